Source: an optimization exercise on an open RTL-to-GDS flow (aim: a short achievable clock period and few clock cycles per item). Production flows keep margins and buffers that such runs may drop.
Where RTL was checked, it was by simulation tests only, not by an equivalence proof against the original.
Order is by start time. A run may have started before the one above it ended, and the first run may already hold edits.
Not every run is shown, and edits may drop behaviour that the tests do not exercise.
Only the layout flow was run in runs 2 to 4; the RTL was not checked for function there.
Power figures rest on the tool's default switching activity, not on a simulated workload.

### design/flow/design.v
`timescale 1ns/1ps
`default_nettype none
package dlx_isa_pkg;
  localparam int WORD_WIDTH   = 32;
  localparam int REG_COUNT    = 32;
  localparam int REG_BITS     = 5;
  localparam int OPCODE_WIDTH = 6;
  localparam int FUNCT_WIDTH  = 6;
  localparam int IMM_WIDTH    = 16;
  typedef logic [WORD_WIDTH-1:0]   word_t;
  typedef logic [REG_BITS-1:0]     reg_addr_t;
  typedef logic [OPCODE_WIDTH-1:0] opcode_t;
  typedef logic [FUNCT_WIDTH-1:0]  funct_t;
  typedef logic [IMM_WIDTH-1:0]    imm16_t;
  localparam opcode_t OP_RTYPE = 6'h00;
  localparam opcode_t OP_J     = 6'h02;
  localparam opcode_t OP_JAL   = 6'h03;
  localparam opcode_t OP_BEQZ  = 6'h04;
  localparam opcode_t OP_BNEZ  = 6'h05;
  localparam opcode_t OP_ADDI  = 6'h08;
  localparam opcode_t OP_ANDI  = 6'h0c;
  localparam opcode_t OP_ORI   = 6'h0d;
  localparam opcode_t OP_XORI  = 6'h0e;
  localparam opcode_t OP_JR    = 6'h12;
  localparam opcode_t OP_JALR  = 6'h13;
  localparam funct_t FN_ADD = 6'h20;
  localparam funct_t FN_SUB = 6'h22;
  localparam funct_t FN_AND = 6'h24;
  localparam funct_t FN_OR  = 6'h25;
  localparam funct_t FN_XOR = 6'h26;
  localparam funct_t FN_SLT = 6'h2a;
  localparam reg_addr_t LINK_REG = 5'd31;  
endpackage
`default_nettype wire
`timescale 1ns/1ps
`default_nettype none
package dlx_core_pkg;
  typedef enum logic [2:0] {
    ALU_ADD,
    ALU_SUB,
    ALU_AND,
    ALU_OR,
    ALU_XOR,
    ALU_SLT,
    ALU_PASS_B
  } alu_op_t;
  typedef enum logic [2:0] {
    FLOW_NEXT,
    FLOW_BEQZ,
    FLOW_BNEZ,
    FLOW_JUMP_REL,
    FLOW_JUMP_REG
  } flow_t;
  typedef struct packed {
    logic [31:0]           pc;
    logic [31:0]           pc_plus_four;
    alu_op_t                alu_op;
    flow_t                  flow;
    logic [31:0]           operand_a;
    logic [31:0]           operand_b;    
    logic [31:0]           offset;       
    logic [4:0]             dest;
    logic                   write;
    logic                   link;
  } decoded_t;
  typedef struct packed {
    logic               taken;
    logic [31:0]        target;
  } redirect_t;
  typedef struct packed {
    logic [31:0]           pc;
    logic                   write;
    logic [4:0]             dest;
    logic [31:0]           data;
  } retire_t;
endpackage
`default_nettype wire
`timescale 1ns/1ps
`default_nettype none
import dlx_isa_pkg::*;
module instr_fetch #(
  parameter dlx_isa_pkg::word_t reset_address = '0
) (
  input  wire logic                    clk,
  input  wire logic                    reset,
  input  wire logic                    stall,
  input  wire dlx_core_pkg::redirect_t redirect,
  output      dlx_isa_pkg::word_t      instr_addr,
  output      dlx_isa_pkg::word_t      pc_plus_four
);
  dlx_isa_pkg::word_t pc;
  dlx_isa_pkg::word_t next_pc;
  assign pc_plus_four = pc + 32'd4;
  assign next_pc = redirect.taken ? redirect.target : pc_plus_four;
  always_ff @(posedge clk or posedge reset) begin
    if (reset) begin
      pc <= reset_address;
    end else if (!stall) begin
      pc <= next_pc;
    end  
  end
  assign instr_addr = pc;
endmodule
`default_nettype wire
`timescale 1ns/1ps
`default_nettype none
import dlx_isa_pkg::*; import dlx_core_pkg::*;
module instr_decode (
  input  wire dlx_isa_pkg::word_t     instr_data,
  input  wire dlx_isa_pkg::word_t     pc,
  input  wire dlx_isa_pkg::word_t     pc_plus_four,
  output      dlx_isa_pkg::reg_addr_t rs1_addr,
  output      dlx_isa_pkg::reg_addr_t rs2_addr,
  input  wire dlx_isa_pkg::word_t     rs1_data,
  input  wire dlx_isa_pkg::word_t     rs2_data,
  output      dlx_core_pkg::decoded_t decoded
);
  dlx_isa_pkg::opcode_t   opcode;
  dlx_isa_pkg::funct_t    funct;
  dlx_isa_pkg::reg_addr_t rd;
  dlx_isa_pkg::imm16_t    imm;
  dlx_isa_pkg::word_t     imm_sext;
  dlx_isa_pkg::word_t     imm_zext;
  dlx_isa_pkg::word_t     disp_sext;
  logic      writes_reg;
  assign opcode   = instr_data[31:26];
  assign rs1_addr = instr_data[25:21];
  assign rs2_addr = instr_data[20:16];  
  assign rd       = instr_data[15:11];
  assign funct    = instr_data[5:0];
  assign imm      = instr_data[15:0];
  assign imm_sext  = {{16{imm[15]}}, imm};
  assign imm_zext  = {16'h0000, imm};
  assign disp_sext = {{6{instr_data[25]}}, instr_data[25:0]};
  always_comb begin
    decoded              = '0;
    decoded.pc           = pc;
    decoded.pc_plus_four = pc_plus_four;
    decoded.alu_op       = ALU_PASS_B;
    decoded.flow         = FLOW_NEXT;
    decoded.operand_a    = rs1_data;
    decoded.operand_b    = imm_sext;
    decoded.offset       = imm_sext;
    decoded.dest         = rs2_addr;
    decoded.link         = 1'b0;
    writes_reg           = 1'b0;
    case (opcode)
      OP_RTYPE: begin
        decoded.operand_b = rs2_data;
        decoded.dest      = rd;
        writes_reg        = 1'b1;
        case (funct)
          FN_ADD:  decoded.alu_op = ALU_ADD;
          FN_SUB:  decoded.alu_op = ALU_SUB;
          FN_AND:  decoded.alu_op = ALU_AND;
          FN_OR:   decoded.alu_op = ALU_OR;
          FN_XOR:  decoded.alu_op = ALU_XOR;
          FN_SLT:  decoded.alu_op = ALU_SLT;
          default: writes_reg     = 1'b0;  
        endcase
      end
      OP_ADDI: begin
        decoded.alu_op = ALU_ADD;
        writes_reg     = 1'b1;
      end
      OP_ANDI, OP_ORI, OP_XORI: begin
        decoded.operand_b = imm_zext;  
        decoded.alu_op    = (opcode == OP_ANDI) ? ALU_AND :
                            (opcode == OP_ORI)  ? ALU_OR  : ALU_XOR;
        writes_reg        = 1'b1;
      end
      OP_BEQZ: decoded.flow = FLOW_BEQZ;
      OP_BNEZ: decoded.flow = FLOW_BNEZ;
      OP_J, OP_JAL: begin
        decoded.flow   = FLOW_JUMP_REL;
        decoded.offset = disp_sext;
        decoded.link   = (opcode == OP_JAL);
        decoded.dest   = LINK_REG;
        writes_reg     = (opcode == OP_JAL);
      end
      OP_JR, OP_JALR: begin
        decoded.flow      = FLOW_JUMP_REG;
        decoded.operand_a = {rs1_data[31:2], 2'b00};  
        decoded.link      = (opcode == OP_JALR);
        decoded.dest      = LINK_REG;
        writes_reg        = (opcode == OP_JALR);
      end
      default: ;  
    endcase
    decoded.write = writes_reg && (decoded.dest != '0);  
  end
endmodule
`default_nettype wire
`timescale 1ns/1ps
`default_nettype none
import dlx_isa_pkg::*; import dlx_core_pkg::*;
module execute_unit (
  input  wire dlx_core_pkg::decoded_t  decoded,
  output      dlx_core_pkg::redirect_t redirect,
  output      dlx_core_pkg::retire_t   result
);
  dlx_isa_pkg::word_t a;
  dlx_isa_pkg::word_t b;
  dlx_isa_pkg::word_t alu_out;
  dlx_isa_pkg::word_t rel_target;
  logic  a_is_zero;
  assign a = decoded.operand_a;
  assign b = decoded.operand_b;
  always_comb begin
    case (decoded.alu_op)
      ALU_ADD:    alu_out = a + b;
      ALU_SUB:    alu_out = a - b;
      ALU_AND:    alu_out = a & b;
      ALU_OR:     alu_out = a | b;
      ALU_XOR:    alu_out = a ^ b;
      ALU_SLT:    alu_out = {31'd0, $signed(a) < $signed(b)};  
      ALU_PASS_B: alu_out = b;
      default:    alu_out = b;
    endcase
  end
  assign rel_target = decoded.pc_plus_four + decoded.offset;
  assign a_is_zero  = (a == '0);
  always_comb begin
    redirect.taken  = 1'b0;
    redirect.target = rel_target;
    case (decoded.flow)
      FLOW_BEQZ:     redirect.taken = a_is_zero;
      FLOW_BNEZ:     redirect.taken = !a_is_zero;
      FLOW_JUMP_REL: redirect.taken = 1'b1;
      FLOW_JUMP_REG: begin
        redirect.taken  = 1'b1;
        redirect.target = a;  
      end
      default:       redirect.taken = 1'b0;
    endcase
  end
  assign result.pc    = decoded.pc;
  assign result.write = decoded.write;
  assign result.dest  = decoded.dest;
  assign result.data  = decoded.link ? decoded.pc_plus_four : alu_out;  
endmodule
`default_nettype wire
`timescale 1ns/1ps
`default_nettype none
import dlx_isa_pkg::*; import dlx_core_pkg::*;
module result_writeback (
  input  wire logic                   clk,
  input  wire logic                   reset,
  input  wire logic                   stall,
  input  wire dlx_isa_pkg::reg_addr_t rs1_addr,
  input  wire dlx_isa_pkg::reg_addr_t rs2_addr,
  output      dlx_isa_pkg::word_t     rs1_data,
  output      dlx_isa_pkg::word_t     rs2_data,
  input  wire dlx_core_pkg::retire_t  result,
  output      dlx_core_pkg::retire_t  retire,
  output      logic                   retire_valid
);
  dlx_isa_pkg::word_t regs [REG_COUNT];
  assign rs1_data = (rs1_addr == '0) ? '0 : regs[rs1_addr];
  assign rs2_data = (rs2_addr == '0) ? '0 : regs[rs2_addr];
  always_ff @(posedge clk or posedge reset) begin
    if (reset) begin
      for (int i = 0; i < REG_COUNT; i++) begin
        regs[i] <= '0;
      end
    end else if (!stall && result.write) begin
      regs[result.dest] <= result.data;
    end
  end
  always_ff @(posedge clk or posedge reset) begin
    if (reset) begin
      retire       <= '0;
      retire_valid <= 1'b0;
    end else begin
      retire_valid <= !stall;
      if (!stall) begin
        retire <= result;
      end else begin
        retire.write <= 1'b0;  
      end
    end
  end
endmodule
`default_nettype wire
`timescale 1ns/1ps
`default_nettype none
import dlx_isa_pkg::*; import dlx_core_pkg::*;
module dlx_core_top #(
  parameter dlx_isa_pkg::word_t reset_address = '0
) (
  input  wire logic                  clk,
  input  wire logic                  reset,
  input  wire logic                  stall,
  input  wire dlx_isa_pkg::word_t    instr_data,
  output      dlx_isa_pkg::word_t    instr_addr,
  output      dlx_core_pkg::retire_t retire,
  output      logic                  retire_valid
);
  dlx_isa_pkg::word_t     pc_plus_four;
  dlx_core_pkg::redirect_t redirect;
  dlx_isa_pkg::reg_addr_t rs1_addr;
  dlx_isa_pkg::reg_addr_t rs2_addr;
  dlx_isa_pkg::word_t     rs1_data;
  dlx_isa_pkg::word_t     rs2_data;
  dlx_core_pkg::decoded_t  decoded;
  dlx_core_pkg::retire_t   result;
  instr_fetch #(
    .reset_address(reset_address)
  ) fetch_i (
    .clk         (clk),
    .reset       (reset),
    .stall       (stall),
    .redirect    (redirect),
    .instr_addr  (instr_addr),
    .pc_plus_four(pc_plus_four)
  );
  instr_decode decode_i (
    .instr_data  (instr_data),
    .pc          (instr_addr),  
    .pc_plus_four(pc_plus_four),
    .rs1_addr    (rs1_addr),
    .rs2_addr    (rs2_addr),
    .rs1_data    (rs1_data),
    .rs2_data    (rs2_data),
    .decoded     (decoded)
  );
  execute_unit execute_i (
    .decoded (decoded),
    .redirect(redirect),
    .result  (result)
  );
  result_writeback writeback_i (
    .clk         (clk),
    .reset       (reset),
    .stall       (stall),
    .rs1_addr    (rs1_addr),
    .rs2_addr    (rs2_addr),
    .rs1_data    (rs1_data),
    .rs2_data    (rs2_data),
    .result      (result),
    .retire      (retire),
    .retire_valid(retire_valid)
  );
endmodule
`default_nettype wire
`timescale 1ns/1ps
`default_nettype none
module dlx_core (
  input  wire logic        clk,
  input  wire logic        reset,
  input  wire logic        stall,
  input  wire logic [31:0] instr_data,
  output      logic [31:0] instr_addr,
  output      logic [31:0] retire_pc,
  output      logic        retire_write,
  output      logic [4:0]  retire_dest,
  output      logic [31:0] retire_data,
  output      logic        retire_valid
);
  dlx_core_pkg::retire_t retire;
  dlx_core_top #(
    .reset_address(32'h0000_0000)
  ) core_i (
    .clk         (clk),
    .reset       (reset),
    .stall       (stall),
    .instr_data  (instr_data),
    .instr_addr  (instr_addr),
    .retire      (retire),
    .retire_valid(retire_valid)
  );
  assign retire_pc    = retire.pc;
  assign retire_write = retire.write;
  assign retire_dest  = retire.dest;
  assign retire_data  = retire.data;
endmodule
`default_nettype wire
### design/flow/run.sh
#!/bin/bash
# synth_recipe.tcl (not shown) runs the flow's synth.tcl, then flattens the netlist and writes it again
# the make line also repeats each setting of config.mk as NAME=value (left out here)
make -C /OpenROAD-flow-scripts/flow DESIGN_CONFIG=/design/flow/config.mk WORK_HOME=/design/flow/orfs CLKGATE_MAP_FILE= SYNTH_SCRIPT=/design/flow/synth_recipe.tcl finish
### design/flow/config.mk
export PLATFORM = sky130hd
export DESIGN_NAME = dlx_core
export DESIGN_NICKNAME = dlx_core
export VERILOG_FILES = /design/flow/design.v
export SDC_FILE = /design/flow/constraint.sdc
export NUM_CORES = 8
export LEC_CHECK = 0
export CAP_MARGIN = 20
export CORE_MARGIN = 2
export CORE_UTILIZATION = 40
export PLACE_DENSITY = 0.6
export SLEW_MARGIN = 20
### design/flow/constraint.sdc
create_clock -name core_clock -period 9.0 [get_ports {clk}]
set_input_delay 1.8000 -clock core_clock [delete_from_list [all_inputs] [get_ports {clk}]]
set_output_delay 1.8000 -clock core_clock [all_outputs]
set_load 0.01 [all_outputs]
==> impl_metrics.ini, run 1 <==
[floorplan]
start_util_pct = 40.2
die_w_um = 395
fp.coreArea_um2 = 152000
rows = 143
num_io_pins = 138
die_h_um = 395
die-area_um2 = 156000

[clocking]
postCtsHoldBufs = 0
clock_latency_ps = 820
htree_levels = 3
ctsResizeCount = 0
clock_path_buffers = 3
cts-root-buf = clkbuf_16
path_clk_slew_ps = 60
cts_setup_buffers = 0
cts_tree = built
cts_made_buffers = 120
clock-sinks = 1095

[placement]
gp_congestion = 1.04
dpl.hpwl_um = 226000
place_ws_ps = 84.7
place_inst = 9108
io_buffers = 137

[route]
drtAntennaViolNets = 0
drt-total-wl_um = 343000
drtPass1Iterations = 9
drtIter0Drc = 11100
viasPerCell = 6.96
vias = 65300
drc = 0
avgRoutedWirePerCell_um = 36.5

[synthesis]
synth_area_leader_cell = dfrtp_1
synthXorXnorAreaFrac_pct = 0.961
synth_comb_area_leader = compound AO/OA/AOI/OAI gates
synthArstFlopShare_pct = 100
ys_ff_latch = 1095
syn-cell-area_um2 = 61100
synth_fa_ha_area_share_pct = 2.78
ys_seq_area_share_pct = 44.9
muxShareOfSynthArea_pct = 2.39
syn_area_per_cell_um2 = 8.59
synth_top_area_share_pct = 44.9
syn_inst = 7112
syn_nets = 7281
netlist_top_cells_area = dfrtp_1, o21ai_0, nand2_1
synth_ff_type = dfrtp_1
ys_types = 83
synth_compound_area_share_pct = 24.3
synth-simple-area-share_pct = 19.2
ys_warn_count = 5
synth_edf_count = 0

[setup_path]
worstSetupEndpointType = flop
required_ps = 9710
critPathKind = primary input to flop
r2r_cells = 22
critPathSlowestCell = a211oi_1
max_stage_delay_ps = 810
crit_path_start_kind = primary input
cp_common_cell = buf_4
cp_data_arrival_time_ps = 9180
path_max_fanout = 14

[timing]
fmax_ghz = 0.118
rsz0062_at_grt = false
setup_violations = 0
slew_headroom_pct = 9.28
tightestPinTransition_ps = 1350
holdWs_ps = 485
drv_slew = 0
period_share_pct = 94.2
hold_violations = 0
post-route-min-period_ps = 8480
fin_skew_ps = 76.3
setup_ws_ps = 523

[grt]
grt_usage_pct = 42.7
grt_pass1_wl_um = 476000
grt_start_max_net_pins = 168
antenna_found_initial = 24
grt_pass1_vias = 60500
grt_overflow = 0

[power]
swShare_pct = 31.6
leakagePower_nw = 32.1
power.density_nw_per_um2 = 191
p_int_mw = 9.40
peakVddDrop_uv = 168
p_seq_share_pct = 41.7
clkPwrFrac_pct = 39.6
switchingPower_mw = 4.35
p_comb_share_pct = 18.7
total_power_mw = 13.8

[layout]
layout.nets = 7369
multi_input_comb_area_um2 = 31100
seq_area_um2 = 27400
final_cells = 9384
drive_gt1_share_pct = 14.1
fillers = 14800
area_growth_pct = 18.1

[run_status]
status = no timing/DRC/antenna violations

[min_path]
hp-class = flop to flop
min_path_cells = 2

[job]
max_cap_viol_count = 0
critical path: cells and delay by family:
| kind | cells | cell delay, ps |
|---|---|---|
| buffers and inverters | 10 | 2510 |
| AO/OA/AOI/OAI | 10 | 2340 |
| AND/OR/NAND/NOR | 9 | 2280 |
| adder cells (fa/ha/maj) | 1 | 180 |
cell type report:
type / count / area share (%)
timing repair buffer: 662 / 8.39
clock inverter: 56 / 1.12
inverter: 146 / 0.765
tap: 2030 / 3.52
clock buffer: 169 / 4.84
multi-input combinational: 5175 / 43.2
antenna: 51 / 0.177
sequential: 1095 / 38.0
per-stage QoR:
| stage | util, % | TNS (ps) | cell area, um^2 |
|---|---|---|---|
| 3_5_place_dp | 44.6 | 0 | 67700 |
| 6_report | 47.5 | 0 | 72100 |
| 5_1_grt | 47.4 | 0 | 72000 |
| 4_1_cts | 47.4 | 0 | 72000 |
| 2_1_floorplan | - | -8658220 | 61100 |
| 3_3_place_gp | 44.6 | 0 | 67700 |
cells in the mapped netlist, types with 17 or more instances:
cell       number
a2111oi_0      57
a211oi_1       63
a21o_1         45
a21oi_1       256
a221oi_1       62
a222oi_1       37
a22o_1         50
a22oi_1       493
a31oi_1        31
and3_1        217
and4_1         28
buf_1          44
buf_2          39
buf_4          33
clkbuf_1      580
dfrtp_1      1095
ha_1          131
inv_1         143
mux2_2        122
nand2_1      1178
nand2b_1       26
nand3_1       368
nand4_1       165
nor2_1        257
nor3_1         91
nor4_1         59
o21ai_0      1008
o21bai_1       26
o31ai_1        21
xnor2_1        50
xor2_1         17
flip-flops by register name (all words and copies together), names as in the netlist:
register and count:
core_i.fetch_i.pc 32, core_i.writeback_i.regs 992, core_i.writeback_i.retire 70, core_i.writeback_i.retire_valid 1
power groups by stage:
stage                     Sequential (mW)  Clock (mW)  Combinational (mW)
after floorplan                      5.68           0                1.42
after global placement               5.80           0                2.47
after detailed placement             5.81           0                2.48
after CTS                            5.72        5.44                2.49
after global routing                 5.77        5.65                2.72
final                                5.74        5.44                2.57
final timing paths:
kind / startpoint / to / slack (ps)
min: core_i.writeback_i.retire[65] / core_i.writeback_i.retire[65] / 490
max: instr_data[20] / core_i.writeback_i.regs[8][28] / 520
max in group asynchronous: reset / core_i.writeback_i.retire[24] / 5670
max reg2reg: core_i.writeback_i.regs[5][11] / core_i.writeback_i.retire[24] / 2810
min reg2reg: core_i.writeback_i.retire[65] / core_i.writeback_i.retire[65] / 490
min in group asynchronous: reset / core_i.writeback_i.regs[17][23] / 1330
cell usage in the layout, fill, tap and decap left out, types with 27 or more instances in the layout:
cell             Yosys  layout
a2111oi_0           57      56
diode_2              0      51
clkdlybuf4s50_1      0     131
clkbuf_8             0      28
a211oi_1            63      62
a31oi_1             31      27
mux2_2             122     122
nand3_1            368     368
a221oi_1            62      62
nor3_1              91      88
and4_1              28      28
nor2_4               0      39
a222oi_1            37      37
xnor2_1             50      50
a22oi_1            493     492
buf_4               33     466
nand2_1           1178    1146
nand4_1            165     165
nor4_1              59      58
ha_1               131     131
a22o_1              50      50
and3_1             217     215
nor2_1             257     202
a21oi_1            256     246
clkbuf_16            0     121
o21ai_0           1008    1000
a21o_1              45      45
buf_12               0      60
inv_1              143     141
dfrtp_1           1095    1095
per-layer routing:
metal | global-route usage [%] | part of all wire [%] | routed length (um) | vias to the layer above
met4 | 30.9 | 9.4 | 32400 | 18
met2 | 58.1 | 39 | 134000 | 5776
li1 | - | - | - | 26200
met5 | 0.431 | 0.055 | 189 | -
met3 | 17.1 | 15 | 50600 | 1863
met1 | 54.5 | 37 | 126000 | 31500
kinds of logic (layout without fill, tap and decap cells):
kind of cell | after synthesis | count (layout)
AND/OR/NAND/NOR | 2508 | 2508
adder cells (fa/ha/maj) | 134 | 134
AO/OA/AOI/OAI | 2336 | 2336
buffers and inverters | 842 | 1033
other | 0 | 51
XOR/XNOR | 67 | 67
flip-flops | 1095 | 1095
multiplexers | 130 | 130
Testbench counts, summed over its fixed seeds: cycles 40,016, instructions 40,000.
==> run 2: changes to the inputs <==
==> design/flow/design.v (replaced) <==
`timescale 1ns/1ps
`default_nettype none
package dlx_isa_pkg;
  localparam int WORD_WIDTH   = 32;
  localparam int REG_COUNT    = 32;
  localparam int REG_BITS     = 5;
  localparam int OPCODE_WIDTH = 6;
  localparam int FUNCT_WIDTH  = 6;
  localparam int IMM_WIDTH    = 16;
  typedef logic [WORD_WIDTH-1:0]   word_t;
  typedef logic [REG_BITS-1:0]     reg_addr_t;
  typedef logic [OPCODE_WIDTH-1:0] opcode_t;
  typedef logic [FUNCT_WIDTH-1:0]  funct_t;
  typedef logic [IMM_WIDTH-1:0]    imm16_t;
  localparam opcode_t OP_RTYPE = 6'h00;
  localparam opcode_t OP_J     = 6'h02;
  localparam opcode_t OP_JAL   = 6'h03;
  localparam opcode_t OP_BEQZ  = 6'h04;
  localparam opcode_t OP_BNEZ  = 6'h05;
  localparam opcode_t OP_ADDI  = 6'h08;
  localparam opcode_t OP_ANDI  = 6'h0c;
  localparam opcode_t OP_ORI   = 6'h0d;
  localparam opcode_t OP_XORI  = 6'h0e;
  localparam opcode_t OP_JR    = 6'h12;
  localparam opcode_t OP_JALR  = 6'h13;
  localparam funct_t FN_ADD = 6'h20;
  localparam funct_t FN_SUB = 6'h22;
  localparam funct_t FN_AND = 6'h24;
  localparam funct_t FN_OR  = 6'h25;
  localparam funct_t FN_XOR = 6'h26;
  localparam funct_t FN_SLT = 6'h2a;
  localparam reg_addr_t LINK_REG = 5'd31;  
endpackage
`default_nettype wire
`timescale 1ns/1ps
`default_nettype none
package dlx_core_pkg;
  typedef enum logic [2:0] {
    ALU_ADD,
    ALU_SUB,
    ALU_AND,
    ALU_OR,
    ALU_XOR,
    ALU_SLT,
    ALU_PASS_B
  } alu_op_t;
  typedef enum logic [2:0] {
    FLOW_NEXT,
    FLOW_BEQZ,
    FLOW_BNEZ,
    FLOW_JUMP_REL,
    FLOW_JUMP_REG
  } flow_t;
  typedef struct packed {
    logic [31:0]           pc;
    logic [31:0]           pc_plus_four;
    alu_op_t                alu_op;
    flow_t                  flow;
    logic [31:0]           operand_a;
    logic [31:0]           operand_b;    
    logic [31:0]           offset;       
    logic [4:0]             dest;
    logic                   write;
    logic                   link;
  } decoded_t;
  typedef struct packed {
    logic               taken;
    logic [31:0]        target;
  } redirect_t;
  typedef struct packed {
    logic [31:0]           pc;
    logic                   write;
    logic [4:0]             dest;
    logic [31:0]           data;
  } retire_t;
endpackage
`default_nettype wire
`timescale 1ns/1ps
`default_nettype none
module dlx_core (
  input  wire logic        clk,
  input  wire logic        reset,
  input  wire logic        stall,
  input  wire logic [31:0] instr_data,
  output      logic [31:0] instr_addr,
  output      logic [31:0] retire_pc,
  output      logic        retire_write,
  output      logic [4:0]  retire_dest,
  output      logic [31:0] retire_data,
  output      logic        retire_valid
);
  logic [31:0] pc;
  logic        d_valid;
  logic [31:0] d_ir;
  logic [31:0] d_pc;
  logic [31:0] d_pc4;
  logic [31:0] d_tgt;     
  logic        d_pred;    
  logic        e_valid;
  logic        e_wr;
  logic [4:0]  e_dest;
  logic [31:0] e_pc;
  logic [31:0] e_a;
  logic [31:0] e_b;
  logic        e_fa;      
  logic        e_fb;      
  logic        e_add, e_sub, e_and, e_or, e_xor, e_slt, e_pass;
  logic        r_valid;
  logic        r_wr;
  logic [4:0]  r_dest;
  logic [31:0] r_pc;
  logic [31:0] r_data;
  logic        r_zero;    
  wire  [32*32-1:0] rf;   
  wire  [31:0]      nz;   
  logic [31:0] pc4;
  logic [5:0]  f_op;
  logic        f_j;
  logic        f_br;
  logic        f_pred;
  logic [31:0] f_tgt_b;
  logic [31:0] f_tgt_j;
  logic [31:0] f_tgt;
  assign instr_addr = pc;
  assign pc4     = pc + 32'd4;
  assign f_op    = instr_data[31:26];
  assign f_j     = (f_op[5:1] == 5'b00001);    
  assign f_br    = (f_op[5:1] == 5'b00010);    
  assign f_pred  = f_j | (f_br & instr_data[15]);
  assign f_tgt_b = pc4 + {{16{instr_data[15]}}, instr_data[15:0]};
  assign f_tgt_j = pc4 + {{6{instr_data[25]}}, instr_data[25:0]};
  assign f_tgt   = f_j ? f_tgt_j : f_tgt_b;
  logic [5:0]  op;
  logic [4:0]  rs1, rs2, rd;
  logic [5:0]  fn;
  logic [15:0] imm;
  logic        op_r, r_alu;
  logic        fn_add, fn_sub, fn_and, fn_or, fn_xor, fn_slt;
  logic        op_addi, op_andi, op_ori, op_xori, op_imm;
  logic        op_br, op_beqz, op_jr, op_link;
  logic        rs1_zero;
  logic [4:0]  dest;
  logic        d_wr;
  assign op   = d_ir[31:26];
  assign rs1  = d_ir[25:21];
  assign rs2  = d_ir[20:16];
  assign rd   = d_ir[15:11];
  assign fn   = d_ir[5:0];
  assign imm  = d_ir[15:0];
  assign op_r    = (op == 6'h00);
  assign fn_add  = (fn == 6'h20);
  assign fn_sub  = (fn == 6'h22);
  assign fn_and  = (fn == 6'h24);
  assign fn_or   = (fn == 6'h25);
  assign fn_xor  = (fn == 6'h26);
  assign fn_slt  = (fn == 6'h2a);
  assign r_alu   = op_r & (fn_add | fn_sub | fn_and | fn_or | fn_xor | fn_slt);
  assign op_addi = (op == 6'h08);
  assign op_andi = (op == 6'h0c);
  assign op_ori  = (op == 6'h0d);
  assign op_xori = (op == 6'h0e);
  assign op_imm  = op_addi | op_andi | op_ori | op_xori;
  assign op_br   = (op[5:1] == 5'b00010);       
  assign op_beqz = ~op[0];
  assign op_jr   = (op[5:1] == 5'b01001);       
  assign op_link = (op == 6'h03) | (op == 6'h13);
  assign rs1_zero = (rs1 == 5'd0);
  assign dest = op_r ? rd : (op_link ? 5'd31 : rs2);
  assign d_wr = (r_alu | op_imm | op_link) & (dest != 5'd0);
  logic [31:0] rf_a, rf_b, a_val, b_val;
  logic        r_hit_a, r_hit_b, e_hit_a, e_hit_b;
  assign rf_a    = rf[32*rs1 +: 32];
  assign rf_b    = rf[32*rs2 +: 32];
  assign r_hit_a = r_wr & (r_dest == rs1);
  assign r_hit_b = r_wr & (r_dest == rs2);
  assign e_hit_a = e_wr & (e_dest == rs1);
  assign e_hit_b = e_wr & (e_dest == rs2);
  assign a_val   = r_hit_a ? r_data : rf_a;
  assign b_val   = r_hit_b ? r_data : rf_b;
  logic        pass;
  logic [31:0] b_next;
  assign pass = op_link | (op_imm & rs1_zero);
  always_comb begin
    if (op_link)                 b_next = d_pc4;
    else if (op_r)               b_next = b_val;
    else if (op_addi)            b_next = {{16{imm[15]}}, imm};
    else if (op_andi & rs1_zero) b_next = 32'd0;
    else                         b_next = {16'h0000, imm};
  end
  logic e_fz;       
  logic a_nz;
  logic br_taken;
  logic d_hold;
  logic d_redir;
  logic [31:0] jr_val;
  logic [31:0] redir_tgt;
  assign a_nz     = e_hit_a ? ~e_fz : (r_hit_a ? ~r_zero : nz[rs1]);
  assign br_taken = op_beqz ? ~a_nz : a_nz;
  assign d_hold = d_valid & e_hit_a & ((op_br & e_slt) | (op_jr & ~e_pass));
  assign jr_val    = e_hit_a ? e_b : a_val;
  assign d_redir   = d_valid & ~d_hold & ((op_br & (br_taken ^ d_pred)) | op_jr);
  assign redir_tgt = op_jr ? {jr_val[31:2], 2'b00} : (br_taken ? d_tgt : d_pc4);
  logic [31:0] ea, eb, sum, diff, x_and, x_or, x_xor, add_t, res;
  logic        lt;
  assign ea    = e_fa ? r_data : e_a;
  assign eb    = e_fb ? r_data : e_b;
  assign sum   = ea + eb;
  assign diff  = ea - eb;
  assign x_and = ea & eb;
  assign x_or  = ea | eb;
  assign x_xor = ea ^ eb;
  assign lt    = (ea[31] ^ eb[31]) ? ea[31] : diff[31];
  assign add_t = x_xor ^ {x_or[30:0], 1'b0};
  assign e_fz  = ~|(({32{e_add}} & add_t) |
                    ({32{e_sub | e_xor}} & x_xor) |
                    ({32{e_and}} & x_and) |
                    ({32{e_or}} & x_or) |
                    ({32{e_pass}} & eb));
  assign res = ({32{e_add}} & sum) |
               ({32{e_sub}} & diff) |
               ({32{e_and}} & x_and) |
               ({32{e_or}} & x_or) |
               ({32{e_xor}} & x_xor) |
               {31'd0, e_slt & lt} |
               ({32{e_pass}} & eb);
  always_ff @(posedge clk or posedge reset) begin
    if (reset) begin
      pc <= 32'd0;
    end else if (d_redir) begin
      pc <= redir_tgt;
    end else if (!d_hold && !stall) begin
      pc <= f_pred ? f_tgt : pc4;
    end
  end
  always_ff @(posedge clk or posedge reset) begin
    if (reset) begin
      d_valid <= 1'b0;
      d_ir    <= 32'd0;
      d_pc    <= 32'd0;
      d_pc4   <= 32'd0;
      d_tgt   <= 32'd0;
      d_pred  <= 1'b0;
    end else if (d_redir) begin
      d_valid <= 1'b0;
    end else if (!d_hold) begin
      d_valid <= !stall;
      d_ir    <= instr_data;
      d_pc    <= pc;
      d_pc4   <= pc4;
      d_tgt   <= f_tgt;
      d_pred  <= f_pred;
    end
  end
  logic d_go;
  assign d_go = d_valid & ~d_hold;
  always_ff @(posedge clk or posedge reset) begin
    if (reset) begin
      e_valid <= 1'b0;
      e_wr    <= 1'b0;
      e_dest  <= 5'd0;
      e_pc    <= 32'd0;
      e_a     <= 32'd0;
      e_b     <= 32'd0;
      e_fa    <= 1'b0;
      e_fb    <= 1'b0;
      e_add   <= 1'b0;
      e_sub   <= 1'b0;
      e_and   <= 1'b0;
      e_or    <= 1'b0;
      e_xor   <= 1'b0;
      e_slt   <= 1'b0;
      e_pass  <= 1'b0;
    end else begin
      e_valid <= d_go;
      e_wr    <= d_go & d_wr;
      e_dest  <= dest;
      e_pc    <= d_pc;
      e_a     <= a_val;
      e_b     <= b_next;
      e_fa    <= e_hit_a;
      e_fb    <= e_hit_b & op_r;
      e_add   <= ~pass & ((op_r & fn_add) | op_addi);
      e_sub   <= op_r & fn_sub;
      e_and   <= ~pass & ((op_r & fn_and) | op_andi);
      e_or    <= ~pass & ((op_r & fn_or) | op_ori);
      e_xor   <= ~pass & ((op_r & fn_xor) | op_xori);
      e_slt   <= op_r & fn_slt;
      e_pass  <= pass;
    end
  end
  always_ff @(posedge clk or posedge reset) begin
    if (reset) begin
      r_valid <= 1'b0;
      r_wr    <= 1'b0;
      r_dest  <= 5'd0;
      r_pc    <= 32'd0;
      r_data  <= 32'd0;
      r_zero  <= 1'b1;
    end else begin
      r_valid <= e_valid;
      r_wr    <= e_wr;
      r_dest  <= e_dest;
      r_pc    <= e_pc;
      r_data  <= res;
      r_zero  <= e_slt ? ~lt : e_fz;
    end
  end
  assign rf[31:0] = 32'd0;
  assign nz[0]    = 1'b0;
  for (genvar g = 1; g < 32; g++) begin : gen_rf
    logic [31:0] q;
    logic        q_nz;
    always_ff @(posedge clk or posedge reset) begin
      if (reset) begin
        q    <= 32'd0;
        q_nz <= 1'b0;
      end else if (r_wr && r_dest == 5'(g)) begin
        q    <= r_data;
        q_nz <= ~r_zero;
      end
    end
    assign rf[32*g +: 32] = q;
    assign nz[g]          = q_nz;
  end
  assign retire_valid = r_valid;
  assign retire_pc    = r_pc;
  assign retire_write = r_wr;
  assign retire_dest  = r_dest;
  assign retire_data  = r_data;
endmodule
`default_nettype wire
==> run 2 against run 1 <==
Net effect: non-clock buffer count fell by 377; critical path depth fell by 15; still clean on timing, DRC and antenna; via count fell by 21%; final cell count fell by 12%; worst setup slack improved by 2000 ps; highest routed layer is now met4; synthesized area rose by 25%; power rose by 16%; combinational power fell by about 10%; sequential share of layout area rose by 2.1 points.
==> impl_metrics.ini, run 2 <==
[layout]
area_growth_pct = 12.3
largest_reg_flops = 992
drive_gt1_share_pct = 39.1
layout_commonest_cell = dfrtp_1
layout.nets = 5805
top_register = gen_rf.q
final_cell_mix = dfrtp_1, mux2_2, mux4_2, nand2_1, o21ai_0
final_cells = 8280

[timing]
rsz0062_at_grt = false
setup_violations = 0
fin_skew_ps = 39.9
tightestPinTransition_ps = 1210
fmax_ghz = 0.155
setup_tns_ps = 0
hold_violations = 0
period_share_pct = 71.5
slew_headroom_pct = 18.6
drv_slew = 0
post-route-min-period_ps = 6440

[synthesis]
syn_nets = 5909
synthXorXnorAreaFrac_pct = 1.70
ys_seq_area_share_pct = 44.9
netlist_top_cells_area = dfrtp_1, mux2_2, mux4_2
synth_most_common_cell = dfrtp_1
syn-cell-area_um2 = 76100
ys_types = 78
synthArstFlopShare_pct = 100
ys_ff_latch = 1367
syn_area_per_cell_um2 = 13.3
synth_area_leader_cell = dfrtp_1
synth_compound_area_share_pct = 6.19
synth_fa_ha_area_share_pct = 2.21
ys_top_cells_by_count = dfrtp_1, mux2_2, mux4_2
synth_edf_count = 0
synth-simple-area-share_pct = 4.50
muxShareOfSynthArea_pct = 37.0
ys_warn_count = 1
synth_ff_type = dfrtp_1
synth_comb_area_leader = multiplexers
synth_top_area_share_pct = 44.9
syn_inst = 5743

[setup_path]
required_ps = 9750
regToRegSetupSlack_ps = 2560
crit_path_start_kind = flop
critPathKind = flop to flop
cp_data_arrival_time_ps = 7190
worstSetupEndpointType = flop
path_max_fanout = 24

[route]
wl_met1_um = 112000
drtAntennaViolNets = 0
drtIter0Drc = 4888
viasPerCell = 6.24
routed-wl-met3_um = 19600
dr_wl_met2_um = 116000
drt-total-wl_um = 259000
avgRoutedWirePerCell_um = 31.2
drc = 0
vias = 51600
drtPass1Iterations = 8
routed.top_layer = met4

[power]
leakagePower_nw = 38.3
peakVddDrop_uv = 154
power.density_nw_per_um2 = 187

[placement]
dpl.hpwl_um = 161000
gp_congestion = 1.02
io_buffers = 137
place_inst = 7993

[clocking]
cts_setup_buffers = 0
ctsResizeCount = 0
htree_levels = 4
clock_path_buffers = 3
cts_tree = built
cts-root-buf = clkbuf_16
postCtsHoldBufs = 0
cts_made_buffers = 155
clock_latency_ps = 840
clock-sinks = 1367
path_clk_slew_ps = 60

[grt]
grt_overflow = 0
grt_usage_pct = 26.7
antenna_found_initial = 3
grt_pass1_wl_um = 376000
grt_start_max_net_pins = 165
grt_pass1_vias = 51800

[floorplan]
start_util_pct = 40.2
die_w_um = 440
fp.coreArea_um2 = 190000
rows = 160
num_io_pins = 138
die_h_um = 440
die-area_um2 = 194000

[job]
max_cap_viol_count = 0

[run_status]
status = no timing/DRC/antenna violations

[min_path]
hp-class = flop to flop
==> run 2: changes by cell type in the layout (fill, tap and decap cells not counted), moves of 57 or more <==
cell     delta
mux2_2   +1071
nand2_1   -854
o21ai_0   -774
mux4_2    +583
a22oi_1   -481
buf_4     -333
nand3_1   -312
dfrtp_1   +255
and3_1    -202
mux2i_1   +134
nand4_1   -134
a21oi_1    -72
nor3_1     -57
==> run 2: cell families (layout without fill, tap and decap cells) <==
group                      count (synthesis)  count (layout)
muxes                                   1936            1936
DFF                                     1367            1367
and+or+nand+nor                          755             755
AOI/OAI and AO/OA                        735             735
buffers and inverters                    673             696
xor gates and xnor gates                 145             145
adders and majority gates                132             132
other                                      0               3
==> run 2: worst max-delay path: stages (launching register included) <==
cell and delay [ps]:
dfrtp_2 720, buf_4 460, mux2_2 420, inv_1 90, ha_1 330, or4_1 640
or4_1 440, nor3_1 220, a31oi_1 130, o41a_1 590, xnor3_1 330, a21o_2 420
and2_1 800, buf_4 300, buf_4 210, mux2i_1 210
==> run 2: cell type report <==
class / count / area, um^2
tap: 2511 / 3140
timing repair buffer: 285 / 2670
sequential: 1367 / 34300
clock inverter: 56 / 897
fill: 16800 / 104000
multi-input combinational: 3703 / 39500
clock buffer: 228 / 4520
inverter: 127 / 480
antenna: 3 / 7.51
==> run 2: metrics by stage <==
stage	instance area (um^2)	worst slack, ps	hold slack [ps]	power [mW]	utilization [%]
2_1_floorplan	76100	-11710	331	8.48	-
3_3_place_gp	80100	2860	332	9.34	42.2
3_5_place_dp	80100	2690	335	9.38	42.2
4_1_cts	85500	2680	349	16.1	45.1
5_1_grt	85500	2410	352	16.6	45.1
6_report	85500	2560	347	16.0	45.1
==> run 2: path summary, 6_finish.rpt <==
kind	from	to	cells after the start
setup / recovery	e_fb	pc[2]	15
hold / removal	e_pc[28]	r_pc[28]	0
setup reg to reg	e_fb	pc[2]	15
hold reg to reg	e_pc[28]	r_pc[28]	0
max in group asynchronous	reset	gen_rf[29].q[22]	4
min in group asynchronous	reset	d_tgt[28]	2
==> run 2: report_power, final <==
part	total (mW)	leakage (nW)	internal (mW)	switching, mW
Sequential	6.98	18.5	6.56	0.424
Clock	6.73	2.63	3.95	2.77
Combinational	2.31	17.1	1.01	1.30
Total	16.0	38.3	11.5	4.49
==> run 2: metal layers <==
layer  track usage (%)  vias up
met5                 0        -
met4              10.6        0
met3              5.32      447
met2              40.3     2134
met1              37.7    27700
li1                  -    21400
==> run 3: changes to the inputs <==
--- a/design/flow/config.mk
+++ b/design/flow/config.mk
@@ -5,8 +5,10 @@
 export SDC_FILE = /design/flow/constraint.sdc
 export NUM_CORES = 8
 export LEC_CHECK = 0
+export ABC_CLOCK_PERIOD_IN_PS = 2500
 export CAP_MARGIN = 20
 export CORE_MARGIN = 2
 export CORE_UTILIZATION = 40
 export PLACE_DENSITY = 0.6
+export SETUP_SLACK_MARGIN = 5
 export SLEW_MARGIN = 20
==> run 3 against run 2 <==
Net effect: global-route usage rose by 0.85 points; routed wire length rose by 4.4%; final cell count rose by 1.9%; critical endpoint is now d_pc[26]; largest power group unchanged; highest routed layer unchanged.
==> impl_metrics.ini, run 3 <==
[run_status]
status = no timing/DRC/antenna violations

[job]
max_cap_viol_count = 0

[power]
p_comb_share_pct = 16.4
leakagePower_nw = 40.0
power.density_nw_per_um2 = 184
clkPwrFrac_pct = 40.9
p_seq_share_pct = 42.6
p_int_mw = 11.8
swShare_pct = 28.6
peakVddDrop_uv = 149
total_power_mw = 16.5
switchingPower_mw = 4.72

[setup_path]
crit_family = compound AO/OA/AOI/OAI gates
path_cells = buf_8, buf_12, mux2_4, inv_1, ha_4, xor2_1, nand4_1, nor4_2, nand4_1, a22o_1, o41a_1, xnor3_2, a31o_4, buf_12, clkbuf_16, mux2_2
critPathKind = flop to flop
worst-path-buf-inv = 5
worstSetupEndpointType = flop
path_max_fanout = 8
crit_path_start_kind = flop
critPathSlowestCell = dfrtp_4
required_ps = 9710
cp_data_arrival_time_ps = 5260
max_stage_delay_ps = 560

[clocking]
cts_tree = built
htree_levels = 4
cts_made_buffers = 155
path_clk_slew_ps = 60
postCtsHoldBufs = 0
clock_latency_ps = 840
cts-root-buf = clkbuf_16
clock_path_buffers = 3
clock-sinks = 1367

[synthesis]
synth_most_common_cell = dfrtp_1
ys_top_cells_by_count = dfrtp_1, mux2_2, mux4_2
syn_nets = 5909
ys_types = 78
syn_area_per_cell_um2 = 13.3
ys_seq_area_share_pct = 44.9
synth_edf_count = 0
synth_ff_type = dfrtp_1
synthArstFlopShare_pct = 100
synth_top_area_share_pct = 44.9
syn_inst = 5743
synth_area_leader_cell = dfrtp_1
netlist_top_cells_area = dfrtp_1, mux2_2, mux4_2
ys_ff_latch = 1367
ys_warn_count = 1
syn-cell-area_um2 = 76100

[layout]
layout.nets = 5963
largest_reg_flops = 992
top_register = gen_rf.q
drive_gt1_share_pct = 45.4
final_cell_mix = dfrtp_1, mux2_2, mux4_2, nand2_1, buf_4
fillers = 16400
final_cells = 8437
layout_commonest_cell = dfrtp_1
final_area_um2 = 89600
area_growth_pct = 17.7
utilization_pct = 47.3

[timing]
tightestPinTransition_ps = 1210
drv_slew = 0
post-route-min-period_ps = 4550
hold_violations = 0
slew_headroom_pct = 19.5
fin_skew_ps = 45.8
rsz0062_at_grt = true
fmax_ghz = 0.220
setup_tns_ps = 0
setup_violations = 0
period_share_pct = 50.6

[route]
drtAntennaViolNets = 0
vias = 53000
drc = 0
viasPerCell = 6.28
drt-total-wl_um = 270000
avgRoutedWirePerCell_um = 32.0
drtPass1Iterations = 6
drtIter0Drc = 5353

[grt]
grt_pass1_wl_um = 387000
grt_start_max_net_pins = 165
grt_overflow = 0
grt_pass1_vias = 52900
grt_usage_pct = 27.5
antenna_found_initial = 6

[floorplan]
die_w_um = 440
start_util_pct = 40.2
num_io_pins = 138
fp.coreArea_um2 = 190000
rows = 160
die_h_um = 440
die-area_um2 = 194000

[placement]
place_inst = 7993
place_area_um2 = 80100
dpl.hpwl_um = 161000
gp_congestion = 1.02
io_buffers = 137

[min_path]
hp-class = flop to flop
==> run 3: cell families after synthesis <==
family                   count (synthesis)  synth area share (%)
buffers and inverters                  673                  3.43
AO/OA/AOI/OAI                          735                  6.19
flip-flops                            1367                  44.9
multiplexers                          1936                  37.0
adder cells (fa/ha/maj)                132                  2.21
AND/OR/NAND/NOR                        755                  4.50
XOR/XNOR                               145                  1.70
==> run 3: what timing repair did <==
| item | in CTS | in global routing |
|---|---|---|
| setup buffers | 84 | 41 |
| gates resized for setup | 323 | 298 |
| endpoints found under the setup margin | 256 | 195 |
| gates cloned | 16 | 16 |
| pin swaps | 54 | 67 |
==> run 3: layer usage <==
| metal | part of all wire (%) | wire length (um) | track usage, % |
|---|---|---|---|
| met5 | 0 | 0 | 0 |
| met3 | 8.6 | 23300 | 6.05 |
| met1 | 42 | 113000 | 38.3 |
| met4 | 5.0 | 13600 | 11.9 |
| met2 | 44 | 120000 | 41.4 |
==> run 3: path summary, 6_finish.rpt <==
kind	from	to	slack, ps	depth (start not counted)
worst max-delay path	e_fb	d_pc[26]	4450	16
worst min-delay path	e_pc[20]	r_pc[20]	350	0
worst max register to register	e_fb	d_pc[26]	4450	16
worst min register to register	e_pc[20]	r_pc[20]	350	0
max in group asynchronous	reset	gen_rf[30].q[28]	5790	4
min in group asynchronous	reset	gen_rf[25].q[15]	1300	2
==> run 3: through the flow <==
stage                     worst slack [ps]  hold slack [ps]
after global placement                2860              332
after global routing                  4400              352
final                                 4450              346
after CTS                             4540              349
after floorplan                     -11710              331
after detailed placement              2690              335
==> run 3: worst register-to-register path, stage by stage (launching register included) <==
cell	delay, ps
dfrtp_4	560
buf_8	180
buf_12	160
mux2_4	340
inv_1	140
ha_4	190
xor2_1	200
nand4_1	120
nor4_2	300
nand4_1	130
a22o_1	250
o41a_1	550
xnor3_2	360
a31o_4	250
buf_12	190
clkbuf_16	180
mux2_2	330
==> run 3: power by group through the flow <==
stage / Combinational, mW / Sequential (mW) / Clock, mW
CTS: 2.49 / 6.97 / 6.83
finish: 2.71 / 7.02 / 6.74
global placement: 2.27 / 7.07 / 0
detailed placement: 2.30 / 7.08 / 0
floorplan: 1.55 / 6.93 / 0
global route: 2.88 / 7.05 / 7.09
==> run 3: final cells by class <==
cell class / count / area (um^2) / area share [%]
Multi-Input combinational cell: 3709 / 41400 / 46.2
Sequential cell: 1367 / 34300 / 38.3
Timing Repair Buffer: 437 / 4850 / 5.42
Clock buffer: 228 / 4520 / 5.05
Tap cell: 2511 / 3140 / 3.51
Clock inverter: 56 / 897 / 1.00
Inverter: 127 / 504 / 0.563
Antenna cell: 2 / 5.00 / 0.00559
==> run 4: changes to the inputs <==
--- a/design/flow/design.v
+++ b/design/flow/design.v
@@ -126,10 +126,8 @@
   assign f_op    = instr_data[31:26];
   assign f_j     = (f_op[5:1] == 5'b00001);    
   assign f_br    = (f_op[5:1] == 5'b00010);    
-  assign f_pred  = f_j | (f_br & instr_data[15]);
   assign f_tgt_b = pc4 + {{16{instr_data[15]}}, instr_data[15:0]};
   assign f_tgt_j = pc4 + {{6{instr_data[25]}}, instr_data[25:0]};
-  assign f_tgt   = f_j ? f_tgt_j : f_tgt_b;
   logic [5:0]  op;
   logic [4:0]  rs1, rs2, rd;
   logic [5:0]  fn;
@@ -196,10 +194,40 @@
   logic [31:0] redir_tgt;
   assign a_nz     = e_hit_a ? ~e_fz : (r_hit_a ? ~r_zero : nz[rs1]);
   assign br_taken = op_beqz ? ~a_nz : a_nz;
-  assign d_hold = d_valid & e_hit_a & ((op_br & e_slt) | (op_jr & ~e_pass));
+  assign d_hold = d_valid & e_hit_a & ((op_br & e_slt) | (op_jr & ~d_pred & ~e_pass));
   assign jr_val    = e_hit_a ? e_b : a_val;
-  assign d_redir   = d_valid & ~d_hold & ((op_br & (br_taken ^ d_pred)) | op_jr);
+  assign d_redir   = d_valid & ~d_hold & ((op_br & (br_taken ^ d_pred)) | (op_jr & ~d_pred));
   assign redir_tgt = op_jr ? {jr_val[31:2], 2'b00} : (br_taken ? d_tgt : d_pc4);
+  logic       f_jr;
+  logic [4:0] f_rs;
+  logic       fd_hit, fe_hit, fr_hit;
+  logic       f_jr_known;
+  logic [31:0] f_jr_val;
+  assign f_jr   = (f_op[5:1] == 5'b01001);
+  assign f_rs   = instr_data[25:21];
+  assign fd_hit = d_valid & d_wr & (dest == f_rs);
+  assign fe_hit = e_wr & (e_dest == f_rs);
+  assign fr_hit = r_wr & (r_dest == f_rs);
+  always_comb begin
+    if (fd_hit) begin
+      f_jr_known = pass;
+      f_jr_val   = b_next;
+    end else if (fe_hit) begin
+      f_jr_known = e_pass;
+      f_jr_val   = e_b;
+    end else if (fr_hit) begin
+      f_jr_known = 1'b1;
+      f_jr_val   = r_data;
+    end else if (f_rs == 5'd31) begin
+      f_jr_known = 1'b1;
+      f_jr_val   = rf[32*31 +: 32];
+    end else begin
+      f_jr_known = (f_rs == 5'd0);
+      f_jr_val   = 32'd0;
+    end
+  end
+  assign f_pred = f_j | (f_br & instr_data[15]) | (f_jr & f_jr_known);
+  assign f_tgt  = f_jr ? {f_jr_val[31:2], 2'b00} : (f_j ? f_tgt_j : f_tgt_b);
   logic [31:0] ea, eb, sum, diff, x_and, x_or, x_xor, add_t, res;
   logic        lt;
   assign ea    = e_fa ? r_data : e_a;
==> design/flow/flow/run.sh (new file) <==
#!/bin/bash
set -euo pipefail
bash standard.sh SETUP_SLACK_MARGIN=6.3 finish > standard_flow.log 2>&1
==> design/flow/standard.sh (new file) <==
#!/bin/bash
# synth_recipe.tcl (not shown) runs the flow's synth.tcl, then flattens the netlist and writes it again
# the make line also repeats each setting of config.mk as NAME=value (left out here)
make -C /OpenROAD-flow-scripts/flow DESIGN_CONFIG=/design/flow/config.mk WORK_HOME=/design/flow/orfs CLKGATE_MAP_FILE= SYNTH_SCRIPT=/design/flow/synth_recipe.tcl "${@:-finish}"
--- a/design/flow/config.mk
+++ b/design/flow/config.mk
@@ -10,5 +10,4 @@
 export CORE_MARGIN = 2
 export CORE_UTILIZATION = 40
 export PLACE_DENSITY = 0.6
-export SETUP_SLACK_MARGIN = 5
 export SLEW_MARGIN = 20
removed: design/flow/run.sh
==> run 4 against run 3 <==
Net effect: still clean on timing, DRC and antenna; hold slack better by 1.2 ps; clock skew down 4.4 ps; sequential cell count unchanged; register-to-register slack worse by 360 ps; via count up 17%; die area up 2.7%; sequential share of layout area down 3.7 points; synthesized cell count up 9.5%; critical path type unchanged; largest cell class unchanged.
==> impl_metrics.ini, run 4 <==
[job]
max_cap_viol_count = 0

[power]
peakVddDrop_uv = 167
total_power_mw = 16.6
leakagePower_nw = 44.4
power.density_nw_per_um2 = 168

[synthesis]
netlist_top_cells_area = dfrtp_1, mux4_2, mux2_2
ys_top_cells_by_count = dfrtp_1, mux2_2, mux4_2
syn_nets = 6457
ys_ff_latch = 1367
syn-cell-area_um2 = 78200
syn_inst = 6291
synth_area_leader_cell = dfrtp_1
synthArstFlopShare_pct = 100
ys_types = 86
synth_ff_type = dfrtp_1
synth_edf_count = 0
synth_top_area_share_pct = 43.7
ys_seq_area_share_pct = 43.7
ys_warn_count = 1
syn_area_per_cell_um2 = 12.4
synth_most_common_cell = dfrtp_1

[min_path]
hp-class = flop to flop
min_path_cells = 0
hold_path_startpoint = e_pc[15]
hold-path-endpoint = r_pc[15]

[timing]
slew_headroom_pct = 28.1
tightestPinTransition_ps = 1080
period_share_pct = 54.5
setup_ws_ps = 4090
post-route-min-period_ps = 4910
fmax_ghz = 0.204
fin_skew_ps = 41.5
drv_slew = 0
setup_tns_ps = 0
hold_violations = 0
holdWs_ps = 347
setup_violations = 0
rsz0062_at_grt = true

[clocking]
clock_path_buffers = 3
clock-sinks = 1367
postCtsHoldBufs = 0
cts-root-buf = clkbuf_16
htree_levels = 4
cts_tree = built
clock_latency_ps = 850
cts_made_buffers = 153
path_clk_slew_ps = 60

[layout]
final_area_um2 = 99300
utilization_pct = 51.0
final_cell_mix = dfrtp_1, mux2_2, mux4_2, nand2_1, buf_4
drive_gt1_share_pct = 47.9
layout.nets = 6862
final_cells = 9368
top_register = gen_rf.q
largest_reg_flops = 992
fillers = 16300
layout_commonest_cell = dfrtp_1
area_growth_pct = 26.9

[floorplan]
rows = 162
die-area_um2 = 199000
start_util_pct = 40.2
fp.coreArea_um2 = 195000
num_io_pins = 138
die_h_um = 446
die_w_um = 446

[setup_path]
max_stage_delay_ps = 600
regToRegSetupSlack_ps = 4090
cp_data_arrival_time_ps = 5640
crit_start = e_fb
r2r-end = d_tgt[1]
critPathKind = flop to flop
worst-path-buf-inv = 5
path_cells = buf_12, buf_12, mux2i_4, inv_2, ha_4, or4_4, or4_4, a2111oi_4, a41oi_4, o21a_1, or4_4, nor3_4, buf_6, buf_12, mux2_4
path_max_fanout = 7
worstSetupEndpointType = flop
crit_path_start_kind = flop
r2r_start = e_fb
r2r_cells = 15
critPathSlowestCell = or4_4
required_ps = 9730
crit_family = simple AND/OR/NAND/NOR gates

[route]
drtIter0Drc = 7634
viasPerCell = 6.60
drtAntennaViolNets = 0
avgRoutedWirePerCell_um = 35.3
vias = 61800
drc = 0
drt-total-wl_um = 331000
drtPass1Iterations = 7

[placement]
place_inst = 8541
dpl.hpwl_um = 182000
place_ws_ps = 2470
io_buffers = 137
place_area_um2 = 82000
gp_congestion = 1.01

[grt]
grt_pass1_wl_um = 462000
antenna_found_initial = 22
grt_overflow = 0
grt_pass1_vias = 61100
grt_start_max_net_pins = 101
grt_usage_pct = 32.4

[run_status]
status = no timing/DRC/antenna violations
==> run 4: cell types whose count changed after synthesis, sizes merged, moves of 31 or more <==
cell	before	now
mux4	583	544
a21oi	174	213
xor2	68	34
nand2	301	508
a22o	69	38
mux2	1212	1072
and2	5	51
clkbuf	412	444
mux2i	141	201
xnor2	76	118
a211oi	18	69
==> run 4: per-layer routing <==
metal	vias up	part of all wire [%]	GRT usage (%)
met1	32300	37	41.8
met4	14	7.4	20.3
met2	4001	43	47.9
met5	-	0.028	0
li1	24400	-	-
met3	1118	12	9.39
==> run 4: what timing repair did <==
| item | 4_1_cts | 5_1_grt |
|---|---|---|
| pin swaps | 118 | 85 |
| resized for setup | 1512 | 262 |
| endpoints found under the setup margin | 2106 | 1248 |
| cloned | 98 | 24 |
| setup buffers | 299 | 121 |
==> run 4: area by class of cell <==
class	count	area (um^2)	area share, %
flip-flops and latches	1367	34300	34.6
well taps	2542	3180	3.20
inverters	157	602	0.606
multi-input cells	4184	44600	44.9
repair buffers	832	11500	11.6
diodes	14	35.0	0.0353
clock buffers	224	4450	4.48
clock inverters	47	582	0.586
repair inverters	1	5.00	0.00504
==> run 4: worst max path at each step <==
| stage | depth (start not counted) | to |
|---|---|---|
| 2_1_floorplan | 1 | d_ir[0] |
| 3_3_place_gp | 16 | pc[31] |
| 3_5_place_dp | 16 | pc[31] |
| 4_1_cts | 18 | r_data[31] |
| 5_1_grt | 16 | d_pc4[4] |
| 6_report | 15 | d_tgt[1] |
==> run 4: report_power, final <==
group | internal [mW] | switching, mW | leakage (nW) | total, mW
combinational | 1.45 | 1.84 | 23.3 | 3.29
clock | 3.72 | 2.77 | 2.47 | 6.49
sequential | 6.52 | 0.337 | 18.6 | 6.86
==> run 4: kinds of logic after synthesis <==
| group | share of synthesized area [%] |
|---|---|
| buffers and inverters | 3.81 |
| XOR/XNOR | 1.70 |
| AND/OR/NAND/NOR | 6.60 |
| multiplexers | 33.7 |
| AO/OA/AOI/OAI | 8.35 |
| adder cells (fa/ha/maj) | 2.13 |
| flip-flops | 43.7 |
==> run 5: changes to the inputs <==
--- a/design/flow/design.v
+++ b/design/flow/design.v
@@ -96,15 +96,18 @@
   logic [31:0] d_pc4;
   logic [31:0] d_tgt;     
   logic        d_pred;    
+  logic [31:1] d_sel_a;   
+  logic [31:1] d_sel_b;   
   logic        e_valid;
   logic        e_wr;
   logic [4:0]  e_dest;
   logic [31:0] e_pc;
-  logic [31:0] e_a;
-  logic [31:0] e_b;
-  logic        e_fa;      
-  logic        e_fb;      
-  logic        e_add, e_sub, e_and, e_or, e_xor, e_slt, e_pass;
+  logic [31:0] e_g;       
+  logic [31:0] e_t;       
+  logic        e_cin;     
+  logic        e_a31;     
+  logic        e_b31;
+  logic        e_add, e_and, e_or, e_xor, e_slt, e_pass;
   logic        r_valid;
   logic        r_wr;
   logic [4:0]  r_dest;
@@ -114,20 +117,11 @@
   wire  [32*32-1:0] rf;   
   wire  [31:0]      nz;   
   logic [31:0] pc4;
-  logic [5:0]  f_op;
-  logic        f_j;
-  logic        f_br;
+  logic [31:0] pc_next;
   logic        f_pred;
-  logic [31:0] f_tgt_b;
-  logic [31:0] f_tgt_j;
-  logic [31:0] f_tgt;
-  assign instr_addr = pc;
-  assign pc4     = pc + 32'd4;
-  assign f_op    = instr_data[31:26];
-  assign f_j     = (f_op[5:1] == 5'b00001);    
-  assign f_br    = (f_op[5:1] == 5'b00010);    
-  assign f_tgt_b = pc4 + {{16{instr_data[15]}}, instr_data[15:0]};
-  assign f_tgt_j = pc4 + {{6{instr_data[25]}}, instr_data[25:0]};
+  logic [31:0] f_tgt;     
+  dlx_port_reg #(.W(32)) pc_port_i (.clk(clk), .reset(reset), .d(pc_next), .q(instr_addr));
+  assign pc4        = {pc[31:2] + 30'd1, pc[1:0]};
   logic [5:0]  op;
   logic [4:0]  rs1, rs2, rd;
   logic [5:0]  fn;
@@ -167,8 +161,14 @@
   assign d_wr = (r_alu | op_imm | op_link) & (dest != 5'd0);
   logic [31:0] rf_a, rf_b, a_val, b_val;
   logic        r_hit_a, r_hit_b, e_hit_a, e_hit_b;
-  assign rf_a    = rf[32*rs1 +: 32];
-  assign rf_b    = rf[32*rs2 +: 32];
+  always_comb begin
+    rf_a = 32'd0;
+    rf_b = 32'd0;
+    for (int i = 1; i < 32; i++) begin
+      rf_a = rf_a | ({32{d_sel_a[i]}} & rf[32*i +: 32]);
+      rf_b = rf_b | ({32{d_sel_b[i]}} & rf[32*i +: 32]);
+    end
+  end
   assign r_hit_a = r_wr & (r_dest == rs1);
   assign r_hit_b = r_wr & (r_dest == rs2);
   assign e_hit_a = e_wr & (e_dest == rs1);
@@ -188,76 +188,72 @@
   logic e_fz;       
   logic a_nz;
   logic br_taken;
-  logic d_hold;
+  logic d_haz;
   logic d_redir;
   logic [31:0] jr_val;
   logic [31:0] redir_tgt;
   assign a_nz     = e_hit_a ? ~e_fz : (r_hit_a ? ~r_zero : nz[rs1]);
   assign br_taken = op_beqz ? ~a_nz : a_nz;
-  assign d_hold = d_valid & e_hit_a & ((op_br & e_slt) | (op_jr & ~d_pred & ~e_pass));
-  assign jr_val    = e_hit_a ? e_b : a_val;
-  assign d_redir   = d_valid & ~d_hold & ((op_br & (br_taken ^ d_pred)) | (op_jr & ~d_pred));
-  assign redir_tgt = op_jr ? {jr_val[31:2], 2'b00} : (br_taken ? d_tgt : d_pc4);
-  logic       f_jr;
-  logic [4:0] f_rs;
-  logic       fd_hit, fe_hit, fr_hit;
-  logic       f_jr_known;
-  logic [31:0] f_jr_val;
-  assign f_jr   = (f_op[5:1] == 5'b01001);
-  assign f_rs   = instr_data[25:21];
-  assign fd_hit = d_valid & d_wr & (dest == f_rs);
-  assign fe_hit = e_wr & (e_dest == f_rs);
-  assign fr_hit = r_wr & (r_dest == f_rs);
+  assign d_haz = d_valid & e_hit_a & ((op_br & e_slt) | (op_jr & ~d_pred & ~e_pass));
+  assign jr_val    = e_hit_a ? e_t : a_val;
+  assign d_redir   = d_valid & (d_haz | (op_br & (br_taken ^ d_pred)) | (op_jr & ~d_pred));
+  assign redir_tgt = d_haz ? d_pc :
+                     op_jr ? {jr_val[31:2], 2'b00} : (d_pred ? d_pc4 : d_tgt);
+  logic [31:0] lv31;
+  logic        lv31_ok;
+  logic [31:1] f_sel_a, f_sel_b;
   always_comb begin
-    if (fd_hit) begin
-      f_jr_known = pass;
-      f_jr_val   = b_next;
-    end else if (fe_hit) begin
-      f_jr_known = e_pass;
-      f_jr_val   = e_b;
-    end else if (fr_hit) begin
-      f_jr_known = 1'b1;
-      f_jr_val   = r_data;
-    end else if (f_rs == 5'd31) begin
-      f_jr_known = 1'b1;
-      f_jr_val   = rf[32*31 +: 32];
-    end else begin
-      f_jr_known = (f_rs == 5'd0);
-      f_jr_val   = 32'd0;
+    for (int i = 1; i < 32; i++) begin
+      f_sel_a[i] = (instr_data[25:21] == 5'(i));
+      f_sel_b[i] = (instr_data[20:16] == 5'(i));
     end
   end
-  assign f_pred = f_j | (f_br & instr_data[15]) | (f_jr & f_jr_known);
-  assign f_tgt  = f_jr ? {f_jr_val[31:2], 2'b00} : (f_j ? f_tgt_j : f_tgt_b);
-  logic [31:0] ea, eb, sum, diff, x_and, x_or, x_xor, add_t, res;
+  dlx_fetch_next fetch_next_i (
+    .instr_data(instr_data),
+    .stall     (stall),
+    .pc        (pc),
+    .pc4       (pc4),
+    .d_redir   (d_redir),
+    .redir_tgt (redir_tgt),
+    .d_wr      (d_valid & d_wr),
+    .d_dest    (dest),
+    .d_pass    (pass),
+    .d_val     (b_next),
+    .lv31      (lv31),
+    .lv31_ok   (lv31_ok),
+    .pc_next   (pc_next),
+    .f_pred    (f_pred)
+  );
+  dlx_branch_target branch_target_i (.pc4(pc4), .imm(instr_data[15:0]), .tgt(f_tgt));
+  logic [31:0] res;
   logic        lt;
-  assign ea    = e_fa ? r_data : e_a;
-  assign eb    = e_fb ? r_data : e_b;
-  assign sum   = ea + eb;
-  assign diff  = ea - eb;
-  assign x_and = ea & eb;
-  assign x_or  = ea | eb;
-  assign x_xor = ea ^ eb;
-  assign lt    = (ea[31] ^ eb[31]) ? ea[31] : diff[31];
-  assign add_t = x_xor ^ {x_or[30:0], 1'b0};
-  assign e_fz  = ~|(({32{e_add}} & add_t) |
-                    ({32{e_sub | e_xor}} & x_xor) |
-                    ({32{e_and}} & x_and) |
-                    ({32{e_or}} & x_or) |
-                    ({32{e_pass}} & eb));
-  assign res = ({32{e_add}} & sum) |
-               ({32{e_sub}} & diff) |
-               ({32{e_and}} & x_and) |
-               ({32{e_or}} & x_or) |
-               ({32{e_xor}} & x_xor) |
-               {31'd0, e_slt & lt} |
-               ({32{e_pass}} & eb);
+  dlx_alu alu_i (
+    .g    (e_g),
+    .t    (e_t),
+    .cin  (e_cin),
+    .a31  (e_a31),
+    .b31  (e_b31),
+    .op_add(e_add),
+    .op_and(e_and),
+    .op_or (e_or),
+    .op_xor(e_xor),
+    .op_slt(e_slt),
+    .res  (res),
+    .lt   (lt),
+    .zero (e_fz)
+  );
+  logic [31:0] a_fwd, b_fwd, a_op, b_op;
+  logic        sub;
+  assign sub   = op_r & (fn_sub | fn_slt);
+  assign a_fwd = e_hit_a ? res : a_val;
+  assign b_fwd = (e_hit_b & op_r) ? res : b_next;
+  assign a_op  = pass ? 32'd0 : a_fwd;
+  assign b_op  = sub ? ~b_fwd : b_fwd;
   always_ff @(posedge clk or posedge reset) begin
     if (reset) begin
       pc <= 32'd0;
-    end else if (d_redir) begin
-      pc <= redir_tgt;
-    end else if (!d_hold && !stall) begin
-      pc <= f_pred ? f_tgt : pc4;
+    end else begin
+      pc <= pc_next;
     end
   end
   always_ff @(posedge clk or posedge reset) begin
@@ -268,10 +264,12 @@
       d_pc4   <= 32'd0;
       d_tgt   <= 32'd0;
       d_pred  <= 1'b0;
-    end else if (d_redir) begin
-      d_valid <= 1'b0;
-    end else if (!d_hold) begin
-      d_valid <= !stall;
+      d_sel_a <= '0;
+      d_sel_b <= '0;
+    end else begin
+      d_valid <= !stall & !d_redir;
+      d_sel_a <= f_sel_a;
+      d_sel_b <= f_sel_b;
       d_ir    <= instr_data;
       d_pc    <= pc;
       d_pc4   <= pc4;
@@ -280,19 +278,19 @@
     end
   end
   logic d_go;
-  assign d_go = d_valid & ~d_hold;
+  assign d_go = d_valid & ~d_haz;
   always_ff @(posedge clk or posedge reset) begin
     if (reset) begin
       e_valid <= 1'b0;
       e_wr    <= 1'b0;
       e_dest  <= 5'd0;
       e_pc    <= 32'd0;
-      e_a     <= 32'd0;
-      e_b     <= 32'd0;
-      e_fa    <= 1'b0;
-      e_fb    <= 1'b0;
+      e_g     <= 32'd0;
+      e_t     <= 32'd0;
+      e_cin   <= 1'b0;
+      e_a31   <= 1'b0;
+      e_b31   <= 1'b0;
       e_add   <= 1'b0;
-      e_sub   <= 1'b0;
       e_and   <= 1'b0;
       e_or    <= 1'b0;
       e_xor   <= 1'b0;
@@ -303,14 +301,14 @@
       e_wr    <= d_go & d_wr;
       e_dest  <= dest;
       e_pc    <= d_pc;
-      e_a     <= a_val;
-      e_b     <= b_next;
-      e_fa    <= e_hit_a;
-      e_fb    <= e_hit_b & op_r;
-      e_add   <= ~pass & ((op_r & fn_add) | op_addi);
-      e_sub   <= op_r & fn_sub;
+      e_g     <= a_op & b_op;
+      e_t     <= a_op | b_op;
+      e_cin   <= sub;
+      e_a31   <= a_fwd[31];
+      e_b31   <= b_fwd[31];
+      e_add   <= ~pass & ((op_r & (fn_add | fn_sub)) | op_addi);
       e_and   <= ~pass & ((op_r & fn_and) | op_andi);
-      e_or    <= ~pass & ((op_r & fn_or) | op_ori);
+      e_or    <= pass | (op_r & fn_or) | op_ori;
       e_xor   <= ~pass & ((op_r & fn_xor) | op_xori);
       e_slt   <= op_r & fn_slt;
       e_pass  <= pass;
@@ -318,6 +316,18 @@
   end
   always_ff @(posedge clk or posedge reset) begin
     if (reset) begin
+      lv31    <= 32'd0;
+      lv31_ok <= 1'b1;
+    end else if (d_go && d_wr && dest == 5'd31) begin
+      lv31    <= b_next;
+      lv31_ok <= pass;
+    end else if (e_wr && e_dest == 5'd31) begin
+      lv31    <= res;
+      lv31_ok <= 1'b1;
+    end
+  end
+  always_ff @(posedge clk or posedge reset) begin
+    if (reset) begin
       r_valid <= 1'b0;
       r_wr    <= 1'b0;
       r_dest  <= 5'd0;
@@ -333,8 +343,6 @@
       r_zero  <= e_slt ? ~lt : e_fz;
     end
   end
-  assign rf[31:0] = 32'd0;
-  assign nz[0]    = 1'b0;
   for (genvar g = 1; g < 32; g++) begin : gen_rf
     logic [31:0] q;
     logic        q_nz;
@@ -350,10 +358,214 @@
     assign rf[32*g +: 32] = q;
     assign nz[g]          = q_nz;
   end
+  assign rf[31:0] = 32'd0;
+  assign nz[0]    = 1'b0;
   assign retire_valid = r_valid;
   assign retire_pc    = r_pc;
-  assign retire_write = r_wr;
-  assign retire_dest  = r_dest;
-  assign retire_data  = r_data;
+  dlx_port_reg #(.W(38)) retire_port_i (
+    .clk  (clk),
+    .reset(reset),
+    .d    ({e_wr, e_dest, res}),
+    .q    ({retire_write, retire_dest, retire_data})
+  );
+endmodule
+module dlx_carries (
+  input  wire logic [31:0] g,
+  input  wire logic [31:0] t,
+  input  wire logic        cin,
+  output      logic [31:0] c
+);
+  logic [31:0] gg [6];
+  logic [31:0] tt [6];
+  assign gg[0] = {g[31:1], g[0] | (t[0] & cin)};
+  assign tt[0] = t;
+  for (genvar k = 0; k < 5; k++) begin : gen_level
+    for (genvar i = 0; i < 32; i++) begin : gen_bit
+      if (i >= (1 << k)) begin : gen_op
+        assign gg[k+1][i] = gg[k][i] | (tt[k][i] & gg[k][i-(1<<k)]);
+        assign tt[k+1][i] = tt[k][i] & tt[k][i-(1<<k)];
+      end else begin : gen_pass
+        assign gg[k+1][i] = gg[k][i];
+        assign tt[k+1][i] = tt[k][i];
+      end
+    end
+  end
+  assign c = {gg[5][30:0], cin};
+endmodule
+module dlx_alu (
+  input  wire logic [31:0] g,
+  input  wire logic [31:0] t,
+  input  wire logic        cin,
+  input  wire logic        a31,
+  input  wire logic        b31,
+  input  wire logic        op_add,
+  input  wire logic        op_and,
+  input  wire logic        op_or,
+  input  wire logic        op_xor,
+  input  wire logic        op_slt,
+  output      logic [31:0] res,
+  output      logic        lt,
+  output      logic        zero     
+);
+  logic [31:0] p, c, sum;
+  logic        z_add;
+  assign p   = t & ~g;                   
+  dlx_carries carries_i (.g(g), .t(t), .cin(cin), .c(c));
+  assign sum = p ^ c;                    
+  assign lt  = (a31 ^ b31) ? a31 : sum[31];
+  assign res = ({32{op_add}} & sum) |
+               ({32{op_and}} & g) |
+               ({32{op_or}}  & t) |
+               ({32{op_xor}} & p) |
+               {31'd0, op_slt & lt};
+  assign z_add = ~|(p ^ {t[30:0], cin});
+  assign zero  = ~((op_add & ~z_add) | (op_and & |g) | (op_or & |t) | (op_xor & |p));
+endmodule
+module dlx_fetch_next (
+  input  wire logic [31:0] instr_data,
+  input  wire logic        stall,
+  input  wire logic [31:0] pc,
+  input  wire logic [31:0] pc4,
+  input  wire logic        d_redir,
+  input  wire logic [31:0] redir_tgt,
+  input  wire logic        d_wr,
+  input  wire logic [4:0]  d_dest,
+  input  wire logic        d_pass,
+  input  wire logic [31:0] d_val,
+  input  wire logic [31:0] lv31,
+  input  wire logic        lv31_ok,
+  output      logic [31:0] pc_next,
+  output      logic        f_pred
+);
+  function automatic logic [16:0] carries16(input logic [15:0] a, input logic [15:0] b,
+                                            input logic cin);
+    logic [15:0] gg, tt, gn, tn;
+    gg    = a & b;
+    tt    = a | b;
+    gg[0] = gg[0] | (tt[0] & cin);
+    for (int k = 1; k < 16; k = k * 2) begin
+      gn = gg;
+      tn = tt;
+      for (int i = k; i < 16; i++) begin
+        gn[i] = gg[i] | (tt[i] & gg[i-k]);
+        tn[i] = tt[i] & tt[i-k];
+      end
+      gg = gn;
+      tt = tn;
+    end
+    carries16 = {gg, cin};
+  endfunction
+  logic [5:0]  f_op;
+  logic        f_j, f_br, f_jr;
+  logic [4:0]  f_rs;
+  logic        fd_hit;
+  logic        jr_known;
+  logic [31:0] jr_val, jr_tgt;
+  assign f_op  = instr_data[31:26];
+  assign f_j   = (f_op[5:1] == 5'b00001);    
+  assign f_br  = (f_op[5:1] == 5'b00010);    
+  assign f_jr  = (f_op[5:1] == 5'b01001);    
+  assign f_rs     = instr_data[25:21];
+  assign fd_hit   = d_wr & (d_dest == f_rs);
+  assign jr_known = fd_hit ? d_pass : ((f_rs == 5'd31) ? lv31_ok : (f_rs == 5'd0));
+  assign jr_val   = fd_hit ? d_val : ({32{f_rs == 5'd31}} & lv31);
+  assign jr_tgt = {jr_val[31:2], 2'b00};
+  assign f_pred = f_j | (f_br & instr_data[15]) | (f_jr & jr_known);
+  logic        sel_tgt, sel_j, sel_b;
+  logic [31:0] other;
+  assign sel_tgt = ~d_redir & ~stall & f_pred;
+  assign sel_j   = f_j;
+  assign sel_b   = ~f_j & ~f_jr;
+  assign other   = d_redir ? redir_tgt : (stall ? pc : pc4);
+  logic [16:0] c_lo;
+  logic [15:0] p_lo;
+  assign c_lo = carries16(pc4[15:0], instr_data[15:0], 1'b0);
+  assign p_lo = pc4[15:0] ^ instr_data[15:0];
+  logic [16:0] c_mid0, c_mid1;
+  logic [9:0]  s_mid0, s_mid1;
+  assign c_mid0 = carries16({6'd0, pc4[25:16]}, {6'd0, instr_data[25:16]}, 1'b0);
+  assign c_mid1 = carries16({6'd0, pc4[25:16]}, {6'd0, instr_data[25:16]}, 1'b1);
+  assign s_mid0 = pc4[25:16] ^ instr_data[25:16] ^ c_mid0[9:0];
+  assign s_mid1 = pc4[25:16] ^ instr_data[25:16] ^ c_mid1[9:0];
+  logic [15:0] hi16, hi16_p1, hi16_m1;
+  logic [5:0]  hi6, hi6_p1, hi6_m1;
+  assign hi16    = pc4[31:16];
+  assign hi16_p1 = pc4[31:16] + 16'd1;
+  assign hi16_m1 = pc4[31:16] - 16'd1;
+  assign hi6     = pc4[31:26];
+  assign hi6_p1  = pc4[31:26] + 6'd1;
+  assign hi6_m1  = pc4[31:26] - 6'd1;
+  logic [15:0] tb_hi0, tb_hi1;
+  logic [15:0] tj_hi0, tj_hi1;
+  logic        up0, dn0, up1, dn1, uj0, dj0, uj1, dj1;
+  assign dn0    = instr_data[15];
+  assign up1    = ~instr_data[15];
+  assign tb_hi0 = ({16{dn0}} & hi16_m1) | ({16{~dn0}} & hi16);
+  assign tb_hi1 = ({16{up1}} & hi16_p1) | ({16{~up1}} & hi16);
+  assign uj0    = ~instr_data[25] & c_mid0[10];
+  assign dj0    = instr_data[25] & ~c_mid0[10];
+  assign uj1    = ~instr_data[25] & c_mid1[10];
+  assign dj1    = instr_data[25] & ~c_mid1[10];
+  assign tj_hi0 = {({6{uj0}} & hi6_p1) | ({6{dj0}} & hi6_m1) | ({6{~uj0 & ~dj0}} & hi6), s_mid0};
+  assign tj_hi1 = {({6{uj1}} & hi6_p1) | ({6{dj1}} & hi6_m1) | ({6{~uj1 & ~dj1}} & hi6), s_mid1};
+  logic [31:0] n0, n1, b0, b1;
+  logic [31:0] cy;
+  assign cy = {{16{c_lo[16]}}, c_lo[15:0]};
+  assign b0 = {tb_hi0, p_lo};
+  assign b1 = {tb_hi1, ~p_lo};
+  assign n0 = ({32{sel_tgt & f_jr}}  & jr_tgt) |
+              ({32{sel_tgt & sel_j}} & {tj_hi0, p_lo}) |
+              ({32{sel_tgt & sel_b}} & b0) |
+              ({32{~sel_tgt}}        & other);
+  assign n1 = ({32{sel_tgt & f_jr}}  & jr_tgt) |
+              ({32{sel_tgt & sel_j}} & {tj_hi1, ~p_lo}) |
+              ({32{sel_tgt & sel_b}} & b1) |
+              ({32{~sel_tgt}}        & other);
+  assign pc_next = (cy & n1) | (~cy & n0);
+endmodule
+module dlx_branch_target (
+  input  wire logic [31:0] pc4,
+  input  wire logic [15:0] imm,
+  output      logic [31:0] tgt
+);
+  function automatic logic [16:0] carries16(input logic [15:0] a, input logic [15:0] b);
+    logic [15:0] gg, tt, gn, tn;
+    gg = a & b;
+    tt = a | b;
+    for (int k = 1; k < 16; k = k * 2) begin
+      gn = gg;
+      tn = tt;
+      for (int i = k; i < 16; i++) begin
+        gn[i] = gg[i] | (tt[i] & gg[i-k]);
+        tn[i] = tt[i] & tt[i-k];
+      end
+      gg = gn;
+      tt = tn;
+    end
+    carries16 = {gg, 1'b0};
+  endfunction
+  logic [16:0] c;
+  logic [15:0] hi_p1, hi_m1;
+  logic        up, dn;
+  assign c     = carries16(pc4[15:0], imm);
+  assign hi_p1 = pc4[31:16] + 16'd1;
+  assign hi_m1 = pc4[31:16] - 16'd1;
+  assign up    = ~imm[15] & c[16];
+  assign dn    = imm[15] & ~c[16];
+  assign tgt   = {({16{up}} & hi_p1) | ({16{dn}} & hi_m1) | ({16{~up & ~dn}} & pc4[31:16]),
+                  pc4[15:0] ^ imm ^ c[15:0]};
+endmodule
+module dlx_port_reg #(
+  parameter int W = 1
+) (
+  input  wire logic         clk,
+  input  wire logic         reset,
+  input  wire logic [W-1:0] d,
+  output      logic [W-1:0] q
+);
+  always_ff @(posedge clk or posedge reset) begin
+    if (reset) q <= '0;
+    else       q <= d;
+  end
 endmodule
 `default_nettype wire
==> design/flow/flow/run.sh (replaced) <==
#!/bin/bash
set -euo pipefail
here=$(pwd)
rm -rf "$here/scripts"
cp -r "$FLOW_HOME/scripts" "$here/scripts"
cp "$here/flow/abc_speed.script" "$here/scripts/abc_speed.script"
bash standard.sh SCRIPTS_DIR="$here/scripts" ADDER_MAP_FILE= SETUP_SLACK_MARGIN=6.3 \
  "BUFFER_PORTS_ARGS=-buffer_cell sky130_fd_sc_hd__buf_4" finish > "$here/standard_flow.log" 2>&1
==> design/flow/flow/abc_speed.script (new file) <==
strash
dch
map -D 100
strash
dch
map -D 100
buffer -c
topo
stime -c
upsize -c
dnsize -c
==> design/flow/config.mk (replaced) <==
export PLATFORM = sky130hd
export DESIGN_NAME = dlx_core
export DESIGN_NICKNAME = dlx_core
export VERILOG_FILES = /design/flow/design.v
export SDC_FILE = /design/flow/constraint.sdc
export NUM_CORES = 8
export LEC_CHECK = 0
export CAP_MARGIN = 20
export CORE_MARGIN = 2
export CORE_UTILIZATION = 30
export PLACE_DENSITY = 0.5
export SLEW_MARGIN = 20
export SYNTH_HIERARCHICAL = 1
==> run 5 against run 4 <==
Net effect: highest routed layer unchanged; maximum frequency up 32%; power grew 21%; still clean on timing, DRC and antenna; critical path depth fell by 2; utilization shrank 9.9 points; largest power group unchanged; critical path type unchanged.
==> impl_metrics.ini, run 5 <==
[grt]
grt_pass1_vias = 80500
grt_pass1_wl_um = 682000
grt_usage_pct = 37.3
grt_overflow = 0
antenna_found_initial = 74
grt_start_max_net_pins = 162

[layout]
top_register = gen_rf.q
largest_reg_flops = 992
largestRegisters = gen_rf.q x992, retire_port_i.q x38
area_growth_pct = 36.5
layout_commonest_cell = nand2_1
layout.nets = 10400
final_cell_mix = nand2_1, dfrtp_1, inv_1, o21ai_0, nor2_1
drive_gt1_share_pct = 24.9
final_area_um2 = 106000

[power]
total_power_mw = 20.1
power.density_nw_per_um2 = 189
leakagePower_nw = 45.0
p_comb_share_pct = 21.7
p_seq_share_pct = 40.1
p_int_mw = 13.4
peakVddDrop_uv = 223
swShare_pct = 33.4
switchingPower_mw = 6.69
clkPwrFrac_pct = 38.2

[clocking]
clock_latency_ps = 900
cts-root-buf = clkbuf_16
clock-sinks = 1530
cts_made_buffers = 171
postCtsHoldBufs = 0
cts_tree = built
clock_path_buffers = 3
path_clk_slew_ps = 60
htree_levels = 4

[placement]
place_area_um2 = 83500
gp_congestion = 1.00
dpl.hpwl_um = 306000
io_buffers = 137

[setup_path]
cp_data_arrival_time_ps = 4440
r2r_start = d_sel_a[27]
regToRegSetupSlack_ps = 5290
path_max_fanout = 11
crit_path_start_kind = flop
r2r-end = pc[2]
required_ps = 9720
r2r_cells = 13
worstSetupEndpointType = flop
critPathKind = flop to flop

[timing]
fin_skew_ps = 73.7
rsz0062_at_grt = true
slew_headroom_pct = 7.42
drv_slew = 0
hold_violations = 0
post-route-min-period_ps = 3710
period_share_pct = 41.3
fmax_ghz = 0.269
setup_tns_ps = 0
holdWs_ps = 347
setup_violations = 0
tightestPinTransition_ps = 1380

[floorplan]
die_h_um = 514
die_w_um = 514
fp.coreArea_um2 = 259000
start_util_pct = 30.1
rows = 187
die-area_um2 = 264000
num_io_pins = 138

[synthesis]
syn_nets = 9591
syn_area_per_cell_um2 = 8.16
ys_warn_count = 14
syn-cell-area_um2 = 78000
syn_inst = 9556

[route]
avgRoutedWirePerCell_um = 36.9
drtIter0Drc = 15500
drt-total-wl_um = 515000
drtPass1Iterations = 13
drtAntennaViolNets = 0
drc = 0
viasPerCell = 6.36
vias = 88800

[min_path]
hold_path_startpoint = e_pc[15]
hp-class = flop to flop
hold-path-endpoint = r_pc[15]
min_path_cells = 0

[run_status]
status = no timing/DRC/antenna violations

[job]
max_cap_viol_count = 0
==> run 5: power groups by stage <==
stage | combinational (mW) | sequential (mW) | clock [mW]
2_1_floorplan | 1.77 | 7.90 | 0
3_3_place_gp | 3.07 | 8.11 | 0
3_5_place_dp | 3.07 | 8.09 | 0
4_1_cts | 3.77 | 8.01 | 7.64
5_1_grt | 4.53 | 8.07 | 7.93
6_report | 4.36 | 8.04 | 7.66
==> run 5: per-stage QoR <==
| step | utilization [%] | setup slack (ps) | instances |
|---|---|---|---|
| 2_1_floorplan | - | -13010 | 9556 |
| 3_3_place_gp | 32.2 | 3090 | 12800 |
| 3_5_place_dp | 32.2 | 3000 | 12800 |
| 4_1_cts | 39.0 | 5420 | 13600 |
| 5_1_grt | 41.0 | 5240 | 13900 |
| 6_report | 41.1 | 5290 | 14000 |
==> run 5: per-layer routing <==
layer,up-vias,share of wire [%],GRT usage (%),wire [um]
met1,43100,35,44.4,179000
met2,8265,39,51.0,201000
li1,34700,-,-,-
met3,2671,15,17.0,79000
met5,-,0.15,1.06,790
met4,62,11,30.4,55600
==> run 5: cell type report <==
cell class | count | area, um^2
clock buffers | 238 | 4860
fillers | 25500 | 153000
clock inverters | 72 | 1070
diodes | 58 | 145
repair inverters | 1 | 7.51
inverters | 1071 | 4520
well taps | 3402 | 4260
repair buffers | 1281 | 14900
flip-flops and latches | 1530 | 38400
multi-input cells | 6304 | 38200
==> run 5: worst max-delay path: stages, from the launching register on <==
cell and delay, ps:
dfrtp_1 370, buf_4 270, clkinvlp_4 170, buf_6 250, o22ai_1 150, a221oi_1 230
nand4_1 190, nor2_1 140, nand4_1 550, o211ai_1 460, nand2_2 190, a22o_1 280
o22ai_1 200, o221ai_2 120
==> run 5: repair_timing <==
item	CTS	global route
endpoints found under the setup margin	1616	1182
pin swaps	284	322
setup buffers	525	260
gates cloned	40	12
resized for setup	1417	676
==> run 5: worst max path at each step <==
stage | from | to | slack, ps | cells past startpoint
global route | e_t[30] | pc[21] | 5240 | 22
global placement | d_ir[21] | pc[7] | 3090 | 16
finish | d_sel_a[27] | pc[2] | 5290 | 13
CTS | e_g[3] | pc_port_i.q[23] | 5420 | 20
floorplan | reset | d_ir[0] | -13010 | 1
detailed placement | d_ir[21] | pc_port_i.q[11] | 3000 | 16
Testbench counts for the RTL of run 5, summed over its fixed seeds: cycles 41,299, instructions 40,000.
==> run 6: changes to the inputs <==
==> design/flow/design.v (replaced) <==
`timescale 1ns/1ps
`default_nettype none
package dlx_isa_pkg;
  localparam int WORD_WIDTH   = 32;
  localparam int REG_COUNT    = 32;
  localparam int REG_BITS     = 5;
  localparam int OPCODE_WIDTH = 6;
  localparam int FUNCT_WIDTH  = 6;
  localparam int IMM_WIDTH    = 16;
  typedef logic [WORD_WIDTH-1:0]   word_t;
  typedef logic [REG_BITS-1:0]     reg_addr_t;
  typedef logic [OPCODE_WIDTH-1:0] opcode_t;
  typedef logic [FUNCT_WIDTH-1:0]  funct_t;
  typedef logic [IMM_WIDTH-1:0]    imm16_t;
  localparam opcode_t OP_RTYPE = 6'h00;
  localparam opcode_t OP_J     = 6'h02;
  localparam opcode_t OP_JAL   = 6'h03;
  localparam opcode_t OP_BEQZ  = 6'h04;
  localparam opcode_t OP_BNEZ  = 6'h05;
  localparam opcode_t OP_ADDI  = 6'h08;
  localparam opcode_t OP_ANDI  = 6'h0c;
  localparam opcode_t OP_ORI   = 6'h0d;
  localparam opcode_t OP_XORI  = 6'h0e;
  localparam opcode_t OP_JR    = 6'h12;
  localparam opcode_t OP_JALR  = 6'h13;
  localparam funct_t FN_ADD = 6'h20;
  localparam funct_t FN_SUB = 6'h22;
  localparam funct_t FN_AND = 6'h24;
  localparam funct_t FN_OR  = 6'h25;
  localparam funct_t FN_XOR = 6'h26;
  localparam funct_t FN_SLT = 6'h2a;
  localparam reg_addr_t LINK_REG = 5'd31;  
endpackage
`default_nettype wire
`timescale 1ns/1ps
`default_nettype none
package dlx_core_pkg;
  typedef enum logic [2:0] {
    ALU_ADD,
    ALU_SUB,
    ALU_AND,
    ALU_OR,
    ALU_XOR,
    ALU_SLT,
    ALU_PASS_B
  } alu_op_t;
  typedef enum logic [2:0] {
    FLOW_NEXT,
    FLOW_BEQZ,
    FLOW_BNEZ,
    FLOW_JUMP_REL,
    FLOW_JUMP_REG
  } flow_t;
  typedef struct packed {
    logic [31:0]           pc;
    logic [31:0]           pc_plus_four;
    alu_op_t                alu_op;
    flow_t                  flow;
    logic [31:0]           operand_a;
    logic [31:0]           operand_b;    
    logic [31:0]           offset;       
    logic [4:0]             dest;
    logic                   write;
    logic                   link;
  } decoded_t;
  typedef struct packed {
    logic               taken;
    logic [31:0]        target;
  } redirect_t;
  typedef struct packed {
    logic [31:0]           pc;
    logic                   write;
    logic [4:0]             dest;
    logic [31:0]           data;
  } retire_t;
endpackage
`default_nettype wire
`timescale 1ns/1ps
`default_nettype none
module dlx_core (
  input  wire logic        clk,
  input  wire logic        reset,
  input  wire logic        stall,
  input  wire logic [31:0] instr_data,
  output      logic [31:0] instr_addr,
  output      logic [31:0] retire_pc,
  output      logic        retire_write,
  output      logic [4:0]  retire_dest,
  output      logic [31:0] retire_data,
  output      logic        retire_valid
);
  function automatic logic [31:0] carries(input logic [31:0] g, input logic [31:0] t,
                                          input logic cin);
    logic [31:0] gg, tt, gn, tn;
    gg    = g;
    tt    = t;
    gg[0] = g[0] | (t[0] & cin);
    for (int k = 1; k < 32; k = k * 2) begin
      gn = gg;
      tn = tt;
      for (int i = k; i < 32; i++) begin
        gn[i] = gg[i] | (tt[i] & gg[i-k]);
        tn[i] = tt[i] & tt[i-k];
      end
      gg = gn;
      tt = tn;
    end
    carries = {gg[30:0], cin};
  endfunction
  logic [31:0] pc;
  logic        d_valid;
  logic [31:0] d_ir;
  logic [31:0] d_pc;
  logic [31:0] d_pc4;
  logic        d_pred;    
  logic        d_jr_ok;   
  logic [31:1] d_sel_a;   
  logic [31:1] d_sel_b;   
  logic        e_valid;
  logic        e_wr;
  logic [4:0]  e_dest;
  logic [31:0] e_pc;
  logic [31:0] e_g;       
  logic [31:0] e_t;       
  logic        e_cin;     
  logic        e_a31;     
  logic        e_b31;
  logic        e_add, e_and, e_or, e_xor, e_slt, e_pass;
  logic        r_valid;
  logic        r_wr;
  logic [4:0]  r_dest;
  logic [31:0] r_pc;
  logic [31:0] r_data;
  logic        r_zero;    
  logic [31:1] r_we;      
  logic [31:0] lv31;      
  logic        lv31_ok;   
  logic        nopred;    
  wire  [32*32-1:0] rf;   
  wire  [31:0]      nz;   
  wire  [31:0]      one;  
  logic [31:0] pc4;
  logic [31:0] pc_next;
  logic        f_pred;
  logic        f_jr_ok;
  dlx_port_reg #(.W(32)) pc_port_i (
    .clk  (clk),
    .reset(reset),
    .en   (d_redir | ~stall),
    .d    (pc_next),
    .q    (instr_addr)
  );
  assign pc4        = {pc[31:2] + 30'd1, pc[1:0]};
  logic [5:0]  op;
  logic [4:0]  rs1, rs2, rd;
  logic [5:0]  fn;
  logic [15:0] imm;
  logic        op_r, r_alu;
  logic        fn_add, fn_sub, fn_and, fn_or, fn_xor, fn_slt;
  logic        op_addi, op_andi, op_ori, op_xori, op_imm;
  logic        op_br, op_beqz, op_jr, op_j, op_link;
  logic        rs1_zero;
  logic [4:0]  dest;
  logic        d_wr;
  assign op   = d_ir[31:26];
  assign rs1  = d_ir[25:21];
  assign rs2  = d_ir[20:16];
  assign rd   = d_ir[15:11];
  assign fn   = d_ir[5:0];
  assign imm  = d_ir[15:0];
  assign op_r    = (op == 6'h00);
  assign fn_add  = (fn == 6'h20);
  assign fn_sub  = (fn == 6'h22);
  assign fn_and  = (fn == 6'h24);
  assign fn_or   = (fn == 6'h25);
  assign fn_xor  = (fn == 6'h26);
  assign fn_slt  = (fn == 6'h2a);
  assign r_alu   = op_r & (fn_add | fn_sub | fn_and | fn_or | fn_xor | fn_slt);
  assign op_addi = (op == 6'h08);
  assign op_andi = (op == 6'h0c);
  assign op_ori  = (op == 6'h0d);
  assign op_xori = (op == 6'h0e);
  assign op_imm  = op_addi | op_andi | op_ori | op_xori;
  assign op_br   = (op[5:1] == 5'b00010);       
  assign op_beqz = ~op[0];
  assign op_jr   = (op[5:1] == 5'b01001);       
  assign op_j    = (op[5:1] == 5'b00001);       
  assign op_link = (op == 6'h03) | (op == 6'h13);
  assign rs1_zero = (rs1 == 5'd0);
  assign dest = op_r ? rd : (op_link ? 5'd31 : rs2);
  assign d_wr = (r_alu | op_imm | op_link) & (dest != 5'd0);
  logic [31:0] rf_a, rf_b, a_val, b_val;
  logic        r_hit_a, r_hit_b, e_hit_a, e_hit_b;
  always_comb begin
    rf_a = 32'd0;
    rf_b = 32'd0;
    for (int i = 1; i < 32; i++) begin
      rf_a = rf_a | ({32{d_sel_a[i]}} & rf[32*i +: 32]);
      rf_b = rf_b | ({32{d_sel_b[i]}} & rf[32*i +: 32]);
    end
  end
  assign r_hit_a = r_wr & (r_dest == rs1);
  assign r_hit_b = r_wr & (r_dest == rs2);
  assign e_hit_a = e_wr & (e_dest == rs1);
  assign e_hit_b = e_wr & (e_dest == rs2);
  assign a_val   = r_hit_a ? r_data : rf_a;
  assign b_val   = r_hit_b ? r_data : rf_b;
  logic        pass;
  logic [31:0] b_next;
  assign pass = op_link | (op_imm & rs1_zero);
  always_comb begin
    if (op_link)                 b_next = d_pc4;
    else if (op_r)               b_next = b_val;
    else if (op_addi)            b_next = {{16{imm[15]}}, imm};
    else if (op_andi & rs1_zero) b_next = 32'd0;
    else                         b_next = {16'h0000, imm};
  end
  logic e_fz;       
  logic a_nz;
  logic br_taken;
  logic d_haz;
  logic d_redir;
  logic [31:0] jr_val;
  logic [31:0] redir_tgt;
  assign a_nz     = e_hit_a ? ~e_fz : (r_hit_a ? ~r_zero : nz[rs1]);
  assign br_taken = op_beqz ? ~a_nz : a_nz;
  assign d_haz = d_valid & e_hit_a & ((op_br & e_slt) | (op_jr & ~d_jr_ok & ~e_pass));
  logic [31:0] tgt_b, tgt_j;
  logic [16:0] lo16;
  logic        rel_ok_b, rel_ok_j;
  logic [31:0] sext_b, sext_j;
  assign sext_b = {{16{imm[15]}}, imm};
  assign sext_j = {{6{d_ir[25]}}, d_ir[25:0]};
  assign tgt_b  = d_pc4 ^ sext_b ^ carries(d_pc4 & sext_b, d_pc4 | sext_b, 1'b0);
  assign tgt_j  = d_pc4 ^ sext_j ^ carries(d_pc4 & sext_j, d_pc4 | sext_j, 1'b0);
  assign lo16     = {1'b0, d_pc4[15:0]} + {1'b0, imm};
  assign rel_ok_b = lo16[16] == imm[15];
  assign rel_ok_j = lo16[16] ? (&d_ir[25:16]) : ~(|d_ir[25:16]);
  assign jr_val    = e_hit_a ? e_t : a_val;
  logic d_again;    
  assign d_again   = d_haz | (d_valid & op_br & d_pred & ~rel_ok_b);
  assign d_redir   = d_again | (d_valid & ((op_jr & ~d_jr_ok) |
                                           (op_j & ~rel_ok_j) |
                                           (op_br & (br_taken ^ d_pred))));
  assign redir_tgt = d_again ? d_pc :
                     op_jr   ? {jr_val[31:2], 2'b00} :
                     op_j    ? tgt_j :
                     d_pred  ? d_pc4 : tgt_b;
  logic src_one, d_to_zero;
  always_comb begin
    src_one = 1'b0;
    for (int i = 1; i < 32; i++) src_one = src_one | (d_sel_a[i] & one[i]);
  end
  assign d_to_zero = op_addi & (rs2 == rs1) & (imm == 16'hffff) & ~e_hit_a &
                     (r_hit_a ? (r_data == 32'd1) : src_one);
  logic [31:1] f_sel_a, f_sel_b;
  always_comb begin
    for (int i = 1; i < 32; i++) begin
      f_sel_a[i] = (instr_data[25:21] == 5'(i));
      f_sel_b[i] = (instr_data[20:16] == 5'(i));
    end
  end
  logic [5:0]  f_op;
  logic        f_j, f_br, f_jr;
  logic [4:0]  f_rs;
  logic        fd_hit;
  logic [31:0] f_jr_val;
  logic [15:0] f_sum;
  logic        sel_jr, sel_rel, sel_pc4;
  logic [31:0] f_next;
  assign f_op  = instr_data[31:26];
  assign f_j   = (f_op[5:1] == 5'b00001);    
  assign f_br  = (f_op[5:1] == 5'b00010);    
  assign f_jr  = (f_op[5:1] == 5'b01001);    
  assign f_rs     = instr_data[25:21];
  assign fd_hit   = d_valid & d_wr & (dest == f_rs);
  assign f_jr_ok  = fd_hit ? pass : ((f_rs == 5'd31) ? lv31_ok : (f_rs == 5'd0));
  assign f_jr_val = fd_hit ? b_next : ({32{f_rs == 5'd31}} & lv31);
  logic [31:0] f_cy;
  assign f_cy  = carries({16'd0, pc4[15:0] & instr_data[15:0]},
                         {16'd0, pc4[15:0] | instr_data[15:0]}, 1'b0);
  assign f_sum = pc4[15:0] ^ instr_data[15:0] ^ f_cy[15:0];
  assign sel_jr  = ~nopred & f_jr;
  assign sel_rel = ~nopred & (f_j | (f_br & instr_data[15] &
                                     ~(f_op[0] & fd_hit & d_to_zero)));
  assign sel_pc4 = ~sel_jr & ~sel_rel;
  assign f_pred  = sel_jr | sel_rel;
  assign f_next  = ({32{sel_pc4}} & pc4) |
                   ({32{sel_jr}}  & {f_jr_val[31:2], 2'b00}) |
                   ({32{sel_rel}} & {pc4[31:16], f_sum});
  assign pc_next = d_redir ? redir_tgt : f_next;
  logic [31:0] res;
  logic        lt;
  logic [31:0] g_next, t_next;
  logic        a31_next, b31_next;
  logic        sub;
  assign sub = op_r & (fn_sub | fn_slt);
  logic [31:0] e_p, sum;
  logic        z_add;
  assign e_p = e_t & ~e_g;                        
  assign sum = e_p ^ carries(e_g, e_t, e_cin);    
  assign lt  = (e_a31 ^ e_b31) ? e_a31 : sum[31];
  assign res = ({32{e_add}} & sum) |
               ({32{e_and}} & e_g) |
               ({32{e_or}}  & e_t) |
               ({32{e_xor}} & e_p) |
               {31'd0, e_slt & lt};
  assign z_add = ~|(e_p ^ {e_t[30:0], e_cin});
  assign e_fz  = ~((e_add & ~z_add) | (e_and & |e_g) | (e_or & |e_t) | (e_xor & |e_p));
  logic [31:0] a_fwd, b_fwd, a_op, b_op;
  assign a_fwd    = e_hit_a ? res : a_val;
  assign b_fwd    = (e_hit_b & op_r) ? res : b_next;
  assign a_op     = pass ? 32'd0 : a_fwd;
  assign b_op     = sub ? ~b_fwd : b_fwd;
  assign g_next   = a_op & b_op;
  assign t_next   = a_op | b_op;
  assign a31_next = a_fwd[31];
  assign b31_next = b_fwd[31];
  always_ff @(posedge clk or posedge reset) begin
    if (reset) begin
      pc <= 32'd0;
    end else if (d_redir || !stall) begin
      pc <= pc_next;
    end
  end
  always_ff @(posedge clk or posedge reset) begin
    if (reset) begin
      d_valid <= 1'b0;
      d_ir    <= 32'd0;
      d_pc    <= 32'd0;
      d_pc4   <= 32'd0;
      d_pred  <= 1'b0;
      d_jr_ok <= 1'b0;
      d_sel_a <= '0;
      d_sel_b <= '0;
    end else begin
      d_valid <= !stall & !d_redir;
      d_sel_a <= f_sel_a;
      d_sel_b <= f_sel_b;
      d_ir    <= instr_data;
      d_pc    <= pc;
      d_pc4   <= pc4;
      d_pred  <= f_pred;
      d_jr_ok <= f_jr_ok;
    end
  end
  logic d_go;
  assign d_go = d_valid & ~d_again;
  always_ff @(posedge clk or posedge reset) begin
    if (reset)                nopred <= 1'b0;
    else if (d_again)         nopred <= d_valid & op_br & d_pred & ~rel_ok_b;
    else if (!stall)          nopred <= 1'b0;
  end
  always_ff @(posedge clk or posedge reset) begin
    if (reset) begin
      e_valid <= 1'b0;
      e_wr    <= 1'b0;
      e_dest  <= 5'd0;
      e_pc    <= 32'd0;
      e_g     <= 32'd0;
      e_t     <= 32'd0;
      e_cin   <= 1'b0;
      e_a31   <= 1'b0;
      e_b31   <= 1'b0;
      e_add   <= 1'b0;
      e_and   <= 1'b0;
      e_or    <= 1'b0;
      e_xor   <= 1'b0;
      e_slt   <= 1'b0;
      e_pass  <= 1'b0;
    end else begin
      e_valid <= d_go;
      e_wr    <= d_go & d_wr;
      e_dest  <= dest;
      e_pc    <= d_pc;
      e_g     <= g_next;
      e_t     <= t_next;
      e_cin   <= sub;
      e_a31   <= a31_next;
      e_b31   <= b31_next;
      e_add   <= ~pass & ((op_r & (fn_add | fn_sub)) | op_addi);
      e_and   <= ~pass & ((op_r & fn_and) | op_andi);
      e_or    <= pass | (op_r & fn_or) | op_ori;
      e_xor   <= ~pass & ((op_r & fn_xor) | op_xori);
      e_slt   <= op_r & fn_slt;
      e_pass  <= pass;
    end
  end
  always_ff @(posedge clk or posedge reset) begin
    if (reset) begin
      lv31    <= 32'd0;
      lv31_ok <= 1'b1;
    end else if (d_go && d_wr && dest == 5'd31) begin
      lv31    <= b_next;
      lv31_ok <= pass;
    end else if (e_wr && e_dest == 5'd31) begin
      lv31    <= res;
      lv31_ok <= 1'b1;
    end
  end
  always_ff @(posedge clk or posedge reset) begin
    if (reset) begin
      r_valid <= 1'b0;
      r_wr    <= 1'b0;
      r_dest  <= 5'd0;
      r_pc    <= 32'd0;
      r_data  <= 32'd0;
      r_zero  <= 1'b1;
      r_we    <= '0;
    end else begin
      r_valid <= e_valid;
      r_wr    <= e_wr;
      r_dest  <= e_dest;
      r_pc    <= e_pc;
      r_data  <= res;
      r_zero  <= e_slt ? ~lt : e_fz;
      for (int i = 1; i < 32; i++) r_we[i] <= e_wr & (e_dest == 5'(i));
    end
  end
  for (genvar g = 1; g < 32; g++) begin : gen_rf
    logic [31:0] q;
    logic        q_nz;
    logic        q_one;
    always_ff @(posedge clk or posedge reset) begin
      if (reset) begin
        q    <= 32'd0;
        q_nz <= 1'b0;
        q_one <= 1'b0;
      end else if (r_we[g]) begin
        q    <= r_data;
        q_nz <= ~r_zero;
        q_one <= (r_data == 32'd1);
      end
    end
    assign rf[32*g +: 32] = q;
    assign nz[g]          = q_nz;
    assign one[g]         = q_one;
  end
  assign rf[31:0] = 32'd0;
  assign nz[0]    = 1'b0;
  assign one[0]   = 1'b0;
  assign retire_valid = r_valid;
  assign retire_pc    = r_pc;
  dlx_port_reg_ne #(.W(38)) retire_port_i (
    .clk  (clk),
    .reset(reset),
    .d    ({e_wr, e_dest, res}),
    .q    ({retire_write, retire_dest, retire_data})
  );
endmodule
module dlx_port_reg #(
  parameter int W = 1
) (
  input  wire logic         clk,
  input  wire logic         reset,
  input  wire logic         en,
  input  wire logic [W-1:0] d,
  output      logic [W-1:0] q
);
  always_ff @(posedge clk or posedge reset) begin
    if (reset)   q <= '0;
    else if (en) q <= d;
  end
endmodule
module dlx_port_reg_ne #(
  parameter int W = 1
) (
  input  wire logic         clk,
  input  wire logic         reset,
  input  wire logic [W-1:0] d,
  output      logic [W-1:0] q
);
  always_ff @(posedge clk or posedge reset) begin
    if (reset) q <= '0;
    else       q <= d;
  end
endmodule
`default_nettype wire
==> design/flow/flow/run.sh (replaced) <==
#!/bin/bash
set -euo pipefail
here=$(pwd)
rm -rf "$here/scripts"
cp -r "$FLOW_HOME/scripts" "$here/scripts"
cp "$here/flow/abc_speed.script" "$here/scripts/abc_speed.script"
cp "$here/flow/synth_preamble.tcl" "$here/scripts/synth_preamble.tcl"
bash standard.sh SCRIPTS_DIR="$here/scripts" ADDER_MAP_FILE= SETUP_SLACK_MARGIN=6.3 \
  "BUFFER_PORTS_ARGS=-buffer_cell sky130_fd_sc_hd__buf_4" finish > "$here/standard_flow.log" 2>&1
==> design/flow/flow/abc_speed.script (replaced) <==
strash
balance
rewrite
refactor
balance
rewrite -z
balance
refactor -z
rewrite -z
balance
dch
map -D 100
strash
balance
dch
map -D 100
buffer -c
topo
stime -c
upsize -c
==> design/flow/flow/synth_preamble.tcl (new file) <==
yosys -import

source $::env(SCRIPTS_DIR)/util.tcl
source $::env(SCRIPTS_DIR)/synth_dont_use.tcl
erase_non_stage_variables synth

# If using a cached, gate level netlist, then copy over to the results dir with
# preserve timestamps flag set. If you don't, subsequent runs will cause the
# floorplan step to be re-executed.
if { [env_var_exists_and_non_empty SYNTH_NETLIST_FILES] } {
  if { [llength $::env(SYNTH_NETLIST_FILES)] == 1 } {
    log_cmd exec cp -p $::env(SYNTH_NETLIST_FILES) $::env(RESULTS_DIR)/1_2_yosys.v
  } else {
    # The date should be the most recent date of the files, but to
    # keep things simple we just use the creation date
    log_cmd exec cat {*}$::env(SYNTH_NETLIST_FILES) > $::env(RESULTS_DIR)/1_2_yosys.v
  }
  log_cmd exec cp -p $::env(SDC_FILE) $::env(RESULTS_DIR)/1_synth.sdc
  if { [env_var_exists_and_non_empty CACHED_REPORTS] } {
    log_cmd exec cp -p {*}$::env(CACHED_REPORTS) $::env(REPORTS_DIR)/.
  }
  if { ![info exists ::synth_canonicalize_step] } {
    dont_use_report_ready_netlist $::env(RESULTS_DIR)/1_2_yosys.v
  }
  exit
}

proc read_checkpoint { file } {
  # We are reading a Yosys checkpoint
  if { [file extension $file] == ".json" } {
    read_json $file
  } else {
    read_rtlil $file
  }
}

proc read_design_sources { } {
  # We are reading Verilog sources
  source $::env(SCRIPTS_DIR)/synth_stdcells.tcl

  # Setup verilog include directories
  set vIdirsArgs ""
  if { [env_var_exists_and_non_empty VERILOG_INCLUDE_DIRS] } {
    foreach dir $::env(VERILOG_INCLUDE_DIRS) {
      lappend vIdirsArgs "-I$dir"
    }
    set vIdirsArgs [join $vIdirsArgs]
  }

  if { [env_var_equals SYNTH_HDL_FRONTEND slang] } {
    plugin -i slang

    set slang_args [list \
      -D SYNTHESIS --keep-hierarchy --compat=vcs --ignore-assertions --top $::env(DESIGN_NAME) \
      {*}$vIdirsArgs {*}[env_var_or_empty VERILOG_DEFINES]]

    # slang requires all files at once
    lappend slang_args {*}$::env(VERILOG_FILES)

    # Add clock gate cell definition, if available
    if { [env_var_exists_and_non_empty CLKGATE_MAP_FILE] } {
      lappend slang_args $::env(CLKGATE_MAP_FILE)
    }

    # Apply top-level parameters
    dict for {key value} [env_var_or_empty VERILOG_TOP_PARAMS] {
      lappend slang_args -G "$key=$value"
    }

    # Automatically blackbox macros from ADDITIONAL_LIBS so that
    # any competing Verilog definitions in the source files are
    # ignored in favor of the liberty view, consistent with the
    # behavior of the builtin Verilog frontend.
    if { [env_var_exists_and_non_empty ADDITIONAL_LIBS] } {
      foreach m [get_liberty_cell_names] {
        lappend slang_args --blackboxed-module "$m"
      }
    }

    # Apply module blackboxing based on module names as they appear
    # in the input, that is before any module name mangling done
    # by elaboration and synthesis
    if { [env_var_exists_and_non_empty SYNTH_BLACKBOXES] } {
      foreach m $::env(SYNTH_BLACKBOXES) {
        lappend slang_args --blackboxed-module "$m"
      }
    }

    # Add user arguments
    lappend slang_args {*}$::env(SYNTH_SLANG_ARGS)

    yosys read_slang {*}$slang_args

    # Workaround for yosys-slang#119
    setattr -unset init
  } elseif { [env_var_equals SYNTH_HDL_FRONTEND verific] } {
    if { [env_var_exists_and_non_empty VERILOG_INCLUDE_DIRS] } {
      verific -vlog-incdir {*}$::env(VERILOG_INCLUDE_DIRS)
    }
    if { [env_var_exists_and_non_empty VERILOG_DEFINES] } {
      verific -vlog-define {*}$::env(VERILOG_DEFINES)
    }
    verific -sv2012 {*}$::env(VERILOG_FILES)
    verific -import -no-split-complex-ports $::env(DESIGN_NAME)

    dict for {key value} [env_var_or_empty VERILOG_TOP_PARAMS] {
      # Apply top-level parameters
      chparam -set $key $value $::env(DESIGN_NAME)
    }

    if { [env_var_exists_and_non_empty SYNTH_BLACKBOXES] } {
      error "Non-empty SYNTH_BLACKBOXES unsupported with HDL frontend \"verific\""
    }
  } elseif { ![env_var_exists_and_non_empty SYNTH_HDL_FRONTEND] } {
    verilog_defaults -push
    if { [env_var_exists_and_non_empty VERILOG_DEFINES] } {
      verilog_defaults -add {*}$::env(VERILOG_DEFINES)
    }
    foreach file $::env(VERILOG_FILES) {
      read_verilog -defer -sv {*}$vIdirsArgs $file
    }
    # Read platform specific mapfile for OPENROAD_CLKGATE cells
    if { [env_var_exists_and_non_empty CLKGATE_MAP_FILE] } {
      read_verilog -defer $::env(CLKGATE_MAP_FILE)
    }
    verilog_defaults -pop

    dict for {key value} [env_var_or_empty VERILOG_TOP_PARAMS] {
      # Apply top-level parameters
      chparam -set $key $value $::env(DESIGN_NAME)
    }

    if { [env_var_exists_and_non_empty SYNTH_BLACKBOXES] } {
      hierarchy -check -top $::env(DESIGN_NAME)
      foreach m $::env(SYNTH_BLACKBOXES) {
        blackbox $m
      }
    }
  } else {
    error "Unrecognized HDL frontend: $::env(SYNTH_HDL_FRONTEND)"
  }
}

if { $::env(ABC_AREA) } {
  puts "Using ABC area script."
  set abc_script $::env(SCRIPTS_DIR)/abc_area.script
} else {
  puts "Using ABC speed script."
  set abc_script $::env(SCRIPTS_DIR)/abc_speed.script
}

# Create argument list for stat
set lib_args ""
foreach lib $::env(LIB_FILES) {
  append lib_args "-liberty $lib "
}

# Exclude dont_use cells. This includes macros that are specified via
# LIB_FILES and ADDITIONAL_LIBS that are included in LIB_FILES.
set lib_dont_use_args ""
if { [env_var_exists_and_non_empty DONT_USE_CELLS] } {
  foreach cell $::env(DONT_USE_CELLS) {
    lappend lib_dont_use_args -dont_use $cell
  }
}

# Technology mapping for cells
# own flow: ABC may not use the gates with long series stacks
foreach cell {or4 or4b or4bb nor4 nor4b nor4bb o41a o41ai or3 or3b nor3 nor3b o311a o311ai o2111a o2111ai a2111o a2111oi o221a o211a o2bb2a o32a o32ai a32o o31a a311o a211o a221o a222oi a41o} {
  foreach size {0 1 2 4 8} {
    lappend lib_dont_use_args -dont_use sky130_fd_sc_hd__${cell}_${size}
  }
}
set abc_args [list -script $abc_script \
  {*}$lib_args {*}$lib_dont_use_args -constr $::env(OBJECTS_DIR)/abc.constr]

if { [env_var_exists_and_non_empty SDC_FILE_CLOCK_PERIOD] } {
  puts "Extracting clock period from SDC file: $::env(SDC_FILE_CLOCK_PERIOD)"
  set fp [open $::env(SDC_FILE_CLOCK_PERIOD) r]
  set clock_period [string trim [read $fp]]
  if { $clock_period != "" } {
    puts "Setting clock period to $clock_period"
    lappend abc_args -D $clock_period
  }
  close $fp
}

set constr [open $::env(OBJECTS_DIR)/abc.constr w]
puts $constr "set_driving_cell $::env(ABC_DRIVER_CELL)"
puts $constr "set_load $::env(ABC_LOAD_IN_FF)"
close $constr

proc convert_liberty_areas { } {
  cellmatch -derive_luts =A:liberty_cell
  # find a reference nand2 gate
  set found_cell ""
  set found_cell_area ""
  # iterate over all cells with a nand2 signature
  foreach cell [split [string trim [tee -q -s result.string select -list-mod =*/a:lut=4'b0111 %m]] "\n"] {
    if { ![rtlil::has_attr -mod $cell area] } {
      puts "Cell $cell missing area information"
      continue
    }
    set area [rtlil::get_attr -string -mod $cell area]
    if { $found_cell == "" || $area < $found_cell_area } {
      set found_cell $cell
      set found_cell_area $area
    }
  }
  if { $found_cell == "" } {
    error "reference nand2 cell not found"
  }

  # convert the area on all Liberty cells to a gate number equivalent
  foreach box [split [string trim [tee -q -s result.string select -list-mod =A:area =A:liberty_cell %i]] "\n"] {
    set area [rtlil::get_attr -mod -string $box area]
    set gate_eq [expr { int($area / $found_cell_area) }]
    rtlil::set_attr -mod -uint $box gate_cost_equivalent $gate_eq
  }
}
==> run 6 against run 5 <==
Net effect: synthesized area is 11% higher; largest cell class is now multi-input combinational cells; clock-buffer cell count is 16 higher; combinational power is 14% lower; sequential power is 4.4% higher; sequential share of layout area is 0.21 points lower; routed wire length is 3.0% higher.
==> impl_metrics.ini, run 6 <==
[grt]
grt_pass1_wl_um = 708000
grt_start_max_net_pins = 166
grt_pass1_vias = 82800
grt_overflow = 0
antenna_found_initial = 61
grt_usage_pct = 34.8

[setup_path]
r2r-end = pc_port_i.q[13]
worstSetupEndpointType = flop
regToRegSetupSlack_ps = 5340
required_ps = 9790
cp_data_arrival_time_ps = 4440
cp_common_cell = nand4_1
r2r_cells = 16
path_max_fanout = 11
critPathSlowestCell = o31ai_4
max_stage_delay_ps = 950
path_cells = buf_6, clkinvlp_4, buf_8, o221ai_1, nor2_1, nand4_1, o31ai_4, nand3_1, o21ai_1, buf_4, o22ai_2, a22oi_1, nand4_1, and2_4, nand2_2, o21ai_2
r2r_start = d_sel_b[12]
crit_start = d_sel_b[12]
critPathKind = flop to flop
crit_path_start_kind = flop
endpoint = pc_port_i.q[13]

[timing]
setup_violations = 0
drv_slew = 0
post-route-min-period_ps = 3660
fin_skew_ps = 150
slew_headroom_pct = 10.6
fmax_ghz = 0.274
hold_violations = 0
period_share_pct = 40.6
rsz0062_at_grt = true
setup_tns_ps = 0
tightestPinTransition_ps = 1340

[synthesis]
syn-cell-area_um2 = 86700
synth_most_common_cell = dfrtp_1
synth_top_area_share_pct = 45.1
synth_area_leader_cell = dfrtp_1
syn_nets = 9591
synthArstFlopShare_pct = 100
ys_warn_count = 9
syn_area_per_cell_um2 = 9.07
ys_types = 94
syn_inst = 9556
ys_ff_latch = 1562
netlist_top_cells_area = dfrtp_1, clkbuf_8, a21oi_1
ys_seq_area_share_pct = 45.1
ys_top_cells_by_count = dfrtp_1, nor2_1, nand2_1
synth_ff_type = dfrtp_1
synth_edf_count = 0

[layout]
final_cell_mix = dfrtp_1, nor2_1, nand2_1, a21oi_1, inv_1
layout.nets = 10400
fillers = 28500
final_area_um2 = 110000
largest_reg_flops = 992
top_register = gen_rf.q
layout_commonest_cell = dfrtp_1
utilization_pct = 38.2
largestRegisters = gen_rf.q x992, retire_port_i.q x38
area_growth_pct = 26.8
drive_gt1_share_pct = 28.6

[clocking]
clock-sinks = 1562
cts_made_buffers = 186
postCtsHoldBufs = 0
cts_tree = built
cts-root-buf = clkbuf_16
path_clk_slew_ps = 70
clock_latency_ps = 950
clock_path_buffers = 4
htree_levels = 4

[route]
drc = 0
drt-total-wl_um = 531000
drtPass1Iterations = 10
drtIter0Drc = 16900
viasPerCell = 6.24
avgRoutedWirePerCell_um = 36.9
vias = 89800
drtAntennaViolNets = 0

[run_status]
status = no timing/DRC/antenna violations

[floorplan]
start_util_pct = 30.1
fp.coreArea_um2 = 288000
rows = 197
die_w_um = 541
num_io_pins = 138
die_h_um = 541
die-area_um2 = 293000

[power]
leakagePower_nw = 47.3
peakVddDrop_uv = 146
power.density_nw_per_um2 = 184

[placement]
gp_congestion = 1.02
dpl.hpwl_um = 313000
place_area_um2 = 84800
io_buffers = 137

[job]
max_cap_viol_count = 0

[min_path]
hp-class = flop to flop
[run 6: how the worst min path moves through the flow]
stage               startpoint  endpoint  cells past startpoint  slack [ps]
global placement      e_pc[23]  r_pc[23]                      0         330
detailed placement     e_pc[3]   r_pc[3]                      0         330
CTS                   e_pc[27]  r_pc[27]                      0         350
finish                e_pc[27]  r_pc[27]                      0         340
global route          e_pc[28]  r_pc[28]                      0         350
floorplan              e_pc[0]   r_pc[0]                      0         330
[run 6: logic make-up after synthesis]
family	after synthesis	synth area share, %
xor gates and xnor gates	45	0.455
AOI/OAI and AO/OA	3102	22.6
buffers and inverters	1499	14.9
muxes	6	0.0693
and+or+nand+nor	3342	16.9
DFF	1562	45.1
[run 6: what timing repair did]
item                                     CTS  global route
setup buffers                            740           143
pin swaps                                434           346
gates resized for setup                 1817           414
endpoints found under the setup margin  1036           772
cloned                                    72            10
[run 6: stage by stage]
| stage | worst slack (ps) | total power, mW | cells | hold slack, ps |
|---|---|---|---|---|
| 6_report | 5340 | 20.3 | 14400 | 344 |
| 5_1_grt | 5350 | 20.7 | 14300 | 351 |
| 2_1_floorplan | -13460 | 9.91 | 9556 | 331 |
| 3_5_place_dp | 3920 | 11.2 | 13000 | 335 |
| 3_3_place_gp | 3900 | 11.3 | 13000 | 334 |
| 4_1_cts | 5660 | 19.9 | 14200 | 346 |
[run 6: metal layers]
metal | up-vias | track usage [%] | wire, um
met5 | - | 1.99 | 823
met4 | 51 | 27.8 | 56000
met3 | 2665 | 17.2 | 87700
met2 | 8316 | 46.3 | 200000
met1 | 43800 | 41.9 | 186000
li1 | 34900 | - | -
[run 6: final cells by class]
type | instances | area (um^2) | share of cell area (%)
clock buffers | 254 | 5360 | 4.88
repair inverters | 17 | 92.6 | 0.0842
inverters | 816 | 3500 | 3.18
repair buffers | 1311 | 16000 | 14.5
diodes | 47 | 118 | 0.107
flip-flops and latches | 1562 | 39500 | 35.9
well taps | 3781 | 4730 | 4.30
multi-input cells | 6512 | 39700 | 36.1
clock inverters | 76 | 987 | 0.898
[run 6: power by group]
part,internal [mW],leakage (nW),switching [mW]
sequential,7.61,20.9,0.778
combinational,1.33,23.2,2.42
clock,4.74,3.13,3.37
total,13.7,47.3,6.57
[run 6: worst max-delay path: cells and delay by family (launching register included)]
| family | cells | cell delay, ps |
|---|---|---|
| buf+inv | 4 | 680 |
| flops | 1 | 380 |
| compound gates | 6 | 1550 |
| simple gates | 6 | 850 |
Testbench counts for the RTL of run 6, summed over its fixed seeds: cycles 40,424, instructions 40,000.
==> run 7: changes to the inputs <==
--- a/design/flow/design.v
+++ b/design/flow/design.v
@@ -114,8 +114,18 @@
   logic [31:0] d_pc4;
   logic        d_pred;    
   logic        d_jr_ok;   
-  logic [31:1] d_sel_a;   
-  logic [31:1] d_sel_b;   
+  logic [31:0] d_rf_a;    
+  logic [31:0] d_rf_b;    
+  logic        d_nz_a;    
+  logic        d_one_a;   
+  logic        d_whit_a;  
+  logic        d_whit_b;  
+  logic        d_rhit_a;  
+  logic        d_rhit_b;  
+  logic        d_ehit_a;  
+  logic        d_ehit_b;  
+  logic        d_rel_ok_b;  
+  logic        d_rel_ok_j;  
   logic        e_valid;
   logic        e_wr;
   logic [4:0]  e_dest;
@@ -133,6 +143,8 @@
   logic [31:0] r_data;
   logic        r_zero;    
   logic [31:1] r_we;      
+  logic [31:0] w_data;    
+  logic        w_zero;
   logic [31:0] lv31;      
   logic        lv31_ok;   
   logic        nopred;    
@@ -189,32 +201,24 @@
   assign rs1_zero = (rs1 == 5'd0);
   assign dest = op_r ? rd : (op_link ? 5'd31 : rs2);
   assign d_wr = (r_alu | op_imm | op_link) & (dest != 5'd0);
-  logic [31:0] rf_a, rf_b, a_val, b_val;
-  logic        r_hit_a, r_hit_b, e_hit_a, e_hit_b;
-  always_comb begin
-    rf_a = 32'd0;
-    rf_b = 32'd0;
-    for (int i = 1; i < 32; i++) begin
-      rf_a = rf_a | ({32{d_sel_a[i]}} & rf[32*i +: 32]);
-      rf_b = rf_b | ({32{d_sel_b[i]}} & rf[32*i +: 32]);
-    end
-  end
-  assign r_hit_a = r_wr & (r_dest == rs1);
-  assign r_hit_b = r_wr & (r_dest == rs2);
-  assign e_hit_a = e_wr & (e_dest == rs1);
-  assign e_hit_b = e_wr & (e_dest == rs2);
-  assign a_val   = r_hit_a ? r_data : rf_a;
-  assign b_val   = r_hit_b ? r_data : rf_b;
+  logic [31:0] a_val, b_reg;
+  logic        r_hit_a, e_hit_a;
+  assign a_val   = d_rhit_a ? r_data : (d_whit_a ? w_data : d_rf_a);
+  assign b_reg   = {32{op_r}} & (d_rhit_b ? r_data : (d_whit_b ? w_data : d_rf_b));
+  assign r_hit_a = d_rhit_a;
+  assign e_hit_a = d_ehit_a;
   logic        pass;
   logic [31:0] b_next;
   assign pass = op_link | (op_imm & rs1_zero);
+  logic [31:0] b_imm;
   always_comb begin
-    if (op_link)                 b_next = d_pc4;
-    else if (op_r)               b_next = b_val;
-    else if (op_addi)            b_next = {{16{imm[15]}}, imm};
-    else if (op_andi & rs1_zero) b_next = 32'd0;
-    else                         b_next = {16'h0000, imm};
+    if (op_link)                 b_imm = d_pc4;
+    else if (op_r)               b_imm = 32'd0;
+    else if (op_addi)            b_imm = {{16{imm[15]}}, imm};
+    else if (op_andi & rs1_zero) b_imm = 32'd0;
+    else                         b_imm = {16'h0000, imm};
   end
+  assign b_next = b_reg | b_imm;
   logic e_fz;       
   logic a_nz;
   logic br_taken;
@@ -222,20 +226,18 @@
   logic d_redir;
   logic [31:0] jr_val;
   logic [31:0] redir_tgt;
-  assign a_nz     = e_hit_a ? ~e_fz : (r_hit_a ? ~r_zero : nz[rs1]);
+  assign a_nz     = e_hit_a ? ~e_fz : r_hit_a ? ~r_zero : d_whit_a ? ~w_zero : d_nz_a;
   assign br_taken = op_beqz ? ~a_nz : a_nz;
   assign d_haz = d_valid & e_hit_a & ((op_br & e_slt) | (op_jr & ~d_jr_ok & ~e_pass));
   logic [31:0] tgt_b, tgt_j;
-  logic [16:0] lo16;
   logic        rel_ok_b, rel_ok_j;
   logic [31:0] sext_b, sext_j;
   assign sext_b = {{16{imm[15]}}, imm};
   assign sext_j = {{6{d_ir[25]}}, d_ir[25:0]};
   assign tgt_b  = d_pc4 ^ sext_b ^ carries(d_pc4 & sext_b, d_pc4 | sext_b, 1'b0);
   assign tgt_j  = d_pc4 ^ sext_j ^ carries(d_pc4 & sext_j, d_pc4 | sext_j, 1'b0);
-  assign lo16     = {1'b0, d_pc4[15:0]} + {1'b0, imm};
-  assign rel_ok_b = lo16[16] == imm[15];
-  assign rel_ok_j = lo16[16] ? (&d_ir[25:16]) : ~(|d_ir[25:16]);
+  assign rel_ok_b = d_rel_ok_b;    
+  assign rel_ok_j = d_rel_ok_j;
   assign jr_val    = e_hit_a ? e_t : a_val;
   logic d_again;    
   assign d_again   = d_haz | (d_valid & op_br & d_pred & ~rel_ok_b);
@@ -247,19 +249,38 @@
                      op_j    ? tgt_j :
                      d_pred  ? d_pc4 : tgt_b;
   logic src_one, d_to_zero;
-  always_comb begin
-    src_one = 1'b0;
-    for (int i = 1; i < 32; i++) src_one = src_one | (d_sel_a[i] & one[i]);
-  end
+  assign src_one   = d_whit_a ? (w_data == 32'd1) : d_one_a;
   assign d_to_zero = op_addi & (rs2 == rs1) & (imm == 16'hffff) & ~e_hit_a &
                      (r_hit_a ? (r_data == 32'd1) : src_one);
   logic [31:1] f_sel_a, f_sel_b;
+  logic        f_r, fe_hit_a, fe_hit_b, fd_hit_a, fd_hit_b, fr_hit_a, fr_hit_b;
+  logic [31:0] f_rf_a, f_rf_b;
+  logic        f_nz_a, f_one_a;
+  assign f_r      = (instr_data[31:26] == 6'h00);
+  assign fr_hit_a = r_wr & (r_dest == instr_data[25:21]);
+  assign fr_hit_b = r_wr & (r_dest == instr_data[20:16]) & f_r;
+  assign fe_hit_a = e_wr & (e_dest == instr_data[25:21]);
+  assign fe_hit_b = e_wr & (e_dest == instr_data[20:16]) & f_r;
+  assign fd_hit_a = d_valid & d_wr & (dest == instr_data[25:21]);
+  assign fd_hit_b = d_valid & d_wr & (dest == instr_data[20:16]) & f_r;
   always_comb begin
     for (int i = 1; i < 32; i++) begin
       f_sel_a[i] = (instr_data[25:21] == 5'(i));
       f_sel_b[i] = (instr_data[20:16] == 5'(i));
     end
   end
+  always_comb begin
+    f_rf_a  = 32'd0;
+    f_rf_b  = 32'd0;
+    f_nz_a  = 1'b0;
+    f_one_a = 1'b0;
+    for (int i = 1; i < 32; i++) begin
+      f_rf_a  = f_rf_a | ({32{f_sel_a[i]}} & rf[32*i +: 32]);
+      f_rf_b  = f_rf_b | ({32{f_sel_b[i]}} & rf[32*i +: 32]);
+      f_nz_a  = f_nz_a | (f_sel_a[i] & nz[i]);
+      f_one_a = f_one_a | (f_sel_a[i] & one[i]);
+    end
+  end
   logic [5:0]  f_op;
   logic        f_j, f_br, f_jr;
   logic [4:0]  f_rs;
@@ -275,7 +296,7 @@
   assign f_rs     = instr_data[25:21];
   assign fd_hit   = d_valid & d_wr & (dest == f_rs);
   assign f_jr_ok  = fd_hit ? pass : ((f_rs == 5'd31) ? lv31_ok : (f_rs == 5'd0));
-  assign f_jr_val = fd_hit ? b_next : ({32{f_rs == 5'd31}} & lv31);
+  assign f_jr_val = fd_hit ? b_imm : ({32{f_rs == 5'd31}} & lv31);    
   logic [31:0] f_cy;
   assign f_cy  = carries({16'd0, pc4[15:0] & instr_data[15:0]},
                          {16'd0, pc4[15:0] | instr_data[15:0]}, 1'b0);
@@ -309,7 +330,7 @@
   assign e_fz  = ~((e_add & ~z_add) | (e_and & |e_g) | (e_or & |e_t) | (e_xor & |e_p));
   logic [31:0] a_fwd, b_fwd, a_op, b_op;
   assign a_fwd    = e_hit_a ? res : a_val;
-  assign b_fwd    = (e_hit_b & op_r) ? res : b_next;
+  assign b_fwd    = d_ehit_b ? res : b_next;
   assign a_op     = pass ? 32'd0 : a_fwd;
   assign b_op     = sub ? ~b_fwd : b_fwd;
   assign g_next   = a_op & b_op;
@@ -331,12 +352,32 @@
       d_pc4   <= 32'd0;
       d_pred  <= 1'b0;
       d_jr_ok <= 1'b0;
-      d_sel_a <= '0;
-      d_sel_b <= '0;
+      d_rf_a  <= 32'd0;
+      d_rf_b  <= 32'd0;
+      d_nz_a  <= 1'b0;
+      d_one_a <= 1'b0;
+      d_whit_a <= 1'b0;
+      d_whit_b <= 1'b0;
+      d_rhit_a <= 1'b0;
+      d_rhit_b <= 1'b0;
+      d_ehit_a <= 1'b0;
+      d_ehit_b <= 1'b0;
+      d_rel_ok_b <= 1'b0;
+      d_rel_ok_j <= 1'b0;
     end else begin
       d_valid <= !stall & !d_redir;
-      d_sel_a <= f_sel_a;
-      d_sel_b <= f_sel_b;
+      d_rf_a  <= f_rf_a;
+      d_rf_b  <= f_rf_b;
+      d_nz_a  <= f_nz_a;
+      d_one_a <= f_one_a;
+      d_whit_a <= fr_hit_a & ~fe_hit_a;
+      d_whit_b <= fr_hit_b & ~fe_hit_b;
+      d_rhit_a <= fe_hit_a;
+      d_rhit_b <= fe_hit_b;
+      d_ehit_a <= fd_hit_a;
+      d_ehit_b <= fd_hit_b;
+      d_rel_ok_b <= (f_cy[16] == instr_data[15]);
+      d_rel_ok_j <= f_cy[16] ? (&instr_data[25:16]) : ~(|instr_data[25:16]);
       d_ir    <= instr_data;
       d_pc    <= pc;
       d_pc4   <= pc4;
@@ -391,7 +432,7 @@
       lv31    <= 32'd0;
       lv31_ok <= 1'b1;
     end else if (d_go && d_wr && dest == 5'd31) begin
-      lv31    <= b_next;
+      lv31    <= b_imm;       
       lv31_ok <= pass;
     end else if (e_wr && e_dest == 5'd31) begin
       lv31    <= res;
@@ -399,6 +440,15 @@
     end
   end
   always_ff @(posedge clk or posedge reset) begin
+    if (reset) begin
+      w_data <= 32'd0;
+      w_zero <= 1'b1;
+    end else begin
+      w_data <= r_data;
+      w_zero <= r_zero;
+    end
+  end
+  always_ff @(posedge clk or posedge reset) begin
     if (reset) begin
       r_valid <= 1'b0;
       r_wr    <= 1'b0;
==> run 7 against run 6 <==
Net effect: critical path depth down 1; sequential cell count is 45 higher; clock power about the same; design area increased by 1.5%; synthesized area grew 1.5%; utilization increased by 0.078 points; non-clock buffer count down 67; critical path type unchanged; critical endpoint is now pc_port_i.q[7]; highest routed layer unchanged.
==> impl_metrics.ini, run 7 <==
[route]
avgRoutedWirePerCell_um = 36.8
viasPerCell = 6.17
drtIter0Drc = 15200
vias = 90000
drtAntennaViolNets = 0
drt-total-wl_um = 536000
drc = 0
drtPass1Iterations = 13

[power]
switchingPower_mw = 6.90
leakagePower_nw = 47.8
p_int_mw = 13.9
swShare_pct = 33.2
power.density_nw_per_um2 = 187
p_comb_share_pct = 19.1
clkPwrFrac_pct = 39.0
peakVddDrop_uv = 169
p_seq_share_pct = 41.9

[timing]
slew_headroom_pct = 14.0
period_share_pct = 40.5
setup_violations = 0
post-route-min-period_ps = 3650
setup_tns_ps = 0
drv_slew = 0
fin_skew_ps = 100
rsz0062_at_grt = true
hold_violations = 0
fmax_ghz = 0.274
holdWs_ps = 348
tightestPinTransition_ps = 1280

[min_path]
hp-class = flop to flop
min_path_cells = 0

[synthesis]
ys_top_cells_by_count = dfrtp_1, nor2_1, nand2_1
synth_most_common_cell = dfrtp_1
synth-simple-area-share_pct = 16.2
ys_seq_area_share_pct = 45.7
synth_compound_area_share_pct = 23.1
synth_edf_count = 0
synth_ff_type = dfrtp_1
ys_warn_count = 9
syn-cell-area_um2 = 88000
synth_top_area_share_pct = 45.6
netlist_top_cells_area = dfrtp_1, clkbuf_8, a21oi_1
syn_nets = 9790
synth_comb_area_leader = compound AO/OA/AOI/OAI gates
synth_area_leader_cell = dfrtp_1
ys_types = 80
muxShareOfSynthArea_pct = 0.0228
ys_ff_latch = 1607
synth_fa_ha_area_share_pct = 0
syn_inst = 9755
syn_area_per_cell_um2 = 9.02
synthXorXnorAreaFrac_pct = 0.368
synthArstFlopShare_pct = 100

[clocking]
postCtsHoldBufs = 0
clock_latency_ps = 920
clock_path_buffers = 4
cts_tree = built
path_clk_slew_ps = 70
cts_made_buffers = 193
htree_levels = 4
cts-root-buf = clkbuf_16
clock-sinks = 1607

[setup_path]
path_depth = 15
critPathKind = flop to flop
cp_common_cell = nand2_1
path_max_fanout = 26
required_ps = 9800
crit_family = simple AND/OR/NAND/NOR gates
max_stage_delay_ps = 450
critPathSlowestCell = nand4_1
path_cells = buf_4, inv_8, nand4_1, nor2_4, nand4_4, a221oi_4, a41oi_4, o21bai_4, nand2_4, buf_6, o221ai_2, nand2_1, nand2_1, nand2_1, o21ai_2
regToRegSetupSlack_ps = 5350
worstSetupEndpointType = flop
crit_path_start_kind = flop
cp_data_arrival_time_ps = 4450
r2r_cells = 15
worst-path-buf-inv = 3

[grt]
grt_pass1_wl_um = 692000
grt_pass1_vias = 81500
antenna_found_initial = 53
grt_start_max_net_pins = 146
grt_usage_pct = 33.2
grt_overflow = 0

[layout]
largest_reg_flops = 992
layout.nets = 10600
area_growth_pct = 26.8
final_cell_mix = dfrtp_1, nor2_1, nand2_1, a21oi_1, inv_1
fillers = 29100
layout_commonest_cell = dfrtp_1
drive_gt1_share_pct = 27.4
largestRegisters = gen_rf.q x992, retire_port_i.q x38
final_area_um2 = 112000
final_cells = 14600
utilization_pct = 38.3
top_register = gen_rf.q

[placement]
place_inst = 13300
io_buffers = 137
gp_congestion = 0.993
place_area_um2 = 86700
dpl.hpwl_um = 311000

[floorplan]
die_h_um = 546
die-area_um2 = 298000
start_util_pct = 30.2
rows = 198
fp.coreArea_um2 = 291000
num_io_pins = 138
die_w_um = 546

[job]
max_cap_viol_count = 0

[run_status]
status = no timing/DRC/antenna violations
==> run 7: layer usage <==
| layer | part of all wire, % | vias up | GRT usage, % |
|---|---|---|---|
| met2 | 39 | 7720 | 46.2 |
| li1 | - | 35600 | - |
| met3 | 15 | 2317 | 13.6 |
| met1 | 36 | 44300 | 41.5 |
| met4 | 9.3 | 65 | 22.8 |
| met5 | 0.22 | - | 0.240 |
==> run 7: repair_timing <==
item                       4_1_cts  5_1_grt
setup buffers                  491      302
resized for setup             1438      891
setup endpoints to repair     1404      876
pin swaps                      264      409
gates cloned                    58       33
==> run 7: metrics by stage <==
stage                     total power, mW  worst slack (ps)
after floorplan                      10.3            -14090
after CTS                            20.4              5530
after global placement               11.8              2810
final                                20.8              5350
after global routing                 21.3              5370
after detailed placement             11.8              2860
==> run 7: final cells by class <==
type | instances | area (um^2) | share of cell area [%]
Tap cell | 3900 | 4880 | 4.37
Inverter | 833 | 3800 | 3.40
Multi-Input combinational cell | 6624 | 40300 | 36.1
Antenna cell | 29 | 72.6 | 0.0651
Clock buffer | 265 | 5460 | 4.90
Timing Repair Buffer | 1244 | 15600 | 14.0
Sequential cell | 1607 | 40500 | 36.3
Timing Repair inverter | 13 | 78.8 | 0.0707
Clock inverter | 71 | 840 | 0.753
==> run 7: cells by family after synthesis <==
group,after synthesis
XOR/XNOR,37
buffers and inverters,1532
flip-flops,1607
AND/OR/NAND/NOR,3324
AO/OA/AOI/OAI,3253
multiplexers,2
==> run 7: power by group through the flow <==
stage / clock (mW) / sequential [mW] / combinational (mW)
2_1_floorplan: 0 / 8.37 / 1.93
3_3_place_gp: 0 / 8.75 / 3.05
3_5_place_dp: 0 / 8.74 / 3.05
4_1_cts: 8.12 / 8.65 / 3.60
5_1_grt: 8.40 / 8.75 / 4.19
6_report: 8.11 / 8.73 / 3.97
==> run 7: worst paths after layout <==
path	end	from
worst max-delay path	pc_port_i.q[7]	r_data[25]
worst min-delay path	r_pc[1]	e_pc[1]
worst max register to register	pc_port_i.q[7]	r_data[25]
min in group asynchronous	pc_port_i.q[30]	reset
max in group asynchronous	gen_rf[13].q[11]	reset
worst min register to register	r_pc[1]	e_pc[1]
==> run 7: worst reg2reg max path, delay by kind of cell (launching register included) <==
| family | cells | cell delay [ps] |
|---|---|---|
| simple gates | 7 | 1410 |
| compound gates | 5 | 1190 |
| buf+inv | 3 | 640 |
| flops | 1 | 370 |
Testbench counts for the RTL of run 7, summed over its fixed seeds: cycles 40,424, instructions 40,000.
==> run 8: changes to the inputs <==
--- a/design/flow/design.v
+++ b/design/flow/design.v
@@ -124,6 +124,9 @@
   logic        d_rhit_b;  
   logic        d_ehit_a;  
   logic        d_ehit_b;  
+  logic        d_op_r;    
+  logic        d_pass;    
+  logic        d_sub;     
   logic        d_rel_ok_b;  
   logic        d_rel_ok_j;  
   logic        e_valid;
@@ -145,6 +148,7 @@
   logic [31:1] r_we;      
   logic [31:0] w_data;    
   logic        w_zero;
+  logic        w_one;     
   logic [31:0] lv31;      
   logic        lv31_ok;   
   logic        nopred;    
@@ -180,7 +184,7 @@
   assign rd   = d_ir[15:11];
   assign fn   = d_ir[5:0];
   assign imm  = d_ir[15:0];
-  assign op_r    = (op == 6'h00);
+  assign op_r    = d_op_r;           
   assign fn_add  = (fn == 6'h20);
   assign fn_sub  = (fn == 6'h22);
   assign fn_and  = (fn == 6'h24);
@@ -209,7 +213,7 @@
   assign e_hit_a = d_ehit_a;
   logic        pass;
   logic [31:0] b_next;
-  assign pass = op_link | (op_imm & rs1_zero);
+  assign pass = d_pass;               
   logic [31:0] b_imm;
   always_comb begin
     if (op_link)                 b_imm = d_pc4;
@@ -249,14 +253,20 @@
                      op_j    ? tgt_j :
                      d_pred  ? d_pc4 : tgt_b;
   logic src_one, d_to_zero;
-  assign src_one   = d_whit_a ? (w_data == 32'd1) : d_one_a;
+  assign src_one   = d_whit_a ? w_one : d_one_a;
   assign d_to_zero = op_addi & (rs2 == rs1) & (imm == 16'hffff) & ~e_hit_a &
-                     (r_hit_a ? (r_data == 32'd1) : src_one);
+                     ~r_hit_a & src_one;    
   logic [31:1] f_sel_a, f_sel_b;
   logic        f_r, fe_hit_a, fe_hit_b, fd_hit_a, fd_hit_b, fr_hit_a, fr_hit_b;
   logic [31:0] f_rf_a, f_rf_b;
   logic        f_nz_a, f_one_a;
   assign f_r      = (instr_data[31:26] == 6'h00);
+  logic f_pass, f_sub;
+  assign f_pass = (instr_data[31:26] == 6'h03) | (instr_data[31:26] == 6'h13) |
+                  (((instr_data[31:26] == 6'h08) | (instr_data[31:26] == 6'h0c) |
+                    (instr_data[31:26] == 6'h0d) | (instr_data[31:26] == 6'h0e)) &
+                   (instr_data[25:21] == 5'd0));
+  assign f_sub  = f_r & ((instr_data[5:0] == 6'h22) | (instr_data[5:0] == 6'h2a));
   assign fr_hit_a = r_wr & (r_dest == instr_data[25:21]);
   assign fr_hit_b = r_wr & (r_dest == instr_data[20:16]) & f_r;
   assign fe_hit_a = e_wr & (e_dest == instr_data[25:21]);
@@ -315,7 +325,7 @@
   logic [31:0] g_next, t_next;
   logic        a31_next, b31_next;
   logic        sub;
-  assign sub = op_r & (fn_sub | fn_slt);
+  assign sub = d_sub;                 
   logic [31:0] e_p, sum;
   logic        z_add;
   assign e_p = e_t & ~e_g;                        
@@ -364,6 +374,9 @@
       d_ehit_b <= 1'b0;
       d_rel_ok_b <= 1'b0;
       d_rel_ok_j <= 1'b0;
+      d_op_r  <= 1'b1;
+      d_pass  <= 1'b0;
+      d_sub   <= 1'b0;
     end else begin
       d_valid <= !stall & !d_redir;
       d_rf_a  <= f_rf_a;
@@ -376,6 +389,9 @@
       d_rhit_b <= fe_hit_b;
       d_ehit_a <= fd_hit_a;
       d_ehit_b <= fd_hit_b;
+      d_op_r  <= f_r;
+      d_pass  <= f_pass;
+      d_sub   <= f_sub;
       d_rel_ok_b <= (f_cy[16] == instr_data[15]);
       d_rel_ok_j <= f_cy[16] ? (&instr_data[25:16]) : ~(|instr_data[25:16]);
       d_ir    <= instr_data;
@@ -443,9 +459,11 @@
     if (reset) begin
       w_data <= 32'd0;
       w_zero <= 1'b1;
+      w_one  <= 1'b0;
     end else begin
       w_data <= r_data;
       w_zero <= r_zero;
+      w_one  <= (r_data == 32'd1);
     end
   end
   always_ff @(posedge clk or posedge reset) begin
==> run 8 against run 7 <==
Net effect: sequential share of layout area about the same; routed wire length is 0.75% lower; power shrank 2.3%; hold slack worse by 2.3 ps; critical endpoint is now pc_port_i.q[4]; register-to-register slack improved by 430 ps; utilization rose by 0.16 points; via count up 1.0%; clock skew grew 13 ps.
==> impl_metrics.ini, run 8 <==
[setup_path]
worstSetupEndpointType = flop
crit_path_start_kind = primary input
critPathSlowestCell = and2_1
crit_family = buffers and inverters
r2r_start = d_op_r
worst-path-buf-inv = 8
regToRegSetupSlack_ps = 5780
r2r-end = pc_port_i.q[4]
path_max_fanout = 6
critPathKind = primary input to flop
r2r_cells = 17
path_cells = buf_12, clkinvlp_4, buf_6, buf_6, o21ai_4, nor2_4, nand4_1, buf_4, buf_8, buf_16, buf_4, o22ai_4, a22oi_2, nand4_1, and2_1, nand2_1, o21ai_2
required_ps = 9730
max_stage_delay_ps = 200
cp_data_arrival_time_ps = 3980

[grt]
grt_overflow = 0
antenna_found_initial = 48
grt_usage_pct = 34.3
grt_pass1_wl_um = 706000
grt_start_max_net_pins = 146
grt_pass1_vias = 83400

[synthesis]
syn-cell-area_um2 = 87700
synth_area_leader_cell = dfrtp_1
ys_ff_latch = 1611
ys_seq_area_share_pct = 46.0
synth_ff_type = dfrtp_1
syn_nets = 9811
synth_top_area_share_pct = 45.9
ys_top_cells_by_count = dfrtp_1, nand2_1, nor2_1
ys_warn_count = 9
synthArstFlopShare_pct = 100
syn_area_per_cell_um2 = 8.97
netlist_top_cells_area = dfrtp_1, clkbuf_8, a21oi_1
synth_edf_count = 0
synth_most_common_cell = dfrtp_1
syn_inst = 9776
ys_types = 78

[clocking]
cts-root-buf = clkbuf_16
cts_made_buffers = 193
htree_levels = 4
clock_path_buffers = 4
clock-sinks = 1611
clock_latency_ps = 930
cts_tree = built
path_clk_slew_ps = 60

[timing]
rsz0062_at_grt = true
fin_skew_ps = 113
tightestPinTransition_ps = 1200
setup_violations = 0
fmax_ghz = 0.307
period_share_pct = 36.1
drv_slew = 0
setup_tns_ps = 0
post-route-min-period_ps = 3250
hold_violations = 0
slew_headroom_pct = 19.9

[layout]
layout.nets = 10600
largestRegisters = gen_rf.q x992, retire_port_i.q x38
final_cell_mix = dfrtp_1, nand2_1, nor2_1, a21oi_1, inv_1
final_cells = 14700
layout_commonest_cell = dfrtp_1
top_register = gen_rf.q
drive_gt1_share_pct = 26.7
largest_reg_flops = 992
area_growth_pct = 27.5

[placement]
io_buffers = 137
dpl.hpwl_um = 310000
gp_congestion = 1.02
place_inst = 13400

[route]
drc = 0
vias = 90900
drtPass1Iterations = 12
viasPerCell = 6.20
drtAntennaViolNets = 0
drt-total-wl_um = 532000
drtIter0Drc = 15200
avgRoutedWirePerCell_um = 36.3

[floorplan]
die-area_um2 = 297000
start_util_pct = 30.2
die_h_um = 545
die_w_um = 545
fp.coreArea_um2 = 291000
num_io_pins = 138
rows = 198

[min_path]
hp-class = flop to flop
hold-path-endpoint = r_pc[30]
min_path_cells = 0
hold_path_startpoint = e_pc[30]

[power]
p_seq_share_pct = 41.8
total_power_mw = 20.3
power.density_nw_per_um2 = 182
p_int_mw = 13.9
peakVddDrop_uv = 145
leakagePower_nw = 47.8
clkPwrFrac_pct = 40.4
switchingPower_mw = 6.44
p_comb_share_pct = 17.8
swShare_pct = 31.7

[job]
max_cap_viol_count = 0

[run_status]
status = no timing/DRC/antenna violations
run 8: changes by cell type in the layout (fill, tap and decap cells not counted), sizes merged, moves of 28 or more:
cell and change:
a221oi +29, o21ai +38, a22oi -48, clkinv -28, nand2 +110, a21oi -43
run 8: kinds of logic (layout without fill, tap and decap cells):
kind of cell              after synthesis  in the layout  synth area share, %
AOI/OAI and AO/OA                    3209           3209                 22.5
xor gates and xnor gates               42             42                0.419
buffers and inverters                1508           2448                 14.7
DFF                                  1611           1611                 46.0
muxes                                  15             15                0.193
other                                   0             38                    0
and+or+nand+nor                      3391           3402                 16.2
run 8: layer usage:
metal | vias to the layer above | track usage, % | part of all wire [%]
met5 | - | 1.90 | 0.20
met4 | 42 | 27.6 | 10
li1 | 35700 | - | -
met1 | 44400 | 40.6 | 35
met3 | 2660 | 15.8 | 15
met2 | 8138 | 47.3 | 39
run 8: how the worst max path moves through the flow:
| stage | from | endpoint | slack [ps] | cells past startpoint |
|---|---|---|---|---|
| after CTS | pc_port_i.q[29] | instr_addr[29] | 5720 | 1 |
| after global routing | instr_data[22] | pc_port_i.q[6] | 5740 | 18 |
| final | instr_data[22] | pc_port_i.q[4] | 5750 | 17 |
| after detailed placement | instr_data[20] | d_rf_b[19] | 3400 | 11 |
| after global placement | instr_data[20] | d_rf_b[1] | 3510 | 12 |
| after floorplan | reset | d_ehit_a | -14140 | 1 |
run 8: power groups by stage:
stage / logic (mW) / clock network, mW / registers [mW]
2_1_floorplan: 1.69 / 0 / 8.31
3_3_place_gp: 2.68 / 0 / 8.55
3_5_place_dp: 2.68 / 0 / 8.55
4_1_cts: 3.25 / 8.22 / 8.46
5_1_grt: 3.81 / 8.50 / 8.54
6_report: 3.62 / 8.21 / 8.50
run 8: per-stage QoR:
| step | hold slack [ps] | setup slack [ps] | cell area (um^2) | util (%) |
|---|---|---|---|---|
| final | 345 | 5750 | 112000 | 38.5 |
| after global routing | 353 | 5740 | 112000 | 38.4 |
| after CTS | 333 | 5720 | 107000 | 36.7 |
| after detailed placement | 335 | 3400 | 86300 | 29.7 |
| after global placement | 331 | 3510 | 86300 | 29.7 |
| after floorplan | 331 | -14140 | 87700 | - |
run 8: what timing repair did:
action / 4_1_cts / 5_1_grt
endpoints found under the setup margin: 1699 / 1017
resized for setup: 1621 / 708
pin swaps: 268 / 340
hold buffers: 0 / 0
setup buffers: 588 / 238
gates cloned: 77 / 18
run 8: area by class of cell:
class,instances,area [um^2]
tap,3900,4880
inverter,826,3780
timing repair buffer,1265,15900
clock inverter,50,682
sequential,1611,40600
timing repair inverter,20,158
multi-input combinational,6668,40000
clock buffer,287,5740
antenna,38,95.1
fill,28900,179000
run 8: worst register-to-register path: cells and delay by family (launching register included):
kind | cells | cell delay [ps]
AO/OA/AOI/OAI | 5 | 890
buffers and inverters | 4 | 570
flip-flops | 1 | 690
AND/OR/NAND/NOR | 8 | 980
Testbench counts for the RTL of run 8, summed over its fixed seeds: cycles 40,424, instructions 40,000.
==> run 9: changes to the inputs <==
==> design/flow/flow/run.sh (replaced) <==
#!/bin/bash
set -euo pipefail
here=$(pwd)
rm -rf "$here/scripts"
cp -r "$FLOW_HOME/scripts" "$here/scripts"
cp "$here/flow/abc_speed.script" "$here/scripts/abc_speed.script"
cp "$here/flow/synth_preamble.tcl" "$here/scripts/synth_preamble.tcl"
bash standard.sh SCRIPTS_DIR="$here/scripts" ADDER_MAP_FILE= SETUP_SLACK_MARGIN=5.9 \
  "BUFFER_PORTS_ARGS=-buffer_cell sky130_fd_sc_hd__buf_4" finish > "$here/standard_flow.log" 2>&1
==> run 9 against run 8 <==
Net effect: clock-buffer cell count did not move; non-clock buffer count is 516 lower; sequential share of layout area grew 3.9 points; worst setup slack gained 3.2 ps; critical endpoint is now pc_port_i.q[2]; largest cell class unchanged; largest power group unchanged.
==> impl_metrics.ini, run 9 <==
[grt]
grt_usage_pct = 32.0
grt_pass1_vias = 79100
grt_start_max_net_pins = 164
antenna_found_initial = 51
grt_pass1_wl_um = 662000
grt_overflow = 0

[clocking]
path_clk_slew_ps = 60
clock_path_buffers = 4
postCtsHoldBufs = 0
clock-sinks = 1611
cts-root-buf = clkbuf_16
htree_levels = 4
clock_latency_ps = 920
cts_tree = built
cts_made_buffers = 193

[layout]
multi_input_comb_area_um2 = 37000
layout.nets = 10100
largest_reg_flops = 992
drive_gt1_share_pct = 18.7
utilization_pct = 34.7
layout_commonest_cell = dfrtp_1
largestRegisters = gen_rf.q x992, retire_port_i.q x38
top_register = gen_rf.q
final_cell_mix = dfrtp_1, nand2_1, nor2_1, a21oi_1
area_growth_pct = 15.2
fillers = 30100
seq_area_um2 = 40500
final_cells = 14100

[timing]
fin_skew_ps = 110
setup_tns_ps = 0
tightestPinTransition_ps = 1170
period_share_pct = 36.1
slew_headroom_pct = 21.9
post-route-min-period_ps = 3250
drv_slew = 0
setup_ws_ps = 5750
rsz0062_at_grt = true
setup_violations = 0
hold_violations = 0
fmax_ghz = 0.308

[setup_path]
critPathKind = flop to flop
r2r-end = pc_port_i.q[2]
path_max_fanout = 36
regToRegSetupSlack_ps = 5750
cp_data_arrival_time_ps = 3970
r2r_start = d_whit_a
crit_path_start_kind = flop
required_ps = 9720
worstSetupEndpointType = flop
r2r_cells = 12

[floorplan]
fp.coreArea_um2 = 291000
start_util_pct = 30.2
num_io_pins = 138
die_h_um = 545
rows = 198
die-area_um2 = 297000
die_w_um = 545

[synthesis]
ys_warn_count = 9
syn_area_per_cell_um2 = 8.97
netlist_top_cells_area = dfrtp_1, clkbuf_8, a21oi_1
synth_most_common_cell = dfrtp_1
ys_ff_latch = 1611
syn-cell-area_um2 = 87700
ys_types = 78
syn_nets = 9811
synthArstFlopShare_pct = 100
ys_seq_area_share_pct = 46.0
ys_top_cells_by_count = dfrtp_1, nand2_1, nor2_1
synth_area_leader_cell = dfrtp_1
syn_inst = 9776
synth_top_area_share_pct = 45.9
synth_ff_type = dfrtp_1
synth_edf_count = 0

[route]
drtIter0Drc = 13900
vias = 85700
viasPerCell = 6.06
drtPass1Iterations = 12
drt-total-wl_um = 495000
drc = 0
avgRoutedWirePerCell_um = 35.0
drtAntennaViolNets = 0

[power]
peakVddDrop_uv = 144
leakagePower_nw = 43.2
power.density_nw_per_um2 = 197
total_power_mw = 19.9

[min_path]
hp-class = flop to flop
min_path_cells = 0
hold-path-endpoint = r_pc[23]
hold_path_startpoint = e_pc[23]

[job]
max_cap_viol_count = 0

[placement]
place_ws_ps = 3400
dpl.hpwl_um = 310000
place_inst = 13400
gp_congestion = 1.02
io_buffers = 137

[run_status]
status = no timing/DRC/antenna violations
-- run 9: cell count changes in the layout (fill, tap and decap cells not counted), sizes merged --
| cell | before | now |
|---|---|---|
| inv | 754 | 765 |
| bufbuf | 23 | 10 |
| diode | 38 | 35 |
| bufinv | 23 | 20 |
| clkinv | 42 | 39 |
| buf | 1232 | 726 |
| clkinvlp | 77 | 63 |
| clkbuf | 297 | 300 |
| nand2 | 1387 | 1385 |
| nand3 | 283 | 280 |
-- run 9: report_power, final --
group	internal (mW)	switching, mW	total [mW]
sequential	7.81	0.670	8.48
clock	4.79	3.39	8.17
combinational	1.11	2.16	3.27
total	13.7	6.21	19.9
-- run 9: area by class of cell --
class / instances / area share (%)
Timing Repair inverter: 11 / 0.0706
Inverter: 826 / 3.51
Timing Repair Buffer: 749 / 8.39
Sequential cell: 1611 / 40.1
Clock inverter: 50 / 0.675
Antenna cell: 35 / 0.0867
Clock buffer: 287 / 5.68
Tap cell: 3900 / 4.83
Multi-Input combinational cell: 6663 / 36.6
-- run 9: worst max-delay path, stage by stage, from the launching register on --
cell and delay [ps]:
dfrtp_1 370, buf_12 250, clkinvlp_4 210, buf_12 190
a21oi_1 450, a221oi_2 210, a21oi_1 570, o221ai_2 270
o21ai_0 120, o21ai_0 140, and2_1 190, nand2_1 80
o21ai_2 50
-- run 9: per-stage QoR --
stage	instance area, um^2	hold slack (ps)
global placement	86300	331
detailed placement	86300	335
global route	101000	350
CTS	97300	333
floorplan	87700	331
finish	101000	341
-- run 9: routing by layer --
layer  global-route usage, %  wire length, um  share of wire [%]  up-vias
li1                        -                -                  -    34600
met2                    45.5           201000                 41     7004
met5                   0.308              329              0.067        -
met1                    39.5           182000                 37    42000
met4                    22.6            43700                8.8       34
met3                    12.4            67400                 14     2061
-- run 9: kinds of logic (layout without fill, tap and decap cells) --
group	after synthesis	in the layout	synth area share [%]
AOI/OAI and AO/OA	3209	3209	22.5
DFF	1611	1611	46.0
buffers and inverters	1508	1923	14.7
xor gates and xnor gates	42	42	0.419
other	0	35	0
and+or+nand+nor	3391	3397	16.2
muxes	15	15	0.193
-- run 9: how the worst max path moves through the flow --
stage                                from        endpoint  slack (ps)
after detailed placement   instr_data[20]      d_rf_b[19]        3400
after floorplan                     reset        d_ehit_a      -14140
after global placement     instr_data[20]       d_rf_b[1]        3510
final                            d_whit_a  pc_port_i.q[2]        5750
after global routing       instr_data[24]  pc_port_i.q[2]        5710
after CTS                 pc_port_i.q[29]  instr_addr[29]        5720
-- run 9: repair_timing --
item                                    in CTS  in global routing
gates resized for setup                    696                507
endpoints found under the setup margin    1123                831
endpoints found under the hold margin        0                  0
cloned                                      25                 20
setup buffers                              169                176
pin swaps                                   48                138
==> run 10: changes to the inputs <==
--- a/design/flow/design.v
+++ b/design/flow/design.v
@@ -124,6 +124,8 @@
   logic        d_rhit_b;  
   logic        d_ehit_a;  
   logic        d_ehit_b;  
+  logic [15:0] d_sum16;   
+  logic        d_c16;     
   logic        d_op_r;    
   logic        d_pass;    
   logic        d_sub;     
@@ -149,6 +151,10 @@
   logic [31:0] w_data;    
   logic        w_zero;
   logic        w_one;     
+  logic        w_wr;      
+  logic [4:0]  w_dest;
+  logic [31:1] w_we;      
+  logic [31:0] rf_wdata;  
   logic [31:0] lv31;      
   logic        lv31_ok;   
   logic        nopred;    
@@ -235,11 +241,26 @@
   assign d_haz = d_valid & e_hit_a & ((op_br & e_slt) | (op_jr & ~d_jr_ok & ~e_pass));
   logic [31:0] tgt_b, tgt_j;
   logic        rel_ok_b, rel_ok_j;
-  logic [31:0] sext_b, sext_j;
-  assign sext_b = {{16{imm[15]}}, imm};
-  assign sext_j = {{6{d_ir[25]}}, d_ir[25:0]};
-  assign tgt_b  = d_pc4 ^ sext_b ^ carries(d_pc4 & sext_b, d_pc4 | sext_b, 1'b0);
-  assign tgt_j  = d_pc4 ^ sext_j ^ carries(d_pc4 & sext_j, d_pc4 | sext_j, 1'b0);
+  logic [15:0] hi16_p1, hi16_m1;
+  logic [5:0]  hi6_p1, hi6_m1;
+  logic [31:0] c_mid;
+  logic [9:0]  s_mid;
+  logic        up_b, dn_b, up_j, dn_j;
+  assign hi16_p1 = d_pc4[31:16] + 16'd1;
+  assign hi16_m1 = d_pc4[31:16] - 16'd1;
+  assign up_b    = d_c16 & ~imm[15];
+  assign dn_b    = ~d_c16 & imm[15];
+  assign tgt_b   = {({16{up_b}} & hi16_p1) | ({16{dn_b}} & hi16_m1) |
+                    ({16{~up_b & ~dn_b}} & d_pc4[31:16]), d_sum16};
+  assign c_mid   = carries({22'd0, d_pc4[25:16] & d_ir[25:16]},
+                           {22'd0, d_pc4[25:16] | d_ir[25:16]}, d_c16);
+  assign s_mid   = d_pc4[25:16] ^ d_ir[25:16] ^ c_mid[9:0];
+  assign hi6_p1  = d_pc4[31:26] + 6'd1;
+  assign hi6_m1  = d_pc4[31:26] - 6'd1;
+  assign up_j    = c_mid[10] & ~d_ir[25];
+  assign dn_j    = ~c_mid[10] & d_ir[25];
+  assign tgt_j   = {({6{up_j}} & hi6_p1) | ({6{dn_j}} & hi6_m1) |
+                    ({6{~up_j & ~dn_j}} & d_pc4[31:26]), s_mid, d_sum16};
   assign rel_ok_b = d_rel_ok_b;    
   assign rel_ok_j = d_rel_ok_j;
   assign jr_val    = e_hit_a ? e_t : a_val;
@@ -290,6 +311,7 @@
       f_nz_a  = f_nz_a | (f_sel_a[i] & nz[i]);
       f_one_a = f_one_a | (f_sel_a[i] & one[i]);
     end
+    if (w_wr && w_dest == instr_data[25:21]) f_one_a = w_one;
   end
   logic [5:0]  f_op;
   logic        f_j, f_br, f_jr;
@@ -375,6 +397,8 @@
       d_rel_ok_b <= 1'b0;
       d_rel_ok_j <= 1'b0;
       d_op_r  <= 1'b1;
+      d_sum16 <= 16'd0;
+      d_c16   <= 1'b0;
       d_pass  <= 1'b0;
       d_sub   <= 1'b0;
     end else begin
@@ -390,6 +414,8 @@
       d_ehit_a <= fd_hit_a;
       d_ehit_b <= fd_hit_b;
       d_op_r  <= f_r;
+      d_sum16 <= f_sum;
+      d_c16   <= f_cy[16];
       d_pass  <= f_pass;
       d_sub   <= f_sub;
       d_rel_ok_b <= (f_cy[16] == instr_data[15]);
@@ -460,10 +486,16 @@
       w_data <= 32'd0;
       w_zero <= 1'b1;
       w_one  <= 1'b0;
+      w_wr   <= 1'b0;
+      w_dest <= 5'd0;
+      w_we   <= '0;
     end else begin
       w_data <= r_data;
       w_zero <= r_zero;
       w_one  <= (r_data == 32'd1);
+      w_wr   <= r_wr;
+      w_dest <= r_dest;
+      w_we   <= r_we;
     end
   end
   always_ff @(posedge clk or posedge reset) begin
@@ -493,13 +525,15 @@
       if (reset) begin
         q    <= 32'd0;
         q_nz <= 1'b0;
-        q_one <= 1'b0;
       end else if (r_we[g]) begin
-        q    <= r_data;
+        q    <= rf_wdata;
         q_nz <= ~r_zero;
-        q_one <= (r_data == 32'd1);
       end
     end
+    always_ff @(posedge clk or posedge reset) begin
+      if (reset)        q_one <= 1'b0;
+      else if (w_we[g]) q_one <= w_one;
+    end
     assign rf[32*g +: 32] = q;
     assign nz[g]          = q_nz;
     assign one[g]         = q_one;
@@ -507,6 +541,7 @@
   assign rf[31:0] = 32'd0;
   assign nz[0]    = 1'b0;
   assign one[0]   = 1'b0;
+  dlx_copy_reg #(.W(32)) rf_wdata_i (.clk(clk), .reset(reset), .d(res), .q(rf_wdata));
   assign retire_valid = r_valid;
   assign retire_pc    = r_pc;
   dlx_port_reg_ne #(.W(38)) retire_port_i (
@@ -534,6 +569,19 @@
   parameter int W = 1
 ) (
   input  wire logic         clk,
+  input  wire logic         reset,
+  input  wire logic [W-1:0] d,
+  output      logic [W-1:0] q
+);
+  always_ff @(posedge clk or posedge reset) begin
+    if (reset) q <= '0;
+    else       q <= d;
+  end
+endmodule
+module dlx_copy_reg #(
+  parameter int W = 1
+) (
+  input  wire logic         clk,
   input  wire logic         reset,
   input  wire logic [W-1:0] d,
   output      logic [W-1:0] q
==> run 10 against run 9 <==
Net effect: die area increased by 1.6%; worst setup slack got worse by 52 ps; sequential cell count increased by 86; clock skew decreased by 6.8 ps; hold slack improved by 6.2 ps; non-clock buffer count decreased by 72; maximum frequency decreased by 1.6%; critical path type is now flop to primary output; largest power group is now clock; highest routed layer unchanged.
==> impl_metrics.ini, run 10 <==
[route]
drtAntennaViolNets = 0
viasPerCell = 6.00
avgRoutedWirePerCell_um = 35.5
drc = 0
drt-total-wl_um = 487000
vias = 82300
drtIter0Drc = 13100
drtPass1Iterations = 8

[setup_path]
worstSetupEndpointType = primary output
crit_family = flip-flops
crit_path_start_kind = flop
path_max_fanout = 2
critPathKind = flop to primary output
required_ps = 7200
max_stage_delay_ps = 480
crit_start = pc_port_i.q[31]
r2r_start = d_whit_a
cp_data_arrival_time_ps = 1500
worst-path-buf-inv = 1
critPathSlowestCell = dfrtp_2
path_cells = buf_6

[timing]
period_share_pct = 36.7
tightestPinTransition_ps = 1180
fin_skew_ps = 103
slew_headroom_pct = 21.1
rsz0062_at_grt = true
setup_tns_ps = 0
fmax_ghz = 0.303
post-route-min-period_ps = 3300
hold_violations = 0
drv_slew = 0
setup_violations = 0

[synthesis]
synth_area_leader_cell = dfrtp_1
synthXorXnorAreaFrac_pct = 0.412
ys_top_cells_by_count = dfrtp_1, nand2_1, inv_1
netlist_top_cells_area = dfrtp_1, clkbuf_8, nand2_1
syn_area_per_cell_um2 = 9.54
ys_ff_latch = 1697
synth_fa_ha_area_share_pct = 0
syn_inst = 9334
synth_top_area_share_pct = 47.6
synth_comb_area_leader = compound AO/OA/AOI/OAI gates
synth_edf_count = 0
ys_types = 96
synth_compound_area_share_pct = 20.5
ys_warn_count = 10
muxShareOfSynthArea_pct = 3.52
synth_ff_type = dfrtp_1
syn-cell-area_um2 = 89100
synth_most_common_cell = dfrtp_1
synth-simple-area-share_pct = 12.9
ys_seq_area_share_pct = 47.7
synthArstFlopShare_pct = 100
syn_nets = 9369

[power]
clkPwrFrac_pct = 44.3
p_int_mw = 13.6
peakVddDrop_uv = 145
switchingPower_mw = 5.34
p_seq_share_pct = 44.2
power.density_nw_per_um2 = 187
leakagePower_nw = 42.8
swShare_pct = 28.1
p_comb_share_pct = 11.5

[floorplan]
die-area_um2 = 301000
rows = 200
num_io_pins = 138
die_h_um = 549
die_w_um = 549
fp.coreArea_um2 = 296000
start_util_pct = 30.1

[layout]
top_register = gen_rf.q
area_growth_pct = 14.2
drive_gt1_share_pct = 20.5
largest_reg_flops = 992
largestRegisters = gen_rf.q x992, retire_port_i.q x38
final_cell_mix = dfrtp_1, nand2_1, inv_1, o21ai_0, nor2_1
layout.nets = 9618
layout_commonest_cell = dfrtp_1
utilization_pct = 34.4

[clocking]
postCtsHoldBufs = 0
clock-sinks = 1697
cts-root-buf = clkbuf_16
cts_made_buffers = 200
clock_path_buffers = 4
path_clk_slew_ps = 60
htree_levels = 4
cts_tree = built
clock_latency_ps = 920

[placement]
gp_congestion = 0.987
io_buffers = 137
dpl.hpwl_um = 297000

[grt]
grt_pass1_wl_um = 648000
grt_overflow = 0
grt_pass1_vias = 75800
grt_usage_pct = 30.9
grt_start_max_net_pins = 173
antenna_found_initial = 61

[min_path]
hold_path_startpoint = e_pc[13]
hp-class = flop to flop

[run_status]
status = no timing/DRC/antenna violations

[job]
max_cap_viol_count = 0
run 10: worst paths after layout:
path,end,slack (ps),cells after the start
hold / removal,r_pc[13],350,0
max in group asynchronous,gen_rf[26].q[27],6040,4
setup reg to reg,pc_port_i.q[25],5920,11
setup / recovery,instr_addr[31],5700,1
hold reg to reg,r_pc[13],350,0
min in group asynchronous,retire_port_i.q[37],960,2
run 10: layout make-up:
cell class                      count  area [um^2]
Clock inverter                     62          795
Timing Repair inverter              3         23.8
Antenna cell                       49          123
Tap cell                         3939         4930
Fill cell                       30100       194000
Multi-Input combinational cell   5809        34800
Inverter                         1195         4960
Timing Repair Buffer              677         7680
Clock buffer                      292         5780
Sequential cell                  1697        42600
run 10: power groups by stage:
stage	Clock (mW)	Sequential, mW	Combinational (mW)
4_1_cts	8.46	8.37	2.02
2_1_floorplan	0	8.39	1.19
6_report	8.41	8.38	2.19
3_3_place_gp	0	8.49	1.83
5_1_grt	8.78	8.41	2.33
3_5_place_dp	0	8.49	1.83
run 10: worst register-to-register path, cell delays in order (launching register included):
cell	delay (ps)
dfrtp_1	360
buf_4	250
inv_1	200
buf_8	270
a21oi_1	140
a221oi_1	630
a21oi_1	400
o211ai_1	400
nand3_1	140
nand2_1	80
nand2_1	70
o21ai_2	60
run 10: cells by family (layout without fill, tap and decap cells):
logic type             Yosys count  after routing
AO/OA/AOI/OAI                 2892           2893
XOR/XNOR                        41             41
buffers and inverters         1835           2229
flip-flops                    1697           1697
multiplexers                   279            279
other                            0             49
AND/OR/NAND/NOR               2590           2596
run 10: routing by layer:
| layer | vias up | global-route usage, % | wire [um] |
|---|---|---|---|
| met5 | - | 0.317 | 164 |
| met2 | 6747 | 43.7 | 198000 |
| met3 | 1961 | 11.2 | 65100 |
| met1 | 40700 | 39.1 | 183000 |
| li1 | 32900 | - | - |
| met4 | 26 | 21.1 | 40600 |
run 10: repair_timing:
| action | CTS | global route |
|---|---|---|
| gates resized for setup | 596 | 315 |
| endpoints found under the hold margin | 0 | 0 |
| gates cloned | 17 | 16 |
| pin swaps | 39 | 72 |
| endpoints found under the setup margin | 675 | 762 |
| setup buffers | 151 | 140 |
run 10: per-stage QoR:
step           setup slack (ps)  instances  hold WS [ps]  total power [mW]  area, um^2
3_5_place_dp               3680      13000           335              10.3       88400
3_3_place_gp               3730      13000           334              10.3       88300
4_1_cts                    5660      13500           349              18.9       98900
2_1_floorplan            -14900       9334           331              9.58       89100
5_1_grt                    5680      13700           354              19.5      102000
6_report                   5700      13700           347              19.0      102000
Testbench counts for the RTL of run 10, summed over its fixed seeds: cycles 40,424, instructions 40,000.
==> run 11: changes to the inputs <==
--- a/design/flow/design.v
+++ b/design/flow/design.v
@@ -165,11 +165,10 @@
   logic [31:0] pc_next;
   logic        f_pred;
   logic        f_jr_ok;
-  dlx_port_reg #(.W(32)) pc_port_i (
+  dlx_copy_reg #(.W(32)) pc_port_i (
     .clk  (clk),
     .reset(reset),
-    .en   (d_redir | ~stall),
-    .d    (pc_next),
+    .d    ((d_redir | ~stall) ? pc_next : pc),
     .q    (instr_addr)
   );
   assign pc4        = {pc[31:2] + 30'd1, pc[1:0]};
==> design/flow/flow/run.sh (replaced) <==
#!/bin/bash
set -euo pipefail
here=$(pwd)
rm -rf "$here/scripts"
cp -r "$FLOW_HOME/scripts" "$here/scripts"
cp "$here/flow/abc_speed.script" "$here/scripts/abc_speed.script"
cp "$here/flow/synth_preamble.tcl" "$here/scripts/synth_preamble.tcl"
bash standard.sh SCRIPTS_DIR="$here/scripts" ADDER_MAP_FILE= SETUP_SLACK_MARGIN=5.9 \
  "BUFFER_PORTS_ARGS=-buffer_cell sky130_fd_sc_hd__buf_4" CTS_CLUSTER_SIZE=20 CTS_CLUSTER_DIAMETER=150 finish > "$here/standard_flow.log" 2>&1
==> run 11 against run 10 <==
Net effect: still clean; critical path depth unchanged; utilization decreased by 1.2 points; maximum frequency increased by 2.1%; first-iteration DRC count increased by 6.3%; final cell count decreased by 4.3%; power decreased by 19%; synthesized cell count decreased by 3.4%; clock power decreased by 42%; critical path type unchanged; largest power group is now registers; highest routed layer unchanged.
==> impl_metrics.ini, run 11 <==
[run_status]
status = no timing/DRC/antenna violations

[clocking]
clock_path_buffers = 3
cts_tree = built
path_clk_slew_ps = 90
cts_made_buffers = 96
clock_latency_ps = 840
clock-sinks = 1697
htree_levels = 3
cts-root-buf = clkbuf_16

[setup_path]
cp_data_arrival_time_ps = 1430
worst-path-buf-inv = 1
path_cells = buf_6
critPathKind = flop to primary output
critPathSlowestCell = dfrtp_1
regToRegSetupSlack_ps = 5890
r2r-end = e_t[3]
required_ps = 7200
r2r_cells = 9
worstSetupEndpointType = primary output
max_stage_delay_ps = 450
crit_family = flip-flops
path_max_fanout = 1
r2r_start = e_add
crit_start = retire_port_i.q[8]
crit_path_start_kind = flop

[layout]
largest_reg_flops = 992
drive_gt1_share_pct = 18.4
area_growth_pct = 10.3
top_register = gen_rf.q
final_cell_mix = dfrtp_1, nand2_1, o21ai_0, inv_1, nor2_1
fillers = 29700
seq_area_um2 = 42600
layout.nets = 9172
utilization_pct = 33.2
largestRegisters = gen_rf.q x992, retire_port_i.q x38
final_cells = 13100
layout_commonest_cell = dfrtp_1
final_area_um2 = 96300
multi_input_comb_area_um2 = 34300

[power]
power.density_nw_per_um2 = 160
total_power_mw = 15.4
leakagePower_nw = 40.4
peakVddDrop_uv = 197

[timing]
slew_headroom_pct = 13.7
period_share_pct = 35.9
setup_tns_ps = 0
post-route-min-period_ps = 3230
fin_skew_ps = 76.7
tightestPinTransition_ps = 1290
setup_violations = 0
drv_slew = 0
rsz0062_at_grt = true
hold_violations = 0
fmax_ghz = 0.309

[synthesis]
ys_warn_count = 9
syn-cell-area_um2 = 87300
syn_nets = 9056
ys_ff_latch = 1697
synth_most_common_cell = dfrtp_1
netlist_top_cells_area = dfrtp_1, clkbuf_8, o21ai_0
synth_area_leader_cell = dfrtp_1
synthArstFlopShare_pct = 100
syn_inst = 9021
synth_ff_type = dfrtp_1
ys_top_cells_by_count = dfrtp_1, nand2_1, o21ai_0
synth_edf_count = 0
ys_seq_area_share_pct = 48.6
synth_top_area_share_pct = 48.5
ys_types = 77
syn_area_per_cell_um2 = 9.68

[placement]
io_buffers = 137
place_area_um2 = 87100
gp_congestion = 1.00
dpl.hpwl_um = 284000
place_inst = 12700

[route]
viasPerCell = 6.11
vias = 80300
drtAntennaViolNets = 0
drtIter0Drc = 13900
dr_wl_met2_um = 185000
routed-wl-met3_um = 68500
drt-total-wl_um = 465000
avgRoutedWirePerCell_um = 35.4
drtPass1Iterations = 7
wl_met1_um = 169000
drc = 0
routed.top_layer = met5

[grt]
antenna_found_initial = 61
grt_overflow = 0
grt_start_max_net_pins = 174
grt_pass1_wl_um = 622000
grt_usage_pct = 30.3
grt_pass1_vias = 73500

[min_path]
hold-path-endpoint = r_valid
hp-class = flop to flop
min_path_cells = 0
hold_path_startpoint = e_valid

[floorplan]
num_io_pins = 138
start_util_pct = 30.1
rows = 198
die-area_um2 = 295000
fp.coreArea_um2 = 290000
die_h_um = 543
die_w_um = 543

[job]
max_cap_viol_count = 0
[run 11: cell types whose count changed after synthesis, moves of 21 or more]
cell      change
nand2_2      -24
o21ai_0      -28
clkbuf_1     +21
a221oi_1     -37
nand3_1      -37
mux2_2      +119
o22ai_1      -94
o21ai_2      -34
nand2_1      -64
a22oi_1      +91
inv_1       -173
nor2_1       +71
[run 11: area by class of cell]
class	instances	area share, %
diodes	70	0.182
repair buffers	624	7.66
flip-flops and latches	1697	44.2
multi-input cells	5703	35.6
clock buffers	119	2.68
well taps	3900	5.07
clock inverters	8	0.164
repair inverters	3	0.0234
inverters	1012	4.37
[run 11: how the worst max path moves through the flow]
stage               cells past startpoint              to  slack [ps]
finish                                  1  retire_data[8]        5770
global route                            1  retire_data[8]        5750
CTS                                     1  instr_addr[15]        5750
detailed placement                     12      d_rf_a[11]        3600
global placement                       12      d_rf_a[11]        3640
floorplan                               1           d_c16      -14900
[run 11: cell families after synthesis]
kind of cell / count (synthesis) / synth area share (%)
AOI/OAI and AO/OA: 2787 / 20.0
xor gates and xnor gates: 37 / 0.380
buffers and inverters: 1627 / 13.8
DFF: 1697 / 48.6
muxes: 392 / 5.06
and+or+nand+nor: 2481 / 12.2
[run 11: repair_timing]
item                       4_1_cts  5_1_grt
pin swaps                       31       56
gates cloned                    20       13
gates resized for setup        578      292
setup buffers                  143      100
hold buffers                     0        0
setup endpoints to repair      833      863
[run 11: power breakdown]
| group | internal, mW | switching, mW | leakage [nW] |
|---|---|---|---|
| combinational | 0.719 | 1.39 | 16.2 |
| sequential | 8.00 | 0.364 | 22.8 |
| clock | 2.09 | 2.82 | 1.33 |
| total | 10.8 | 4.58 | 40.4 |
[run 11: per-layer routing]
layer / vias to the layer above / track usage (%)
li1: 31600 / -
met1: 39700 / 37.1
met2: 6934 / 42.4
met3: 2065 / 13.1
met4: 38 / 21.0
met5: - / 0.422
[run 11: metrics by stage]
step                setup slack (ps)  hold slack, ps
finish                          5770             352
global route                    5750             358
CTS                             5750             346
detailed placement              3600             335
global placement                3640             332
floorplan                     -14900             331
Testbench counts for the RTL of run 11, summed over its fixed seeds: cycles 40,424, instructions 40,000.

afterwards: timing with drivers on the ports:
The results above use ideal ports. As a check the final layouts listed here were re-extracted and re-timed, cells and wires unchanged. Step 1 (the two cells are an assumption about what drives the block):
set clk [get_ports {clk}]
set_driving_cell -lib_cell sky130_fd_sc_hd__clkbuf_16 $clk
set_driving_cell -lib_cell sky130_fd_sc_hd__buf_2 [delete_from_list [all_inputs] $clk]
Step 2 moves the port delays by t, midway between the first and last clock arrival at a register: inputs arrive t later, outputs are due t later. That takes back most of the time a late clock gives input paths. Three values: ideal, step 1, step 2; two values: the first two.
run	shift t [ns]	slack for setup (ns)	worst register clock-pin slew, ns
run 1	0.868	0.523 / 0.417 / -0.451	0.07 / 0.07
run 2	0.909	2.564 / 2.564 / 2.564	0.07 / 0.07
run 3	0.905	4.449 / 4.449 / 3.697	0.07 / 0.07
run 4	0.918	4.093 / 4.093 / 3.529	0.07 / 0.07
run 5	0.956	5.286 / 5.286 / 4.666	0.07 / 0.07
run 6	0.974	5.344 / 5.344 / 4.815	0.07 / 0.07
run 7	0.972	5.354 / 5.354 / 4.525	0.07 / 0.07
run 8	0.973	5.747 / 5.659 / 4.686	0.07 / 0.07
run 9	0.964	5.750 / 5.661 / 4.698	0.07 / 0.07
run 10	0.959	5.698 / 5.574 / 4.615	0.07 / 0.07
run 11	0.902	5.767 / 5.669 / 4.863	0.10 / 0.10
Met with ideal ports but missed after step 2: setup timing in run 1. The setup slack of run 10, which loses most, moves by -0.124 ns with the drivers and by -1.083 ns with both steps.
